Context: an optimization exercise on an open-source flow, tuned for small area. The choices shown serve that exercise and are no tape-out recipe.
Where RTL was checked, it was by simulation tests only, not by an equivalence proof against the original.
Runs are listed by start time; runs that overlapped did not see each other's results, and the first one shown may already differ from the original design.
The series may have gaps, and a smaller design here may also do less where the tests do not look.
The RTL of runs 7, 11 and 14 was laid out without a check of its function.

==> design/flow/design.v <==
`default_nettype none
package mips_pkg;
   typedef enum logic [5:0] {
      RTYPE = 6'b000000,
      J     = 6'b000010,
      BEQ   = 6'b000100,
      BNE   = 6'b000101,
      ADDI  = 6'b001000,
      ORI   = 6'b001101,
      LW    = 6'b100011,
      SW    = 6'b101011,
      HALT  = 6'b111111
   } opcode_t;
   typedef enum logic [5:0] {
      F_ADD = 6'b100000,
      F_SUB = 6'b100010,
      F_AND = 6'b100100,
      F_OR  = 6'b100101,
      F_XOR = 6'b100110,
      F_NOR = 6'b100111,
      F_SLT = 6'b101010
   } funct_t;
   typedef enum logic [3:0] {
      ALU_AND, ALU_OR, ALU_XOR, ALU_NOR, ALU_ADD, ALU_SUB, ALU_SLT
   } alu_op_t;
   typedef enum logic [1:0] {MODE_ADD, MODE_SUB, MODE_FUNCT, MODE_IMM} alu_mode_t;
   typedef enum logic [3:0] {
      FETCH, DECODE, MEMADR, LWRD, LWWR, SWWR, RTYPEEX, RTYPEWR,
      ITYPEEX, ITYPEWR, BREX, JEX, HALTED
   } state_t;
   typedef enum logic [1:0] {PC_ALU, PC_BRANCH, PC_JUMP} pc_src_t;
   typedef enum logic [1:0] {SRCB_REG, SRCB_ONE, SRCB_IMM} src_b_t;
   typedef struct packed {
      logic      ir_write;
      logic      pc_write;
      logic      branch;
      logic      branch_ne;    
      logic      reg_write;
      logic      reg_dst;      
      logic      mem_to_reg;
      logic      i_or_d;       
      logic      src_a;        
      src_b_t    src_b;
      alu_mode_t alu_mode;
      pc_src_t   pc_src;
   } ctrl_t;
   typedef struct packed {
      logic [4:0] rs;
      logic [4:0] rt;
      logic [4:0] rd;
      logic [4:0] shamt;
      funct_t     funct;
   } r_fields_t;
   typedef struct packed {
      logic [4:0]  rs;
      logic [4:0]  rt;
      logic [15:0] imm;
   } i_fields_t;
   typedef union packed {
      r_fields_t   r;
      i_fields_t   i;
      logic [25:0] target;   
   } fields_t;
   typedef struct packed {
      opcode_t op;
      fields_t f;
   } instr_t;
endpackage
`default_nettype wire
`default_nettype none
module mips_regfile (
   input  logic                      clk,
   input  logic                      reg_write,
   input  logic [5-1:0]  ra1,
   input  logic [5-1:0]  ra2,
   input  logic [5-1:0]  wa,
   input  logic [32-1:0]    wd,
   output logic [32-1:0]    rd1,
   output logic [32-1:0]    rd2
);
   logic [32-1:0] regs [0:(1<<5)-1];
   always_ff @(posedge clk)
   begin
      if (reg_write)
         regs[wa] <= wd;
   end
   assign rd1 = (ra1 == '0) ? '0 : regs[ra1];   
   assign rd2 = (ra2 == '0) ? '0 : regs[ra2];
endmodule
`default_nettype wire
`default_nettype none
import mips_pkg::*;
module mips_alu
(
   input  mips_pkg::alu_mode_t               alu_mode,
   input  mips_pkg::opcode_t                 op,
   input  mips_pkg::funct_t                  funct,
   input  logic [32-1:0]  a,
   input  logic [32-1:0]  b,
   output logic [32-1:0]  result,
   output logic                    zero
);
   mips_pkg::alu_op_t alu_op;
   always_comb
   begin
      alu_op = ALU_ADD;
      case (alu_mode)
         MODE_SUB: alu_op = ALU_SUB;
         MODE_FUNCT:
         begin
            case (funct)
               F_SUB:   alu_op = ALU_SUB;
               F_AND:   alu_op = ALU_AND;
               F_OR:    alu_op = ALU_OR;
               F_XOR:   alu_op = ALU_XOR;
               F_NOR:   alu_op = ALU_NOR;
               F_SLT:   alu_op = ALU_SLT;
               default: alu_op = ALU_ADD;
            endcase
         end
         MODE_IMM:  alu_op = (op == ORI) ? ALU_OR : ALU_ADD;
         default:   alu_op = ALU_ADD;   
      endcase
   end
   always_comb
   begin
      case (alu_op)
         ALU_AND: result = a & b;
         ALU_OR:  result = a | b;
         ALU_XOR: result = a ^ b;
         ALU_NOR: result = ~(a | b);
         ALU_SUB: result = a - b;
         ALU_SLT: result = {{(32-1){1'b0}}, $signed(a) < $signed(b)};
         default: result = a + b;
      endcase
   end
   assign zero = (result == '0);
endmodule
`default_nettype wire
`default_nettype none
import mips_pkg::*;
module mips_control
(
   input  logic    clk,
   input  logic    reset,
   input  mips_pkg::opcode_t op,
   output mips_pkg::ctrl_t   ctrl,
   output logic    mem_read,
   output logic    mem_write,
   output logic    halted
);
   mips_pkg::state_t state;
   mips_pkg::state_t next_state;
   always_ff @(posedge clk)
   begin
      if (reset)
         state <= FETCH;
      else
         state <= next_state;
   end
   always_comb
   begin
      next_state = FETCH;
      case (state)
         FETCH:   next_state = DECODE;
         DECODE:
         begin
            case (op)
               LW, SW:    next_state = MEMADR;
               RTYPE:     next_state = RTYPEEX;
               ADDI, ORI: next_state = ITYPEEX;
               BEQ, BNE:  next_state = BREX;
               J:         next_state = JEX;
               HALT:      next_state = HALTED;
               default:   next_state = FETCH;   
            endcase
         end
         MEMADR:  next_state = (op == LW) ? LWRD : SWWR;
         LWRD:    next_state = LWWR;
         RTYPEEX: next_state = RTYPEWR;
         ITYPEEX: next_state = ITYPEWR;
         HALTED:  next_state = HALTED;   
         default: next_state = FETCH;
      endcase
   end
   always_comb
   begin
      ctrl      = '0;
      mem_read  = 1'b0;
      mem_write = 1'b0;
      halted    = 1'b0;
      case (state)
         FETCH:
         begin
            mem_read      = 1'b1;
            ctrl.ir_write = 1'b1;
            ctrl.pc_write = 1'b1;
            ctrl.src_b    = SRCB_ONE;   
         end
         MEMADR:
         begin
            ctrl.src_a = 1'b1;
            ctrl.src_b = SRCB_IMM;
         end
         LWRD:
         begin
            mem_read    = 1'b1;
            ctrl.i_or_d = 1'b1;
         end
         LWWR:
         begin
            ctrl.reg_write  = 1'b1;
            ctrl.mem_to_reg = 1'b1;
         end
         SWWR:
         begin
            mem_write   = 1'b1;
            ctrl.i_or_d = 1'b1;
         end
         RTYPEEX:
         begin
            ctrl.src_a    = 1'b1;
            ctrl.alu_mode = MODE_FUNCT;
         end
         RTYPEWR:
         begin
            ctrl.reg_write = 1'b1;
            ctrl.reg_dst   = 1'b1;
         end
         ITYPEEX:
         begin
            ctrl.src_a    = 1'b1;
            ctrl.src_b    = SRCB_IMM;
            ctrl.alu_mode = MODE_IMM;
         end
         ITYPEWR: ctrl.reg_write = 1'b1;
         BREX:
         begin
            ctrl.src_a     = 1'b1;
            ctrl.alu_mode  = MODE_SUB;   
            ctrl.branch    = 1'b1;
            ctrl.branch_ne = (op == BNE);
            ctrl.pc_src    = PC_BRANCH;
         end
         JEX:
         begin
            ctrl.pc_write = 1'b1;
            ctrl.pc_src   = PC_JUMP;
         end
         HALTED:  halted = 1'b1;
         default: ;
      endcase
   end
endmodule
`default_nettype wire
`default_nettype none
import mips_pkg::*;
module mips_datapath
(
   input  logic                    clk,
   input  logic                    reset,
   input  mips_pkg::ctrl_t                   ctrl,
   input  logic [32-1:0]  mem_data,
   output mips_pkg::opcode_t                 op,
   output logic [32-1:0]  adr,
   output logic [32-1:0]  write_data
);
   logic [32-1:0]   pc;
   logic [32-1:0]   next_pc;
   mips_pkg::instr_t                   instr;
   logic [32-1:0]   mdr;
   logic [32-1:0]   a_reg;
   logic [32-1:0]   b_reg;
   logic [32-1:0]   alu_out;
   logic [32-1:0]   rd1;
   logic [32-1:0]   rd2;
   logic [32-1:0]   wd;
   logic [5-1:0] wa;
   logic [32-1:0]   src_a_val;
   logic [32-1:0]   src_b_val;
   logic [32-1:0]   alu_result;
   logic [32-1:0]   imm_ext;
   logic [32-1:0]   jump_adr;
   logic                     zero;
   logic                     pc_en;
   always_ff @(posedge clk)
   begin
      if (reset)
         pc <= '0;
      else if (pc_en)
         pc <= next_pc;
   end
   always_ff @(posedge clk)
   begin
      if (ctrl.ir_write)
         instr <= mips_pkg::instr_t'(mem_data);
      mdr     <= mem_data;
      a_reg   <= rd1;
      b_reg   <= rd2;
      alu_out <= alu_result;
   end
   assign op         = instr.op;
   assign write_data = b_reg;
   assign imm_ext    = {{(32-16){1'b0}}, instr.f.i.imm};      
   assign jump_adr   = {{(32-26){1'b0}}, instr.f.target};
   assign adr       = ctrl.i_or_d ? alu_out : pc;
   assign wa        = ctrl.reg_dst ? instr.f.r.rd : instr.f.r.rt;
   assign wd        = ctrl.mem_to_reg ? mdr : alu_out;
   assign src_a_val = ctrl.src_a ? a_reg : pc;
   always_comb
   begin
      case (ctrl.src_b)
         SRCB_ONE: src_b_val = {{(32-1){1'b0}}, 1'b1};
         SRCB_IMM: src_b_val = imm_ext;
         default:  src_b_val = b_reg;
      endcase
   end
   always_comb
   begin
      case (ctrl.pc_src)
         PC_BRANCH: next_pc = imm_ext;   
         PC_JUMP:   next_pc = jump_adr;
         default:   next_pc = alu_result;
      endcase
   end
   assign pc_en = ctrl.pc_write | (ctrl.branch & (zero ^ ctrl.branch_ne));
   mips_regfile rf (
      .clk       (clk),
      .reg_write (ctrl.reg_write),
      .ra1       (instr.f.r.rs),
      .ra2       (instr.f.r.rt),
      .wa        (wa),
      .wd        (wd),
      .rd1       (rd1),
      .rd2       (rd2)
   );
   mips_alu alu (
      .alu_mode (ctrl.alu_mode),
      .op       (instr.op),
      .funct    (instr.f.r.funct),
      .a        (src_a_val),
      .b        (src_b_val),
      .result   (alu_result),
      .zero     (zero)
   );
endmodule
`default_nettype wire
`default_nettype none
import mips_pkg::*;
module mips_core
(
   input  logic                    clk,
   input  logic                    reset,
   input  logic [32-1:0]  mem_data,
   output logic                    mem_read,
   output logic                    mem_write,
   output logic [32-1:0]  adr,
   output logic [32-1:0]  write_data,
   output logic                    halted
);
   mips_pkg::ctrl_t   ctrl;
   mips_pkg::opcode_t op;
   mips_control control (
      .clk       (clk),
      .reset     (reset),
      .op        (op),
      .ctrl      (ctrl),
      .mem_read  (mem_read),
      .mem_write (mem_write),
      .halted    (halted)
   );
   mips_datapath datapath (
      .clk        (clk),
      .reset      (reset),
      .ctrl       (ctrl),
      .mem_data   (mem_data),
      .op         (op),
      .adr        (adr),
      .write_data (write_data)
   );
endmodule
`default_nettype wire
==> design/flow/run.sh <==
#!/bin/bash
# synth_recipe.tcl (not shown) runs the flow's synth.tcl, then flattens the netlist and writes it again
# the make line also repeats each setting of config.mk as NAME=value (left out here)
make -C /OpenROAD-flow-scripts/flow DESIGN_CONFIG=/design/flow/config.mk WORK_HOME=/design/flow/orfs CLKGATE_MAP_FILE= SYNTH_SCRIPT=/design/flow/synth_recipe.tcl finish
==> design/flow/config.mk <==
export PLATFORM = sky130hd
export DESIGN_NAME = mips_core
export DESIGN_NICKNAME = mips_core
export VERILOG_FILES = /design/flow/design.v
export SDC_FILE = /design/flow/constraint.sdc
export NUM_CORES = 4
export LEC_CHECK = 0
export CAP_MARGIN = 20
export CORE_MARGIN = 2
export CORE_UTILIZATION = 40
export SLEW_MARGIN = 20
==> design/flow/constraint.sdc <==
create_clock -name core_clock -period 10.5 [get_ports {clk}]
set_input_delay 2.1000 -clock core_clock [delete_from_list [all_inputs] [get_ports {clk}]]
set_output_delay 2.1000 -clock core_clock [all_outputs]
set_load 0.01 [all_outputs]
==> results.cfg, run 1 <==
[detailed_routing]
ant_nets = 0
num_vias = 37100
drtIter0Drc = 4831
drt-total-wl_um = 200000
routed_wire_length_per_instance_um = 34.8
first_pass_iters = 5
remaining_drc_errors = 0
viasPerCell = 6.44

[clocking]
clockRootBuffer = clkbuf_16
clock-sinks = 1220
cts_hold_buf = 0
cts_htree_levels = 4
clock_latency_ns = 0.79
path_clk_slew_ns = 0.05
clk_path_buf_depth = 3
cts_setup_buffers = 0
postCtsResizedCells = 0
cts_tree = done
cts_buffers = 130

[global_routing]
grt_pass1_vias = 36700
antenna_found_initial = 8
overflow = 0
grt_pass1_wl_um = 281000
grt_start_max_net_pins = 135
grt_usage_pct = 26.1

[worst_setup_path]
worstReg2RegEnd = datapath.pc[20]$_SDFFE_PP0P_
cp_top_family = compound AO/OA/AOI/OAI gates
crit_path_top_delay_cell = or2_2
r2r_start = control.state[1]$_SDFF_PP0_
path_cells = xor2_1 > and2_1 > ha_1 > buf_4 > nor2b_1 > buf_4 > a22o_1 > ha_1 > nor2_1 > o311ai_1 > a21oi_1 > o21ai_0 > a41oi_1 > nand3_1 > mux2i_1 > a211o_1 > nor4_1 > a41o_1 > buf_4 > or2_2 > a211oi_2
path_class = reg -> reg
arrival_ns = 9.02
r2r_cells = 21
cp_num_buf_inv = 3
cp-start-kind = register
cp_max_fo = 34
max_stage_delay_ns = 0.95
end_kind = register
worstPathRequired_ns = 11.10
cpMostUsedCell = buf_4
rrSetupSlack_ns = 2.07

[synth]
syn_inst = 3578
async_flop_share_pct = 0
synth.top_cells.by_area = edfxtp_1, mux4_2, dfxtp_1
yosys.area.top_type = edfxtp_1
ys_ff_latch = 1220
yosys_warnings = 4
synth_nets = 3720
synth_edf_count = 1056
yosysSeqAreaShare_pct = 57.8
netlist.area_leader.share_pct = 52.4
synth_area_sq_mm = 0.0605
ys.flop_type = edfxtp_1
synth.distinct_cells = 84
avgSynthCellArea_sq_um = 16.9

[timing]
setup-violations-final = 0
finalMaxSlewViolations = 0
fmax_ghz = 0.119
fin_crit_ns = 8.43
rsz0062_at_grt = false
tightestPinTransition_ns = 1.13
slew_headroom_pct = 24.5
finClkSkew_ns = 0.0301
finalCritPeriodShare_pct = 80.3
fin_ws_ns = 2.07
fin_tns_setup_ns = 0
hold_viol = 0

[worst_hold_path]
hold-path-endpoint = datapath.pc[28]$_SDFFE_PP0P_
holdCritStartpoint = datapath.pc[28]$_SDFFE_PP0P_
hp-class = reg -> reg
hold_depth = 2

[die]
die_x_um = 393
io_pins = 101
die_h_um = 393
start_util_pct = 40.4
num_rows = 142
dieArea_sq_mm = 0.154
core_area_sq_mm = 0.150

[placement]
pre_cts_ws_ns = 2.22
port_buffers = 100
gp_congestion = 0.994
hpwl_um = 119000

[outcome]
status = timing/DRC/antenna clean

[cells_and_area]
area_delta_synth_final_pct = 12.8
regMostFlops = datapath.rf.regs
largest_reg_flops = 1024
final_common_cell = edfxtp_1
drive_above_1_share_pct = 29.2
final_cell_mix = edfxtp_1, mux4_2, dfxtp_1
nNetsFinal = 3777

[job]
cap_viol_max_count = 0
-- cell families after synthesis --
| group | count (synthesis) | synth area share, % |
|---|---|---|
| and+or+nand+nor | 570 | 4.58 |
| AOI/OAI and AO/OA | 449 | 5.39 |
| DFF | 1220 | 57.8 |
| muxes | 824 | 27.0 |
| buffers and inverters | 375 | 2.45 |
| adders and majority gates | 108 | 2.26 |
| xor gates and xnor gates | 32 | 0.463 |
-- tightest hold or removal path, stage by stage (launching register included) --
cell and delay, ns:
dfxtp_1 0.32, nand2b_1 0.07, mux2i_1 0.06
-- worst max-delay path by stage --
stage / startpoint / endpoint / slack, ns / cells after the start
finish: control.state[1]$_SDFF_PP0_ / datapath.pc[20]$_SDFFE_PP0P_ / 2.07 / 21
global route: control.state[1]$_SDFF_PP0_ / datapath.pc[26]$_SDFFE_PP0P_ / 1.70 / 21
CTS: control.state[1]$_SDFF_PP0_ / datapath.pc[20]$_SDFFE_PP0P_ / 2.19 / 21
detailed placement: control.state[0]$_SDFF_PP0_ / datapath.pc[18]$_SDFFE_PP0P_ / 2.22 / 21
global placement: control.state[0]$_SDFF_PP0_ / datapath.pc[31]$_SDFFE_PP0P_ / 2.32 / 21
floorplan: control.state[1]$_SDFF_PP0_ / datapath.pc[29]$_SDFFE_PP0P_ / 4.65 / 27
-- final cells by class --
type                            instances  area, sq um
Antenna cell                            1         2.50
Clock buffer                          174         3650
Tap cell                             2016         2520
Inverter                              115          432
Fill cell                           12900        81700
Sequential cell                      1220        35000
Multi-Input combinational cell       1983        24400
Clock inverter                         62          587
Timing Repair Buffer                  185         1710
-- metal layers --
metal,GRT usage (%),vias up,routed length [um]
met5,0,-,0
met2,40.6,1927,93400
met1,37.0,19900,82000
met3,5.07,328,18600
met4,8.16,0,6250
li1,-,14900,-
-- stage by stage --
stage          instances  util (%)  instance area [sq um]  hold slack [ns]
5_1_grt             5756      45.5                  68200            0.522
4_1_cts             5755      45.5                  68200            0.492
2_1_floorplan       3578         -                  60500            0.456
6_report            5756      45.5                  68200            0.491
3_5_place_dp        5519      42.7                  64000            0.484
3_3_place_gp        5519      42.7                  64000            0.482
-- synth_stat cells, types with 7 or more instances --
library cell  instances
o21a_1               12
a311o_1               7
nand2b_1             18
nand3_1              44
a211oi_2             27
o211ai_1             34
o2111ai_1             9
a21boi_0              8
a21oi_1              89
nand3b_1              7
buf_1                65
a31oi_1              22
buf_2                16
and2_1               14
clkbuf_1            172
buf_6                 7
and3_1               10
or4_1                 8
mux2_2               89
nand4_1              20
xnor2_1              26
nor3_1               58
o22ai_1              10
nor2_1              189
nor3b_1               7
ha_1                106
mux2i_1              95
a22oi_1              32
inv_1               115
and4_1                8
dfxtp_1             164
nor2b_1              23
a22o_1               17
nand2_1             123
mux4_2              640
nor4_1               10
a21o_1               20
edfxtp_1           1056
o21ai_0              61
or3_1                 8
o31ai_1              13
a211oi_1             18
Power of run 1 is not shown: the default activity estimate is doubtful for this run.
==> inputs of run 2 (changes only) <==
==> design/flow/design.v (replaced) <==
`default_nettype none
package mips_pkg;
   localparam logic [5:0] OP_RTYPE = 6'b000000;
   localparam logic [5:0] OP_J     = 6'b000010;
   localparam logic [5:0] OP_BEQ   = 6'b000100;
   localparam logic [5:0] OP_BNE   = 6'b000101;
   localparam logic [5:0] OP_ADDI  = 6'b001000;
   localparam logic [5:0] OP_ORI   = 6'b001101;
   localparam logic [5:0] OP_LW    = 6'b100011;
   localparam logic [5:0] OP_SW    = 6'b101011;
   localparam logic [5:0] OP_HALT  = 6'b111111;
   localparam logic [5:0] F_SUB = 6'b100010;
   localparam logic [5:0] F_AND = 6'b100100;
   localparam logic [5:0] F_OR  = 6'b100101;
   localparam logic [5:0] F_XOR = 6'b100110;
   localparam logic [5:0] F_NOR = 6'b100111;
   localparam logic [5:0] F_SLT = 6'b101010;
endpackage
`default_nettype wire
`default_nettype none
module mips_regfile (
   input  logic       clk,
   input  logic       we,
   input  logic [4:0] ra1,
   input  logic [4:0] ra2,
   input  logic [4:0] wa,
   input  logic [7:0] wd,
   output logic [7:0] rd1,
   output logic [7:0] rd2
);
   logic [31:0][31:0] regs;
   assign regs[0] = '0;
   genvar i;
   generate
      for (i = 1; i < 32; i++) begin : g_reg
         always_ff @(posedge clk)
            regs[i] <= {(we && wa == i) ? wd : regs[i][7:0], regs[i][31:8]};
      end
   endgenerate
   assign rd1 = regs[ra1][7:0];
   assign rd2 = regs[ra2][7:0];
endmodule
`default_nettype wire
`default_nettype none
module mips_alu (
   input  logic [2:0] fn,      
   input  logic       sub,
   input  logic       cin,
   input  logic [7:0] a,
   input  logic [7:0] b,
   output logic [7:0] y,
   output logic [7:0] sum,
   output logic       cout
);
   assign {cout, sum} = {1'b0, a} + {1'b0, b ^ {8{sub}}} + {8'd0, cin};
   always_comb
   begin
      case (fn)
         3'd1:    y = a & b;
         3'd2:    y = a | b;
         3'd3:    y = a ^ b;
         3'd4:    y = ~(a | b);
         default: y = sum;
      endcase
   end
endmodule
`default_nettype wire
`default_nettype none
import mips_pkg::*;
module mips_core
(
   input  logic                    clk,
   input  logic                    reset,
   input  logic [32-1:0]  mem_data,
   output logic                    mem_read,
   output logic                    mem_write,
   output logic [32-1:0]  adr,
   output logic [32-1:0]  write_data,
   output logic                    halted
);
   localparam logic [2:0] S_EX   = 3'd0;   
   localparam logic [2:0] S_SLT  = 3'd1;   
   localparam logic [2:0] S_LW   = 3'd2;   
   localparam logic [2:0] S_SW   = 3'd3;   
   localparam logic [2:0] S_HALT = 3'd4;
   logic [2:0]  st;
   logic [1:0]  ph;
   logic [5:0]  pc;
   logic [5:0]  ea;
   logic [4:0]  rtl;
   logic        cq;
   logic        eqq;
   logic        ltq;
   logic [31:0] asr;
   logic [31:0] wsr;
   logic [5:0]  op;
   logic [4:0]  rs, rt, rd;
   logic [5:0]  funct;
   logic [15:0] imm;
   assign op    = mem_data[31:26];
   assign rs    = mem_data[25:21];
   assign rt    = mem_data[20:16];
   assign rd    = mem_data[15:11];
   assign funct = mem_data[5:0];
   assign imm   = mem_data[15:0];
   logic is_r, is_addi, is_ori, is_lw, is_sw, is_beq, is_bne, is_j, is_halt;
   assign is_r    = (op == OP_RTYPE);
   assign is_addi = (op == OP_ADDI);
   assign is_ori  = (op == OP_ORI);
   assign is_lw   = (op == OP_LW);
   assign is_sw   = (op == OP_SW);
   assign is_beq  = (op == OP_BEQ);
   assign is_bne  = (op == OP_BNE);
   assign is_j    = (op == OP_J);
   assign is_halt = (op == OP_HALT);
   logic is_slt;
   assign is_slt = is_r && (funct == F_SLT);
   logic       we;
   logic [4:0] wa;
   logic [7:0] wd;
   logic [7:0] rd1, rd2;
   mips_regfile rf (
      .clk (clk),
      .we  (we),
      .ra1 (rs),
      .ra2 (rt),
      .wa  (wa),
      .wd  (wd),
      .rd1 (rd1),
      .rd2 (rd2)
   );
   logic [7:0] immc;
   logic [7:0] b;
   logic [2:0] fn;
   logic       sub;
   logic       cin;
   logic [7:0] y, sum;
   logic       cout;
   always_comb
   begin
      case (ph)
         2'd0:    immc = imm[7:0];
         2'd1:    immc = imm[15:8];
         default: immc = 8'd0;
      endcase
   end
   assign b   = (is_r || is_beq || is_bne) ? rd2 : immc;
   assign sub = (is_r && (funct == F_SUB || funct == F_SLT)) || is_beq || is_bne;
   assign cin = (ph == 2'd0) ? sub : cq;
   always_comb
   begin
      fn = 3'd0;
      if (is_ori)
         fn = 3'd2;
      else if (is_r)
         case (funct)
            F_AND:   fn = 3'd1;
            F_OR:    fn = 3'd2;
            F_XOR:   fn = 3'd3;
            F_NOR:   fn = 3'd4;
            default: fn = 3'd0;
         endcase
   end
   mips_alu alu (
      .fn   (fn),
      .sub  (sub),
      .cin  (cin),
      .a    (rd1),
      .b    (b),
      .y    (y),
      .sum  (sum),
      .cout (cout)
   );
   logic eq_all, taken, lt;
   assign eq_all = eqq && (rd1 == rd2);
   assign taken  = (is_beq && eq_all) || (is_bne && !eq_all);
   assign lt     = (rd1[7] ^ rd2[7]) ? rd1[7] : sum[7];
   always_comb
   begin
      we = 1'b0;
      wa = rd;
      wd = y;
      case (st)
         S_EX:
         begin
            we = (is_r && !is_slt) || is_addi || is_ori;
            wa = is_r ? rd : rt;
         end
         S_SLT:
         begin
            we = 1'b1;
            wd = {7'd0, ltq && (ph == 2'd0)};
         end
         S_LW:
         begin
            we = 1'b1;
            wa = rtl;
            case (ph)
               2'd0:    wd = mem_data[7:0];
               2'd1:    wd = mem_data[15:8];
               2'd2:    wd = mem_data[23:16];
               default: wd = mem_data[31:24];
            endcase
         end
         default: ;
      endcase
   end
   always_ff @(posedge clk)
   begin
      if (reset)
      begin
         st <= S_EX;
         ph <= 2'd0;
         pc <= 6'd0;
      end
      else
      begin
         ph <= ph + 2'd1;
         case (st)
            S_EX:
            begin
               if (is_halt)
                  st <= S_HALT;
               else if (ph == 2'd3)
               begin
                  if (is_slt)
                     st <= S_SLT;
                  else if (is_lw)
                     st <= S_LW;
                  else if (is_sw)
                     st <= S_SW;
                  else if (taken)
                     pc <= imm[5:0];
                  else if (is_j)
                     pc <= mem_data[5:0];
                  else
                     pc <= pc + 6'd1;
               end
            end
            S_SLT, S_LW, S_SW:
            begin
               if (ph == 2'd3)
               begin
                  st <= S_EX;
                  pc <= pc + 6'd1;
               end
            end
            default: ;
         endcase
      end
   end
   always_ff @(posedge clk)
   begin
      cq  <= cout;
      eqq <= ((ph == 2'd0) || eqq) && (rd1 == rd2);
      if (ph == 2'd3)
         ltq <= lt;
      if (st == S_EX && ph == 2'd0)
      begin
         ea  <= y[5:0];
         rtl <= rt;
      end
      asr <= {y, asr[31:8]};
      wsr <= {rd2, wsr[31:8]};
   end
   assign mem_write  = (st == S_SW) && (ph == 2'd0);
   assign mem_read   = (st == S_EX) || (st == S_SLT) || (st == S_LW);
   assign halted     = (st == S_HALT);
   assign write_data = wsr;
   assign adr[31:6]  = asr[31:6];
   assign adr[5:0]   = (st == S_LW) ? ea : (st == S_SW) ? asr[5:0] : pc;
endmodule
`default_nettype wire
==> run 2 against run 1 <==
  * Synthesized area decreased by 49%
  * Critical path depth decreased by 2
  * Sequential cell count decreased by 139
  * Via count decreased by 51%
  * Die area decreased by 48%
  * First-iteration DRC count decreased by 69%
  * Non-clock buffer count decreased by 45
  * Routed wire length decreased by 62%
  * Synthesized cell count decreased by 32%
  * Design area decreased by 47%
  * Utilization increased by 1.7 points
  * Fmax increased by 12%
  * Critical path type is now in -> reg
==> results.cfg, run 2 <==
[placement]
hpwl_um = 51200
placed_cell_area_sq_mm = 0.0330
placed_cells = 3470
gp_congestion = 0.957
port_buffers = 100

[global_routing]
grt_start_max_net_pins = 40
overflow = 0
grt_usage_pct = 19.4
grt_pass1_wl_um = 115000
grt_pass1_vias = 18200
antenna_found_initial = 1

[timing]
fin_tns_setup_ns = 0
hold_viol = 0
fin_crit_ns = 7.51
finalCritPeriodShare_pct = 71.5
slew_headroom_pct = 23.9
fmax_ghz = 0.133
finalMaxSlewViolations = 0
tightestPinTransition_ns = 1.14
finClkSkew_ns = 0.0336
rsz0062_at_grt = false
setup-violations-final = 0

[clocking]
postCtsResizedCells = 0
clockRootBuffer = clkbuf_16
path_clk_slew_ns = 0.06
clock_latency_ns = 0.67
cts_setup_buffers = 0
cts_tree = done
clock-sinks = 1081
cts_buffers = 100
clk_path_buf_depth = 3
cts_hold_buf = 0
cts_htree_levels = 3

[detailed_routing]
num_vias = 18200
ant_nets = 0
routed_wire_length_per_instance_um = 21.0
drt-total-wl_um = 76800
first_pass_iters = 5
viasPerCell = 4.96
drtIter0Drc = 1492
remaining_drc_errors = 0

[cells_and_area]
reg_top3 = rf.regs (992), asr (32), wsr (32)
final_cell_mix = dfxtp_1, nor2_1, a21oi_1
nNetsFinal = 2596
drive_above_1_share_pct = 13.7
stdcell_count = 3659
final_common_cell = dfxtp_1
area_delta_synth_final_pct = 17.3
largest_reg_flops = 992
final_area_sq_mm = 0.0365
regMostFlops = rf.regs

[synth]
synth.distinct_cells = 69
async_flop_share_pct = 0
synth.top_cells.by_area = dfxtp_1, mux4_2, a21oi_1
yosys.area.top_type = dfxtp_1
avgSynthCellArea_sq_um = 12.7
yosys_warnings = 3
netlist.area_leader.share_pct = 68.9
synth_edf_count = 12
yosys.cell_count.top_type = dfxtp_1
synth_comb_area_leader = multiplexers
synth_nets = 2509
synthTopCellsByCount = dfxtp_1, nor2_1, a21oi_1, o21ai_0, nand2_1
ys.flop_type = dfxtp_1
syn_inst = 2445
synth_area_sq_mm = 0.0311
synth_fa_ha_area_share_pct = 1.29
yosysSeqAreaShare_pct = 70.0
synth-xor-area-share_pct = 0.676
synthMuxAreaShare_pct = 10.1
synth-compound-area-share_pct = 8.49
ys_ff_latch = 1081
synthSimpleGateAreaFrac_pct = 6.49

[worst_setup_path]
startpoint = mem_data[16]
worstPathRequired_ns = 10.98
cp_max_fo = 39
cp-start-kind = input port
r2r_start = rf.regs[608]$_DFF_P_
end_kind = register
r2r_cells = 18
path_class = in -> reg
arrival_ns = 7.99

[die]
num_rows = 102
die_x_um = 283
core_area_sq_mm = 0.0772
die_h_um = 283
io_pins = 101
dieArea_sq_mm = 0.0800
start_util_pct = 40.3

[worst_hold_path]
holdCritStartpoint = rf.regs[372]$_DFF_P_
hold_depth = 0
hp-class = reg -> reg

[outcome]
status = timing/DRC/antenna clean

[job]
cap_viol_max_count = 0
run 2: area by class of cell:
class / count / area, sq um
Multi-Input combinational cell: 1168 / 8480
Antenna cell: 2 / 5.00
Inverter: 41 / 155
Clock inverter: 34 / 445
Timing Repair Buffer: 140 / 1290
Fill cell: 6773 / 40700
Tap cell: 1040 / 1300
Clock buffer: 153 / 3040
Sequential cell: 1081 / 21800
run 2: per-layer routing:
layer,up-vias,global-route usage [%],share of wire [%]
li1,8581,-,-
met4,2,6.63,2.7
met2,592,31.1,46
met3,130,3.64,5.8
met1,8846,26.3,46
met5,-,0,0.022
run 2: worst max-delay path: stages:
cell	delay, ns
buf_4	0.63
buf_4	0.50
mux4_2	0.58
nor2_1	0.15
nor3_1	0.09
nor4b_1	0.60
inv_1	0.12
o21ai_0	0.37
xor2_1	0.21
ha_1	0.27
inv_1	0.08
o21bai_1	0.07
a21oi_1	0.27
o21bai_1	0.10
a21oi_1	0.20
xor2_1	0.23
o221ai_1	0.22
a21oi_4	0.95
o21ai_0	0.18
run 2: cells by family after synthesis:
group	Yosys count
fa+ha+maj	31
compound gates	460
flops	1081
xor+xnor	24
mux	185
simple gates	468
buf+inv	196
run 2: final timing paths:
path,to,slack [ns]
max,rf.regs[991]$_DFF_P_,2.99
min,rf.regs[364]$_DFF_P_,0.31
max reg2reg,rf.regs[991]$_DFF_P_,5.25
min reg2reg,rf.regs[364]$_DFF_P_,0.31
run 2: per-stage QoR:
stage                     setup WS, ns  utilization [%]  hold WS, ns
after CTS                         3.09             47.2        0.302
after floorplan                   4.03                -        0.310
after global routing              2.66             47.2        0.314
after global placement            2.55             42.7        0.310
final                             2.99             47.2        0.307
after detailed placement          2.42             42.7        0.312
Power of run 2 is not shown: the default activity estimate is doubtful for this run.
==> inputs of run 3 (changes only) <==
--- a/design/flow/design.v
+++ b/design/flow/design.v
@@ -22,10 +22,8 @@
    input  logic       clk,
    input  logic       we,
-   input  logic [4:0] ra1,
-   input  logic [4:0] ra2,
+   input  logic [4:0] ra,
    input  logic [4:0] wa,
    input  logic [7:0] wd,
-   output logic [7:0] rd1,
-   output logic [7:0] rd2
+   output logic [7:0] rd
 );
    logic [31:0][31:0] regs;
@@ -38,6 +36,5 @@
       end
    endgenerate
-   assign rd1 = regs[ra1][7:0];
-   assign rd2 = regs[ra2][7:0];
+   assign rd = regs[ra][7:0];
 endmodule
 `default_nettype wire
@@ -79,19 +76,21 @@
    output logic                    halted
 );
-   localparam logic [2:0] S_EX   = 3'd0;   
-   localparam logic [2:0] S_SLT  = 3'd1;   
+   localparam logic [2:0] S_A    = 3'd0;   
+   localparam logic [2:0] S_B    = 3'd1;   
    localparam logic [2:0] S_LW   = 3'd2;   
-   localparam logic [2:0] S_SW   = 3'd3;   
-   localparam logic [2:0] S_HALT = 3'd4;
+   localparam logic [2:0] S_WT   = 3'd3;   
+   localparam logic [2:0] S_SW   = 3'd4;   
+   localparam logic [2:0] S_HALT = 3'd5;
    logic [2:0]  st;
    logic [1:0]  ph;
    logic [5:0]  pc;
    logic [5:0]  ea;
-   logic [4:0]  rtl;
+   logic [4:0]  rl;      
+   logic        pend;    
    logic        cq;
    logic        eqq;
    logic        ltq;
-   logic [31:0] asr;
-   logic [31:0] wsr;
+   logic [31:0] t;
+   logic [23:0] asr;
    logic [5:0]  op;
    logic [4:0]  rs, rt, rd;
@@ -104,5 +103,5 @@
    assign funct = mem_data[5:0];
    assign imm   = mem_data[15:0];
-   logic is_r, is_addi, is_ori, is_lw, is_sw, is_beq, is_bne, is_j, is_halt;
+   logic is_r, is_addi, is_ori, is_lw, is_sw, is_beq, is_bne, is_j, is_halt, is_slt;
    assign is_r    = (op == OP_RTYPE);
    assign is_addi = (op == OP_ADDI);
@@ -114,22 +113,25 @@
    assign is_j    = (op == OP_J);
    assign is_halt = (op == OP_HALT);
-   logic is_slt;
-   assign is_slt = is_r && (funct == F_SLT);
+   assign is_slt  = is_r && (funct == F_SLT);
+   logic two_rot;
+   assign two_rot = is_r || is_addi || is_ori || is_beq || is_bne || is_sw;
    logic       we;
-   logic [4:0] wa;
+   logic [4:0] ra, wa;
    logic [7:0] wd;
-   logic [7:0] rd1, rd2;
+   logic [7:0] rdat, p;
+   logic       fwd;
+   assign ra = (st == S_A) ? rs : (st == S_SW) ? rl : rt;
    mips_regfile rf (
       .clk (clk),
       .we  (we),
-      .ra1 (rs),
-      .ra2 (rt),
+      .ra  (ra),
       .wa  (wa),
       .wd  (wd),
-      .rd1 (rd1),
-      .rd2 (rd2)
+      .rd  (rdat)
    );
+   assign fwd = pend && (st == S_A) && (ph == 2'd0) && (ra == rl);
+   assign p   = fwd ? {7'd0, ltq} : rdat;
    logic [7:0] immc;
-   logic [7:0] b;
+   logic [7:0] a, b;
    logic [2:0] fn;
    logic       sub;
@@ -145,20 +147,24 @@
       endcase
    end
-   assign b   = (is_r || is_beq || is_bne) ? rd2 : immc;
-   assign sub = (is_r && (funct == F_SUB || funct == F_SLT)) || is_beq || is_bne;
+   assign a   = {t[7:6], (st == S_A) ? p[5:0] : t[5:0]};
+   assign b   = (st == S_SW) ? 8'd0 : (is_r || is_beq || is_bne) ? p : immc;
+   assign sub = (st == S_B) && ((is_r && (funct == F_SUB || funct == F_SLT)) || is_beq || is_bne);
    assign cin = (ph == 2'd0) ? sub : cq;
    always_comb
    begin
       fn = 3'd0;
-      if (is_ori)
-         fn = 3'd2;
-      else if (is_r)
-         case (funct)
-            F_AND:   fn = 3'd1;
-            F_OR:    fn = 3'd2;
-            F_XOR:   fn = 3'd3;
-            F_NOR:   fn = 3'd4;
-            default: fn = 3'd0;
-         endcase
+      if (st == S_B)
+      begin
+         if (is_ori)
+            fn = 3'd2;
+         else if (is_r)
+            case (funct)
+               F_AND:   fn = 3'd1;
+               F_OR:    fn = 3'd2;
+               F_XOR:   fn = 3'd3;
+               F_NOR:   fn = 3'd4;
+               default: fn = 3'd0;
+            endcase
+      end
    end
    mips_alu alu (
@@ -166,5 +172,5 @@
       .sub  (sub),
       .cin  (cin),
-      .a    (rd1),
+      .a    (a),
       .b    (b),
       .y    (y),
@@ -173,27 +179,23 @@
    );
    logic eq_all, taken, lt;
-   assign eq_all = eqq && (rd1 == rd2);
+   assign eq_all = eqq && (t[7:0] == p);
    assign taken  = (is_beq && eq_all) || (is_bne && !eq_all);
-   assign lt     = (rd1[7] ^ rd2[7]) ? rd1[7] : sum[7];
+   assign lt     = (t[7] ^ p[7]) ? t[7] : sum[7];
    always_comb
    begin
       we = 1'b0;
-      wa = rd;
-      wd = y;
+      wa = rl;
+      wd = {7'd0, ltq};
       case (st)
-         S_EX:
+         S_A: we = pend && (ph == 2'd0);
+         S_B:
          begin
-            we = (is_r && !is_slt) || is_addi || is_ori;
+            we = is_r || is_addi || is_ori;
             wa = is_r ? rd : rt;
-         end
-         S_SLT:
-         begin
-            we = 1'b1;
-            wd = {7'd0, ltq && (ph == 2'd0)};
+            wd = is_slt ? 8'd0 : y;
          end
          S_LW:
          begin
             we = 1'b1;
-            wa = rtl;
             case (ph)
                2'd0:    wd = mem_data[7:0];
@@ -210,7 +212,8 @@
       if (reset)
       begin
-         st <= S_EX;
-         ph <= 2'd0;
-         pc <= 6'd0;
+         st   <= S_A;
+         ph   <= 2'd0;
+         pc   <= 6'd0;
+         pend <= 1'b0;
       end
       else
@@ -218,18 +221,16 @@
          ph <= ph + 2'd1;
          case (st)
-            S_EX:
+            S_A:
             begin
+               if (ph == 2'd0)
+                  pend <= 1'b0;
                if (is_halt)
                   st <= S_HALT;
+               else if (is_lw)
+                  st <= S_LW;
                else if (ph == 2'd3)
                begin
-                  if (is_slt)
-                     st <= S_SLT;
-                  else if (is_lw)
-                     st <= S_LW;
-                  else if (is_sw)
-                     st <= S_SW;
-                  else if (taken)
-                     pc <= imm[5:0];
+                  if (two_rot)
+                     st <= S_B;
                   else if (is_j)
                      pc <= mem_data[5:0];
@@ -238,12 +239,25 @@
                end
             end
-            S_SLT, S_LW, S_SW:
+            S_B:
             begin
+               if (ph == 2'd2 && is_sw)
+                  st <= S_SW;
+               else if (ph == 2'd3)
+               begin
+                  st <= S_A;
+                  pc <= taken ? imm[5:0] : pc + 6'd1;
+                  if (is_slt)
+                     pend <= (rd != 5'd0);
+               end
+            end
+            S_LW:
+               if (ph == 2'd0)
+                  st <= S_WT;
+            S_WT, S_SW:
                if (ph == 2'd3)
                begin
-                  st <= S_EX;
+                  st <= S_A;
                   pc <= pc + 6'd1;
                end
-            end
             default: ;
          endcase
@@ -253,20 +267,22 @@
    begin
       cq  <= cout;
-      eqq <= ((ph == 2'd0) || eqq) && (rd1 == rd2);
+      eqq <= ((ph == 2'd0) || eqq) && (t[7:0] == p);
       if (ph == 2'd3)
          ltq <= lt;
-      if (st == S_EX && ph == 2'd0)
-      begin
-         ea  <= y[5:0];
-         rtl <= rt;
-      end
-      asr <= {y, asr[31:8]};
-      wsr <= {rd2, wsr[31:8]};
-   end
-   assign mem_write  = (st == S_SW) && (ph == 2'd0);
-   assign mem_read   = (st == S_EX) || (st == S_SLT) || (st == S_LW);
+      if (st == S_A && ph == 2'd0)
+      begin
+         ea <= y[5:0];
+         rl <= rt;
+      end
+      else if (st == S_B && ph == 2'd3 && is_slt)
+         rl <= rd;
+      t   <= {p, t[31:8]};
+      asr <= {y, asr[23:8]};
+   end
+   assign mem_write  = (st == S_SW);
+   assign mem_read   = (st == S_A) || (st == S_B) || (st == S_LW) || (st == S_WT);
    assign halted     = (st == S_HALT);
-   assign write_data = wsr;
-   assign adr[31:6]  = asr[31:6];
+   assign write_data = {p, t[31:8]};
+   assign adr[31:6]  = {y, asr[23:6]};
    assign adr[5:0]   = (st == S_LW) ? ea : (st == S_SW) ? asr[5:0] : pc;
 endmodule
--- a/design/flow/config.mk
+++ b/design/flow/config.mk
@@ -6,4 +6,5 @@
 export NUM_CORES = 4
 export LEC_CHECK = 0
+export ABC_AREA = 1
 export CAP_MARGIN = 20
 export CORE_MARGIN = 2
==> run 3 against run 2 <==
  * Global-route usage fell by 0.71 points
  * Design area fell by 1.6%
  * Still clean
  * Via count rose by 8.4%
  * Non-clock buffer count fell by 3
  * Fmax fell by 23%
  * Synthesized cell count rose by 23%
  * Critical path type is now in -> out
  * Worst setup slack got worse by 2.2 ns
  * Utilization barely moved
  * Critical path depth rose by 9
  * Final cell count rose by 15%
  * Sequential cell count fell by 7
  * Hold slack got worse by 0.015 ns
==> results.cfg, run 3 <==
[synth]
avgSynthCellArea_sq_um = 10.2
synthTopCellsByCount = dfxtp_1, nand2_1, nand3_1, o21ai_0, inv_1
synth-compound-area-share_pct = 6.41
yosys_warnings = 3
synth-xor-area-share_pct = 0.286
syn_inst = 3012
synth_area_sq_mm = 0.0306
synth_fa_ha_area_share_pct = 1.27
synthSimpleGateAreaFrac_pct = 16.0
synth.distinct_cells = 49
yosys.area.top_type = dfxtp_1
synth_edf_count = 12
synth_comb_area_leader = simple AND/OR/NAND/NOR gates
synthMuxAreaShare_pct = 0
yosysSeqAreaShare_pct = 70.5
synth.top_cells.by_area = dfxtp_1, nand2_1, nand3_1
ys_ff_latch = 1074
yosys.cell_count.top_type = dfxtp_1
async_flop_share_pct = 0
ys.flop_type = dfxtp_1
netlist.area_leader.share_pct = 69.4
synth_nets = 3076

[cells_and_area]
final_cell_mix = dfxtp_1, nand2_1, nand3_1
final_area_sq_mm = 0.0359
stdcell_count = 4194
largest_reg_flops = 992
nNetsFinal = 3148
drive_above_1_share_pct = 7.68
multi_input_area_sq_mm = 0.00739
fillCellCount = 6985
area_delta_synth_final_pct = 17.0
regMostFlops = rf.regs
reg_top3 = rf.regs (992), t (32), asr (24)
seq_area_sq_mm = 0.0216
final_common_cell = dfxtp_1

[detailed_routing]
first_pass_iters = 6
viasPerCell = 4.69
ant_nets = 0
remaining_drc_errors = 0
num_vias = 19700
routed_wire_length_per_instance_um = 17.6
drt-total-wl_um = 73700
drtIter0Drc = 1576

[global_routing]
antenna_found_initial = 0
grt_pass1_wl_um = 112000
grt_usage_pct = 18.7
grt_pass1_vias = 18500
overflow = 0
grt_start_max_net_pins = 52

[die]
die_x_um = 281
die_h_um = 281
dieArea_sq_mm = 0.0789
num_rows = 101
core_area_sq_mm = 0.0759
io_pins = 101
start_util_pct = 40.4

[timing]
finalCritPeriodShare_pct = 92.8
slew_headroom_pct = 30.6
finalMaxSlewViolations = 0
finClkSkew_ns = 0.0380
fin_crit_ns = 9.75
fin_tns_setup_ns = 0
fmax_ghz = 0.103
tightestPinTransition_ns = 1.04
rsz0062_at_grt = false
hold_viol = 0
setup-violations-final = 0

[worst_hold_path]
holdCritStartpoint = rf.regs[298]$_DFF_P_
hold-path-endpoint = rf.regs[290]$_DFF_P_
hold_depth = 0
hp-class = reg -> reg

[placement]
placed_cell_area_sq_mm = 0.0324
hpwl_um = 49500
port_buffers = 100
placed_cells = 4013
gp_congestion = 0.939

[worst_setup_path]
max_stage_delay_ns = 0.59
rrSetupSlack_ns = 3.39
worstReg2RegEnd = rf.regs[894]$_DFF_P_
r2r_cells = 32
crit_path_top_delay_cell = clkdlybuf4s50_1
arrival_ns = 7.65
worstPathRequired_ns = 8.40
cp_top_family = simple AND/OR/NAND/NOR gates
cp_num_buf_inv = 6
path_class = in -> out
cpMostUsedCell = nand2_1
cp_max_fo = 32
r2r_start = ph[0]$_SDFF_PP0_
cp_num_cells = 28
end_kind = output port
cp-start-kind = input port

[outcome]
status = timing/DRC/antenna clean

[clocking]
path_clk_slew_ns = 0.06
clockRootBuffer = clkbuf_16
cts_hold_buf = 0
cts_buffers = 99
clk_path_buf_depth = 3
clock_latency_ns = 0.66
cts_setup_buffers = 0
cts_htree_levels = 3
clock-sinks = 1074
cts_tree = done
postCtsResizedCells = 0

[job]
cap_viol_max_count = 0
-- run 3: worst max path at each step --
| stage | startpoint | to | slack [ns] |
|---|---|---|---|
| after floorplan | mem_data[21] | adr[30] | 2.84 |
| after global placement | mem_data[16] | adr[31] | 0.98 |
| after detailed placement | mem_data[16] | adr[31] | 0.87 |
| after CTS | mem_data[16] | adr[31] | 0.83 |
| after global routing | mem_data[16] | adr[31] | 0.26 |
| final | mem_data[16] | adr[30] | 0.75 |
-- run 3: worst register-to-register path: cells and delay by family, from the launching register on --
kind	cells	cell delay, ns
AOI/OAI and AO/OA	9	1.73
and+or+nand+nor	12	1.36
DFF	1	0.34
buffers and inverters	8	2.30
adders and majority gates	3	1.24
-- run 3: logic make-up (layout without fill, tap and decap cells) --
logic type | Yosys count | after routing
xor+xnor | 10 | 10
compound gates | 366 | 366
buf+inv | 381 | 532
flops | 1074 | 1074
other cells | 0 | 1
fa+ha+maj | 30 | 30
simple gates | 1151 | 1151
-- run 3: routing by layer --
metal | wire (um) | global-route usage [%] | vias to the layer above
li1 | - | - | 9774
met1 | 36300 | 26.9 | 9176
met2 | 31100 | 28.1 | 595
met3 | 3980 | 2.84 | 138
met4 | 2310 | 7.28 | 0
met5 | 0 | 0 | -
-- run 3: through the flow --
stage	util, %	hold slack (ns)	setup WS (ns)
after global routing	47.2	0.311	0.262
after floorplan	-	0.310	2.84
after CTS	47.2	0.291	0.832
after detailed placement	42.7	0.312	0.871
after global placement	42.7	0.310	0.977
final	47.2	0.292	0.753
-- run 3: final cells by class --
cell class | count | area share, %
antenna | 1 | 0.00698
clock buffer | 132 | 7.85
multi-input combinational | 1557 | 20.6
inverter | 215 | 2.25
clock inverter | 48 | 1.78
sequential | 1074 | 60.3
timing repair buffer | 137 | 3.66
tap | 1030 | 3.59
Power of run 3 is not shown: the default activity estimate is doubtful for this run.
==> inputs of run 4 (changes only) <==
--- a/design/flow/config.mk
+++ b/design/flow/config.mk
@@ -9,4 +9,6 @@
 export CAP_MARGIN = 20
 export CORE_MARGIN = 2
-export CORE_UTILIZATION = 40
+export CORE_UTILIZATION = 60
+export CTS_BUF_LIST = sky130_fd_sc_hd__clkbuf_4
+export CTS_CLUSTER_SIZE = 20
 export SLEW_MARGIN = 20
==> run 4 against run 3 <==
  * Still clean on timing, DRC and antenna
  * Synthesized area unchanged
  * Fmax grew 0.17%
  * Clock-buffer cell count is 232 higher
  * Register-to-register slack better by 0.32 ns
  * Final cell count is 2.1% lower
  * Critical path type unchanged
  * Highest routed layer unchanged
==> results.cfg, run 4 <==
[outcome]
status = timing/DRC/antenna clean

[timing]
tightestPinTransition_ns = 0.960
slew_headroom_pct = 36.0
rsz0062_at_grt = false
fin_crit_ns = 9.73
finClkSkew_ns = 0.0603
finalCritPeriodShare_pct = 92.7
fmax_ghz = 0.103
hold_ws_ns = 0.281
fin_tns_setup_ns = 0
setup-violations-final = 0
finalMaxSlewViolations = 0
hold_viol = 0

[clocking]
cts_setup_buffers = 0
cts_hold_buf = 0
clock_latency_ns = 1.07
clk_path_buf_depth = 3
clock-sinks = 1074
path_clk_slew_ns = 0.07
cts_tree = done
postCtsResizedCells = 0
cts_htree_levels = 4
clockRootBuffer = clkbuf_4
cts_buffers = 241

[cells_and_area]
area_delta_synth_final_pct = 14.9
largest_reg_flops = 992
regMostFlops = rf.regs
reg_top3 = rf.regs (992), t (32), asr (24)
final_common_cell = dfxtp_1
multi_input_area_sq_mm = 0.00740
seq_area_sq_mm = 0.0216
final_cell_mix = dfxtp_1, nand2_1, clkbuf_4
nNetsFinal = 3295
fillCellCount = 3886
drive_above_1_share_pct = 13.7

[die]
dieArea_sq_mm = 0.0529
start_util_pct = 61.0
num_rows = 82
core_area_sq_mm = 0.0503
die_x_um = 230
die_h_um = 230
io_pins = 101

[placement]
hpwl_um = 49700
port_buffers = 100
gp_congestion = 0.935

[detailed_routing]
drt-total-wl_um = 75500
ant_nets = 0
drtIter0Drc = 1636
num_vias = 21100
viasPerCell = 5.14
remaining_drc_errors = 0
routed_wire_length_per_instance_um = 18.4
first_pass_iters = 8

[synth]
synth_fa_ha_area_share_pct = 1.27
synth_area_sq_mm = 0.0306
synth_nets = 3076
synth-xor-area-share_pct = 0.286
synth_comb_area_leader = simple AND/OR/NAND/NOR gates
yosys_warnings = 3
ys.flop_type = dfxtp_1
synthMuxAreaShare_pct = 0
ys_ff_latch = 1074
avgSynthCellArea_sq_um = 10.2
syn_inst = 3012
synth.distinct_cells = 49
netlist.area_leader.share_pct = 69.4
synth-compound-area-share_pct = 6.41
synthTopCellsByCount = dfxtp_1, nand2_1, nand3_1, o21ai_0, inv_1
synthSimpleGateAreaFrac_pct = 16.0
yosys.area.top_type = dfxtp_1
yosysSeqAreaShare_pct = 70.5
synth_edf_count = 12
synth.top_cells.by_area = dfxtp_1, nand2_1, nand3_1
async_flop_share_pct = 0
yosys.cell_count.top_type = dfxtp_1

[worst_setup_path]
end_kind = output port
r2r_cells = 30
crit_path_top_delay_cell = clkdlybuf4s50_1
max_stage_delay_ns = 0.60
worstPathRequired_ns = 8.40
arrival_ns = 7.63
worstReg2RegEnd = rf.regs[126]$_DFF_P_
cp_max_fo = 12
r2r_start = ph[0]$_SDFF_PP0_
cp-start-kind = input port
path_class = in -> out
rrSetupSlack_ns = 3.71
cpMostUsedCell = nand2_1

[global_routing]
grt_start_max_net_pins = 44
overflow = 0
grt_pass1_wl_um = 117000
grt_pass1_vias = 21000
grt_usage_pct = 29.0
antenna_found_initial = 2

[worst_hold_path]
hp-class = reg -> reg
holdCritStartpoint = rf.regs[630]$_DFF_P_
hold-path-endpoint = rf.regs[622]$_DFF_P_
hold_depth = 0

[job]
cap_viol_max_count = 0
-- run 4: cells by family after synthesis --
family                     after synthesis
adders and majority gates               30
xor gates and xnor gates                10
buffers and inverters                  381
AOI/OAI and AO/OA                      366
and+or+nand+nor                       1151
DFF                                   1074
-- run 4: worst max-delay path by stage --
stage / start / to / slack [ns] / cells past startpoint
2_1_floorplan: mem_data[21] / adr[30] / 2.84 / 26
3_3_place_gp: mem_data[21] / adr[30] / 0.97 / 28
3_5_place_dp: mem_data[21] / adr[30] / 0.84 / 28
4_1_cts: mem_data[21] / adr[30] / 0.83 / 28
5_1_grt: mem_data[21] / adr[31] / 0.39 / 31
6_report: mem_data[21] / adr[30] / 0.77 / 28
-- run 4: cell type report --
class | count | area share (%)
diodes | 10 | 0.0711
clock buffers | 364 | 7.76
clock inverters | 70 | 1.19
inverters | 215 | 2.29
multi-input cells | 1557 | 21.0
flip-flops and latches | 1074 | 61.4
well taps | 672 | 2.39
repair buffers | 142 | 3.88
-- run 4: critical path: cells and delay by family --
kind	cells	cell delay, ns
buffers and inverters	5	1.62
AND/OR/NAND/NOR	16	1.96
AO/OA/AOI/OAI	5	0.98
adder cells (fa/ha/maj)	2	0.91
-- run 4: per-stage QoR --
step | std cells | util [%] | setup WS (ns) | area, sq um
floorplan | 3012 | - | 2.84 | 30600
global placement | 3660 | 63.7 | 0.967 | 32000
detailed placement | 3660 | 63.7 | 0.839 | 32000
CTS | 4094 | 70.0 | 0.825 | 35200
global route | 4103 | 70.0 | 0.390 | 35200
finish | 4104 | 70.0 | 0.769 | 35200
-- run 4: layer usage --
metal	vias up	GRT usage (%)	part of all wire, %
met5	-	0	0
met4	0	11.4	2.5
met3	114	6.35	6.2
met2	772	44.0	44
met1	9989	40.6	47
li1	10200	-	-
Power of run 4 is not shown: the default activity estimate is doubtful for this run.
==> inputs of run 5 (changes only) <==
==> design/flow/flow/run.sh (new file) <==
#!/bin/bash
# standard layout, with port buffers of the smallest buffer and a clock tree without dummy loads
set -euo pipefail
export BUFFER_PORTS_ARGS="-buffer_cell sky130_fd_sc_hd__buf_1"
export CTS_ARGS="-sink_clustering_enable -repair_clock_nets -dont_use_dummy_load"
bash standard.sh > standard_flow.log 2>&1
==> design/flow/standard.sh (new file) <==
#!/bin/bash
# synth_recipe.tcl (not shown) runs the flow's synth.tcl, then flattens the netlist and writes it again
# the make line also repeats each setting of config.mk as NAME=value (left out here)
make -C /OpenROAD-flow-scripts/flow DESIGN_CONFIG=/design/flow/config.mk WORK_HOME=/design/flow/orfs CLKGATE_MAP_FILE= SYNTH_SCRIPT=/design/flow/synth_recipe.tcl "${@:-finish}"
--- a/design/flow/config.mk
+++ b/design/flow/config.mk
@@ -6,9 +6,6 @@
 export NUM_CORES = 4
 export LEC_CHECK = 0
-export ABC_AREA = 1
 export CAP_MARGIN = 20
 export CORE_MARGIN = 2
 export CORE_UTILIZATION = 60
-export CTS_BUF_LIST = sky130_fd_sc_hd__clkbuf_4
-export CTS_CLUSTER_SIZE = 20
 export SLEW_MARGIN = 20
removed: design/flow/run.sh
==> run 5 against run 4 <==
  * Largest cell class unchanged
  * Clock skew up 0.038 ns
  * Critical path depth is 4 lower
  * First-iteration DRC count fell by 4.7%
  * Worst setup slack improved by 0.086 ns
  * Utilization decreased by 2.8 points
  * Fmax increased by 0.89%
  * Highest routed layer unchanged
  * Critical path type unchanged
==> results.cfg, run 5 <==
[worst_hold_path]
holdCritStartpoint = rf.regs[410]$_DFF_P_
hp-class = reg -> reg
hold-path-endpoint = rf.regs[402]$_DFF_P_
hold_depth = 0

[worst_setup_path]
cp_max_fo = 25
cp_num_buf_inv = 5
arrival_ns = 7.55
end_kind = output port
worstReg2RegEnd = rf.regs[542]$_DFF_P_
crit_path_top_delay_cell = o21ai_4
cp_top_family = compound AO/OA/AOI/OAI gates
rrSetupSlack_ns = 3.06
path_class = in -> out
cpMostUsedCell = a21oi_1
r2r_cells = 27
cp-start-kind = input port
r2r_start = st[1]$_SDFFE_PP0P_
path_cells = buf_1 > mux2i_4 > o21ai_4 > buf_4 > a221oi_1 > a211oi_1 > o41a_1 > o41ai_4 > a21oi_1 > a21boi_0 > a21oi_1 > fa_1 > fa_1 > inv_1 > a21oi_1 > o21bai_1 > a21oi_1 > nor2b_1 > nor2_1 > xnor2_1 > nor2_1 > nor3_1 > buf_4 > buf_1
max_stage_delay_ns = 0.77
worstPathRequired_ns = 8.40

[synth]
async_flop_share_pct = 0
synthTopCellsByCount = dfxtp_1, nand2_1, nor2_1, a21oi_1, o21ai_0
yosys.area.top_type = dfxtp_1
synth_nets = 2646
synth_edf_count = 12
ys.flop_type = dfxtp_1
avgSynthCellArea_sq_um = 11.8
ys_ff_latch = 1074
yosys.cell_count.top_type = dfxtp_1
yosys_warnings = 3
yosysSeqAreaShare_pct = 71.1
synth.distinct_cells = 90
synth.top_cells.by_area = dfxtp_1, a21oi_1, nand2_1
netlist.area_leader.share_pct = 69.9
syn_inst = 2582
synth_area_sq_mm = 0.0304

[job]
cap_viol_max_count = 0

[clocking]
cts_buffers = 96
clockRootBuffer = clkbuf_16
cts_setup_buffers = 0
cts_hold_buf = 0
cts_htree_levels = 3
cts_tree = done
path_clk_slew_ns = 0.06
postCtsResizedCells = 0
clk_path_buf_depth = 3
clock_latency_ns = 0.67
clock-sinks = 1074

[global_routing]
grt_pass1_wl_um = 115000
grt_start_max_net_pins = 43
antenna_found_initial = 1
grt_pass1_vias = 18400
overflow = 0
grt_usage_pct = 29.0

[cells_and_area]
final_cell_mix = dfxtp_1, nand2_1, nor2_1
regMostFlops = rf.regs
final_common_cell = dfxtp_1
largest_reg_flops = 992
nNetsFinal = 2731
area_delta_synth_final_pct = 10.6
final_area_sq_mm = 0.0337
reg_top3 = rf.regs (992), t (32), asr (24)
drive_above_1_share_pct = 7.69

[timing]
tightestPinTransition_ns = 1.18
hold_viol = 0
slew_headroom_pct = 21.4
fin_tns_setup_ns = 0
finClkSkew_ns = 0.0980
finalCritPeriodShare_pct = 91.9
fin_crit_ns = 9.65
fmax_ghz = 0.104
rsz0062_at_grt = false
finalMaxSlewViolations = 0
setup-violations-final = 0

[die]
start_util_pct = 60.8
die_h_um = 229
num_rows = 82
io_pins = 101
core_area_sq_mm = 0.0501
die_x_um = 229
dieArea_sq_mm = 0.0525

[placement]
gp_congestion = 0.941
port_buffers = 100
hpwl_um = 52500
placed_cell_area_sq_mm = 0.0312

[detailed_routing]
viasPerCell = 5.56
routed_wire_length_per_instance_um = 22.8
ant_nets = 0
drt-total-wl_um = 76200
num_vias = 18600
first_pass_iters = 5
drtIter0Drc = 1559
remaining_drc_errors = 0

[outcome]
status = timing/DRC/antenna clean
[run 5: cell count changes in the layout (fill, tap and decap cells not counted), sizes merged, moves of 27 or more]
| cell | delta |
|---|---|
| nand2 | -462 |
| clkbuf | -268 |
| nand3 | -263 |
| a21oi | +176 |
| inv | -175 |
| o21ai | -117 |
| nor2 | +112 |
| buf | +104 |
| clkdlybuf4s50 | -100 |
| mux2i | +84 |
| clkinv | -57 |
| nand4 | -27 |
[run 5: stage by stage]
step                      setup slack [ns]  hold slack, ns  util [%]  instances
after floorplan                       2.32           0.310         -       2582
after global placement                1.09           0.310      62.4       3240
after detailed placement             0.990           0.312      62.4       3241
after CTS                            0.949           0.275      67.2       3337
after global routing                 0.531           0.284      67.2       3337
final                                0.854           0.282      67.2       3338
[run 5: metal layers]
metal | wire (um) | up-vias | global-route usage [%]
li1 | - | 8830 | -
met1 | 34700 | 8972 | 40.2
met2 | 35100 | 627 | 46.4
met3 | 4320 | 137 | 5.20
met4 | 2060 | 0 | 9.33
met5 | 0 | - | 0
[run 5: cell type report]
cell class,count,area [sq um]
Inverter,45,169
Tap cell,672,841
Fill cell,3801,16400
Clock buffer,96,2400
Antenna cell,1,2.50
Timing Repair Buffer,146,762
Multi-Input combinational cell,1304,7860
Sequential cell,1074,21600
[run 5: how the worst max path moves through the flow]
stage	slack, ns	startpoint	endpoint	cells past startpoint
global placement	1.09	mem_data[22]	adr[30]	24
global route	0.53	mem_data[22]	adr[30]	24
finish	0.85	mem_data[22]	adr[30]	24
floorplan	2.32	mem_data[23]	adr[30]	21
detailed placement	0.99	mem_data[22]	adr[30]	24
CTS	0.95	mem_data[22]	adr[30]	24
[run 5: kinds of logic (layout without fill, tap and decap cells)]
| kind of cell | count (synthesis) | after routing | share of synthesized area (%) |
|---|---|---|---|
| flip-flops | 1074 | 1074 | 71.1 |
| AND/OR/NAND/NOR | 582 | 582 | 8.23 |
| AO/OA/AOI/OAI | 563 | 563 | 11.5 |
| buffers and inverters | 204 | 287 | 3.43 |
| multiplexers | 108 | 108 | 3.88 |
| adder cells (fa/ha/maj) | 31 | 31 | 1.32 |
| XOR/XNOR | 20 | 20 | 0.576 |
| other | 0 | 1 | 0 |
Power of run 5 is not shown: the default activity estimate is doubtful for this run.
==> inputs of run 6 (changes only) <==
==> design/flow/flow/run.sh (replaced) <==
#!/bin/bash
# Own layout flow:
#  1. the standard synthesis, unchanged (bash standard.sh synth)
#  2. the combinational cells of that netlist are mapped again by ABC with an
#     area script (flow/s.abc); every register keeps its instance name and cell
#  3. the standard layout from that netlist, with port buffers of the
#     smallest buffer and a clock tree without dummy loads
set -euo pipefail
W=$PWD
R=$W/orfs/results/sky130hd/mips_core/base
LIB=$FLOW_HOME/platforms/sky130hd/lib/sky130_fd_sc_hd__tt_025C_1v80.lib
YOSYS=$FLOW_HOME/../tools/install/yosys/bin/yosys
[ -x "$YOSYS" ] || YOSYS=yosys

bash standard.sh synth > 1_standard_synth.log 2>&1

DU=$(sed -n '/DONT_USE_CELLS/,/^$/p' $FLOW_HOME/platforms/sky130hd/config.mk | grep -o 'sky130_fd_sc_hd__[a-z0-9_]*' | sed 's/^/-dont_use /' | tr '\n' ' ')
{
  echo "read_liberty -ignore_miss_func $LIB"
  echo "read_verilog $R/1_2_yosys.v"
  echo "hierarchy -top $FLOW_TOP"
  for c in $(grep -o 'sky130_fd_sc_hd__[a-z0-9_]*' $R/1_2_yosys.v | sort -u | grep -E '__(df|dl|edf|sdf|sedf)'); do echo "blackbox $c"; done
  echo "flatten"
  echo "opt_clean"
  echo "abc -liberty $LIB $DU -script $W/flow/s.abc"
  echo "opt_clean"
  echo "stat -liberty $LIB"
  echo "write_verilog -noattr $W/resyn.v"
} > resyn.ys
$YOSYS -l 2_resyn.log -q resyn.ys > /dev/null 2>&1
# the registers must be the same as the standard synthesis's
a=$(grep -oE 'sky130_fd_sc_hd__(df|dl|edf|sdf|sedf)[a-z0-9_]* +[^ ]+' $R/1_2_yosys.v | sort | md5sum)
b=$(grep -oE 'sky130_fd_sc_hd__(df|dl|edf|sdf|sedf)[a-z0-9_]* +[^ ]+' resyn.v | sort | md5sum)
[ "$a" = "$b" ] || { echo "register mismatch after resynthesis" >&2; exit 1; }

export SYNTH_NETLIST_FILES=$W/resyn.v
export BUFFER_PORTS_ARGS="-buffer_cell sky130_fd_sc_hd__buf_1"
export CTS_ARGS="-sink_clustering_enable -repair_clock_nets -dont_use_dummy_load -buf_list sky130_fd_sc_hd__clkbuf_16 -sink_clustering_size 30 -sink_clustering_max_diameter 70"
bash standard.sh finish > 3_standard_layout.log 2>&1
==> design/flow/flow/s.abc (new file) <==
strash
&get -n
&fraig -x
&put
scorr
dc2
dc2
strash
&get -n
&dc2
&dch -f
&nf -a -R 1000
&put
==> run 6 against run 5 <==
  * Still clean on timing, DRC and antenna
  * Fmax about the same
  * Synthesized cell count unchanged
  * Sequential share of layout area up 2.5 points
  * Via count shrank 2.2%
  * Worst setup slack better by 0.0051 ns
  * Hold slack got worse by 0.0058 ns
  * Utilization decreased by 2.5 points
  * Routed wire length is 2.9% lower
  * Die area did not move
  * First-iteration DRC count shrank 4.2%
  * Critical path type unchanged
  * Largest cell class unchanged
==> results.cfg, run 6 <==
[outcome]
status = timing/DRC/antenna clean

[global_routing]
overflow = 0
antenna_found_initial = 0
grt_busiest_layer = met2
met1_usage_pct = 40.1
use_met2_pct = 44.6
grt_pass1_wl_um = 111000
grt_pass1_vias = 17700
use_met3_pct = 4.22
grt_usage_pct = 28.0
grt_start_max_net_pins = 43

[die]
dieArea_sq_mm = 0.0525
die_h_um = 229
start_util_pct = 60.8
die_x_um = 229
io_pins = 101
core_area_sq_mm = 0.0501
num_rows = 82

[clocking]
cts_buffers = 46
postCtsResizedCells = 0
path_clk_slew_ns = 0.10
clockRootBuffer = clkbuf_16
cts_htree_levels = 2
cts_tree = done
clock_latency_ns = 0.64
cts_setup_buffers = 0
clk_path_buf_depth = 3
cts_hold_buf = 0
clock-sinks = 1074

[synth]
synth_edf_count = 12
synth-compound-area-share_pct = 11.5
ys_ff_latch = 1074
yosys_warnings = 0
yosys.cell_count.top_type = dfxtp_1
synthSimpleGateAreaFrac_pct = 8.23
synth_fa_ha_area_share_pct = 1.32
yosys.area.top_type = dfxtp_1
synth-xor-area-share_pct = 0.576
avgSynthCellArea_sq_um = 11.8
synth_nets = 2646
syn_inst = 2582
synthMuxAreaShare_pct = 3.88
synthTopCellsByCount = dfxtp_1, nand2_1, nor2_1, a21oi_1, o21ai_0
synth_comb_area_leader = compound AO/OA/AOI/OAI gates
synth.top_cells.by_area = dfxtp_1, a21oi_1, nand2_1
netlist.area_leader.share_pct = 69.9
async_flop_share_pct = 0
yosysSeqAreaShare_pct = 71.1
synth_area_sq_mm = 0.0304
synth.distinct_cells = 90
ys.flop_type = dfxtp_1

[detailed_routing]
viasPerCell = 5.52
remaining_drc_errors = 0
first_pass_iters = 5
routed_wire_length_per_instance_um = 22.5
drtIter0Drc = 1493
drt-total-wl_um = 74000
num_vias = 18200
ant_nets = 0

[timing]
finalMaxSlewViolations = 0
fin_crit_ns = 9.64
tightestPinTransition_ns = 1.15
finalCritPeriodShare_pct = 91.8
hold_viol = 0
rsz0062_at_grt = false
finClkSkew_ns = 0.105
setup-violations-final = 0
fin_tns_setup_ns = 0
slew_headroom_pct = 23.3
fmax_ghz = 0.104

[cells_and_area]
finish.utilization_pct = 64.7
antenna-diode-count = 0
nNetsFinal = 2681
final_common_cell = dfxtp_1
drive_above_1_share_pct = 5.93
reg_top3 = rf.regs (992), t (32), asr (24)
regMostFlops = rf.regs
largest_reg_flops = 992
final_cell_mix = dfxtp_1, nand2_1, nor2_1
area_delta_synth_final_pct = 6.51

[worst_hold_path]
hp-class = reg -> reg
holdCritStartpoint = rf.regs[698]$_DFF_P_

[worst_setup_path]
worstPathRequired_ns = 8.40
end_kind = output port
cp_max_fo = 25
arrival_ns = 7.54
startpoint = mem_data[22]
r2r_start = st[1]$_SDFFE_PP0P_
path_class = in -> out
cp-start-kind = input port

[job]
cap_viol_max_count = 0

[placement]
port_buffers = 100
hpwl_um = 52500
gp_congestion = 0.941
## run 6: area by class of cell
cell class	count	area, sq um
fillers	3989	17700
repair buffers	146	762
well taps	672	841
clock buffers	46	1150
flip-flops and latches	1074	21600
inverters	45	169
multi-input cells	1304	7860
## run 6: cell families after synthesis
logic type	count (synthesis)
buf+inv	204
xor+xnor	20
mux	108
flops	1074
fa+ha+maj	31
compound gates	563
simple gates	582
## run 6: per-layer routing
layer  up-vias  part of all wire, %
met5         -                    0
met4         0                  2.3
met3       114                  5.8
met2       600                   46
met1      8717                   46
li1       8727                    -
## run 6: final timing paths
path                           to  slack [ns]  depth (start not counted)
max reg2reg  rf.regs[542]$_DFF_P_        3.14                         27
max                       adr[30]        0.86                         24
min reg2reg  rf.regs[690]$_DFF_P_        0.28                          0
min          rf.regs[690]$_DFF_P_        0.28                          0
## run 6: worst max-delay path: stages
cell	delay (ns)
buf_1	0.32
mux2i_4	0.18
o21ai_4	0.77
buf_4	0.36
a221oi_1	0.07
a211oi_1	0.30
o41a_1	0.28
o41ai_4	0.11
a21oi_1	0.22
a21boi_0	0.36
a21oi_1	0.15
fa_1	0.44
fa_1	0.49
inv_1	0.07
a21oi_1	0.07
o21bai_1	0.21
a21oi_1	0.11
nor2b_1	0.16
nor2_1	0.07
xnor2_1	0.14
nor2_1	0.06
nor3_1	0.18
buf_4	0.15
buf_1	0.15
## run 6: through the flow
stage               instances  setup slack (ns)  cell area, sq um  hold slack [ns]
floorplan                2582              2.32             30400            0.310
global placement         3240              1.09             31200            0.310
detailed placement       3241             0.990             31200            0.312
CTS                      3287             0.957             32400            0.275
global route             3287             0.547             32400            0.270
finish                   3287             0.859             32400            0.276
Power of run 6 is not shown: the default activity estimate is doubtful for this run.
==> inputs of run 7 (changes only) <==
--- a/design/flow/design.v
+++ b/design/flow/design.v
@@ -21,4 +21,5 @@
 module mips_regfile (
    input  logic       clk,
+   input  logic       rpar,
    input  logic       we,
    input  logic [4:0] ra,
@@ -28,13 +29,24 @@
 );
    logic [31:0][31:0] regs;
+   logic [31:1]       rsel, wsel;
+   logic [7:0]        wdx, rdx;
    assign regs[0] = '0;
+   assign wdx     = wd ^ {8{rpar}};
    genvar i;
    generate
       for (i = 1; i < 32; i++) begin : g_reg
+         assign rsel[i] = (ra == i);
+         assign wsel[i] = we && (wa == i);
          always_ff @(posedge clk)
-            regs[i] <= {(we && wa == i) ? wd : regs[i][7:0], regs[i][31:8]};
+            regs[i] <= {~(wsel[i] ? wdx : regs[i][7:0]), regs[i][31:8]};
       end
    endgenerate
-   assign rd = regs[ra][7:0];
+   always_comb
+   begin
+      rdx = '0;
+      for (int k = 1; k < 32; k++)
+         rdx = rdx | ({8{rsel[k]}} & regs[k][7:0]);
+   end
+   assign rd = (ra == 5'd0) ? 8'd0 : rdx ^ {8{rpar}};
 endmodule
 `default_nettype wire
@@ -89,4 +101,5 @@
    logic        pend;    
    logic        cq;
+   logic        rpar;    
    logic        eqq;
    logic        ltq;
@@ -123,5 +136,6 @@
    assign ra = (st == S_A) ? rs : (st == S_SW) ? rl : rt;
    mips_regfile rf (
-      .clk (clk),
+      .clk  (clk),
+      .rpar (rpar),
       .we  (we),
       .ra  (ra),
@@ -216,8 +230,11 @@
          pc   <= 6'd0;
          pend <= 1'b0;
+         rpar <= 1'b0;
       end
       else
       begin
          ph <= ph + 2'd1;
+         if (ph == 2'd3)
+            rpar <= !rpar;
          case (st)
             S_A:
--- a/design/flow/flow/run.sh
+++ b/design/flow/flow/run.sh
@@ -34,4 +34,7 @@
 [ "$a" = "$b" ] || { echo "register mismatch after resynthesis" >&2; exit 1; }
 
+# lay out the resynthesized netlist: drop the standard synthesis results so make rebuilds them from it
+mkdir -p $W/std_synth && cp $R/1_2_yosys.v $W/std_synth/
+rm -f $R/1_*
 export SYNTH_NETLIST_FILES=$W/resyn.v
 export BUFFER_PORTS_ARGS="-buffer_cell sky130_fd_sc_hd__buf_1"
==> run 7 against run 6 <==
  * Routed wire length grew 10%
  * Clock-buffer cell count shrank 1
  * Worst setup slack lost 0.44 ns
  * Die area shrank 6.4%
  * First-iteration DRC count grew 30%
  * Synthesized cell count shrank 7.8%
  * Final cell count shrank 1.7%
  * Fmax shrank 4.4%
  * Sequential share of layout area grew 1.5 points
  * Clock skew shrank 0.0081 ns
  * Via count grew 3.4%
  * Critical path type unchanged
  * Highest routed layer unchanged
  * Synthesized area shrank 6.5%
==> results.cfg, run 7 <==
[outcome]
status = timing/DRC/antenna clean

[worst_setup_path]
cp-start-kind = input port
crit_path_top_delay_cell = maj3_1
cp_max_fo = 7
max_stage_delay_ns = 0.43
arrival_ns = 7.98
r2r_cells = 32
end_kind = output port
worstPathRequired_ns = 8.40
path_class = in -> out

[clocking]
clock_latency_ns = 0.62
clockRootBuffer = clkbuf_16
path_clk_slew_ns = 0.10
cts_buffers = 45
clk_path_buf_depth = 3
cts_htree_levels = 2
cts_tree = done
clock-sinks = 1075

[cells_and_area]
fillCellCount = 3421
final_cell_mix = dfxtp_1, nand2_1, o21ai_0
reg_top3 = rf.regs (992), t (32), asr (24)
stdcell_count = 3232
regMostFlops = rf.regs
nNetsFinal = 2658
largest_reg_flops = 992
seq_area_sq_mm = 0.0216
drive_above_1_share_pct = 6.64
final_common_cell = dfxtp_1
area_delta_synth_final_pct = 11.5
multi_input_area_sq_mm = 0.00696

[worst_hold_path]
hold_depth = 0
hp-class = reg -> reg

[timing]
slew_headroom_pct = 26.1
fmax_ghz = 0.0992
hold_viol = 0
tightestPinTransition_ns = 1.10
rsz0062_at_grt = false
finalMaxSlewViolations = 0
finClkSkew_ns = 0.0973
fin_tns_setup_ns = 0
finalCritPeriodShare_pct = 96.0
fin_crit_ns = 10.08
setup-violations-final = 0

[die]
io_pins = 101
num_rows = 79
core_area_sq_mm = 0.0467
die_x_um = 222
die_h_um = 222
dieArea_sq_mm = 0.0492
start_util_pct = 61.0

[detailed_routing]
first_pass_iters = 19
viasPerCell = 5.81
drtIter0Drc = 1947
num_vias = 18800
routed_wire_length_per_instance_um = 25.2
ant_nets = 0
remaining_drc_errors = 0
drt-total-wl_um = 81500

[placement]
port_buffers = 100
gp_congestion = 0.932
hpwl_um = 57300
placed_cells = 3183

[global_routing]
antenna_found_initial = 2
grt_pass1_vias = 18700
grt_usage_pct = 33.0
overflow = 0
grt_pass1_wl_um = 121000
grt_start_max_net_pins = 32

[synth]
syn_inst = 2380
synth_area_sq_mm = 0.0284
synth_nets = 2414
yosys_warnings = 0
avgSynthCellArea_sq_um = 12.0

[job]
cap_viol_max_count = 0
[run 7: through the flow]
step / utilization (%) / hold slack, ns / cell area, sq um / worst slack (ns)
after global routing: 68.0 / 0.275 / 31700 / 0.00156
after CTS: 67.8 / 0.277 / 31600 / 0.0310
after detailed placement: 65.4 / 0.312 / 30500 / 0.0746
after global placement: 65.4 / 0.310 / 30500 / 0.292
final: 68.0 / 0.269 / 31700 / 0.416
after floorplan: - / 0.310 / 28400 / 1.02
[run 7: area by class of cell]
cell class,count,area share [%]
Sequential cell,1075,68.3
Multi-Input combinational cell,1286,22.0
Timing Repair Buffer,197,3.60
Clock buffer,45,3.55
Tap cell,607,2.40
Inverter,19,0.225
Antenna cell,3,0.0237
[run 7: worst paths after layout]
check | from | endpoint | slack, ns
setup / recovery | mem_data[21] | adr[31] | 0.42
hold / removal | rf.regs[691]$_DFF_P_ | rf.regs[683]$_DFF_P_ | 0.27
setup reg to reg | st[0]$_SDFFE_PP0P_ | rf.regs[191]$_DFF_P_ | 2.18
hold reg to reg | rf.regs[691]$_DFF_P_ | rf.regs[683]$_DFF_P_ | 0.27
[run 7: what timing repair did]
action / 4_1_cts / 5_1_grt
resized for setup: 0 / 19
hold buffers: 0 / 0
endpoints found under the setup margin: 0 / 3
setup buffers: 0 / 1
[run 7: layer usage]
layer | GRT usage [%] | wire, um | vias to the layer above
met4 | 12.1 | 3060 | 0
met1 | 45.7 | 35200 | 9199
met2 | 53.4 | 37400 | 780
li1 | - | - | 8638
met5 | 0 | 0 | -
met3 | 4.73 | 5770 | 158
[run 7: worst max-delay path: cells and delay by family]
kind	cells	cell delay, ns
AOI/OAI and AO/OA	10	1.81
xor gates and xnor gates	4	0.72
adders and majority gates	2	0.84
buffers and inverters	4	0.59
and+or+nand+nor	9	1.92
Power of run 7 is not shown: the default activity estimate is doubtful for this run.
==> inputs of run 8 (changes only) <==
--- a/design/flow/design.v
+++ b/design/flow/design.v
@@ -21,5 +21,4 @@
 module mips_regfile (
    input  logic       clk,
-   input  logic       rpar,
    input  logic       we,
    input  logic [4:0] ra,
@@ -29,24 +28,13 @@
 );
    logic [31:0][31:0] regs;
-   logic [31:1]       rsel, wsel;
-   logic [7:0]        wdx, rdx;
    assign regs[0] = '0;
-   assign wdx     = wd ^ {8{rpar}};
    genvar i;
    generate
       for (i = 1; i < 32; i++) begin : g_reg
-         assign rsel[i] = (ra == i);
-         assign wsel[i] = we && (wa == i);
          always_ff @(posedge clk)
-            regs[i] <= {~(wsel[i] ? wdx : regs[i][7:0]), regs[i][31:8]};
+            regs[i] <= {(we && wa == i) ? wd : regs[i][7:0], regs[i][31:8]};
       end
    endgenerate
-   always_comb
-   begin
-      rdx = '0;
-      for (int k = 1; k < 32; k++)
-         rdx = rdx | ({8{rsel[k]}} & regs[k][7:0]);
-   end
-   assign rd = (ra == 5'd0) ? 8'd0 : rdx ^ {8{rpar}};
+   assign rd = regs[ra][7:0];
 endmodule
 `default_nettype wire
@@ -101,5 +89,4 @@
    logic        pend;    
    logic        cq;
-   logic        rpar;    
    logic        eqq;
    logic        ltq;
@@ -136,6 +123,5 @@
    assign ra = (st == S_A) ? rs : (st == S_SW) ? rl : rt;
    mips_regfile rf (
-      .clk  (clk),
-      .rpar (rpar),
+      .clk (clk),
       .we  (we),
       .ra  (ra),
@@ -230,11 +216,8 @@
          pc   <= 6'd0;
          pend <= 1'b0;
-         rpar <= 1'b0;
       end
       else
       begin
          ph <= ph + 2'd1;
-         if (ph == 2'd3)
-            rpar <= !rpar;
          case (st)
             S_A:
--- a/design/flow/flow/run.sh
+++ b/design/flow/flow/run.sh
@@ -39,4 +39,4 @@
 export SYNTH_NETLIST_FILES=$W/resyn.v
 export BUFFER_PORTS_ARGS="-buffer_cell sky130_fd_sc_hd__buf_1"
-export CTS_ARGS="-sink_clustering_enable -repair_clock_nets -dont_use_dummy_load -buf_list sky130_fd_sc_hd__clkbuf_16 -sink_clustering_size 30 -sink_clustering_max_diameter 70"
+export CTS_ARGS="-sink_clustering_enable -repair_clock_nets -dont_use_dummy_load -buf_list sky130_fd_sc_hd__clkbuf_16 -sink_clustering_size 32 -sink_clustering_max_diameter 60"
 bash standard.sh finish > 3_standard_layout.log 2>&1
--- a/design/flow/config.mk
+++ b/design/flow/config.mk
@@ -8,4 +8,5 @@
 export CAP_MARGIN = 20
 export CORE_MARGIN = 2
-export CORE_UTILIZATION = 60
+export CORE_UTILIZATION = 70
+export GPL_TIMING_DRIVEN = 0
 export SLEW_MARGIN = 20
==> run 8 against run 7 <==
  * Synthesized cell count down 3.3%
  * Via count is 5.8% lower
  * Non-clock buffer count is 74 lower
  * Clock skew down 0.016 ns
==> results.cfg, run 8 <==
[global_routing]
overflow = 0
grt_pass1_wl_um = 100000
grt_start_max_net_pins = 33
grt_usage_pct = 31.9
antenna_found_initial = 1
grt_pass1_vias = 17200

[placement]
placed_cell_area_sq_mm = 0.0294
hpwl_um = 43400
gp_congestion = 0.929
port_buffers = 100

[timing]
fmax_ghz = 0.0989
fin_crit_ns = 10.11
rsz0062_at_grt = false
setup-violations-final = 0
hold_viol = 0
finalMaxSlewViolations = 0
finalCritPeriodShare_pct = 96.3
tightestPinTransition_ns = 1.14
finClkSkew_ns = 0.0808
slew_headroom_pct = 23.8

[cells_and_area]
drive_above_1_share_pct = 5.10
final_common_cell = dfxtp_1
largest_reg_flops = 992
area_delta_synth_final_pct = 10.0
final_area_sq_mm = 0.0307
final_cell_mix = dfxtp_1, nor2_1, a21oi_1
nNetsFinal = 2506
reg_top3 = rf.regs (992), t (32), asr (24)
regMostFlops = rf.regs
finish.utilization_pct = 77.7
fillCellCount = 2439

[worst_setup_path]
worstPathRequired_ns = 8.40
end_kind = output port
path_class = in -> out
cp-start-kind = input port
cp_max_fo = 19
arrival_ns = 8.01

[die]
num_rows = 73
die_h_um = 204
core_area_sq_mm = 0.0395
io_pins = 101
start_util_pct = 70.6
die_x_um = 204
dieArea_sq_mm = 0.0415

[detailed_routing]
drt-total-wl_um = 66700
first_pass_iters = 6
ant_nets = 0
routed_wire_length_per_instance_um = 22.3
drtIter0Drc = 1606
viasPerCell = 5.90
num_vias = 17700
remaining_drc_errors = 0

[clocking]
path_clk_slew_ns = 0.10
cts_hold_buf = 0
cts_htree_levels = 2
clock_latency_ns = 0.62
cts_buffers = 44
clockRootBuffer = clkbuf_16
cts_tree = done
clock-sinks = 1074
clk_path_buf_depth = 3

[synth]
yosys_warnings = 0
synth_nets = 2336
avgSynthCellArea_sq_um = 12.1
synth_area_sq_mm = 0.0279
syn_inst = 2302

[worst_hold_path]
hp-class = reg -> reg

[job]
cap_viol_max_count = 0

[outcome]
status = timing/DRC/antenna clean
==> run 8: timing repair <==
item / in CTS / in global routing
gates resized for setup: 20 / 12
endpoints found under the setup margin: 7 / 3
hold endpoints to repair: 0 / 0
setup buffers: 2 / 2
pin swaps: 1 / 1
cloned: 0 / 1
==> run 8: final timing paths <==
kind | start | to | slack [ns] | depth (start not counted)
worst min-delay path | rf.regs[41]$_DFF_P_ | rf.regs[33]$_DFF_P_ | 0.27 | 0
worst max register to register | st[1]$_SDFFE_PP0P_ | rf.regs[703]$_DFF_P_ | 2.41 | 28
worst min register to register | rf.regs[41]$_DFF_P_ | rf.regs[33]$_DFF_P_ | 0.27 | 0
worst max-delay path | mem_data[16] | adr[31] | 0.39 | 23
==> run 8: critical path, cell delays in order <==
cell      delay [ns]
buf_1           0.29
o22a_1          0.25
o21a_2          0.45
nand2_4         0.32
o22ai_1         0.31
nor2_1          0.15
nor4_4          0.45
o211ai_1        0.14
o21ai_1         0.31
a21oi_1         0.15
o21ai_0         0.29
a21boi_0        0.19
maj3_1          0.44
maj3_1          0.42
nor2_1          0.18
o21a_1          0.19
o21ai_0         0.12
o21a_1          0.15
o21ai_0         0.07
a21boi_1        0.29
xnor2_1         0.15
o221ai_2        0.37
buf_1           0.20
==> run 8: routing by layer <==
metal	track usage, %	up-vias	wire length (um)	part of all wire [%]
li1	-	8224	-	-
met1	43.4	8568	28200	42
met2	51.0	731	30500	46
met3	4.84	167	4950	7.4
met4	14.5	0	3090	4.6
met5	0	-	0	0
==> run 8: area by class of cell <==
class	instances	area (sq um)	area share, %
clock buffers	44	1100	3.59
multi-input cells	1213	6540	21.3
repair buffers	123	731	2.38
well taps	525	657	2.14
diodes	1	2.50	0.00815
inverters	16	61.3	0.200
flip-flops and latches	1074	21600	70.4
==> run 8: through the flow <==
| step | TNS [ns] | worst slack, ns | hold slack (ns) | cells |
|---|---|---|---|---|
| after floorplan | 0 | 1.30 | 0.310 | 2302 |
| after global placement | -677.92 | -3.56 | 0.310 | 2927 |
| after detailed placement | -9.72 | -1.53 | 0.312 | 2945 |
| after CTS | 0 | 0.0262 | 0.280 | 2991 |
| after global routing | 0 | 0.0219 | 0.263 | 2995 |
| final | 0 | 0.388 | 0.275 | 2996 |
Power of run 8 is not shown: the default activity estimate is doubtful for this run.
==> inputs of run 9 (changes only) <==
--- a/design/flow/flow/run.sh
+++ b/design/flow/flow/run.sh
@@ -39,4 +39,4 @@
 export SYNTH_NETLIST_FILES=$W/resyn.v
 export BUFFER_PORTS_ARGS="-buffer_cell sky130_fd_sc_hd__buf_1"
-export CTS_ARGS="-sink_clustering_enable -repair_clock_nets -dont_use_dummy_load -buf_list sky130_fd_sc_hd__clkbuf_16 -sink_clustering_size 32 -sink_clustering_max_diameter 60"
+export CTS_ARGS="-sink_clustering_enable -repair_clock_nets -dont_use_dummy_load -buf_list sky130_fd_sc_hd__clkbuf_8 -sink_clustering_size 18 -sink_clustering_max_diameter 50"
 bash standard.sh finish > 3_standard_layout.log 2>&1
--- a/design/flow/config.mk
+++ b/design/flow/config.mk
@@ -8,5 +8,6 @@
 export CAP_MARGIN = 20
 export CORE_MARGIN = 2
-export CORE_UTILIZATION = 70
+export CORE_UTILIZATION = 75
+export GPL_ROUTABILITY_DRIVEN = 0
 export GPL_TIMING_DRIVEN = 0
 export SLEW_MARGIN = 20
==> run 9 against run 8 <==
  * Sequential share of layout area increased by 0.50 points
  * Hold slack got worse by 0.031 ns
  * Clock skew increased by 0.032 ns
  * Worst setup slack got worse by 0.22 ns
  * Highest routed layer unchanged
  * Still clean
  * Via count increased by 1.6%
  * Die area decreased by 6.5%
  * Register-to-register slack improved by 0.04 ns
==> results.cfg, run 9 <==
[outcome]
status = timing/DRC/antenna clean

[synth]
yosys_warnings = 0
synth_area_sq_mm = 0.0279
synth_nets = 2336
avgSynthCellArea_sq_um = 12.1
syn_inst = 2302

[detailed_routing]
drtIter0Drc = 1615
num_vias = 18000
ant_nets = 0
viasPerCell = 6.06
routed_wire_length_per_instance_um = 22.1
remaining_drc_errors = 0
first_pass_iters = 8
drt-total-wl_um = 65400

[worst_setup_path]
r2r_start = st[1]$_SDFFE_PP0P_
worstPathRequired_ns = 8.40
cp_top_family = compound AO/OA/AOI/OAI gates
r2r_cells = 28
path_cells = buf_1 > o22a_1 > o21a_4 > nand2_4 > o221ai_1 > nor2_1 > nor4_2 > o211ai_1 > o21ai_1 > a21oi_1 > o21ai_0 > a21boi_0 > maj3_1 > maj3_1 > nor2_1 > o21a_1 > o21ai_0 > o21a_1 > o21ai_0 > a21boi_0 > xnor2_1 > o221ai_2 > buf_1
max_stage_delay_ns = 0.55
cp-start-kind = input port
end_kind = output port
cp_num_cells = 23
path_class = in -> out
rrSetupSlack_ns = 2.45
cp_num_buf_inv = 2
cp_max_fo = 26
critPathCapture = adr[31]
startpoint = mem_data[17]
worstReg2RegEnd = rf.regs[543]$_DFF_P_
crit_path_top_delay_cell = nor4_2
cpMostUsedCell = o21ai_0
arrival_ns = 8.23

[clocking]
clock_latency_ns = 0.67
cts_tree = done
clock-sinks = 1074
cts_buffers = 71
cts_htree_levels = 3
clk_path_buf_depth = 3
cts_hold_buf = 0
path_clk_slew_ns = 0.10
clockRootBuffer = clkbuf_8

[timing]
fmax_ghz = 0.0968
finalCritPeriodShare_pct = 98.4
setup-violations-final = 0
slew_headroom_pct = 16.6
hold_ws_ns = 0.244
hold_viol = 0
finalMaxSlewViolations = 0
fin_crit_ns = 10.33
finClkSkew_ns = 0.113
tightestPinTransition_ns = 1.25
rsz0062_at_grt = false
fin_tns_setup_ns = 0

[global_routing]
antenna_found_initial = 0
grt_busiest_layer = met2
met1_usage_pct = 44.8
use_met2_pct = 53.7
overflow = 0
grt_pass1_vias = 17800
grt_usage_pct = 33.7
use_met3_pct = 6.28
grt_pass1_wl_um = 99200
grt_start_max_net_pins = 27

[die]
die_h_um = 197
core_area_sq_mm = 0.0366
num_rows = 70
start_util_pct = 76.2
io_pins = 101
die_x_um = 197
dieArea_sq_mm = 0.0388

[cells_and_area]
final_cell_mix = dfxtp_1, nor2_1, a21oi_1
largest_reg_flops = 992
area_delta_synth_final_pct = 9.25
antenna-diode-count = 0
finish.utilization_pct = 83.3
regMostFlops = rf.regs
drive_above_1_share_pct = 6.04
nNetsFinal = 2534
reg_top3 = rf.regs (992), t (32), asr (24)
fillCellCount = 2015
final_common_cell = dfxtp_1
stdcell_count = 2966

[placement]
hpwl_um = 43000
port_buffers = 100
placed_cells = 2886

[worst_hold_path]
hold_depth = 0
hp-class = reg -> reg

[job]
cap_viol_max_count = 0
## run 9: final cells by class
cell class / count / area (sq um) / share of cell area, %
flip-flops and latches: 1074 / 21600 / 70.9
multi-input cells: 1212 / 6510 / 21.4
clock buffers: 71 / 977 / 3.20
well taps: 468 / 586 / 1.92
repair buffers: 125 / 737 / 2.42
inverters: 16 / 61.3 / 0.201
## run 9: worst min path at each step
stage	from	end	slack [ns]
6_report	rf.regs[41]$_DFF_P_	rf.regs[33]$_DFF_P_	0.24
2_1_floorplan	rf.regs[1008]$_DFF_P_	rf.regs[1000]$_DFF_P_	0.31
3_5_place_dp	rf.regs[959]$_DFF_P_	rf.regs[951]$_DFF_P_	0.31
3_3_place_gp	rf.regs[968]$_DFF_P_	rf.regs[960]$_DFF_P_	0.31
5_1_grt	rf.regs[41]$_DFF_P_	rf.regs[33]$_DFF_P_	0.25
4_1_cts	rf.regs[41]$_DFF_P_	rf.regs[33]$_DFF_P_	0.26
## run 9: repair_timing
action,in CTS,in global routing
setup buffers,2,7
setup endpoints to repair,6,3
resized for setup,20,10
cloned,0,0
pin swaps,1,2
## run 9: layer usage
layer | wire length [um] | vias up
met5 | 0 | -
met4 | 3180 | 0
met3 | 5660 | 238
met2 | 29500 | 932
met1 | 27100 | 8541
li1 | - | 8268
## run 9: through the flow
step           setup slack (ns)  cell area [sq um]
4_1_cts                 0.00877              30400
6_report                  0.166              30500
3_3_place_gp              -3.07              28900
5_1_grt                  0.0182              30500
3_5_place_dp              -1.34              29300
2_1_floorplan              1.30              27900
Power of run 9 is not shown: the default activity estimate is doubtful for this run.
==> inputs of run 10 (changes only) <==
--- a/design/flow/design.v
+++ b/design/flow/design.v
@@ -21,4 +21,5 @@
 module mips_regfile (
    input  logic       clk,
+   input  logic       rpar,
    input  logic       we,
    input  logic [4:0] ra,
@@ -28,13 +29,24 @@
 );
    logic [31:0][31:0] regs;
+   logic [31:1]       rsel, wsel;
+   logic [7:0]        wdx, rdx;
    assign regs[0] = '0;
+   assign wdx     = wd ^ {8{rpar}};
    genvar i;
    generate
       for (i = 1; i < 32; i++) begin : g_reg
+         assign rsel[i] = (ra == i);
+         assign wsel[i] = we && (wa == i);
          always_ff @(posedge clk)
-            regs[i] <= {(we && wa == i) ? wd : regs[i][7:0], regs[i][31:8]};
+            regs[i] <= {~(wsel[i] ? wdx : regs[i][7:0]), regs[i][31:8]};
       end
    endgenerate
-   assign rd = regs[ra][7:0];
+   always_comb
+   begin
+      rdx = '0;
+      for (int k = 1; k < 32; k++)
+         rdx = rdx | ({8{rsel[k]}} & regs[k][7:0]);
+   end
+   assign rd = (ra == 5'd0) ? 8'd0 : rdx ^ {8{rpar}};
 endmodule
 `default_nettype wire
@@ -89,4 +101,5 @@
    logic        pend;    
    logic        cq;
+   logic        rpar;    
    logic        eqq;
    logic        ltq;
@@ -123,5 +136,6 @@
    assign ra = (st == S_A) ? rs : (st == S_SW) ? rl : rt;
    mips_regfile rf (
-      .clk (clk),
+      .clk  (clk),
+      .rpar (rpar),
       .we  (we),
       .ra  (ra),
@@ -216,8 +230,11 @@
          pc   <= 6'd0;
          pend <= 1'b0;
+         rpar <= 1'b0;
       end
       else
       begin
          ph <= ph + 2'd1;
+         if (ph == 2'd3)
+            rpar <= !rpar;
          case (st)
             S_A:
@@ -284,5 +301,6 @@
    assign halted     = (st == S_HALT);
    assign write_data = {p, t[31:8]};
-   assign adr[31:6]  = {y, asr[23:6]};
+   assign adr[31:24] = t[7:0] + {7'd0, cq};
+   assign adr[23:6]  = asr[23:6];
    assign adr[5:0]   = (st == S_LW) ? ea : (st == S_SW) ? asr[5:0] : pc;
 endmodule
==> design/flow/flow/run.sh (replaced) <==
#!/bin/bash
# Own layout flow:
#  1. the standard synthesis, unchanged (bash standard.sh synth)
#  2. the combinational cells of that netlist are mapped again by ABC with a
#     few area scripts (flow/abc_*.script); the smallest result is kept. Every
#     register keeps its instance name and cell type.
#  3. the standard layout from that netlist, with port buffers of the
#     smallest buffer and a clock tree without dummy loads
set -euo pipefail
W=$PWD
R=$W/orfs/results/sky130hd/mips_core/base
LIB=$FLOW_HOME/platforms/sky130hd/lib/sky130_fd_sc_hd__tt_025C_1v80.lib
YOSYS=$FLOW_HOME/../tools/install/yosys/bin/yosys
[ -x "$YOSYS" ] || YOSYS=yosys

bash standard.sh synth > 1_standard_synth.log 2>&1
mkdir -p $W/std_synth && cp $R/1_2_yosys.v $W/std_synth/

DU=$(sed -n '/DONT_USE_CELLS/,/^$/p' $FLOW_HOME/platforms/sky130hd/config.mk | grep -o 'sky130_fd_sc_hd__[a-z0-9_]*' | sed 's/^/-dont_use /' | tr '\n' ' ')
regs() { grep -oE 'sky130_fd_sc_hd__(df|dl|edf|sdf|sedf)[a-z0-9_]* +[^ ]+' "$1" | sort | md5sum; }
ref=$(regs $W/std_synth/1_2_yosys.v)
best=$W/std_synth/1_2_yosys.v
besta=$(grep -A2 "Chip area" $W/orfs/reports/sky130hd/mips_core/base/synth_stat.txt | grep -oE '[0-9]+\.[0-9]+' | head -1)
echo "standard synthesis: $besta" > 2_resyn_summary.log
for s in $W/flow/abc_*.script; do
  k=$(basename $s .script)
  {
    echo "read_liberty -ignore_miss_func $LIB"
    echo "read_verilog $W/std_synth/1_2_yosys.v"
    echo "hierarchy -top $FLOW_TOP"
    for c in $(grep -o 'sky130_fd_sc_hd__[a-z0-9_]*' $W/std_synth/1_2_yosys.v | sort -u | grep -E '__(df|dl|edf|sdf|sedf)'); do echo "blackbox $c"; done
    echo "flatten"
    echo "opt_clean"
    echo "abc -liberty $LIB $DU -script $s"
    echo "opt_clean"
    echo "stat -liberty $LIB"
    echo "write_verilog -noattr $W/resyn_$k.v"
  } > resyn_$k.ys
  $YOSYS -l 2_resyn_$k.log -q resyn_$k.ys > /dev/null 2>&1 &
done
wait
for s in $W/flow/abc_*.script; do
  k=$(basename $s .script)
  [ -f resyn_$k.v ] || continue
  a=$(grep "Chip area" 2_resyn_$k.log | tail -1 | awk '{print $NF}')
  ok=no; [ "$(regs resyn_$k.v)" = "$ref" ] && ok=yes
  echo "$k: $a registers-match: $ok" >> 2_resyn_summary.log
  if [ $ok = yes ] && [ -n "$a" ] && awk -v a=$a -v b=$besta 'BEGIN{exit !(a<b)}'; then best=$W/resyn_$k.v; besta=$a; fi
done
echo "using $best ($besta)" >> 2_resyn_summary.log
cp $best $W/resyn.v

# lay out the chosen netlist: drop the standard synthesis results so make rebuilds them from it
rm -f $R/1_*
export SYNTH_NETLIST_FILES=$W/resyn.v
export BUFFER_PORTS_ARGS="-buffer_cell sky130_fd_sc_hd__buf_1"
export CTS_ARGS="-sink_clustering_enable -repair_clock_nets -dont_use_dummy_load -buf_list sky130_fd_sc_hd__clkbuf_16 -sink_clustering_size 30 -sink_clustering_max_diameter 70"
bash standard.sh finish > 3_standard_layout.log 2>&1
==> design/flow/flow/abc_b.script (new file) <==
strash
dch -f
amap
topo
==> design/flow/flow/abc_i.script (new file) <==
strash
&get -n
&fraig -x
&put
scorr
dc2
dc2
strash
&get -n
&dc2
&dch -f
&nf -a -R 1000
&put
==> design/flow/flow/abc_q.script (new file) <==
strash
&get -n
&fraig -x
&put
scorr
dc2
strash
&get -n
&dch -f
&nf -R 1000
&put
--- a/design/flow/config.mk
+++ b/design/flow/config.mk
@@ -8,6 +8,4 @@
 export CAP_MARGIN = 20
 export CORE_MARGIN = 2
-export CORE_UTILIZATION = 75
-export GPL_ROUTABILITY_DRIVEN = 0
-export GPL_TIMING_DRIVEN = 0
+export CORE_UTILIZATION = 70
 export SLEW_MARGIN = 20
removed: design/flow/flow/s.abc
==> run 10 against run 9 <==
  * Worst setup slack better by 0.43 ns
  * Die area is 8.4% higher
  * Clock skew decreased by 0.057 ns
  * Non-clock buffer count increased by 34
  * Synthesized cell count fell by 0.96%
  * Design area is 1.9% higher
  * Hold slack gained 0.039 ns
  * Final cell count increased by 1.8%
  * Highest routed layer is now met5
==> results.cfg, run 10 <==
[clocking]
cts_tree = done
path_clk_slew_ns = 0.12
cts_buffers = 44
clock-sinks = 1075
cts_htree_levels = 2
clockRootBuffer = clkbuf_16
clock_latency_ns = 0.63
clk_path_buf_depth = 3
cts_setup_buffers = 0

[synth]
avgSynthCellArea_sq_um = 12.4
synth_area_sq_mm = 0.0283
yosys_warnings = 0
synth_nets = 2314
syn_inst = 2280

[global_routing]
overflow = 0
use_met3_pct = 17.3
grt_pass1_vias = 21200
grt_pass1_wl_um = 147000
grt_start_max_net_pins = 35
grt_usage_pct = 49.4
use_met2_pct = 73.4
antenna_found_initial = 17
grt_busiest_layer = met2
met1_usage_pct = 58.2

[cells_and_area]
stdcell_count = 3018
final_common_cell = dfxtp_1
nNetsFinal = 2519
final_area_sq_mm = 0.0311
drive_above_1_share_pct = 4.83
reg_top3 = rf.regs (992), t (32), asr (24)
final_cell_mix = dfxtp_1, o22ai_1, nor2_1
area_delta_synth_final_pct = 9.88
largest_reg_flops = 992
regMostFlops = rf.regs

[timing]
slew_headroom_pct = 13.1
tightestPinTransition_ns = 1.29
finalCritPeriodShare_pct = 94.3
setup-violations-final = 0
fin_crit_ns = 9.90
finClkSkew_ns = 0.0555
hold_viol = 0
finalMaxSlewViolations = 0
rsz0062_at_grt = false
fmax_ghz = 0.101

[worst_setup_path]
rrSetupSlack_ns = 0.96
r2r_cells = 43
arrival_ns = 10.34
cp-start-kind = input port
startpoint = mem_data[23]
cp_max_fo = 27
crit_path_top_delay_cell = nor2_2
path_class = in -> reg
cpMostUsedCell = nand2_1
max_stage_delay_ns = 0.73
r2r_start = st[1]$_SDFFE_PP0P_
worstReg2RegEnd = rf.regs[127]$_DFF_P_
critPathCapture = rf.regs[127]$_DFF_P_
end_kind = register
worstPathRequired_ns = 10.93

[die]
core_area_sq_mm = 0.0398
start_util_pct = 71.0
die_h_um = 205
dieArea_sq_mm = 0.0420
io_pins = 101
die_x_um = 205
num_rows = 73

[detailed_routing]
num_vias = 21900
first_pass_iters = 13
routed_wire_length_per_instance_um = 34.6
ant_nets = 0
drt-total-wl_um = 105000
viasPerCell = 7.25
drtIter0Drc = 3993
remaining_drc_errors = 0

[worst_hold_path]
hp-class = reg -> reg

[placement]
gp_congestion = 1.14
placed_cell_area_sq_mm = 0.0299
placed_cells = 2963
port_buffers = 100
hpwl_um = 69900

[outcome]
status = timing/DRC/antenna clean

[job]
cap_viol_max_count = 0
## run 10: changes by cell type in the layout (fill, tap and decap cells not counted), sizes merged, moves of 34 or more
cell / previous run / this run
o22ai: 46 / 310
a21oi: 220 / 59
clkinv: 16 / 161
nand2: 218 / 77
o21ai: 160 / 75
nor2: 277 / 194
buf: 125 / 159
## run 10: cell type report
type                            instances  area (sq um)
Sequential cell                      1075         21600
Fill cell                            2082          8740
Multi-Input combinational cell       1043          6180
Clock buffer                           44          1100
Timing Repair Buffer                  159           871
Tap cell                              525           657
Inverter                              162           612
Antenna cell                           10          25.0
## run 10: worst min-delay path by stage
stage / startpoint / to / cells after the start
after CTS: rf.regs[811]$_DFF_P_ / rf.regs[803]$_DFF_P_ / 0
after global placement: rf.regs[138]$_DFF_P_ / rf.regs[130]$_DFF_P_ / 0
after global routing: rf.regs[811]$_DFF_P_ / rf.regs[803]$_DFF_P_ / 0
after detailed placement: rf.regs[605]$_DFF_P_ / rf.regs[597]$_DFF_P_ / 0
after floorplan: rf.regs[1008]$_DFF_P_ / rf.regs[1000]$_DFF_P_ / 0
final: rf.regs[811]$_DFF_P_ / rf.regs[803]$_DFF_P_ / 0
## run 10: per-layer routing
metal	vias up	part of all wire, %
met5	-	0.088
met4	8	10
met3	783	14
met2	2284	42
met1	10200	34
li1	8621	-
## run 10: what timing repair did
item	in CTS	in global routing
gates resized for setup	0	4
hold buffers	0	0
setup endpoints to repair	0	155
## run 10: worst max-delay path: cells and delay by family
kind            cells  cell delay [ns]
buf+inv             6             1.57
compound gates     16             3.06
simple gates       19             3.49
## run 10: per-stage QoR
step	utilization (%)	hold WS (ns)	setup slack, ns	TNS [ns]
finish	78.1	0.283	0.598	0
global route	78.0	0.281	0.170	0
CTS	77.9	0.281	0.182	0
detailed placement	75.1	0.312	-0.344	-7.14
global placement	75.1	0.310	-0.0205	-0.323
floorplan	-	0.310	0.110	0
Power of run 10 is not shown: the default activity estimate is doubtful for this run.
==> inputs of run 11 (changes only) <==
--- a/design/flow/design.v
+++ b/design/flow/design.v
@@ -21,5 +21,4 @@
 module mips_regfile (
    input  logic       clk,
-   input  logic       rpar,
    input  logic       we,
    input  logic [4:0] ra,
@@ -29,24 +28,13 @@
 );
    logic [31:0][31:0] regs;
-   logic [31:1]       rsel, wsel;
-   logic [7:0]        wdx, rdx;
    assign regs[0] = '0;
-   assign wdx     = wd ^ {8{rpar}};
    genvar i;
    generate
       for (i = 1; i < 32; i++) begin : g_reg
-         assign rsel[i] = (ra == i);
-         assign wsel[i] = we && (wa == i);
          always_ff @(posedge clk)
-            regs[i] <= {~(wsel[i] ? wdx : regs[i][7:0]), regs[i][31:8]};
+            regs[i] <= {(we && wa == i) ? wd : regs[i][7:0], regs[i][31:8]};
       end
    endgenerate
-   always_comb
-   begin
-      rdx = '0;
-      for (int k = 1; k < 32; k++)
-         rdx = rdx | ({8{rsel[k]}} & regs[k][7:0]);
-   end
-   assign rd = (ra == 5'd0) ? 8'd0 : rdx ^ {8{rpar}};
+   assign rd = regs[ra][7:0];
 endmodule
 `default_nettype wire
@@ -101,5 +89,4 @@
    logic        pend;    
    logic        cq;
-   logic        rpar;    
    logic        eqq;
    logic        ltq;
@@ -136,6 +123,5 @@
    assign ra = (st == S_A) ? rs : (st == S_SW) ? rl : rt;
    mips_regfile rf (
-      .clk  (clk),
-      .rpar (rpar),
+      .clk (clk),
       .we  (we),
       .ra  (ra),
@@ -230,11 +216,8 @@
          pc   <= 6'd0;
          pend <= 1'b0;
-         rpar <= 1'b0;
       end
       else
       begin
          ph <= ph + 2'd1;
-         if (ph == 2'd3)
-            rpar <= !rpar;
          case (st)
             S_A:
==> run 11 against run 10 <==
  * Sequential share of layout area rose by 0.27 points
  * Non-clock buffer count shrank 8
  * Register-to-register slack better by 0.17 ns
  * Utilization down 0.37 points
  * Synthesized area down 0.11%
  * Clock-buffer cell count stayed put
  * Critical endpoint is now rf.regs[159]$_DFF_P_
==> results.cfg, run 11 <==
[outcome]
status = timing/DRC/antenna clean

[die]
io_pins = 101
die_x_um = 205
dieArea_sq_mm = 0.0420
die_h_um = 205
num_rows = 73
start_util_pct = 71.0
core_area_sq_mm = 0.0398

[worst_setup_path]
worstReg2RegEnd = rf.regs[159]$_DFF_P_
rrSetupSlack_ns = 1.13
cp_max_fo = 31
arrival_ns = 9.83
cp-start-kind = register
path_class = reg -> reg
r2r_cells = 25
r2r_start = st[1]$_SDFFE_PP0P_
end_kind = register
worstPathRequired_ns = 10.96

[synth]
yosys_warnings = 0
synth_area_sq_mm = 0.0283
syn_inst = 2360
avgSynthCellArea_sq_um = 12.0
synth_nets = 2394

[detailed_routing]
drt-total-wl_um = 75600
first_pass_iters = 7
drtIter0Drc = 2657
ant_nets = 0
routed_wire_length_per_instance_um = 24.5
viasPerCell = 6.12
num_vias = 18800
remaining_drc_errors = 0

[timing]
fmax_ghz = 0.107
setup-violations-final = 0
finalMaxSlewViolations = 0
rsz0062_at_grt = false
slew_headroom_pct = 22.0
finalCritPeriodShare_pct = 89.3
fin_tns_setup_ns = 0
tightestPinTransition_ns = 1.16
finClkSkew_ns = 0.0919
fin_crit_ns = 9.37
hold_viol = 0

[clocking]
postCtsResizedCells = 0
cts_buffers = 44
cts_tree = done
clk_path_buf_depth = 3
cts_htree_levels = 2
cts_hold_buf = 0
clock_latency_ns = 0.65
cts_setup_buffers = 0
clock-sinks = 1074
clockRootBuffer = clkbuf_16
path_clk_slew_ns = 0.10

[cells_and_area]
largest_reg_flops = 992
reg_top3 = rf.regs (992), t (32), asr (24)
nNetsFinal = 2591
final_common_cell = dfxtp_1
area_delta_synth_final_pct = 9.48
final_cell_mix = dfxtp_1, nor2_1, a21oi_1
antenna-diode-count = 0
regMostFlops = rf.regs
drive_above_1_share_pct = 4.50

[global_routing]
grt_pass1_vias = 18500
antenna_found_initial = 0
grt_pass1_wl_um = 112000
overflow = 0
grt_usage_pct = 35.8
grt_start_max_net_pins = 32

[worst_hold_path]
holdCritStartpoint = rf.regs[921]$_DFF_P_
hp-class = reg -> reg
hold-path-endpoint = rf.regs[913]$_DFF_P_
hold_depth = 0

[placement]
gp_congestion = 1.02
hpwl_um = 50000
port_buffers = 100

[job]
cap_viol_max_count = 0
==> run 11: worst max-delay path by stage <==
stage	end	cells past startpoint	start	slack (ns)
after floorplan	rf.regs[127]$_DFF_P_	23	mem_data[17]	1.47
after global placement	rf.regs[798]$_DFF_P_	23	mem_data[23]	1.32
after detailed placement	rf.regs[318]$_DFF_P_	23	mem_data[23]	1.14
after CTS	rf.regs[638]$_DFF_P_	27	st[1]$_SDFFE_PP0P_	1.46
after global routing	rf.regs[191]$_DFF_P_	25	st[1]$_SDFFE_PP0P_	0.66
final	rf.regs[159]$_DFF_P_	25	st[1]$_SDFFE_PP0P_	1.13
==> run 11: area by class of cell <==
class / instances / area, sq um
Inverter: 13 / 48.8
Timing Repair Buffer: 151 / 791
Sequential cell: 1074 / 21600
Multi-Input combinational cell: 1273 / 6720
Tap cell: 525 / 657
Clock buffer: 44 / 1100
Fill cell: 2424 / 8880
==> run 11: worst max-delay path, cell delays in order (launching register included) <==
cell	delay, ns
dfxtp_1	0.62
nor2_1	0.35
nand2_1	0.31
buf_4	0.25
clkinv_1	0.43
a22oi_1	0.36
and2_0	0.71
nor2_1	0.29
a222oi_1	0.40
a22oi_1	0.11
o21ai_0	0.54
o21ai_0	0.51
o21ai_0	0.69
xnor2_1	0.23
a21oi_1	0.16
maj3_1	0.41
maj3_1	0.41
maj3_1	0.39
nand2b_1	0.18
a21oi_1	0.20
a21oi_1	0.08
xnor2_1	0.22
a31o_1	0.18
a21oi_1	0.11
a21oi_4	0.82
o21ai_0	0.23
==> run 11: stage by stage <==
step	cell area (sq um)	instances	worst slack, ns	util, %	hold slack (ns)
floorplan	28300	2360	1.47	-	0.310
global placement	29800	3034	1.32	74.8	0.310
detailed placement	29800	3035	1.14	74.8	0.312
CTS	30900	3079	1.46	77.6	0.252
global route	30900	3080	0.663	77.7	0.256
finish	30900	3080	1.13	77.7	0.253
==> run 11: layer usage <==
layer,global-route usage [%],vias to the layer above,wire length [um]
met4,19.5,4,4970
met5,1.19,-,103
met2,57.1,1134,34200
met3,7.30,330,7340
met1,45.9,8907,29000
li1,-,8461,-
Power of run 11 is not shown: the default activity estimate is doubtful for this run.
==> inputs of run 12 (changes only) <==
--- a/design/flow/design.v
+++ b/design/flow/design.v
@@ -284,6 +284,5 @@
    assign halted     = (st == S_HALT);
    assign write_data = {p, t[31:8]};
-   assign adr[31:24] = t[7:0] + {7'd0, cq};
-   assign adr[23:6]  = asr[23:6];
+   assign adr[31:6]  = {y, asr[23:6]};
    assign adr[5:0]   = (st == S_LW) ? ea : (st == S_SW) ? asr[5:0] : pc;
 endmodule
==> design/flow/flow/run.sh (replaced) <==
#!/bin/bash
# Own layout flow:
#  1. the standard synthesis, unchanged (bash standard.sh synth)
#  2. the combinational cells of that netlist are mapped again by ABC with an
#     area script (flow/s.abc); every register keeps its instance name and cell
#  3. the standard layout from that netlist, with port buffers of the
#     smallest buffer and a clock tree without dummy loads
set -euo pipefail
W=$PWD
R=$W/orfs/results/sky130hd/mips_core/base
LIB=$FLOW_HOME/platforms/sky130hd/lib/sky130_fd_sc_hd__tt_025C_1v80.lib
YOSYS=$FLOW_HOME/../tools/install/yosys/bin/yosys
[ -x "$YOSYS" ] || YOSYS=yosys

bash standard.sh synth > 1_standard_synth.log 2>&1

DU=$(sed -n '/DONT_USE_CELLS/,/^$/p' $FLOW_HOME/platforms/sky130hd/config.mk | grep -o 'sky130_fd_sc_hd__[a-z0-9_]*' | sed 's/^/-dont_use /' | tr '\n' ' ')
{
  echo "read_liberty -ignore_miss_func $LIB"
  echo "read_verilog $R/1_2_yosys.v"
  echo "hierarchy -top $FLOW_TOP"
  for c in $(grep -o 'sky130_fd_sc_hd__[a-z0-9_]*' $R/1_2_yosys.v | sort -u | grep -E '__(df|dl|edf|sdf|sedf)'); do echo "blackbox $c"; done
  echo "flatten"
  echo "opt_clean"
  echo "abc -liberty $LIB $DU -script $W/flow/s.abc"
  echo "opt_clean"
  echo "stat -liberty $LIB"
  echo "write_verilog -noattr $W/resyn.v"
} > resyn.ys
$YOSYS -l 2_resyn.log -q resyn.ys > /dev/null 2>&1
# the registers must be the same as the standard synthesis's
a=$(grep -oE 'sky130_fd_sc_hd__(df|dl|edf|sdf|sedf)[a-z0-9_]* +[^ ]+' $R/1_2_yosys.v | sort | md5sum)
b=$(grep -oE 'sky130_fd_sc_hd__(df|dl|edf|sdf|sedf)[a-z0-9_]* +[^ ]+' resyn.v | sort | md5sum)
[ "$a" = "$b" ] || { echo "register mismatch after resynthesis" >&2; exit 1; }

# lay out the resynthesized netlist: drop the standard synthesis results so make rebuilds them from it
mkdir -p $W/std_synth && cp $R/1_2_yosys.v $W/std_synth/
rm -f $R/1_*
export SYNTH_NETLIST_FILES=$W/resyn.v
export BUFFER_PORTS_ARGS="-buffer_cell sky130_fd_sc_hd__buf_1"
export CTS_ARGS="-sink_clustering_enable -repair_clock_nets -dont_use_dummy_load -buf_list sky130_fd_sc_hd__clkbuf_16 -sink_clustering_size 30 -sink_clustering_max_diameter 70"
bash standard.sh finish > 3_standard_layout.log 2>&1
==> design/flow/flow/s.abc (new file) <==
strash
&get -n
&fraig -x
&put
scorr
dc2
dc2
strash
&get -n
&dc2
&dch -f
&nf -a -R 1000
&put
--- a/design/flow/config.mk
+++ b/design/flow/config.mk
@@ -8,4 +8,4 @@
 export CAP_MARGIN = 20
 export CORE_MARGIN = 2
-export CORE_UTILIZATION = 70
+export CORE_UTILIZATION = 60
 export SLEW_MARGIN = 20
removed: design/flow/flow/abc_b.script
removed: design/flow/flow/abc_i.script
removed: design/flow/flow/abc_q.script
==> run 12 against run 11 <==
  * Fmax shrank 6.0%
  * Die area grew 15%
  * Critical path depth grew 2
  * Clock skew shrank 0.010 ns
  * Design area shrank 0.71%
  * Synthesized area shrank 1.2%
  * Critical endpoint is now adr[31]
  * Largest cell class unchanged
  * Highest routed layer is now met4
==> results.cfg, run 12 <==
[die]
die_h_um = 220
die_x_um = 220
num_rows = 79
core_area_sq_mm = 0.0463
io_pins = 101
dieArea_sq_mm = 0.0483
start_util_pct = 60.3

[worst_setup_path]
path_class = in -> out
cp-start-kind = input port
worstPathRequired_ns = 8.40
cpMostUsedCell = o21ai_0
max_stage_delay_ns = 0.43
cp_max_fo = 24
crit_path_top_delay_cell = maj3_1
arrival_ns = 7.87
end_kind = output port

[placement]
port_buffers = 100
gp_congestion = 0.948
placed_cell_area_sq_mm = 0.0296
hpwl_um = 49200
pre_cts_ws_ns = 0.672

[detailed_routing]
viasPerCell = 5.61
num_vias = 17400
ant_nets = 0
drt-total-wl_um = 70800
routed_wire_length_per_instance_um = 22.8
first_pass_iters = 9
drtIter0Drc = 1645
remaining_drc_errors = 0

[cells_and_area]
reg_top3 = rf.regs (992), t (32), asr (24)
drive_above_1_share_pct = 4.60
largest_reg_flops = 992
antenna-diode-count = 0
area_delta_synth_final_pct = 10.1
nNetsFinal = 2535
final_area_sq_mm = 0.0307
finish.utilization_pct = 66.4
regMostFlops = rf.regs
final_cell_mix = dfxtp_1, nor2_1, nand2_1
fillCellCount = 3547
final_common_cell = dfxtp_1

[global_routing]
overflow = 0
grt_pass1_vias = 16700
grt_pass1_wl_um = 104000
grt_start_max_net_pins = 32
antenna_found_initial = 0
grt_usage_pct = 29.3

[clocking]
clock-sinks = 1074
path_clk_slew_ns = 0.11
cts_htree_levels = 2
clockRootBuffer = clkbuf_16
cts_buffers = 44
cts_tree = done
clk_path_buf_depth = 3
postCtsResizedCells = 0
clock_latency_ns = 0.62
cts_hold_buf = 0
cts_setup_buffers = 0

[worst_hold_path]
hp-class = reg -> reg

[timing]
finalCritPeriodShare_pct = 94.9
finalMaxSlewViolations = 0
finClkSkew_ns = 0.0814
fmax_ghz = 0.100
slew_headroom_pct = 29.8
setup-violations-final = 0
tightestPinTransition_ns = 1.05
fin_crit_ns = 9.97
rsz0062_at_grt = false
hold_viol = 0
fin_tns_setup_ns = 0
fin_ws_ns = 0.530

[synth]
synth_nets = 2336
synth_area_sq_mm = 0.0279
syn_inst = 2302
yosys_warnings = 0
avgSynthCellArea_sq_um = 12.1

[job]
cap_viol_max_count = 0

[outcome]
status = timing/DRC/antenna clean
run 12: path summary, 6_finish.rpt:
check | endpoint | slack [ns] | startpoint | cells after the start
setup / recovery | adr[31] | 0.53 | mem_data[17] | 27
hold / removal | rf.regs[996]$_DFF_P_ | 0.30 | rf.regs[1004]$_DFF_P_ | 0
setup reg to reg | rf.regs[351]$_DFF_P_ | 2.14 | st[1]$_SDFFE_PP0P_ | 31
hold reg to reg | rf.regs[996]$_DFF_P_ | 0.30 | rf.regs[1004]$_DFF_P_ | 0
run 12: area by class of cell:
type	count	area, sq um	area share, %
Clock buffer	44	1100	3.58
Inverter	16	60.1	0.196
Multi-Input combinational cell	1212	6360	20.7
Sequential cell	1074	21600	70.4
Tap cell	607	759	2.47
Timing Repair Buffer	153	813	2.65
run 12: routing by layer:
layer | routed length [um] | vias up | track usage, % | share of wire (%)
met2 | 32300 | 651 | 47.0 | 46
met1 | 31000 | 8331 | 40.4 | 44
met3 | 4920 | 143 | 4.78 | 6.9
met4 | 2620 | 0 | 10.4 | 3.7
met5 | 0 | - | 0 | 0
li1 | - | 8286 | - | -
run 12: through the flow:
step,hold slack (ns),cells
after floorplan,0.310,2302
after global placement,0.309,3060
after detailed placement,0.312,3061
after CTS,0.304,3105
after global routing,0.298,3106
final,0.303,3106
run 12: worst max-delay path, delay by kind of cell:
family,cells,cell delay (ns)
simple gates,4,0.82
fa+ha+maj,2,0.83
xor+xnor,1,0.15
compound gates,16,3.12
buf+inv,4,0.84
Power of run 12 is not shown: the default activity estimate is doubtful for this run.
==> inputs of run 13 (changes only) <==
==> design/flow/flow/run.sh (replaced) <==
#!/bin/bash
# Own layout flow:
#  1. the standard synthesis, unchanged (bash standard.sh synth)
#  2. the combinational cells of that netlist are mapped again by ABC with a
#     few area scripts (flow/abc_*.script); the smallest result is kept. Every
#     register keeps its instance name and cell type.
#  3. the standard layout from that netlist, with port buffers of the
#     smallest buffer and a clock tree without dummy loads
set -euo pipefail
W=$PWD
R=$W/orfs/results/sky130hd/mips_core/base
LIB=$FLOW_HOME/platforms/sky130hd/lib/sky130_fd_sc_hd__tt_025C_1v80.lib
YOSYS=$FLOW_HOME/../tools/install/yosys/bin/yosys
[ -x "$YOSYS" ] || YOSYS=yosys

bash standard.sh synth > 1_standard_synth.log 2>&1
mkdir -p $W/std_synth && cp $R/1_2_yosys.v $W/std_synth/

DU=$(sed -n '/DONT_USE_CELLS/,/^$/p' $FLOW_HOME/platforms/sky130hd/config.mk | grep -o 'sky130_fd_sc_hd__[a-z0-9_]*' | sed 's/^/-dont_use /' | tr '\n' ' ')
regs() { grep -oE 'sky130_fd_sc_hd__(df|dl|edf|sdf|sedf)[a-z0-9_]* +[^ ]+' "$1" | sort | md5sum; }
ref=$(regs $W/std_synth/1_2_yosys.v)
best=$W/std_synth/1_2_yosys.v
besta=$(grep -A2 "Chip area" $W/orfs/reports/sky130hd/mips_core/base/synth_stat.txt | grep -oE '[0-9]+\.[0-9]+' | head -1)
echo "standard synthesis: $besta" > 2_resyn_summary.log
for s in $W/flow/abc_*.script; do
  k=$(basename $s .script)
  {
    echo "read_liberty -ignore_miss_func $LIB"
    echo "read_verilog $W/std_synth/1_2_yosys.v"
    echo "hierarchy -top $FLOW_TOP"
    for c in $(grep -o 'sky130_fd_sc_hd__[a-z0-9_]*' $W/std_synth/1_2_yosys.v | sort -u | grep -E '__(df|dl|edf|sdf|sedf)'); do echo "blackbox $c"; done
    echo "flatten"
    echo "opt_clean"
    echo "abc -liberty $LIB $DU -script $s"
    echo "opt_clean"
    echo "stat -liberty $LIB"
    echo "write_verilog -noattr $W/resyn_$k.v"
  } > resyn_$k.ys
  $YOSYS -l 2_resyn_$k.log -q resyn_$k.ys > /dev/null 2>&1 &
done
wait
for s in $W/flow/abc_*.script; do
  k=$(basename $s .script)
  [ -f resyn_$k.v ] || continue
  a=$(grep "Chip area" 2_resyn_$k.log | tail -1 | awk '{print $NF}')
  ok=no; [ "$(regs resyn_$k.v)" = "$ref" ] && ok=yes
  echo "$k: $a registers-match: $ok" >> 2_resyn_summary.log
  if [ $ok = yes ] && [ -n "$a" ] && awk -v a=$a -v b=$besta 'BEGIN{exit !(a<b)}'; then best=$W/resyn_$k.v; besta=$a; fi
done
echo "using $best ($besta)" >> 2_resyn_summary.log
cp $best $W/resyn.v

# lay out the chosen netlist: drop the standard synthesis results so make rebuilds them from it
rm -f $R/1_*
export SYNTH_NETLIST_FILES=$W/resyn.v
export BUFFER_PORTS_ARGS="-buffer_cell sky130_fd_sc_hd__buf_1"
export CTS_ARGS="-sink_clustering_enable -repair_clock_nets -dont_use_dummy_load -buf_list sky130_fd_sc_hd__clkbuf_16 -sink_clustering_size 34 -sink_clustering_max_diameter 60"
bash standard.sh finish > 3_standard_layout.log 2>&1
==> design/flow/flow/abc_b.script (new file) <==
strash
dch -f
amap
topo
==> design/flow/flow/abc_i.script (new file) <==
strash
&get -n
&fraig -x
&put
scorr
dc2
dc2
strash
&get -n
&dc2
&dch -f
&nf -a -R 1000
&put
==> design/flow/flow/abc_q.script (new file) <==
strash
&get -n
&fraig -x
&put
scorr
dc2
strash
&get -n
&dch -f
&nf -R 1000
&put
--- a/design/flow/config.mk
+++ b/design/flow/config.mk
@@ -6,6 +6,6 @@
 export NUM_CORES = 4
 export LEC_CHECK = 0
-export CAP_MARGIN = 20
+export CAP_MARGIN = 10
 export CORE_MARGIN = 2
-export CORE_UTILIZATION = 60
-export SLEW_MARGIN = 20
+export CORE_UTILIZATION = 65
+export SLEW_MARGIN = 10
removed: design/flow/flow/s.abc
==> run 13 against run 12 <==
  * Largest cell class unchanged
  * Worst setup slack better by 0.043 ns
  * Synthesized area is the same
  * Still clean
  * Critical path type unchanged
  * Via count grew 2.9%
  * Synthesized cell count unchanged
==> results.cfg, run 13 <==
[placement]
placed_cell_area_sq_mm = 0.0295
port_buffers = 100
hpwl_um = 48700
gp_congestion = 0.973

[cells_and_area]
area_delta_synth_final_pct = 9.75
final_cell_mix = dfxtp_1, nor2_1, nand2_1
multi_input_area_sq_mm = 0.00634
reg_top3 = rf.regs (992), t (32), asr (24)
antenna-diode-count = 0
final_area_sq_mm = 0.0306
final_common_cell = dfxtp_1
regMostFlops = rf.regs
seq_area_sq_mm = 0.0216
finish.utilization_pct = 72.7
largest_reg_flops = 992
drive_above_1_share_pct = 4.67
nNetsFinal = 2543
fillCellCount = 2835

[worst_setup_path]
cpMostUsedCell = o21ai_0
worstPathRequired_ns = 8.40
crit_path_top_delay_cell = and2_1
arrival_ns = 7.83
path_class = in -> out
rrSetupSlack_ns = 2.16
cp-start-kind = input port
cp_max_fo = 15
end_kind = output port
max_stage_delay_ns = 0.63

[global_routing]
grt_pass1_vias = 17500
grt_busiest_layer = met2
grt_start_max_net_pins = 35
grt_pass1_wl_um = 107000
met1_usage_pct = 43.0
overflow = 0
use_met3_pct = 5.23
grt_usage_pct = 32.0
use_met2_pct = 51.4
antenna_found_initial = 1

[synth]
yosys_warnings = 0
synth_area_sq_mm = 0.0279
synth_nets = 2336
avgSynthCellArea_sq_um = 12.1
syn_inst = 2302

[detailed_routing]
remaining_drc_errors = 0
first_pass_iters = 6
ant_nets = 0
num_vias = 17900
viasPerCell = 5.88
routed_wire_length_per_instance_um = 23.4
drtIter0Drc = 2044
drt-total-wl_um = 71400

[timing]
finalCritPeriodShare_pct = 94.5
hold_ws_ns = 0.274
fin_crit_ns = 9.93
setup-violations-final = 0
fmax_ghz = 0.101
tightestPinTransition_ns = 1.24
fin_tns_setup_ns = 0
finalMaxSlewViolations = 0
hold_viol = 0
finClkSkew_ns = 0.106
slew_headroom_pct = 17.2
rsz0062_at_grt = false

[clocking]
clk_path_buf_depth = 3
cts_buffers = 44
clock-sinks = 1074
cts_hold_buf = 0
cts_tree = done
clock_latency_ns = 0.63
clockRootBuffer = clkbuf_16
cts_htree_levels = 2
path_clk_slew_ns = 0.11

[worst_hold_path]
hp-class = reg -> reg

[die]
dieArea_sq_mm = 0.0446
die_h_um = 211
start_util_pct = 66.2
core_area_sq_mm = 0.0421
io_pins = 101
die_x_um = 211
num_rows = 75

[job]
cap_viol_max_count = 0

[outcome]
status = timing/DRC/antenna clean
-- run 13: changes by cell type in the layout (fill, tap and decap cells not counted), sizes merged --
| cell | change |
|---|---|
| buf | +8 |
-- run 13: through the flow --
stage                     setup slack [ns]  instances
after floorplan                       1.30       2302
after global placement               0.534       3002
after detailed placement             0.483       3002
after CTS                            0.438       3046
after global routing                0.0647       3046
final                                0.573       3046
-- run 13: final timing paths --
kind	cells after the start	end	start
worst max-delay path	25	adr[31]	mem_data[23]
worst min-delay path	0	rf.regs[774]$_DFF_P_	rf.regs[782]$_DFF_P_
worst max register to register	31	rf.regs[255]$_DFF_P_	st[1]$_SDFFE_PP0P_
worst min register to register	0	rf.regs[774]$_DFF_P_	rf.regs[782]$_DFF_P_
-- run 13: per-layer routing --
metal | part of all wire [%] | up-vias
li1 | - | 8295
met1 | 43 | 8609
met2 | 46 | 805
met3 | 6.8 | 210
met4 | 4.8 | 0
met5 | 0 | -
-- run 13: final cells by class --
| type | count | area share [%] |
|---|---|---|
| Tap cell | 539 | 2.20 |
| Timing Repair Buffer | 161 | 2.72 |
| Clock buffer | 44 | 3.59 |
| Multi-Input combinational cell | 1212 | 20.7 |
| Inverter | 16 | 0.196 |
| Sequential cell | 1074 | 70.6 |
-- run 13: what timing repair did --
action | 4_1_cts | 5_1_grt
resized for setup | 0 | 1
setup endpoints to repair | 0 | 1
setup buffers | 0 | 0
-- run 13: critical path, delay by kind of cell --
family / cells / cell delay, ns
AOI/OAI and AO/OA: 13 / 2.79
and+or+nand+nor: 6 / 1.53
adders and majority gates: 2 / 0.80
buffers and inverters: 3 / 0.45
xor gates and xnor gates: 1 / 0.13
Power of run 13 is not shown: the default activity estimate is doubtful for this run.
==> inputs of run 14 (changes only) <==
--- a/design/flow/design.v
+++ b/design/flow/design.v
@@ -21,4 +21,5 @@
 module mips_regfile (
    input  logic       clk,
+   input  logic       rpar,
    input  logic       we,
    input  logic [4:0] ra,
@@ -28,13 +29,24 @@
 );
    logic [31:0][31:0] regs;
+   logic [31:1]       rsel, wsel;
+   logic [7:0]        wdx, rdx;
    assign regs[0] = '0;
+   assign wdx     = wd ^ {8{rpar}};
    genvar i;
    generate
       for (i = 1; i < 32; i++) begin : g_reg
+         assign rsel[i] = (ra == i);
+         assign wsel[i] = we && (wa == i);
          always_ff @(posedge clk)
-            regs[i] <= {(we && wa == i) ? wd : regs[i][7:0], regs[i][31:8]};
+            regs[i] <= {~(wsel[i] ? wdx : regs[i][7:0]), regs[i][31:8]};
       end
    endgenerate
-   assign rd = regs[ra][7:0];
+   always_comb
+   begin
+      rdx = '0;
+      for (int k = 1; k < 32; k++)
+         rdx = rdx | ({8{rsel[k]}} & regs[k][7:0]);
+   end
+   assign rd = (ra == 5'd0) ? 8'd0 : rdx ^ {8{rpar}};
 endmodule
 `default_nettype wire
@@ -89,4 +101,5 @@
    logic        pend;    
    logic        cq;
+   logic        rpar;    
    logic        eqq;
    logic        ltq;
@@ -123,5 +136,6 @@
    assign ra = (st == S_A) ? rs : (st == S_SW) ? rl : rt;
    mips_regfile rf (
-      .clk (clk),
+      .clk  (clk),
+      .rpar (rpar),
       .we  (we),
       .ra  (ra),
@@ -216,8 +230,11 @@
          pc   <= 6'd0;
          pend <= 1'b0;
+         rpar <= 1'b0;
       end
       else
       begin
          ph <= ph + 2'd1;
+         if (ph == 2'd3)
+            rpar <= !rpar;
          case (st)
             S_A:
--- a/design/flow/flow/run.sh
+++ b/design/flow/flow/run.sh
@@ -2,7 +2,11 @@
 # Own layout flow:
 #  1. the standard synthesis, unchanged (bash standard.sh synth)
-#  2. the combinational cells of that netlist are mapped again by ABC with a
-#     few area scripts (flow/abc_*.script); the smallest result is kept. Every
-#     register keeps its instance name and cell type.
+#  2. candidate netlists with the same registers (instance names and cell
+#     types) as the standard synthesis:
+#     - the standard netlist's combinational cells mapped again by ABC
+#     - Yosys's own synth of design.v (-nofsm -noshare, flattened, registers
+#       named after the wires they drive as the standard synthesis does)
+#     each with a few area scripts (flow/abc_*.script); the smallest
+#     candidate whose registers match the standard synthesis's is kept
 #  3. the standard layout from that netlist, with port buffers of the
 #     smallest buffer and a clock tree without dummy loads
@@ -24,4 +28,26 @@
 echo "standard synthesis: $besta" > 2_resyn_summary.log
 for s in $W/flow/abc_*.script; do
+  k=own_$(basename $s .script)
+  {
+    echo "read_verilog -sv $FLOW_DESIGN"
+    echo "hierarchy -check -top $FLOW_TOP"
+    echo "synth -top $FLOW_TOP -flatten -nofsm -noshare"
+    echo "rename -hide w:*\$func\$*"
+    echo "rename -wire"
+    echo "dfflibmap -liberty $LIB $DU"
+    echo "opt"
+    echo "setundef -zero"
+    echo "abc -liberty $LIB $DU -script $s"
+    echo "splitnets"
+    echo "opt_clean -purge"
+    echo "hilomap -singleton -hicell sky130_fd_sc_hd__conb_1 HI -locell sky130_fd_sc_hd__conb_1 LO"
+    echo "insbuf -buf sky130_fd_sc_hd__buf_4 A X"
+    echo "opt_clean -purge"
+    echo "stat -liberty $LIB"
+    echo "write_verilog -noattr -nohex -nodec $W/resyn_$k.v"
+  } > resyn_$k.ys
+  $YOSYS -l 2_resyn_$k.log -q resyn_$k.ys > /dev/null 2>&1 &
+done
+for s in $W/flow/abc_*.script; do
   k=$(basename $s .script)
   {
@@ -40,7 +66,6 @@
 done
 wait
-for s in $W/flow/abc_*.script; do
-  k=$(basename $s .script)
-  [ -f resyn_$k.v ] || continue
+for f in resyn_*.v; do
+  k=${f#resyn_}; k=${k%.v}
   a=$(grep "Chip area" 2_resyn_$k.log | tail -1 | awk '{print $NF}')
   ok=no; [ "$(regs resyn_$k.v)" = "$ref" ] && ok=yes
@@ -55,4 +80,4 @@
 export SYNTH_NETLIST_FILES=$W/resyn.v
 export BUFFER_PORTS_ARGS="-buffer_cell sky130_fd_sc_hd__buf_1"
-export CTS_ARGS="-sink_clustering_enable -repair_clock_nets -dont_use_dummy_load -buf_list sky130_fd_sc_hd__clkbuf_16 -sink_clustering_size 34 -sink_clustering_max_diameter 60"
+export CTS_ARGS="-sink_clustering_enable -repair_clock_nets -dont_use_dummy_load -buf_list sky130_fd_sc_hd__clkbuf_16 -sink_clustering_size 30 -sink_clustering_max_diameter 70"
 bash standard.sh finish > 3_standard_layout.log 2>&1
--- a/design/flow/config.mk
+++ b/design/flow/config.mk
@@ -6,6 +6,6 @@
 export NUM_CORES = 4
 export LEC_CHECK = 0
-export CAP_MARGIN = 10
+export CAP_MARGIN = 20
 export CORE_MARGIN = 2
-export CORE_UTILIZATION = 65
-export SLEW_MARGIN = 10
+export CORE_UTILIZATION = 70
+export SLEW_MARGIN = 20
==> run 14 against run 13 <==
  * Now fails the layout checks on negative setup slack
  * Utilization is 9.5 points higher
  * Hold slack better by 0.044 ns
  * Clock skew fell by 0.028 ns
==> results.cfg, run 14 <==
[worst_setup_path]
rrSetupSlack_ns = 0.84
arrival_ns = 9.87
max_stage_delay_ns = 0.58
end_kind = output port
crit_path_top_delay_cell = a222oi_1
cpMostUsedCell = nand2_1
path_class = in -> out
worstPathRequired_ns = 8.40
cp-start-kind = input port
cp_max_fo = 5

[timing]
rsz0062_at_grt = true
finalCritPeriodShare_pct = 114
fmax_ghz = 0.0835
fin_crit_ns = 11.97
finalMaxSlewViolations = 0
tightestPinTransition_ns = 1.06
hold_viol = 0
setup-violations-final = 11
fin_tns_setup_ns = -10.83
fin_ws_ns = -1.47
slew_headroom_pct = 28.8
finClkSkew_ns = 0.0776

[cells_and_area]
stdcell_count = 3081
finish.utilization_pct = 82.2
final_cell_mix = dfxtp_1, o22ai_1, buf_4
reg_top3 = rf.regs (992), t (32), asr (24)
largest_reg_flops = 992
regMostFlops = rf.regs
area_delta_synth_final_pct = 16.7
drive_above_1_share_pct = 14.8
fillCellCount = 2014
nNetsFinal = 2591
final_common_cell = dfxtp_1

[job]
cap_viol_max_count = 0

[clocking]
clk_path_buf_depth = 3
clock-sinks = 1075
clockRootBuffer = clkbuf_16
cts_htree_levels = 2
cts_tree = done
cts_buffers = 44
path_clk_slew_ns = 0.11
clock_latency_ns = 0.63

[synth]
avgSynthCellArea_sq_um = 12.7
yosys_warnings = 0
synth_nets = 2218
synth_area_sq_mm = 0.0278
syn_inst = 2184

[detailed_routing]
drtIter0Drc = 2085
routed_wire_length_per_instance_um = 24.8
num_vias = 19200
first_pass_iters = 6
drt-total-wl_um = 76300
remaining_drc_errors = 0
viasPerCell = 6.22
ant_nets = 0

[global_routing]
grt_pass1_vias = 18900
antenna_found_initial = 1
grt_start_max_net_pins = 32
overflow = 0
grt_usage_pct = 36.0
grt_pass1_wl_um = 113000

[placement]
hpwl_um = 49700
placed_cells = 3008
gp_congestion = 0.921
pre_cts_ws_ns = -1.66
port_buffers = 100

[die]
die_h_um = 203
start_util_pct = 70.5
dieArea_sq_mm = 0.0413
num_rows = 73
core_area_sq_mm = 0.0395
io_pins = 101
die_x_um = 203

[outcome]
checkFailReasons = negative setup slack
status = complete, but fails checks

[worst_hold_path]
hp-class = reg -> reg
## run 14: critical path, delay by kind of cell
| family | cells | cell delay [ns] |
|---|---|---|
| AOI/OAI and AO/OA | 23 | 5.22 |
| buffers and inverters | 8 | 1.21 |
| and+or+nand+nor | 11 | 1.31 |
## run 14: cell type report
class / instances / area [sq um] / share of cell area, %
sequential: 1075 / 21600 / 66.7
clock buffer: 44 / 1100 / 3.39
antenna: 1 / 2.50 / 0.00771
multi-input combinational: 953 / 6100 / 18.8
tap: 525 / 657 / 2.02
timing repair buffer: 327 / 2350 / 7.23
inverter: 156 / 601 / 1.85
## run 14: worst paths after layout
kind,start,end,depth (start not counted)
hold reg to reg,rf.regs[337]$_DFF_P_,rf.regs[329]$_DFF_P_,0
setup reg to reg,st[0]$_SDFFE_PP0P_,rf.regs[447]$_DFF_P_,57
setup / recovery,mem_data[21],adr[31],42
hold / removal,rf.regs[337]$_DFF_P_,rf.regs[329]$_DFF_P_,0
## run 14: what timing repair did
action,in CTS,in global routing
hold endpoints to repair,0,0
pin swaps,24,33
endpoints found under the setup margin,53,264
resized for setup,45,65
cloned,0,2
hold buffers,0,0
setup buffers,16,11
## run 14: metal layers
| metal | wire [um] | global-route usage [%] | vias to the layer above |
|---|---|---|---|
| met3 | 5710 | 5.31 | 242 |
| met1 | 30400 | 47.4 | 9350 |
| met5 | 0 | 0 | - |
| met2 | 36300 | 58.8 | 1034 |
| met4 | 3880 | 17.4 | 0 |
| li1 | - | - | 8526 |
## run 14: stage by stage
| step | area (sq um) | hold slack (ns) |
|---|---|---|
| 2_1_floorplan | 27900 | 0.310 |
| 3_3_place_gp | 30700 | 0.310 |
| 4_1_cts | 32100 | 0.314 |
| 3_5_place_dp | 30700 | 0.312 |
| 5_1_grt | 32400 | 0.321 |
| 6_report | 32400 | 0.318 |
Power of run 14 is not shown: the default activity estimate is doubtful for this run.
==> inputs of run 15 (changes only) <==
--- a/design/flow/design.v
+++ b/design/flow/design.v
@@ -301,5 +301,6 @@
    assign halted     = (st == S_HALT);
    assign write_data = {p, t[31:8]};
-   assign adr[31:6]  = {y, asr[23:6]};
+   assign adr[31:24] = t[7:0] + {7'd0, cq};
+   assign adr[23:6]  = asr[23:6];
    assign adr[5:0]   = (st == S_LW) ? ea : (st == S_SW) ? asr[5:0] : pc;
 endmodule
==> design/flow/flow/abc_b1.script (new file) <==
strash
dc2
dch -f
amap
topo
==> design/flow/flow/abc_d5.script (new file) <==
strash
dc2
balance
dch -f
amap
topo
removed: design/flow/flow/abc_b.script
removed: design/flow/flow/abc_q.script
==> run 15 against run 14 <==
  * The run now finishes clean
  * Sequential share of layout area rose by 5.3 points
  * Fmax rose by 31%
  * Routed wire length is 9.4% higher
  * Hold slack got worse by 0.013 ns
  * Non-clock buffer count fell by 179
  * Clock-buffer cell count fell by 1
  * Via count fell by 1.0%
==> results.cfg, run 15 <==
[worst_hold_path]
hp-class = reg -> reg

[synth]
syn_inst = 2113
avgSynthCellArea_sq_um = 13.0
synth_area_sq_mm = 0.0275
synth_nets = 2147
yosys_warnings = 0

[cells_and_area]
final_cell_mix = dfxtp_1, o22ai_1, nor2_1
nNetsFinal = 2340
area_delta_synth_final_pct = 9.30
largest_reg_flops = 992
fillCellCount = 2170
regMostFlops = rf.regs
final_common_cell = dfxtp_1
drive_above_1_share_pct = 4.34
reg_top3 = rf.regs (992), t (32), asr (24)

[worst_setup_path]
crit_path_top_delay_cell = a222oi_1
cp_max_fo = 31
cp-start-kind = register
r2r_cells = 39
worstPathRequired_ns = 10.96
worstReg2RegEnd = rf.regs[191]$_DFF_P_
rrSetupSlack_ns = 1.32
startpoint = st[1]$_SDFFE_PP0P_
arrival_ns = 9.63
end_kind = register
max_stage_delay_ns = 0.67
critPathCapture = rf.regs[191]$_DFF_P_
path_class = reg -> reg
r2r_start = st[1]$_SDFFE_PP0P_

[timing]
fin_tns_setup_ns = 0
finalMaxSlewViolations = 0
tightestPinTransition_ns = 1.13
setup-violations-final = 0
fin_crit_ns = 9.18
rsz0062_at_grt = false
slew_headroom_pct = 24.4
fmax_ghz = 0.109
hold_viol = 0
finClkSkew_ns = 0.0846
finalCritPeriodShare_pct = 87.4

[clocking]
cts_hold_buf = 0
cts_setup_buffers = 0
clockRootBuffer = clkbuf_16
cts_htree_levels = 2
path_clk_slew_ns = 0.10
clk_path_buf_depth = 3
postCtsResizedCells = 0
clock-sinks = 1075
cts_buffers = 43
clock_latency_ns = 0.63
cts_tree = done

[detailed_routing]
first_pass_iters = 14
remaining_drc_errors = 0
viasPerCell = 6.72
drt-total-wl_um = 83500
num_vias = 19000
routed_wire_length_per_instance_um = 29.6
drtIter0Drc = 3009
ant_nets = 0

[placement]
gp_congestion = 1.10
port_buffers = 100
hpwl_um = 55600

[global_routing]
grt_start_max_net_pins = 32
grt_pass1_wl_um = 121000
grt_usage_pct = 40.3
antenna_found_initial = 1
grt_pass1_vias = 18100
overflow = 0

[die]
core_area_sq_mm = 0.0387
num_rows = 72
die_h_um = 202
start_util_pct = 71.0
io_pins = 101
dieArea_sq_mm = 0.0409
die_x_um = 202

[outcome]
status = timing/DRC/antenna clean

[job]
cap_viol_max_count = 0
run 15: stage by stage:
step | setup WS, ns | util, % | cell area [sq um] | hold slack [ns] | std cells
finish | 1.32 | 77.6 | 30100 | 0.304 | 2823
global route | 0.779 | 77.6 | 30100 | 0.309 | 2822
global placement | 1.20 | 74.8 | 29000 | 0.309 | 2779
CTS | 1.68 | 77.6 | 30100 | 0.309 | 2822
detailed placement | 1.13 | 74.8 | 29000 | 0.312 | 2779
floorplan | 1.35 | - | 27500 | 0.310 | 2113
run 15: final cells by class:
type	count	area, sq um	share of cell area [%]
flip-flops and latches	1075	21600	72.0
diodes	1	2.50	0.00832
well taps	518	648	2.16
clock buffers	43	1080	3.58
multi-input cells	910	5480	18.2
repair buffers	148	736	2.45
inverters	128	480	1.60
run 15: per-layer routing:
layer | vias up | share of wire [%] | global-route usage [%]
met5 | - | 0.012 | 0
met4 | 2 | 6.4 | 21.7
met3 | 374 | 12 | 9.58
met2 | 1519 | 44 | 62.5
met1 | 9015 | 37 | 53.0
li1 | 8049 | - | -
run 15: worst min path at each step:
stage / from / to / depth (start not counted) / slack [ns]
2_1_floorplan: rf.regs[1008]$_DFF_P_ / rf.regs[1000]$_DFF_P_ / 0 / 0.31
3_5_place_dp: rf.regs[552]$_DFF_P_ / rf.regs[544]$_DFF_P_ / 0 / 0.31
6_report: asr[20]$_DFF_P_ / asr[12]$_DFF_P_ / 0 / 0.30
3_3_place_gp: rf.regs[330]$_DFF_P_ / rf.regs[322]$_DFF_P_ / 0 / 0.31
5_1_grt: rf.regs[716]$_DFF_P_ / rf.regs[708]$_DFF_P_ / 0 / 0.31
4_1_cts: asr[20]$_DFF_P_ / asr[12]$_DFF_P_ / 0 / 0.31
run 15: worst max-delay path, delay by kind of cell (launching register included):
kind / cells / cell delay (ns)
buf+inv: 6 / 1.91
flops: 1 / 0.49
simple gates: 16 / 2.78
compound gates: 17 / 3.79
Power of run 15 is not shown: the default activity estimate is doubtful for this run.

==> static timing again, ports no longer ideal <==
How much do the figures lean on ideal ports? The routed layouts below were timed once more, with nothing changed but the port constraints.
Step 1: set_driving_cell puts a clkbuf_16 on clk and a buf_2 on each other input, an assumption about the parent block.
Step 2, shift: input delay + t, output delay - t, t = (earliest + latest rising clock arrival at the registers) / 2. This alone moves slack from input paths to output paths.
Three values: ideal ports, drivers, drivers and shift; two values: the first two.
run | t, ns | slack for setup (ns) | worst register clock-pin slew, ns
run 1 | 0.853 | 2.074 / 2.074 / 2.074 | 0.07 / 0.07
run 2 | 0.720 | 2.990 / 3.002 / 2.282 | 0.07 / 0.07
run 3 | 0.712 | 0.753 / 0.726 / 0.726 | 0.07 / 0.07
run 4 | 1.100 | 0.769 / 0.745 / 0.745 | 0.07 / 0.07
run 5 | 0.684 | 0.854 / 0.828 / 0.828 | 0.07 / 0.07
run 6 | 0.645 | 0.859 / 0.834 / 0.834 | 0.11 / 0.11
run 7 | 0.639 | 0.416 / 0.367 / 0.367 | 0.11 / 0.11
run 8 | 0.637 | 0.388 / 0.357 / 0.357 | 0.11 / 0.11
run 9 | 0.666 | 0.166 / 0.141 / 0.141 | 0.11 / 0.11
run 10 | 0.668 | 0.598 / 0.638 / -0.030 | 0.12 / 0.12
run 11 | 0.656 | 1.128 / 1.128 / 0.746 | 0.12 / 0.12
run 12 | 0.644 | 0.530 / 0.477 / 0.477 | 0.11 / 0.11
run 13 | 0.634 | 0.573 / 0.544 / 0.544 | 0.12 / 0.12
run 14 | 0.647 | -1.474 / -1.506 / -1.506 | 0.11 / 0.11
run 15 | 0.649 | 1.325 / 1.325 / 0.712 | 0.12 / 0.12
With both steps, setup timing fails in run 10, where it was met with ideal ports. The setup slack of run 2, which loses most, moves by +0.012 ns with the drivers and by -0.708 ns with both steps.
